This design comes from an exercise in tuning for small area, a short achievable clock period and few clock cycles per item on the open sky130 flow, not from production work. The RTL was checked by simulation tests, not by an equivalence proof against the original design. Runs are listed by start time; runs that overlapped did not see each other's results, and the first one shown may already differ from the original design. Not every run is shown, and edits may drop behaviour that the tests do not exercise.

**design/flow/design.v**
```verilog
package llgs_pkg;
  localparam int unsigned VALUE_WIDTH_DEF = 32;
  localparam int unsigned FRAC_BITS_DEF   = 28;
  localparam int unsigned CFG_IDX_W = 3;
  localparam int unsigned UPC_W     = 5;
  localparam logic REQ_LOAD = 1'b0;
  localparam logic REQ_STEP = 1'b1;
  localparam logic [63:0] ONE_Q28       = 64'd268435456;
  localparam logic [63:0] PREFACTOR_Q28 = 64'd265777686;
  localparam logic [63:0] DAMPING_Q28   = 64'd26843546;
  localparam logic [63:0] TIME_STEP_Q28 = 64'd2684355;
  typedef enum logic [CFG_IDX_W-1:0] {
    REG_FIELD_X   = 3'd0,
    REG_FIELD_Y   = 3'd1,
    REG_FIELD_Z   = 3'd2,
    REG_PREFACTOR = 3'd3,
    REG_DAMPING   = 3'd4,
    REG_TIME_STEP = 3'd5
  } cfg_reg_e;
  typedef enum logic [3:0] {
    SEL_SX, SEL_SY, SEL_SZ,
    SEL_HX, SEL_HY, SEL_HZ,
    SEL_AX, SEL_AY, SEL_AZ,
    SEL_BX, SEL_BY, SEL_BZ,
    SEL_T,  SEL_DAMP, SEL_PREF, SEL_DT
  } opnd_e;
  typedef enum logic [2:0] {
    ALU_NONE,
    ALU_MOV,
    ALU_ADD,
    ALU_SUB,
    ALU_LOAD
  } alu_e;
  typedef enum logic [1:0] {
    SEQ_NEXT,
    SEQ_BR_LOAD,
    SEQ_END
  } seq_e;
  typedef enum logic [1:0] {
    ST_IDLE,
    ST_RUN,
    ST_DONE
  } state_e;
  typedef struct packed {
    opnd_e             mul_a;
    opnd_e             mul_b;
    alu_e              alu;
    opnd_e             left;
    opnd_e             dst;
    seq_e              seq;
    logic [UPC_W-1:0]  target;
  } ucode_t;
  localparam logic [UPC_W-1:0] LOAD_ADDR = 5'd22;
  localparam int unsigned UCODE_W = 26;
endpackage
module llgs_mul #(
  parameter int unsigned VALUE_WIDTH = llgs_pkg::VALUE_WIDTH_DEF,
  parameter int unsigned FRAC_BITS   = llgs_pkg::FRAC_BITS_DEF,
  parameter int unsigned OPW         = (VALUE_WIDTH > FRAC_BITS) ? VALUE_WIDTH
                                                                 : FRAC_BITS + 1
) (
  input  logic                          clk_i,
  input  logic signed [OPW-1:0]         a_i,
  input  logic signed [OPW-1:0]         b_i,
  output logic signed [VALUE_WIDTH-1:0] res_o
);
  localparam int unsigned PW = 2 * OPW;
  logic signed [PW-1:0]            prod_d;
  logic signed [PW-1:0]            prod_q;
  logic signed [PW-1:0]            shifted;
  logic        [PW-VALUE_WIDTH:0]  upper;
  logic                            in_range;
  assign prod_d = PW'(a_i) * PW'(b_i);
  always_ff @(posedge clk_i) begin
    prod_q <= prod_d;
  end
  assign shifted  = prod_q >>> FRAC_BITS;
  assign upper    = shifted[PW-1:VALUE_WIDTH-1];
  assign in_range = (&upper) | ~(|upper);
  always_comb begin
    if (in_range) begin
      res_o = shifted[VALUE_WIDTH-1:0];
    end else if (shifted[PW-1]) begin
      res_o = {1'b1, {(VALUE_WIDTH-1){1'b0}}};
    end else begin
      res_o = {1'b0, {(VALUE_WIDTH-1){1'b1}}};
    end
  end
endmodule
import llgs_pkg::*;
module llg_spin_euler_step #(
  parameter int unsigned VALUE_WIDTH = llgs_pkg::VALUE_WIDTH_DEF,
  parameter int unsigned FRAC_BITS   = llgs_pkg::FRAC_BITS_DEF
) (
  input  logic                                 clk_i,
  input  logic                                 rst_ni,
  input  logic                                 cfg_we_i,
  input  logic [llgs_pkg::CFG_IDX_W-1:0]       cfg_index_i,
  input  logic [((VALUE_WIDTH > FRAC_BITS) ? VALUE_WIDTH : FRAC_BITS + 1)-1:0]
                                               cfg_data_i,
  input  logic                                 req_valid_i,
  output logic                                 req_ready_o,
  input  logic                                 req_type_i,
  input  logic signed [VALUE_WIDTH-1:0]        req_load_x_i,
  input  logic signed [VALUE_WIDTH-1:0]        req_load_y_i,
  input  logic signed [VALUE_WIDTH-1:0]        req_load_z_i,
  output logic                                 rsp_valid_o,
  input  logic                                 rsp_ready_i,
  output logic signed [VALUE_WIDTH-1:0]        rsp_spin_out_x_o,
  output logic signed [VALUE_WIDTH-1:0]        rsp_spin_out_y_o,
  output logic signed [VALUE_WIDTH-1:0]        rsp_spin_out_z_o
);
  localparam int unsigned W   = VALUE_WIDTH;
  localparam int unsigned OPW = (VALUE_WIDTH > FRAC_BITS) ? VALUE_WIDTH : FRAC_BITS + 1;
  localparam logic [127:0] ONE_R  = (FRAC_BITS >= 28) ? ({64'd0, ONE_Q28} << (FRAC_BITS - 28))
                                      : ({64'd0, ONE_Q28} >> (28 - FRAC_BITS));
  localparam logic [127:0] PREF_R = (FRAC_BITS >= 28) ? ({64'd0, PREFACTOR_Q28} << (FRAC_BITS - 28))
                                      : ({64'd0, PREFACTOR_Q28} >> (28 - FRAC_BITS));
  localparam logic [127:0] DAMP_R = (FRAC_BITS >= 28) ? ({64'd0, DAMPING_Q28} << (FRAC_BITS - 28))
                                      : ({64'd0, DAMPING_Q28} >> (28 - FRAC_BITS));
  localparam logic [127:0] DT_R   = (FRAC_BITS >= 28) ? ({64'd0, TIME_STEP_Q28} << (FRAC_BITS - 28))
                                      : ({64'd0, TIME_STEP_Q28} >> (28 - FRAC_BITS));
  localparam logic signed [W-1:0] VMAX = {1'b0, {(W-1){1'b1}}};
  localparam logic signed [W-1:0] VMIN = {1'b1, {(W-1){1'b0}}};
  logic signed [W-1:0]     field_x_q, field_y_q, field_z_q;
  logic        [W-2:0]     pref_q, damp_q;
  logic        [FRAC_BITS:0] dt_q;
  logic signed [W-1:0] sx_q, sy_q, sz_q;
  logic signed [W-1:0] ax_q, ay_q, az_q;
  logic signed [W-1:0] bx_q, by_q, bz_q;
  logic signed [W-1:0] t_q;
  logic                req_type_q;
  logic signed [W-1:0] load_x_q, load_y_q, load_z_q;
  logic                out_valid_q;
  logic signed [W-1:0] out_x_q, out_y_q, out_z_q;
  logic [1:0]          state_q, state_d;
  logic [UPC_W-1:0]    upc_q, upc_d;
  logic [UCODE_W-1:0]  uword;
  logic [3:0]          uw_mul_a, uw_mul_b, uw_left, uw_dst;
  logic [2:0]          uw_alu;
  logic [1:0]          uw_seq;
  logic [UPC_W-1:0]    uw_target;
  logic                req_take;
  logic                run;
  logic                out_load;
  logic        [16*OPW-1:0] src;
  logic signed [OPW-1:0] mul_a, mul_b;
  logic signed [W-1:0]   mul_res;
  logic signed [W-1:0]   left_val;
  logic signed [W:0]     sum;
  logic signed [W-1:0]   alu_res;
  logic                  wr_en;
  always_comb begin
    case (upc_q)
      5'd0:  uword = {SEL_SY,   SEL_HZ, ALU_NONE, SEL_T,  SEL_T,  SEQ_BR_LOAD, LOAD_ADDR};
      5'd1:  uword = {SEL_SZ,   SEL_HY, ALU_MOV,  SEL_T,  SEL_T,  SEQ_NEXT, LOAD_ADDR};
      5'd2:  uword = {SEL_SZ,   SEL_HX, ALU_SUB,  SEL_T,  SEL_AX, SEQ_NEXT, LOAD_ADDR};
      5'd3:  uword = {SEL_SX,   SEL_HZ, ALU_MOV,  SEL_T,  SEL_T,  SEQ_NEXT, LOAD_ADDR};
      5'd4:  uword = {SEL_SX,   SEL_HY, ALU_SUB,  SEL_T,  SEL_AY, SEQ_NEXT, LOAD_ADDR};
      5'd5:  uword = {SEL_SY,   SEL_HX, ALU_MOV,  SEL_T,  SEL_T,  SEQ_NEXT, LOAD_ADDR};
      5'd6:  uword = {SEL_SX,   SEL_AY, ALU_SUB,  SEL_T,  SEL_AZ, SEQ_NEXT, LOAD_ADDR};
      5'd7:  uword = {SEL_SY,   SEL_AX, ALU_MOV,  SEL_T,  SEL_T,  SEQ_NEXT, LOAD_ADDR};
      5'd8:  uword = {SEL_SY,   SEL_AZ, ALU_SUB,  SEL_T,  SEL_BZ, SEQ_NEXT, LOAD_ADDR};
      5'd9:  uword = {SEL_SZ,   SEL_AY, ALU_MOV,  SEL_T,  SEL_T,  SEQ_NEXT, LOAD_ADDR};
      5'd10: uword = {SEL_SZ,   SEL_AX, ALU_SUB,  SEL_T,  SEL_BX, SEQ_NEXT, LOAD_ADDR};
      5'd11: uword = {SEL_SX,   SEL_AZ, ALU_MOV,  SEL_T,  SEL_T,  SEQ_NEXT, LOAD_ADDR};
      5'd12: uword = {SEL_DAMP, SEL_BX, ALU_SUB,  SEL_T,  SEL_BY, SEQ_NEXT, LOAD_ADDR};
      5'd13: uword = {SEL_DAMP, SEL_BY, ALU_ADD,  SEL_AX, SEL_AX, SEQ_NEXT, LOAD_ADDR};
      5'd14: uword = {SEL_PREF, SEL_AX, ALU_ADD,  SEL_AY, SEL_AY, SEQ_NEXT, LOAD_ADDR};
      5'd15: uword = {SEL_DAMP, SEL_BZ, ALU_MOV,  SEL_T,  SEL_AX, SEQ_NEXT, LOAD_ADDR};
      5'd16: uword = {SEL_PREF, SEL_AY, ALU_ADD,  SEL_AZ, SEL_AZ, SEQ_NEXT, LOAD_ADDR};
      5'd17: uword = {SEL_AX,   SEL_DT, ALU_MOV,  SEL_T,  SEL_AY, SEQ_NEXT, LOAD_ADDR};
      5'd18: uword = {SEL_PREF, SEL_AZ, ALU_SUB,  SEL_SX, SEL_SX, SEQ_NEXT, LOAD_ADDR};
      5'd19: uword = {SEL_AY,   SEL_DT, ALU_MOV,  SEL_T,  SEL_AZ, SEQ_NEXT, LOAD_ADDR};
      5'd20: uword = {SEL_AZ,   SEL_DT, ALU_SUB,  SEL_SY, SEL_SY, SEQ_NEXT, LOAD_ADDR};
      5'd21: uword = {SEL_SX,   SEL_SX, ALU_SUB,  SEL_SZ, SEL_SZ, SEQ_END, LOAD_ADDR};
      5'd22: uword = {SEL_SX,   SEL_SX, ALU_LOAD, SEL_T,  SEL_SX, SEQ_END, LOAD_ADDR};
      default: uword = {SEL_SX, SEL_SX, ALU_NONE, SEL_T,  SEL_T,  SEQ_END, LOAD_ADDR};
    endcase
  end
  assign {uw_mul_a, uw_mul_b, uw_alu, uw_left, uw_dst, uw_seq, uw_target} = uword;
  assign req_take = req_valid_i && req_ready_o;
  always_comb begin
    state_d = state_q;
    case (state_q)
      ST_IDLE: begin
        if (req_valid_i) begin
          state_d = ST_RUN;
        end
      end
      ST_RUN: begin
        if (uw_seq == SEQ_END) begin
          state_d = ST_DONE;
        end
      end
      ST_DONE: begin
        if (!out_valid_q || rsp_ready_i) begin
          state_d = ST_IDLE;
        end
      end
      default: state_d = ST_IDLE;
    endcase
  end
  always_comb begin
    req_ready_o = 1'b0;
    run       = 1'b0;
    out_load  = 1'b0;
    case (state_q)
      ST_IDLE: req_ready_o = 1'b1;
      ST_RUN:  run       = 1'b1;
      ST_DONE: out_load  = !out_valid_q || rsp_ready_i;
      default: ;
    endcase
  end
  always_comb begin
    upc_d = upc_q;
    if (req_take) begin
      upc_d = '0;
    end else if (run) begin
      if (uw_seq == SEQ_BR_LOAD && req_type_q == REQ_LOAD) begin
        upc_d = uw_target;
      end else if (uw_seq != SEQ_END) begin
        upc_d = upc_q + 1'b1;
      end
    end
  end
  always_ff @(posedge clk_i or negedge rst_ni) begin
    if (!rst_ni) begin
      state_q <= ST_IDLE;
      upc_q   <= '0;
    end else begin
      state_q <= state_d;
      upc_q   <= upc_d;
    end
  end
  always_ff @(posedge clk_i) begin
    if (req_take) begin
      req_type_q <= req_type_i;
      load_x_q   <= req_load_x_i;
      load_y_q   <= req_load_y_i;
      load_z_q   <= req_load_z_i;
    end
  end
  always_ff @(posedge clk_i or negedge rst_ni) begin
    if (!rst_ni) begin
      field_x_q <= '0;
      field_y_q <= '0;
      field_z_q <= ONE_R[W-1:0];
      pref_q    <= PREF_R[W-2:0];
      damp_q    <= DAMP_R[W-2:0];
      dt_q      <= DT_R[FRAC_BITS:0];
    end else if (cfg_we_i) begin
      case (cfg_index_i)
        REG_FIELD_X:   field_x_q <= cfg_data_i[W-1:0];
        REG_FIELD_Y:   field_y_q <= cfg_data_i[W-1:0];
        REG_FIELD_Z:   field_z_q <= cfg_data_i[W-1:0];
        REG_PREFACTOR: pref_q    <= cfg_data_i[W-2:0];
        REG_DAMPING:   damp_q    <= cfg_data_i[W-2:0];
        REG_TIME_STEP: dt_q      <= cfg_data_i[FRAC_BITS:0];
        default: ;
      endcase
    end
  end
  always_comb begin
    src[SEL_SX*OPW +: OPW]   = OPW'(sx_q);
    src[SEL_SY*OPW +: OPW]   = OPW'(sy_q);
    src[SEL_SZ*OPW +: OPW]   = OPW'(sz_q);
    src[SEL_HX*OPW +: OPW]   = OPW'(field_x_q);
    src[SEL_HY*OPW +: OPW]   = OPW'(field_y_q);
    src[SEL_HZ*OPW +: OPW]   = OPW'(field_z_q);
    src[SEL_AX*OPW +: OPW]   = OPW'(ax_q);
    src[SEL_AY*OPW +: OPW]   = OPW'(ay_q);
    src[SEL_AZ*OPW +: OPW]   = OPW'(az_q);
    src[SEL_BX*OPW +: OPW]   = OPW'(bx_q);
    src[SEL_BY*OPW +: OPW]   = OPW'(by_q);
    src[SEL_BZ*OPW +: OPW]   = OPW'(bz_q);
    src[SEL_T*OPW +: OPW]    = OPW'(t_q);
    src[SEL_DAMP*OPW +: OPW] = OPW'(damp_q);
    src[SEL_PREF*OPW +: OPW] = OPW'(pref_q);
    src[SEL_DT*OPW +: OPW]   = OPW'(dt_q);
  end
  assign mul_a    = src[uw_mul_a*OPW +: OPW];
  assign mul_b    = src[uw_mul_b*OPW +: OPW];
  assign left_val = src[uw_left*OPW +: W];
  llgs_mul #(
    .VALUE_WIDTH (VALUE_WIDTH),
    .FRAC_BITS   (FRAC_BITS),
    .OPW         (OPW)
  ) u_mul (
    .clk_i (clk_i),
    .a_i   (mul_a),
    .b_i   (mul_b),
    .res_o (mul_res)
  );
  always_comb begin
    sum = '0;
    case (uw_alu)
      ALU_ADD: sum = {left_val[W-1], left_val} + {mul_res[W-1], mul_res};
      ALU_SUB: sum = {left_val[W-1], left_val} - {mul_res[W-1], mul_res};
      default: sum = {mul_res[W-1], mul_res};
    endcase
    if (sum[W] != sum[W-1]) begin
      alu_res = sum[W] ? VMIN : VMAX;
    end else begin
      alu_res = sum[W-1:0];
    end
  end
  assign wr_en = run && (uw_alu == ALU_MOV || uw_alu == ALU_ADD ||
                         uw_alu == ALU_SUB);
  always_ff @(posedge clk_i) begin
    if (wr_en) begin
      case (uw_dst)
        SEL_AX: ax_q <= alu_res;
        SEL_AY: ay_q <= alu_res;
        SEL_AZ: az_q <= alu_res;
        SEL_BX: bx_q <= alu_res;
        SEL_BY: by_q <= alu_res;
        SEL_BZ: bz_q <= alu_res;
        SEL_T:  t_q  <= alu_res;
        default: ;
      endcase
    end
  end
  always_ff @(posedge clk_i or negedge rst_ni) begin
    if (!rst_ni) begin
      sx_q <= ONE_R[W-1:0];
      sy_q <= '0;
      sz_q <= '0;
    end else if (run && uw_alu == ALU_LOAD) begin
      sx_q <= load_x_q;
      sy_q <= load_y_q;
      sz_q <= load_z_q;
    end else if (wr_en) begin
      case (uw_dst)
        SEL_SX: sx_q <= alu_res;
        SEL_SY: sy_q <= alu_res;
        SEL_SZ: sz_q <= alu_res;
        default: ;
      endcase
    end
  end
  always_ff @(posedge clk_i or negedge rst_ni) begin
    if (!rst_ni) begin
      out_valid_q <= 1'b0;
    end else if (out_load) begin
      out_valid_q <= 1'b1;
    end else if (rsp_ready_i) begin
      out_valid_q <= 1'b0;
    end
  end
  always_ff @(posedge clk_i) begin
    if (out_load) begin
      out_x_q <= sx_q;
      out_y_q <= sy_q;
      out_z_q <= sz_q;
    end
  end
  assign rsp_valid_o      = out_valid_q;
  assign rsp_spin_out_x_o = out_x_q;
  assign rsp_spin_out_y_o = out_y_q;
  assign rsp_spin_out_z_o = out_z_q;
endmodule
```
**design/flow/run.sh**
```bash
#!/bin/bash
# synth_recipe.tcl (not shown) runs the flow's synth.tcl, then flattens the netlist and writes it again
# the make line also repeats each setting of config.mk as NAME=value (left out here)
make -C /OpenROAD-flow-scripts/flow DESIGN_CONFIG=/design/flow/config.mk WORK_HOME=/design/flow/orfs CLKGATE_MAP_FILE= SYNTH_SCRIPT=/design/flow/synth_recipe.tcl finish
```
**design/flow/config.mk**
```make
export PLATFORM = sky130hd
export DESIGN_NAME = llg_spin_euler_step
export DESIGN_NICKNAME = llg_spin_euler_step
export VERILOG_FILES = /design/flow/design.v
export SDC_FILE = /design/flow/constraint.sdc
export NUM_CORES = 4
export LEC_CHECK = 0
export CAP_MARGIN = 20
export CORE_MARGIN = 2
export CORE_UTILIZATION = 40
export PLACE_DENSITY = 0.6
export SLEW_MARGIN = 20
```
**design/flow/constraint.sdc**
```tcl
create_clock -name core_clock -period 12.0 [get_ports {clk_i}]
set_input_delay 2.4000 -clock core_clock [delete_from_list [all_inputs] [get_ports {clk_i}]]
set_output_delay 2.4000 -clock core_clock [all_outputs]
set_load 0.01 [all_outputs]
```
==> impl_metrics.prom, run 1 <==
# TYPE chip_impl_metric gauge
chip_impl_metric{name="critical_path_buffers_and_inverters",unit=""} 6
chip_impl_info{name="hold_class",value="flip-flop to flip-flop"} 1
chip_impl_info{name="critical_path.most_common_cell",value="fa_1"} 1
chip_impl_metric{name="io_count",unit=""} 235
chip_impl_metric{name="design.die.area",unit="µm²"} 200000
chip_impl_metric{name="layout.area.seq",unit="µm²"} 20600
chip_impl_metric{name="antenna_violations_before_repair",unit=""} 24
chip_impl_info{name="timing.critical_path.from_type",value="flip-flop"} 1
chip_impl_info{name="cpMaxStageDelayCell",value="fa_1"} 1
chip_impl_metric{name="multi_input_area",unit="µm²"} 52700
chip_impl_metric{name="required",unit="ns"} 12.66
chip_impl_metric{name="timing.clock.skew",unit="ns"} 0.0493
chip_impl_metric{name="detail_route.wirelength",unit="µm"} 304000
chip_impl_metric{name="fmaxAchievable",unit="GHz"} 0.0861
chip_impl_metric{name="floorplan.initialDensity",unit="%"} 40.3
chip_impl_metric{name="grt_pass1_wl",unit="µm"} 449000
chip_impl_info{name="outcome",value="complete, no violations"} 1
chip_impl_metric{name="timing.critical_path.fanout_max",unit=""} 23
chip_impl_metric{name="period_share",unit="%"} 96.8
chip_impl_metric{name="post_synth_inst_count",unit=""} 8255
chip_impl_metric{name="synth_seq_area_share",unit="%"} 26.2
chip_impl_info{name="largest-register",value="u_mul.prod_q"} 1
chip_impl_metric{name="viasPerCell",unit=""} 5.88
chip_impl_metric{name="drc_errors",unit=""} 0
chip_impl_metric{name="ant_nets",unit=""} 0
chip_impl_info{name="hp-start",value="load_y_q[21]"} 1
chip_impl_info{name="clk_root_buffer_cell",value="clkbuf_16"} 1
chip_impl_metric{name="reg2reg_depth",unit=""} 38
chip_impl_metric{name="clk_path_buf_depth",unit=""} 3
chip_impl_info{name="yosys-top-cells-area",value="fa_1 (28%), edfxtp_1 (16%), dfrtp_1 (7.9%)"} 1
chip_impl_metric{name="globalplace.congestion",unit=""} 0.959
chip_impl_metric{name="core_region_area",unit="µm²"} 195000
chip_impl_metric{name="dieWidth",unit="µm"} 447
chip_impl_metric{name="timing_hold_violations_final",unit=""} 0
chip_impl_metric{name="synth_xor_xnor_area_share",unit="%"} 1.05
chip_impl_metric{name="post_synth_fa_ha_maj_area_fraction",unit="%"} 31.1
chip_impl_metric{name="number_of_global_route_vias_before_repair",unit=""} 66200
chip_impl_metric{name="finalHoldWorstSlack",unit="ns"} 0.455
chip_impl_metric{name="dp_hpwl",unit="µm"} 225000
chip_impl_metric{name="wire_per_inst",unit="µm"} 27.6
chip_impl_info{name="crit-reg2reg-capture",value="u_mul.prod_q[61]"} 1
chip_impl_metric{name="max-slew-margin-rel",unit="%"} 11.3
chip_impl_metric{name="synthesis.nets",unit=""} 9696
chip_impl_metric{name="maximum_number_of_pins_on_one_net_before_global_route_repair",unit=""} 80
chip_impl_metric{name="hold-path-cell-count",unit=""} 2
chip_impl_metric{name="synth_cell_type_count",unit=""} 105
chip_impl_metric{name="portBuffers",unit=""} 234
chip_impl_metric{name="setup_tns",unit="ns"} 0
chip_impl_metric{name="final_layout_size_suffix_gt1_share",unit="%"} 16.9
chip_impl_info{name="timing.hold.worst_endpoint",value="sy_q[21]"} 1
chip_impl_metric{name="cp.depth",unit=""} 38
chip_impl_info{name="dominant_register_cell_in_the_synthesized_netlist",value="edfxtp_1"} 1
chip_impl_metric{name="timing.final.max_slew_violations",unit=""} 0
chip_impl_metric{name="setup_viol",unit=""} 0
chip_impl_metric{name="drt_iter0_drc",unit=""} 7505
chip_impl_metric{name="final_nets",unit=""} 9759
chip_impl_metric{name="slew_at_the_pin_closest_to_its_max_slew_limit",unit="ns"} 1.33
chip_impl_metric{name="drt_first_pass_iters",unit=""} 6
chip_impl_info{name="tritoncts",value="built"} 1
chip_impl_metric{name="final.fill_count",unit=""} 18700
chip_impl_metric{name="global_route.overflow_total",unit=""} 0
chip_impl_metric{name="cap_viol_max_count",unit=""} 0
chip_impl_info{name="cpLargestDelayFamily",value="adder cells"} 1
chip_impl_info{name="worst_setup_path_end_kind",value="flip-flop"} 1
chip_impl_metric{name="preCtsSetupSlack",unit="ns"} -0.0607
chip_impl_metric{name="synth.mux.area_fraction",unit="%"} 6.52
chip_impl_metric{name="fp.dieH",unit="µm"} 447
chip_impl_metric{name="ys_async_sr_fraction",unit="%"} 39.1
chip_impl_metric{name="synth.ff_latch_count",unit=""} 744
chip_impl_metric{name="compound_gate_portion_of_the_synthesized_area",unit="%"} 9.17
chip_impl_metric{name="numClockSinks",unit=""} 744
chip_impl_info{name="timing.rr.start",value="upc_q[0]"} 1
chip_impl_metric{name="clk_latency",unit="ns"} 0.75
chip_impl_metric{name="r2r_slack",unit="ns"} 0.39
chip_impl_info{name="grt_setup_unrepaired",value="false"} 1
chip_impl_metric{name="worst-endpoint-arrival",unit="ns"} 12.27
chip_impl_metric{name="row_count",unit=""} 162
chip_impl_info{name="criticalPathCategory",value="flip-flop to flip-flop"} 1
chip_impl_metric{name="critical_path.max_stage_delay",unit="ns"} 0.59
chip_impl_metric{name="number_of_enable_type_register_cells_in_the_synthesized_netlist",unit=""} 417
chip_impl_metric{name="worst_path_clk_slew",unit="ns"} 0.07
chip_impl_metric{name="post_synth_and_or_nand_nor_area_fraction",unit="%"} 18.4
chip_impl_metric{name="final_critical_path_setup_slack",unit="ns"} 0.386
chip_impl_metric{name="cts_inserted_buffers",unit=""} 82
chip_impl_metric{name="gr-usage-all-layers",unit="%"} 30.6
chip_impl_metric{name="synth_area_per_cell",unit="µm²"} 9.51
chip_impl_metric{name="ys_warn_count",unit=""} 2
chip_impl_metric{name="synth_top_cell_area_share",unit="%"} 27.6
chip_impl_metric{name="syn-cell-area",unit="µm²"} 78500
chip_impl_metric{name="areaGrowthSynthToFinish",unit="%"} 12.1
chip_impl_metric{name="holdBufCountCts",unit=""} 0
chip_impl_metric{name="layout_min_cycle_time",unit="ns"} 11.61
chip_impl_metric{name="detailroute.via_count",unit=""} 64800
chip_impl_metric{name="cts_max_level",unit=""} 3
chip_impl_metric{name="largest_reg_flops",unit=""} 36
chip_impl_info{name="dominant_combinational_cell_family_by_area_after_synthesis",value="adder cells"} 1
chip_impl_info{name="yosys.area.top_type",value="fa_1"} 1
## cell type report
cell class / instances / share of cell area [%]
inverters: 997 / 4.25
clock inverters: 38 / 0.485
flip-flops and latches: 744 / 23.4
repair buffers: 528 / 5.60
diodes: 8 / 0.0227
clock buffers: 116 / 2.71
well taps: 2624 / 3.73
multi-input cells: 5965 / 59.8
## worst max-delay path by stage
stage,start,endpoint
floorplan,upc_q[0],u_mul.prod_q[60]
global placement,upc_q[0],u_mul.prod_q[61]
detailed placement,upc_q[0],u_mul.prod_q[61]
CTS,upc_q[0],u_mul.prod_q[61]
global route,upc_q[0],u_mul.prod_q[61]
finish,upc_q[0],u_mul.prod_q[61]
## through the flow
step | utilization, % | instance area (µm²) | instances
floorplan | - | 78500 | 8255
finish | 45.2 | 88000 | 11000
global route | 45.1 | 88000 | 11000
detailed placement | 43.6 | 85100 | 10900
global placement | 43.6 | 85100 | 10900
CTS | 45.1 | 87900 | 11000
## cells in the mapped netlist, types with 36 or more instances
cell type / number
fa_1: 1082
nand2_1: 1059
inv_1: 994
nor2_1: 677
nand3_1: 524
or2_2: 487
clkbuf_1: 422
edfxtp_1: 417
a21oi_1: 388
dfrtp_1: 247
ha_1: 222
o21ai_0: 199
mux2_2: 186
mux4_2: 120
a21o_1: 76
buf_1: 74
and3_1: 68
a31oi_1: 60
nor2b_1: 54
xnor2_1: 54
nor3_1: 53
a221oi_1: 52
a211oi_1: 46
dfstp_2: 44
and2_1: 41
a311oi_1: 39
o211ai_1: 39
buf_2: 38
nand2b_1: 37
dfxtp_1: 36
xor2_1: 36
## placed cells by master, fill, tap and decap left out, drive strengths merged, types with 120 or more instances in the layout
| master | synthesis | final |
|---|---|---|
| fa | 1082 | 1082 |
| nand2 | 1062 | 1062 |
| inv | 994 | 1001 |
| nor2 | 679 | 680 |
| nand3 | 524 | 524 |
| or2 | 489 | 490 |
| edfxtp | 417 | 417 |
| a21oi | 390 | 390 |
| buf | 128 | 295 |
| dfrtp | 247 | 247 |
| o21ai | 236 | 236 |
| clkdlybuf4s50 | 0 | 233 |
| ha | 222 | 222 |
| mux2 | 189 | 189 |
| mux4 | 120 | 120 |
## tightest hold or removal path: stages, from the launching register on
cell	delay, ns
edfxtp_1	0.32
nand2_1	0.04
o21ai_1	0.06
## kinds of logic (layout without fill, tap and decap cells)
family                   after synthesis  in the layout
AND/OR/NAND/NOR                     3098           3100
XOR/XNOR                              92             92
other                                  0              8
multiplexers                         337            337
buffers and inverters               1548           1679
flip-flops                           744            744
adder cells (fa/ha/maj)             1305           1305
AO/OA/AOI/OAI                       1131           1131
## per-layer routing
layer,wire length (µm),GRT usage (%),share of wire (%)
met1,119000,40.9,39
met3,33300,7.63,11
met2,133000,45.8,44
met4,19200,16.1,6.3
met5,90,0,0.030
## what timing repair did
item | 4_1_cts | 5_1_grt
gates resized for setup | 0 | 6
endpoints found under the setup margin | 1 | 17
hold endpoints to repair | 0 | 0
setup buffers | 1 | 4
cloned | 1 | 1
pin swaps | 2 | 4
Testbench counts, summed over its fixed seeds: cycles 108,456, items 4,862.
Power of run 1 is not shown: default switching activity piles up to over one toggle a cycle in this logic, so the estimate is an artifact.
==> run 2: changes to the inputs <==
==> design/flow/design.v (replaced) <==
package llgs_pkg;
  localparam int unsigned CFG_IDX_W = 3;
  localparam logic [31:0] ONE_Q28       = 32'd268435456;
  localparam logic [30:0] PREFACTOR_Q28 = 31'd265777686;
  localparam logic [30:0] DAMPING_Q28   = 31'd26843546;
  localparam logic [28:0] TIME_STEP_Q28 = 29'd2684355;
endpackage
module llgs_mul (
  input  logic signed [31:0] a_i,
  input  logic signed [31:0] b_i,
  input  logic signed [31:0] l_i,
  input  logic               sub_i,
  output logic signed [31:0] res_o
);
  logic one0, two0, neg0;
  logic [32:0] pp0;
  logic one1, two1, neg1;
  logic [32:0] pp1;
  logic one2, two2, neg2;
  logic [32:0] pp2;
  logic one3, two3, neg3;
  logic [32:0] pp3;
  logic one4, two4, neg4;
  logic [32:0] pp4;
  logic one5, two5, neg5;
  logic [32:0] pp5;
  logic one6, two6, neg6;
  logic [32:0] pp6;
  logic one7, two7, neg7;
  logic [32:0] pp7;
  logic one8, two8, neg8;
  logic [32:0] pp8;
  logic one9, two9, neg9;
  logic [32:0] pp9;
  logic one10, two10, neg10;
  logic [32:0] pp10;
  logic one11, two11, neg11;
  logic [32:0] pp11;
  logic one12, two12, neg12;
  logic [32:0] pp12;
  logic one13, two13, neg13;
  logic [32:0] pp13;
  logic one14, two14, neg14;
  logic [32:0] pp14;
  logic one15, two15, neg15;
  logic [32:0] pp15;
  logic s1;
  logic s2;
  logic s3;
  logic s4;
  logic s5;
  logic s6;
  logic s7;
  logic s8;
  logic s9;
  logic s10;
  logic s11;
  logic s12;
  logic s13;
  logic s14;
  logic s15;
  logic c16;
  logic s17;
  logic c18;
  logic s19;
  logic c20;
  logic s21;
  logic c22;
  logic s23;
  logic c24;
  logic s25;
  logic c26;
  logic s27;
  logic c28;
  logic s29;
  logic c30;
  logic s31;
  logic c32;
  logic s33;
  logic c34;
  logic s35;
  logic c36;
  logic s37;
  logic c38;
  logic s39;
  logic c40;
  logic s41;
  logic c42;
  logic s43;
  logic c44;
  logic s45;
  logic c46;
  logic s47;
  logic c48;
  logic s49;
  logic c50;
  logic s51;
  logic c52;
  logic s53;
  logic c54;
  logic s55;
  logic c56;
  logic s57;
  logic c58;
  logic s59;
  logic c60;
  logic s61;
  logic c62;
  logic s63;
  logic c64;
  logic s65;
  logic c66;
  logic s67;
  logic c68;
  logic s69;
  logic c70;
  logic s71;
  logic c72;
  logic s73;
  logic c74;
  logic s75;
  logic c76;
  logic s77;
  logic c78;
  logic s79;
  logic c80;
  logic s81;
  logic c82;
  logic s83;
  logic c84;
  logic s85;
  logic c86;
  logic s87;
  logic c88;
  logic s89;
  logic c90;
  logic s91;
  logic c92;
  logic s93;
  logic c94;
  logic s95;
  logic c96;
  logic s97;
  logic c98;
  logic s99;
  logic c100;
  logic s101;
  logic c102;
  logic s103;
  logic c104;
  logic s105;
  logic c106;
  logic s107;
  logic c108;
  logic s109;
  logic c110;
  logic s111;
  logic c112;
  logic s113;
  logic c114;
  logic s115;
  logic c116;
  logic s117;
  logic c118;
  logic s119;
  logic c120;
  logic s121;
  logic c122;
  logic s123;
  logic c124;
  logic s125;
  logic c126;
  logic s127;
  logic c128;
  logic s129;
  logic c130;
  logic s131;
  logic c132;
  logic s133;
  logic c134;
  logic s135;
  logic c136;
  logic s137;
  logic c138;
  logic s139;
  logic c140;
  logic s141;
  logic c142;
  logic s143;
  logic c144;
  logic s145;
  logic c146;
  logic s147;
  logic c148;
  logic s149;
  logic c150;
  logic s151;
  logic c152;
  logic s153;
  logic c154;
  logic s155;
  logic c156;
  logic s157;
  logic c158;
  logic s159;
  logic c160;
  logic s161;
  logic c162;
  logic s163;
  logic c164;
  logic s165;
  logic c166;
  logic s167;
  logic c168;
  logic s169;
  logic c170;
  logic s171;
  logic c172;
  logic s173;
  logic c174;
  logic s175;
  logic c176;
  logic s177;
  logic c178;
  logic s179;
  logic c180;
  logic s181;
  logic c182;
  logic s183;
  logic c184;
  logic s185;
  logic c186;
  logic s187;
  logic c188;
  logic s189;
  logic c190;
  logic s191;
  logic c192;
  logic s193;
  logic c194;
  logic s195;
  logic c196;
  logic s197;
  logic c198;
  logic s199;
  logic c200;
  logic s201;
  logic c202;
  logic s203;
  logic c204;
  logic s205;
  logic c206;
  logic s207;
  logic c208;
  logic s209;
  logic c210;
  logic s211;
  logic c212;
  logic s213;
  logic c214;
  logic s215;
  logic c216;
  logic s217;
  logic c218;
  logic s219;
  logic c220;
  logic s221;
  logic c222;
  logic s223;
  logic c224;
  logic s225;
  logic c226;
  logic s227;
  logic c228;
  logic s229;
  logic c230;
  logic s231;
  logic c232;
  logic s233;
  logic c234;
  logic s235;
  logic c236;
  logic s237;
  logic c238;
  logic s239;
  logic c240;
  logic s241;
  logic c242;
  logic s243;
  logic c244;
  logic s245;
  logic c246;
  logic s247;
  logic c248;
  logic s249;
  logic c250;
  logic s251;
  logic c252;
  logic s253;
  logic c254;
  logic s255;
  logic c256;
  logic s257;
  logic c258;
  logic s259;
  logic c260;
  logic s261;
  logic c262;
  logic s263;
  logic c264;
  logic s265;
  logic c266;
  logic s267;
  logic c268;
  logic s269;
  logic c270;
  logic s271;
  logic c272;
  logic s273;
  logic c274;
  logic s275;
  logic c276;
  logic s277;
  logic c278;
  logic s279;
  logic c280;
  logic s281;
  logic c282;
  logic s283;
  logic c284;
  logic s285;
  logic c286;
  logic s287;
  logic c288;
  logic s289;
  logic c290;
  logic s291;
  logic c292;
  logic s293;
  logic c294;
  logic s295;
  logic c296;
  logic s297;
  logic c298;
  logic s299;
  logic c300;
  logic s301;
  logic c302;
  logic s303;
  logic c304;
  logic s305;
  logic c306;
  logic s307;
  logic c308;
  logic s309;
  logic c310;
  logic s311;
  logic c312;
  logic s313;
  logic c314;
  logic s315;
  logic c316;
  logic s317;
  logic c318;
  logic s319;
  logic c320;
  logic s321;
  logic c322;
  logic s323;
  logic c324;
  logic s325;
  logic c326;
  logic s327;
  logic c328;
  logic s329;
  logic c330;
  logic s331;
  logic c332;
  logic s333;
  logic c334;
  logic s335;
  logic c336;
  logic s337;
  logic c338;
  logic s339;
  logic c340;
  logic s341;
  logic c342;
  logic s343;
  logic c344;
  logic s345;
  logic c346;
  logic s347;
  logic c348;
  logic s349;
  logic c350;
  logic s351;
  logic c352;
  logic s353;
  logic c354;
  logic s355;
  logic c356;
  logic s357;
  logic c358;
  logic s359;
  logic c360;
  logic s361;
  logic c362;
  logic s363;
  logic c364;
  logic s365;
  logic c366;
  logic s367;
  logic c368;
  logic s369;
  logic c370;
  logic s371;
  logic c372;
  logic s373;
  logic c374;
  logic s375;
  logic c376;
  logic s377;
  logic c378;
  logic s379;
  logic c380;
  logic s381;
  logic c382;
  logic s383;
  logic c384;
  logic s385;
  logic c386;
  logic s387;
  logic c388;
  logic s389;
  logic c390;
  logic s391;
  logic c392;
  logic s393;
  logic c394;
  logic s395;
  logic c396;
  logic s397;
  logic c398;
  logic s399;
  logic c400;
  logic s401;
  logic c402;
  logic s403;
  logic c404;
  logic s405;
  logic c406;
  logic s407;
  logic c408;
  logic s409;
  logic c410;
  logic s411;
  logic c412;
  logic s413;
  logic c414;
  logic s415;
  logic c416;
  logic s417;
  logic c418;
  logic s419;
  logic c420;
  logic s421;
  logic c422;
  logic s423;
  logic c424;
  logic s425;
  logic c426;
  logic s427;
  logic c428;
  logic s429;
  logic c430;
  logic s431;
  logic c432;
  logic s433;
  logic c434;
  logic s435;
  logic c436;
  logic s437;
  logic c438;
  logic s439;
  logic c440;
  logic s441;
  logic c442;
  logic s443;
  logic c444;
  logic s445;
  logic c446;
  logic s447;
  logic c448;
  logic s449;
  logic c450;
  logic s451;
  logic c452;
  logic s453;
  logic c454;
  logic s455;
  logic c456;
  logic s457;
  logic c458;
  logic s459;
  logic c460;
  logic s461;
  logic c462;
  logic s463;
  logic c464;
  logic s465;
  logic c466;
  logic s467;
  logic c468;
  logic s469;
  logic c470;
  logic s471;
  logic c472;
  logic s473;
  logic c474;
  logic s475;
  logic c476;
  logic s477;
  logic c478;
  logic s479;
  logic c480;
  logic s481;
  logic c482;
  logic s483;
  logic c484;
  logic s485;
  logic c486;
  logic s487;
  logic c488;
  logic s489;
  logic c490;
  logic s491;
  logic c492;
  logic s493;
  logic c494;
  logic s495;
  logic c496;
  logic s497;
  logic c498;
  logic s499;
  logic c500;
  logic s501;
  logic c502;
  logic s503;
  logic c504;
  logic s505;
  logic c506;
  logic s507;
  logic c508;
  logic s509;
  logic c510;
  logic s511;
  logic c512;
  logic s513;
  logic c514;
  logic s515;
  logic c516;
  logic s517;
  logic c518;
  logic s519;
  logic c520;
  logic s521;
  logic c522;
  logic s523;
  logic c524;
  logic s525;
  logic c526;
  logic s527;
  logic c528;
  logic s529;
  logic c530;
  logic s531;
  logic c532;
  logic s533;
  logic c534;
  logic s535;
  logic c536;
  logic s537;
  logic c538;
  logic s539;
  logic c540;
  logic s541;
  logic c542;
  logic s543;
  logic c544;
  logic s545;
  logic c546;
  logic s547;
  logic c548;
  logic s549;
  logic c550;
  logic s551;
  logic c552;
  logic s553;
  logic c554;
  logic s555;
  logic c556;
  logic s557;
  logic c558;
  logic s559;
  logic c560;
  logic s561;
  logic c562;
  logic s563;
  logic c564;
  logic s565;
  logic c566;
  logic s567;
  logic c568;
  logic s569;
  logic c570;
  logic s571;
  logic c572;
  logic s573;
  logic c574;
  logic s575;
  logic c576;
  logic s577;
  logic c578;
  logic s579;
  logic c580;
  logic s581;
  logic c582;
  logic s583;
  logic c584;
  logic s585;
  logic c586;
  logic s587;
  logic c588;
  logic s589;
  logic c590;
  logic s591;
  logic c592;
  logic s593;
  logic c594;
  logic s595;
  logic c596;
  logic s597;
  logic c598;
  logic s599;
  logic c600;
  logic s601;
  logic c602;
  logic s603;
  logic c604;
  logic s605;
  logic c606;
  logic s607;
  logic c608;
  logic s609;
  logic c610;
  logic s611;
  logic c612;
  logic s613;
  logic c614;
  logic s615;
  logic c616;
  logic s617;
  logic c618;
  logic s619;
  logic c620;
  logic s621;
  logic c622;
  logic s623;
  logic c624;
  logic s625;
  logic c626;
  logic s627;
  logic c628;
  logic s629;
  logic c630;
  logic s631;
  logic c632;
  logic s633;
  logic c634;
  logic s635;
  logic c636;
  logic s637;
  logic c638;
  logic s639;
  logic c640;
  logic s641;
  logic c642;
  logic s643;
  logic c644;
  logic s645;
  logic c646;
  logic s647;
  logic c648;
  logic s649;
  logic c650;
  logic s651;
  logic c652;
  logic s653;
  logic c654;
  logic s655;
  logic c656;
  logic s657;
  logic c658;
  logic s659;
  logic c660;
  logic s661;
  logic c662;
  logic s663;
  logic c664;
  logic s665;
  logic c666;
  logic s667;
  logic c668;
  logic s669;
  logic c670;
  logic s671;
  logic c672;
  logic s673;
  logic c674;
  logic s675;
  logic c676;
  logic s677;
  logic c678;
  logic s679;
  logic c680;
  logic s681;
  logic c682;
  logic s683;
  logic c684;
  logic s685;
  logic c686;
  logic s687;
  logic c688;
  logic s689;
  logic c690;
  logic s691;
  logic c692;
  logic s693;
  logic c694;
  logic s695;
  logic c696;
  logic s697;
  logic c698;
  logic s699;
  logic c700;
  logic s701;
  logic c702;
  logic s703;
  logic c704;
  logic s705;
  logic c706;
  logic s707;
  logic c708;
  logic s709;
  logic c710;
  logic s711;
  logic c712;
  logic s713;
  logic c714;
  logic s715;
  logic c716;
  logic s717;
  logic c718;
  logic s719;
  logic c720;
  logic s721;
  logic c722;
  logic s723;
  logic c724;
  logic s725;
  logic c726;
  logic s727;
  logic c728;
  logic s729;
  logic c730;
  logic s731;
  logic c732;
  logic s733;
  logic c734;
  logic s735;
  logic c736;
  logic s737;
  logic c738;
  logic s739;
  logic c740;
  logic s741;
  logic c742;
  logic s743;
  logic c744;
  logic s745;
  logic c746;
  logic s747;
  logic c748;
  logic s749;
  logic c750;
  logic s751;
  logic c752;
  logic s753;
  logic c754;
  logic s755;
  logic c756;
  logic s757;
  logic c758;
  logic s759;
  logic c760;
  logic s761;
  logic c762;
  logic s763;
  logic c764;
  logic s765;
  logic c766;
  logic s767;
  logic c768;
  logic s769;
  logic c770;
  logic s771;
  logic c772;
  logic s773;
  logic c774;
  logic s775;
  logic c776;
  logic s777;
  logic c778;
  logic s779;
  logic c780;
  logic s781;
  logic c782;
  logic s783;
  logic c784;
  logic s785;
  logic c786;
  logic s787;
  logic c788;
  logic s789;
  logic c790;
  logic s791;
  logic c792;
  logic s793;
  logic c794;
  logic s795;
  logic c796;
  logic s797;
  logic c798;
  logic s799;
  logic c800;
  logic s801;
  logic c802;
  logic s803;
  logic c804;
  logic s805;
  logic c806;
  logic s807;
  logic c808;
  logic s809;
  logic c810;
  logic s811;
  logic c812;
  logic s813;
  logic c814;
  logic s815;
  logic c816;
  logic s817;
  logic c818;
  logic s819;
  logic c820;
  logic s821;
  logic c822;
  logic s823;
  logic c824;
  logic s825;
  logic c826;
  logic s827;
  logic c828;
  logic s829;
  logic c830;
  logic s831;
  logic c832;
  logic s833;
  logic c834;
  logic s835;
  logic c836;
  logic s837;
  logic c838;
  logic s839;
  logic c840;
  logic s841;
  logic c842;
  logic s843;
  logic c844;
  logic s845;
  logic c846;
  logic s847;
  logic c848;
  logic s849;
  logic c850;
  logic s851;
  logic c852;
  logic s853;
  logic c854;
  logic s855;
  logic c856;
  logic s857;
  logic c858;
  logic s859;
  logic c860;
  logic s861;
  logic c862;
  logic s863;
  logic c864;
  logic s865;
  logic c866;
  logic s867;
  logic c868;
  logic s869;
  logic c870;
  logic s871;
  logic c872;
  logic s873;
  logic c874;
  logic s875;
  logic c876;
  logic s877;
  logic c878;
  logic s879;
  logic c880;
  logic s881;
  logic c882;
  logic s883;
  logic c884;
  logic s885;
  logic c886;
  logic s887;
  logic c888;
  logic s889;
  logic c890;
  logic s891;
  logic c892;
  logic s893;
  logic c894;
  logic s895;
  logic c896;
  logic s897;
  logic c898;
  logic s899;
  logic c900;
  logic s901;
  logic c902;
  logic s903;
  logic c904;
  logic s905;
  logic c906;
  logic s907;
  logic c908;
  logic s909;
  logic c910;
  logic s911;
  logic c912;
  logic s913;
  logic c914;
  logic s915;
  logic c916;
  logic s917;
  logic c918;
  logic s919;
  logic c920;
  logic s921;
  logic c922;
  logic s923;
  logic c924;
  logic s925;
  logic c926;
  logic s927;
  logic c928;
  logic s929;
  logic c930;
  logic s931;
  logic c932;
  logic s933;
  logic c934;
  logic s935;
  logic c936;
  logic s937;
  logic c938;
  logic s939;
  logic c940;
  logic s941;
  logic c942;
  logic s943;
  logic c944;
  logic s945;
  logic c946;
  logic s947;
  logic c948;
  logic s949;
  logic c950;
  logic s951;
  logic c952;
  logic s953;
  logic c954;
  logic s955;
  logic c956;
  logic s957;
  logic c958;
  logic s959;
  logic c960;
  logic s961;
  logic c962;
  logic s963;
  logic c964;
  logic s965;
  logic c966;
  logic s967;
  logic c968;
  logic s969;
  logic c970;
  logic s971;
  logic c972;
  logic s973;
  logic c974;
  logic s975;
  logic c976;
  logic s977;
  logic c978;
  logic s979;
  logic c980;
  logic s981;
  logic c982;
  logic s983;
  logic c984;
  logic s985;
  logic c986;
  logic s987;
  logic c988;
  logic s989;
  logic c990;
  logic s991;
  logic c992;
  logic s993;
  logic c994;
  logic s995;
  logic c996;
  logic s997;
  logic c998;
  logic s999;
  logic c1000;
  logic s1001;
  logic c1002;
  logic s1003;
  logic c1004;
  logic [63:0] cs_a, cs_b;
  logic [63:0] lrow, vrow;
  logic [63:0] fs, fc, vs, vc;
  logic [63:0] fsum, vsum;
  logic [35:0] fh;
  logic        f_in, p_ovf, m_max, m_min;
  logic [31:0] lx, ldec, linc, spec, fsat;
  logic        l_pos, l_neg, l_gem1;
  assign one0 = b_i[0] ^ 1'b0;
  assign two0 = (b_i[1] & ~b_i[0] & ~1'b0) | (~b_i[1] & b_i[0] & 1'b0);
  assign neg0 = b_i[1] ^ sub_i;
  assign pp0 = (({33{one0}} & {a_i[31], a_i}) | ({33{two0}} & {a_i, 1'b0})) ^ {33{neg0}};
  assign one1 = b_i[2] ^ b_i[1];
  assign two1 = (b_i[3] & ~b_i[2] & ~b_i[1]) | (~b_i[3] & b_i[2] & b_i[1]);
  assign neg1 = b_i[3] ^ sub_i;
  assign pp1 = (({33{one1}} & {a_i[31], a_i}) | ({33{two1}} & {a_i, 1'b0})) ^ {33{neg1}};
  assign one2 = b_i[4] ^ b_i[3];
  assign two2 = (b_i[5] & ~b_i[4] & ~b_i[3]) | (~b_i[5] & b_i[4] & b_i[3]);
  assign neg2 = b_i[5] ^ sub_i;
  assign pp2 = (({33{one2}} & {a_i[31], a_i}) | ({33{two2}} & {a_i, 1'b0})) ^ {33{neg2}};
  assign one3 = b_i[6] ^ b_i[5];
  assign two3 = (b_i[7] & ~b_i[6] & ~b_i[5]) | (~b_i[7] & b_i[6] & b_i[5]);
  assign neg3 = b_i[7] ^ sub_i;
  assign pp3 = (({33{one3}} & {a_i[31], a_i}) | ({33{two3}} & {a_i, 1'b0})) ^ {33{neg3}};
  assign one4 = b_i[8] ^ b_i[7];
  assign two4 = (b_i[9] & ~b_i[8] & ~b_i[7]) | (~b_i[9] & b_i[8] & b_i[7]);
  assign neg4 = b_i[9] ^ sub_i;
  assign pp4 = (({33{one4}} & {a_i[31], a_i}) | ({33{two4}} & {a_i, 1'b0})) ^ {33{neg4}};
  assign one5 = b_i[10] ^ b_i[9];
  assign two5 = (b_i[11] & ~b_i[10] & ~b_i[9]) | (~b_i[11] & b_i[10] & b_i[9]);
  assign neg5 = b_i[11] ^ sub_i;
  assign pp5 = (({33{one5}} & {a_i[31], a_i}) | ({33{two5}} & {a_i, 1'b0})) ^ {33{neg5}};
  assign one6 = b_i[12] ^ b_i[11];
  assign two6 = (b_i[13] & ~b_i[12] & ~b_i[11]) | (~b_i[13] & b_i[12] & b_i[11]);
  assign neg6 = b_i[13] ^ sub_i;
  assign pp6 = (({33{one6}} & {a_i[31], a_i}) | ({33{two6}} & {a_i, 1'b0})) ^ {33{neg6}};
  assign one7 = b_i[14] ^ b_i[13];
  assign two7 = (b_i[15] & ~b_i[14] & ~b_i[13]) | (~b_i[15] & b_i[14] & b_i[13]);
  assign neg7 = b_i[15] ^ sub_i;
  assign pp7 = (({33{one7}} & {a_i[31], a_i}) | ({33{two7}} & {a_i, 1'b0})) ^ {33{neg7}};
  assign one8 = b_i[16] ^ b_i[15];
  assign two8 = (b_i[17] & ~b_i[16] & ~b_i[15]) | (~b_i[17] & b_i[16] & b_i[15]);
  assign neg8 = b_i[17] ^ sub_i;
  assign pp8 = (({33{one8}} & {a_i[31], a_i}) | ({33{two8}} & {a_i, 1'b0})) ^ {33{neg8}};
  assign one9 = b_i[18] ^ b_i[17];
  assign two9 = (b_i[19] & ~b_i[18] & ~b_i[17]) | (~b_i[19] & b_i[18] & b_i[17]);
  assign neg9 = b_i[19] ^ sub_i;
  assign pp9 = (({33{one9}} & {a_i[31], a_i}) | ({33{two9}} & {a_i, 1'b0})) ^ {33{neg9}};
  assign one10 = b_i[20] ^ b_i[19];
  assign two10 = (b_i[21] & ~b_i[20] & ~b_i[19]) | (~b_i[21] & b_i[20] & b_i[19]);
  assign neg10 = b_i[21] ^ sub_i;
  assign pp10 = (({33{one10}} & {a_i[31], a_i}) | ({33{two10}} & {a_i, 1'b0})) ^ {33{neg10}};
  assign one11 = b_i[22] ^ b_i[21];
  assign two11 = (b_i[23] & ~b_i[22] & ~b_i[21]) | (~b_i[23] & b_i[22] & b_i[21]);
  assign neg11 = b_i[23] ^ sub_i;
  assign pp11 = (({33{one11}} & {a_i[31], a_i}) | ({33{two11}} & {a_i, 1'b0})) ^ {33{neg11}};
  assign one12 = b_i[24] ^ b_i[23];
  assign two12 = (b_i[25] & ~b_i[24] & ~b_i[23]) | (~b_i[25] & b_i[24] & b_i[23]);
  assign neg12 = b_i[25] ^ sub_i;
  assign pp12 = (({33{one12}} & {a_i[31], a_i}) | ({33{two12}} & {a_i, 1'b0})) ^ {33{neg12}};
  assign one13 = b_i[26] ^ b_i[25];
  assign two13 = (b_i[27] & ~b_i[26] & ~b_i[25]) | (~b_i[27] & b_i[26] & b_i[25]);
  assign neg13 = b_i[27] ^ sub_i;
  assign pp13 = (({33{one13}} & {a_i[31], a_i}) | ({33{two13}} & {a_i, 1'b0})) ^ {33{neg13}};
  assign one14 = b_i[28] ^ b_i[27];
  assign two14 = (b_i[29] & ~b_i[28] & ~b_i[27]) | (~b_i[29] & b_i[28] & b_i[27]);
  assign neg14 = b_i[29] ^ sub_i;
  assign pp14 = (({33{one14}} & {a_i[31], a_i}) | ({33{two14}} & {a_i, 1'b0})) ^ {33{neg14}};
  assign one15 = b_i[30] ^ b_i[29];
  assign two15 = (b_i[31] & ~b_i[30] & ~b_i[29]) | (~b_i[31] & b_i[30] & b_i[29]);
  assign neg15 = b_i[31] ^ sub_i;
  assign pp15 = (({33{one15}} & {a_i[31], a_i}) | ({33{two15}} & {a_i, 1'b0})) ^ {33{neg15}};
  assign s1 = ~pp2[31];
  assign s2 = ~pp3[31];
  assign s3 = ~pp4[31];
  assign s4 = ~pp5[31];
  assign s5 = ~pp6[31];
  assign s6 = ~pp7[31];
  assign s7 = ~pp8[31];
  assign s8 = ~pp9[31];
  assign s9 = ~pp10[31];
  assign s10 = ~pp11[31];
  assign s11 = ~pp12[31];
  assign s12 = ~pp13[31];
  assign s13 = ~pp14[31];
  assign s14 = ~pp15[31];
  assign s15 = pp0[24] ^ pp1[22];
  assign c16 = pp0[24] & pp1[22];
  assign s17 = pp0[25] ^ pp1[23];
  assign c18 = pp0[25] & pp1[23];
  assign s19 = pp0[26] ^ pp1[24] ^ pp2[22];
  assign c20 = (pp0[26] & pp1[24]) | (pp2[22] & (pp0[26] ^ pp1[24]));
  assign s21 = pp3[20] ^ pp4[18];
  assign c22 = pp3[20] & pp4[18];
  assign s23 = pp0[27] ^ pp1[25] ^ pp2[23];
  assign c24 = (pp0[27] & pp1[25]) | (pp2[23] & (pp0[27] ^ pp1[25]));
  assign s25 = pp3[21] ^ pp4[19];
  assign c26 = pp3[21] & pp4[19];
  assign s27 = pp0[28] ^ pp1[26] ^ pp2[24];
  assign c28 = (pp0[28] & pp1[26]) | (pp2[24] & (pp0[28] ^ pp1[26]));
  assign s29 = pp3[22] ^ pp4[20] ^ pp5[18];
  assign c30 = (pp3[22] & pp4[20]) | (pp5[18] & (pp3[22] ^ pp4[20]));
  assign s31 = pp6[16] ^ pp7[14];
  assign c32 = pp6[16] & pp7[14];
  assign s33 = pp0[29] ^ pp1[27] ^ pp2[25];
  assign c34 = (pp0[29] & pp1[27]) | (pp2[25] & (pp0[29] ^ pp1[27]));
  assign s35 = pp3[23] ^ pp4[21] ^ pp5[19];
  assign c36 = (pp3[23] & pp4[21]) | (pp5[19] & (pp3[23] ^ pp4[21]));
  assign s37 = pp6[17] ^ pp7[15];
  assign c38 = pp6[17] & pp7[15];
  assign s39 = pp0[30] ^ pp1[28] ^ pp2[26];
  assign c40 = (pp0[30] & pp1[28]) | (pp2[26] & (pp0[30] ^ pp1[28]));
  assign s41 = pp3[24] ^ pp4[22] ^ pp5[20];
  assign c42 = (pp3[24] & pp4[22]) | (pp5[20] & (pp3[24] ^ pp4[22]));
  assign s43 = pp6[18] ^ pp7[16] ^ pp8[14];
  assign c44 = (pp6[18] & pp7[16]) | (pp8[14] & (pp6[18] ^ pp7[16]));
  assign s45 = pp9[12] ^ pp10[10];
  assign c46 = pp9[12] & pp10[10];
  assign s47 = pp0[31] ^ pp1[29] ^ pp2[27];
  assign c48 = (pp0[31] & pp1[29]) | (pp2[27] & (pp0[31] ^ pp1[29]));
  assign s49 = pp3[25] ^ pp4[23] ^ pp5[21];
  assign c50 = (pp3[25] & pp4[23]) | (pp5[21] & (pp3[25] ^ pp4[23]));
  assign s51 = pp6[19] ^ pp7[17] ^ pp8[15];
  assign c52 = (pp6[19] & pp7[17]) | (pp8[15] & (pp6[19] ^ pp7[17]));
  assign s53 = pp9[13] ^ pp10[11];
  assign c54 = pp9[13] & pp10[11];
  assign s55 = pp0[32] ^ pp1[30] ^ pp2[28];
  assign c56 = (pp0[32] & pp1[30]) | (pp2[28] & (pp0[32] ^ pp1[30]));
  assign s57 = pp3[26] ^ pp4[24] ^ pp5[22];
  assign c58 = (pp3[26] & pp4[24]) | (pp5[22] & (pp3[26] ^ pp4[24]));
  assign s59 = pp6[20] ^ pp7[18] ^ pp8[16];
  assign c60 = (pp6[20] & pp7[18]) | (pp8[16] & (pp6[20] ^ pp7[18]));
  assign s61 = pp9[14] ^ pp10[12];
  assign c62 = pp9[14] & pp10[12];
  assign s63 = pp0[32] ^ pp1[31] ^ pp2[29];
  assign c64 = (pp0[32] & pp1[31]) | (pp2[29] & (pp0[32] ^ pp1[31]));
  assign s65 = pp3[27] ^ pp4[25] ^ pp5[23];
  assign c66 = (pp3[27] & pp4[25]) | (pp5[23] & (pp3[27] ^ pp4[25]));
  assign s67 = pp6[21] ^ pp7[19] ^ pp8[17];
  assign c68 = (pp6[21] & pp7[19]) | (pp8[17] & (pp6[21] ^ pp7[19]));
  assign s69 = pp9[15] ^ pp10[13];
  assign c70 = pp9[15] & pp10[13];
  assign s71 = ~pp0[32] ^ ~pp1[32] ^ pp2[30];
  assign c72 = (~pp0[32] & ~pp1[32]) | (pp2[30] & (~pp0[32] ^ ~pp1[32]));
  assign s73 = pp3[28] ^ pp4[26] ^ pp5[24];
  assign c74 = (pp3[28] & pp4[26]) | (pp5[24] & (pp3[28] ^ pp4[26]));
  assign s75 = pp6[22] ^ pp7[20] ^ pp8[18];
  assign c76 = (pp6[22] & pp7[20]) | (pp8[18] & (pp6[22] ^ pp7[20]));
  assign s77 = pp9[16] ^ pp10[14];
  assign c78 = pp9[16] & pp10[14];
  assign s79 = pp3[29] ^ pp4[27] ^ pp5[25];
  assign c80 = (pp3[29] & pp4[27]) | (pp5[25] & (pp3[29] ^ pp4[27]));
  assign s81 = pp6[23] ^ pp7[21] ^ pp8[19];
  assign c82 = (pp6[23] & pp7[21]) | (pp8[19] & (pp6[23] ^ pp7[21]));
  assign s83 = pp9[17] ^ pp10[15];
  assign c84 = pp9[17] & pp10[15];
  assign s85 = ~pp2[32] ^ pp3[30] ^ pp4[28];
  assign c86 = (~pp2[32] & pp3[30]) | (pp4[28] & (~pp2[32] ^ pp3[30]));
  assign s87 = pp5[26] ^ pp6[24] ^ pp7[22];
  assign c88 = (pp5[26] & pp6[24]) | (pp7[22] & (pp5[26] ^ pp6[24]));
  assign s89 = pp8[20] ^ pp9[18];
  assign c90 = pp8[20] & pp9[18];
  assign s91 = pp4[29] ^ pp5[27] ^ pp6[25];
  assign c92 = (pp4[29] & pp5[27]) | (pp6[25] & (pp4[29] ^ pp5[27]));
  assign s93 = pp7[23] ^ pp8[21];
  assign c94 = pp7[23] & pp8[21];
  assign s95 = ~pp3[32] ^ pp4[30] ^ pp5[28];
  assign c96 = (~pp3[32] & pp4[30]) | (pp5[28] & (~pp3[32] ^ pp4[30]));
  assign s97 = pp6[26] ^ pp7[24];
  assign c98 = pp6[26] & pp7[24];
  assign s99 = pp5[29] ^ pp6[27];
  assign c100 = pp5[29] & pp6[27];
  assign s101 = ~pp4[32] ^ pp5[30];
  assign c102 = ~pp4[32] & pp5[30];
  assign s103 = pp0[16] ^ pp1[14];
  assign c104 = pp0[16] & pp1[14];
  assign s105 = pp0[17] ^ pp1[15];
  assign c106 = pp0[17] & pp1[15];
  assign s107 = pp0[18] ^ pp1[16] ^ pp2[14];
  assign c108 = (pp0[18] & pp1[16]) | (pp2[14] & (pp0[18] ^ pp1[16]));
  assign s109 = pp3[12] ^ pp4[10];
  assign c110 = pp3[12] & pp4[10];
  assign s111 = pp0[19] ^ pp1[17] ^ pp2[15];
  assign c112 = (pp0[19] & pp1[17]) | (pp2[15] & (pp0[19] ^ pp1[17]));
  assign s113 = pp3[13] ^ pp4[11];
  assign c114 = pp3[13] & pp4[11];
  assign s115 = pp0[20] ^ pp1[18] ^ pp2[16];
  assign c116 = (pp0[20] & pp1[18]) | (pp2[16] & (pp0[20] ^ pp1[18]));
  assign s117 = pp3[14] ^ pp4[12] ^ pp5[10];
  assign c118 = (pp3[14] & pp4[12]) | (pp5[10] & (pp3[14] ^ pp4[12]));
  assign s119 = pp6[8] ^ pp7[6];
  assign c120 = pp6[8] & pp7[6];
  assign s121 = pp0[21] ^ pp1[19] ^ pp2[17];
  assign c122 = (pp0[21] & pp1[19]) | (pp2[17] & (pp0[21] ^ pp1[19]));
  assign s123 = pp3[15] ^ pp4[13] ^ pp5[11];
  assign c124 = (pp3[15] & pp4[13]) | (pp5[11] & (pp3[15] ^ pp4[13]));
  assign s125 = pp6[9] ^ pp7[7];
  assign c126 = pp6[9] & pp7[7];
  assign s127 = pp0[22] ^ pp1[20] ^ pp2[18];
  assign c128 = (pp0[22] & pp1[20]) | (pp2[18] & (pp0[22] ^ pp1[20]));
  assign s129 = pp3[16] ^ pp4[14] ^ pp5[12];
  assign c130 = (pp3[16] & pp4[14]) | (pp5[12] & (pp3[16] ^ pp4[14]));
  assign s131 = pp6[10] ^ pp7[8] ^ pp8[6];
  assign c132 = (pp6[10] & pp7[8]) | (pp8[6] & (pp6[10] ^ pp7[8]));
  assign s133 = pp9[4] ^ pp10[2];
  assign c134 = pp9[4] & pp10[2];
  assign s135 = pp0[23] ^ pp1[21] ^ pp2[19];
  assign c136 = (pp0[23] & pp1[21]) | (pp2[19] & (pp0[23] ^ pp1[21]));
  assign s137 = pp3[17] ^ pp4[15] ^ pp5[13];
  assign c138 = (pp3[17] & pp4[15]) | (pp5[13] & (pp3[17] ^ pp4[15]));
  assign s139 = pp6[11] ^ pp7[9] ^ pp8[7];
  assign c140 = (pp6[11] & pp7[9]) | (pp8[7] & (pp6[11] ^ pp7[9]));
  assign s141 = pp9[5] ^ pp10[3];
  assign c142 = pp9[5] & pp10[3];
  assign s143 = s15 ^ pp2[20] ^ pp3[18];
  assign c144 = (s15 & pp2[20]) | (pp3[18] & (s15 ^ pp2[20]));
  assign s145 = pp4[16] ^ pp5[14] ^ pp6[12];
  assign c146 = (pp4[16] & pp5[14]) | (pp6[12] & (pp4[16] ^ pp5[14]));
  assign s147 = pp7[10] ^ pp8[8] ^ pp9[6];
  assign c148 = (pp7[10] & pp8[8]) | (pp9[6] & (pp7[10] ^ pp8[8]));
  assign s149 = pp10[4] ^ pp11[2] ^ pp12[0];
  assign c150 = (pp10[4] & pp11[2]) | (pp12[0] & (pp10[4] ^ pp11[2]));
  assign s151 = s17 ^ pp2[21] ^ pp3[19];
  assign c152 = (s17 & pp2[21]) | (pp3[19] & (s17 ^ pp2[21]));
  assign s153 = pp4[17] ^ pp5[15] ^ pp6[13];
  assign c154 = (pp4[17] & pp5[15]) | (pp6[13] & (pp4[17] ^ pp5[15]));
  assign s155 = pp7[11] ^ pp8[9] ^ pp9[7];
  assign c156 = (pp7[11] & pp8[9]) | (pp9[7] & (pp7[11] ^ pp8[9]));
  assign s157 = pp10[5] ^ pp11[3] ^ pp12[1];
  assign c158 = (pp10[5] & pp11[3]) | (pp12[1] & (pp10[5] ^ pp11[3]));
  assign s159 = s19 ^ s21 ^ pp5[16];
  assign c160 = (s19 & s21) | (pp5[16] & (s19 ^ s21));
  assign s161 = pp6[14] ^ pp7[12] ^ pp8[10];
  assign c162 = (pp6[14] & pp7[12]) | (pp8[10] & (pp6[14] ^ pp7[12]));
  assign s163 = pp9[8] ^ pp10[6] ^ pp11[4];
  assign c164 = (pp9[8] & pp10[6]) | (pp11[4] & (pp9[8] ^ pp10[6]));
  assign s165 = pp12[2] ^ pp13[0] ^ neg13;
  assign c166 = (pp12[2] & pp13[0]) | (neg13 & (pp12[2] ^ pp13[0]));
  assign s167 = s23 ^ s25 ^ pp5[17];
  assign c168 = (s23 & s25) | (pp5[17] & (s23 ^ s25));
  assign s169 = pp6[15] ^ pp7[13] ^ pp8[11];
  assign c170 = (pp6[15] & pp7[13]) | (pp8[11] & (pp6[15] ^ pp7[13]));
  assign s171 = pp9[9] ^ pp10[7] ^ pp11[5];
  assign c172 = (pp9[9] & pp10[7]) | (pp11[5] & (pp9[9] ^ pp10[7]));
  assign s173 = pp12[3] ^ pp13[1] ^ c20;
  assign c174 = (pp12[3] & pp13[1]) | (c20 & (pp12[3] ^ pp13[1]));
  assign s175 = s27 ^ s29 ^ s31;
  assign c176 = (s27 & s29) | (s31 & (s27 ^ s29));
  assign s177 = pp8[12] ^ pp9[10] ^ pp10[8];
  assign c178 = (pp8[12] & pp9[10]) | (pp10[8] & (pp8[12] ^ pp9[10]));
  assign s179 = pp11[6] ^ pp12[4] ^ pp13[2];
  assign c180 = (pp11[6] & pp12[4]) | (pp13[2] & (pp11[6] ^ pp12[4]));
  assign s181 = pp14[0] ^ neg14 ^ c24;
  assign c182 = (pp14[0] & neg14) | (c24 & (pp14[0] ^ neg14));
  assign s183 = s33 ^ s35 ^ s37;
  assign c184 = (s33 & s35) | (s37 & (s33 ^ s35));
  assign s185 = pp8[13] ^ pp9[11] ^ pp10[9];
  assign c186 = (pp8[13] & pp9[11]) | (pp10[9] & (pp8[13] ^ pp9[11]));
  assign s187 = pp11[7] ^ pp12[5] ^ pp13[3];
  assign c188 = (pp11[7] & pp12[5]) | (pp13[3] & (pp11[7] ^ pp12[5]));
  assign s189 = pp14[1] ^ c28 ^ c30;
  assign c190 = (pp14[1] & c28) | (c30 & (pp14[1] ^ c28));
  assign s191 = s39 ^ s41 ^ s43;
  assign c192 = (s39 & s41) | (s43 & (s39 ^ s41));
  assign s193 = s45 ^ pp11[8] ^ pp12[6];
  assign c194 = (s45 & pp11[8]) | (pp12[6] & (s45 ^ pp11[8]));
  assign s195 = pp13[4] ^ pp14[2] ^ pp15[0];
  assign c196 = (pp13[4] & pp14[2]) | (pp15[0] & (pp13[4] ^ pp14[2]));
  assign s197 = neg15 ^ c34 ^ c36;
  assign c198 = (neg15 & c34) | (c36 & (neg15 ^ c34));
  assign s199 = s47 ^ s49 ^ s51;
  assign c200 = (s47 & s49) | (s51 & (s47 ^ s49));
  assign s201 = s53 ^ pp11[9] ^ pp12[7];
  assign c202 = (s53 & pp11[9]) | (pp12[7] & (s53 ^ pp11[9]));
  assign s203 = pp13[5] ^ pp14[3] ^ pp15[1];
  assign c204 = (pp13[5] & pp14[3]) | (pp15[1] & (pp13[5] ^ pp14[3]));
  assign s205 = c40 ^ c42 ^ c44;
  assign c206 = (c40 & c42) | (c44 & (c40 ^ c42));
  assign s207 = s55 ^ s57 ^ s59;
  assign c208 = (s55 & s57) | (s59 & (s55 ^ s57));
  assign s209 = s61 ^ pp11[10] ^ pp12[8];
  assign c210 = (s61 & pp11[10]) | (pp12[8] & (s61 ^ pp11[10]));
  assign s211 = pp13[6] ^ pp14[4] ^ pp15[2];
  assign c212 = (pp13[6] & pp14[4]) | (pp15[2] & (pp13[6] ^ pp14[4]));
  assign s213 = c48 ^ c50 ^ c52;
  assign c214 = (c48 & c50) | (c52 & (c48 ^ c50));
  assign s215 = s63 ^ s65 ^ s67;
  assign c216 = (s63 & s65) | (s67 & (s63 ^ s65));
  assign s217 = s69 ^ pp11[11] ^ pp12[9];
  assign c218 = (s69 & pp11[11]) | (pp12[9] & (s69 ^ pp11[11]));
  assign s219 = pp13[7] ^ pp14[5] ^ pp15[3];
  assign c220 = (pp13[7] & pp14[5]) | (pp15[3] & (pp13[7] ^ pp14[5]));
  assign s221 = c56 ^ c58 ^ c60;
  assign c222 = (c56 & c58) | (c60 & (c56 ^ c58));
  assign s223 = s71 ^ s73 ^ s75;
  assign c224 = (s71 & s73) | (s75 & (s71 ^ s73));
  assign s225 = s77 ^ pp11[12] ^ pp12[10];
  assign c226 = (s77 & pp11[12]) | (pp12[10] & (s77 ^ pp11[12]));
  assign s227 = pp13[8] ^ pp14[6] ^ pp15[4];
  assign c228 = (pp13[8] & pp14[6]) | (pp15[4] & (pp13[8] ^ pp14[6]));
  assign s229 = c64 ^ c66 ^ c68;
  assign c230 = (c64 & c66) | (c68 & (c64 ^ c66));
  assign s231 = s79 ^ s81 ^ s83;
  assign c232 = (s79 & s81) | (s83 & (s79 ^ s81));
  assign s233 = pp11[13] ^ pp12[11] ^ pp13[9];
  assign c234 = (pp11[13] & pp12[11]) | (pp13[9] & (pp11[13] ^ pp12[11]));
  assign s235 = pp14[7] ^ pp15[5] ^ s1;
  assign c236 = (pp14[7] & pp15[5]) | (s1 & (pp14[7] ^ pp15[5]));
  assign s237 = c72 ^ c74 ^ c76;
  assign c238 = (c72 & c74) | (c76 & (c72 ^ c74));
  assign s239 = s85 ^ s87 ^ s89;
  assign c240 = (s85 & s87) | (s89 & (s85 ^ s87));
  assign s241 = pp10[16] ^ pp11[14] ^ pp12[12];
  assign c242 = (pp10[16] & pp11[14]) | (pp12[12] & (pp10[16] ^ pp11[14]));
  assign s243 = pp13[10] ^ pp14[8] ^ pp15[6];
  assign c244 = (pp13[10] & pp14[8]) | (pp15[6] & (pp13[10] ^ pp14[8]));
  assign s245 = pp2[31] ^ c80 ^ c82;
  assign c246 = (pp2[31] & c80) | (c82 & (pp2[31] ^ c80));
  assign s247 = s91 ^ s93 ^ pp9[19];
  assign c248 = (s91 & s93) | (pp9[19] & (s91 ^ s93));
  assign s249 = pp10[17] ^ pp11[15] ^ pp12[13];
  assign c250 = (pp10[17] & pp11[15]) | (pp12[13] & (pp10[17] ^ pp11[15]));
  assign s251 = pp13[11] ^ pp14[9] ^ pp15[7];
  assign c252 = (pp13[11] & pp14[9]) | (pp15[7] & (pp13[11] ^ pp14[9]));
  assign s253 = s2 ^ c86 ^ c88;
  assign c254 = (s2 & c86) | (c88 & (s2 ^ c86));
  assign s255 = s95 ^ s97 ^ pp8[22];
  assign c256 = (s95 & s97) | (pp8[22] & (s95 ^ s97));
  assign s257 = pp9[20] ^ pp10[18] ^ pp11[16];
  assign c258 = (pp9[20] & pp10[18]) | (pp11[16] & (pp9[20] ^ pp10[18]));
  assign s259 = pp12[14] ^ pp13[12] ^ pp14[10];
  assign c260 = (pp12[14] & pp13[12]) | (pp14[10] & (pp12[14] ^ pp13[12]));
  assign s261 = pp15[8] ^ pp3[31] ^ c92;
  assign c262 = (pp15[8] & pp3[31]) | (c92 & (pp15[8] ^ pp3[31]));
  assign s263 = s99 ^ pp7[25] ^ pp8[23];
  assign c264 = (s99 & pp7[25]) | (pp8[23] & (s99 ^ pp7[25]));
  assign s265 = pp9[21] ^ pp10[19] ^ pp11[17];
  assign c266 = (pp9[21] & pp10[19]) | (pp11[17] & (pp9[21] ^ pp10[19]));
  assign s267 = pp12[15] ^ pp13[13] ^ pp14[11];
  assign c268 = (pp12[15] & pp13[13]) | (pp14[11] & (pp12[15] ^ pp13[13]));
  assign s269 = pp15[9] ^ s3 ^ c96;
  assign c270 = (pp15[9] & s3) | (c96 & (pp15[9] ^ s3));
  assign s271 = s101 ^ pp6[28] ^ pp7[26];
  assign c272 = (s101 & pp6[28]) | (pp7[26] & (s101 ^ pp6[28]));
  assign s273 = pp8[24] ^ pp9[22] ^ pp10[20];
  assign c274 = (pp8[24] & pp9[22]) | (pp10[20] & (pp8[24] ^ pp9[22]));
  assign s275 = pp11[18] ^ pp12[16] ^ pp13[14];
  assign c276 = (pp11[18] & pp12[16]) | (pp13[14] & (pp11[18] ^ pp12[16]));
  assign s277 = pp14[12] ^ pp15[10] ^ pp4[31];
  assign c278 = (pp14[12] & pp15[10]) | (pp4[31] & (pp14[12] ^ pp15[10]));
  assign s279 = pp6[29] ^ pp7[27] ^ pp8[25];
  assign c280 = (pp6[29] & pp7[27]) | (pp8[25] & (pp6[29] ^ pp7[27]));
  assign s281 = pp9[23] ^ pp10[21] ^ pp11[19];
  assign c282 = (pp9[23] & pp10[21]) | (pp11[19] & (pp9[23] ^ pp10[21]));
  assign s283 = pp12[17] ^ pp13[15] ^ pp14[13];
  assign c284 = (pp12[17] & pp13[15]) | (pp14[13] & (pp12[17] ^ pp13[15]));
  assign s285 = pp15[11] ^ s4;
  assign c286 = pp15[11] & s4;
  assign s287 = ~pp5[32] ^ pp6[30] ^ pp7[28];
  assign c288 = (~pp5[32] & pp6[30]) | (pp7[28] & (~pp5[32] ^ pp6[30]));
  assign s289 = pp8[26] ^ pp9[24] ^ pp10[22];
  assign c290 = (pp8[26] & pp9[24]) | (pp10[22] & (pp8[26] ^ pp9[24]));
  assign s291 = pp11[20] ^ pp12[18] ^ pp13[16];
  assign c292 = (pp11[20] & pp12[18]) | (pp13[16] & (pp11[20] ^ pp12[18]));
  assign s293 = pp14[14] ^ pp15[12];
  assign c294 = pp14[14] & pp15[12];
  assign s295 = pp7[29] ^ pp8[27] ^ pp9[25];
  assign c296 = (pp7[29] & pp8[27]) | (pp9[25] & (pp7[29] ^ pp8[27]));
  assign s297 = pp10[23] ^ pp11[21] ^ pp12[19];
  assign c298 = (pp10[23] & pp11[21]) | (pp12[19] & (pp10[23] ^ pp11[21]));
  assign s299 = pp13[17] ^ pp14[15];
  assign c300 = pp13[17] & pp14[15];
  assign s301 = ~pp6[32] ^ pp7[30] ^ pp8[28];
  assign c302 = (~pp6[32] & pp7[30]) | (pp8[28] & (~pp6[32] ^ pp7[30]));
  assign s303 = pp9[26] ^ pp10[24] ^ pp11[22];
  assign c304 = (pp9[26] & pp10[24]) | (pp11[22] & (pp9[26] ^ pp10[24]));
  assign s305 = pp12[20] ^ pp13[18];
  assign c306 = pp12[20] & pp13[18];
  assign s307 = pp8[29] ^ pp9[27] ^ pp10[25];
  assign c308 = (pp8[29] & pp9[27]) | (pp10[25] & (pp8[29] ^ pp9[27]));
  assign s309 = pp11[23] ^ pp12[21];
  assign c310 = pp11[23] & pp12[21];
  assign s311 = ~pp7[32] ^ pp8[30] ^ pp9[28];
  assign c312 = (~pp7[32] & pp8[30]) | (pp9[28] & (~pp7[32] ^ pp8[30]));
  assign s313 = pp10[26] ^ pp11[24];
  assign c314 = pp10[26] & pp11[24];
  assign s315 = pp9[29] ^ pp10[27];
  assign c316 = pp9[29] & pp10[27];
  assign s317 = ~pp8[32] ^ pp9[30];
  assign c318 = ~pp8[32] & pp9[30];
  assign s319 = pp0[10] ^ pp1[8];
  assign c320 = pp0[10] & pp1[8];
  assign s321 = pp0[11] ^ pp1[9];
  assign c322 = pp0[11] & pp1[9];
  assign s323 = pp0[12] ^ pp1[10] ^ pp2[8];
  assign c324 = (pp0[12] & pp1[10]) | (pp2[8] & (pp0[12] ^ pp1[10]));
  assign s325 = pp3[6] ^ pp4[4];
  assign c326 = pp3[6] & pp4[4];
  assign s327 = pp0[13] ^ pp1[11] ^ pp2[9];
  assign c328 = (pp0[13] & pp1[11]) | (pp2[9] & (pp0[13] ^ pp1[11]));
  assign s329 = pp3[7] ^ pp4[5];
  assign c330 = pp3[7] & pp4[5];
  assign s331 = pp0[14] ^ pp1[12] ^ pp2[10];
  assign c332 = (pp0[14] & pp1[12]) | (pp2[10] & (pp0[14] ^ pp1[12]));
  assign s333 = pp3[8] ^ pp4[6] ^ pp5[4];
  assign c334 = (pp3[8] & pp4[6]) | (pp5[4] & (pp3[8] ^ pp4[6]));
  assign s335 = pp6[2] ^ pp7[0];
  assign c336 = pp6[2] & pp7[0];
  assign s337 = pp0[15] ^ pp1[13] ^ pp2[11];
  assign c338 = (pp0[15] & pp1[13]) | (pp2[11] & (pp0[15] ^ pp1[13]));
  assign s339 = pp3[9] ^ pp4[7] ^ pp5[5];
  assign c340 = (pp3[9] & pp4[7]) | (pp5[5] & (pp3[9] ^ pp4[7]));
  assign s341 = pp6[3] ^ pp7[1];
  assign c342 = pp6[3] & pp7[1];
  assign s343 = s103 ^ pp2[12] ^ pp3[10];
  assign c344 = (s103 & pp2[12]) | (pp3[10] & (s103 ^ pp2[12]));
  assign s345 = pp4[8] ^ pp5[6] ^ pp6[4];
  assign c346 = (pp4[8] & pp5[6]) | (pp6[4] & (pp4[8] ^ pp5[6]));
  assign s347 = pp7[2] ^ pp8[0] ^ neg8;
  assign c348 = (pp7[2] & pp8[0]) | (neg8 & (pp7[2] ^ pp8[0]));
  assign s349 = s105 ^ pp2[13] ^ pp3[11];
  assign c350 = (s105 & pp2[13]) | (pp3[11] & (s105 ^ pp2[13]));
  assign s351 = pp4[9] ^ pp5[7] ^ pp6[5];
  assign c352 = (pp4[9] & pp5[7]) | (pp6[5] & (pp4[9] ^ pp5[7]));
  assign s353 = pp7[3] ^ pp8[1] ^ c104;
  assign c354 = (pp7[3] & pp8[1]) | (c104 & (pp7[3] ^ pp8[1]));
  assign s355 = s107 ^ s109 ^ pp5[8];
  assign c356 = (s107 & s109) | (pp5[8] & (s107 ^ s109));
  assign s357 = pp6[6] ^ pp7[4] ^ pp8[2];
  assign c358 = (pp6[6] & pp7[4]) | (pp8[2] & (pp6[6] ^ pp7[4]));
  assign s359 = pp9[0] ^ neg9 ^ c106;
  assign c360 = (pp9[0] & neg9) | (c106 & (pp9[0] ^ neg9));
  assign s361 = s111 ^ s113 ^ pp5[9];
  assign c362 = (s111 & s113) | (pp5[9] & (s111 ^ s113));
  assign s363 = pp6[7] ^ pp7[5] ^ pp8[3];
  assign c364 = (pp6[7] & pp7[5]) | (pp8[3] & (pp6[7] ^ pp7[5]));
  assign s365 = pp9[1] ^ c108 ^ c110;
  assign c366 = (pp9[1] & c108) | (c110 & (pp9[1] ^ c108));
  assign s367 = s115 ^ s117 ^ s119;
  assign c368 = (s115 & s117) | (s119 & (s115 ^ s117));
  assign s369 = pp8[4] ^ pp9[2] ^ pp10[0];
  assign c370 = (pp8[4] & pp9[2]) | (pp10[0] & (pp8[4] ^ pp9[2]));
  assign s371 = neg10 ^ c112 ^ c114;
  assign c372 = (neg10 & c112) | (c114 & (neg10 ^ c112));
  assign s373 = s121 ^ s123 ^ s125;
  assign c374 = (s121 & s123) | (s125 & (s121 ^ s123));
  assign s375 = pp8[5] ^ pp9[3] ^ pp10[1];
  assign c376 = (pp8[5] & pp9[3]) | (pp10[1] & (pp8[5] ^ pp9[3]));
  assign s377 = c116 ^ c118 ^ c120;
  assign c378 = (c116 & c118) | (c120 & (c116 ^ c118));
  assign s379 = s127 ^ s129 ^ s131;
  assign c380 = (s127 & s129) | (s131 & (s127 ^ s129));
  assign s381 = s133 ^ pp11[0] ^ neg11;
  assign c382 = (s133 & pp11[0]) | (neg11 & (s133 ^ pp11[0]));
  assign s383 = c122 ^ c124 ^ c126;
  assign c384 = (c122 & c124) | (c126 & (c122 ^ c124));
  assign s385 = s135 ^ s137 ^ s139;
  assign c386 = (s135 & s137) | (s139 & (s135 ^ s137));
  assign s387 = s141 ^ pp11[1] ^ c128;
  assign c388 = (s141 & pp11[1]) | (c128 & (s141 ^ pp11[1]));
  assign s389 = c130 ^ c132 ^ c134;
  assign c390 = (c130 & c132) | (c134 & (c130 ^ c132));
  assign s391 = s143 ^ s145 ^ s147;
  assign c392 = (s143 & s145) | (s147 & (s143 ^ s145));
  assign s393 = s149 ^ neg12 ^ c136;
  assign c394 = (s149 & neg12) | (c136 & (s149 ^ neg12));
  assign s395 = c138 ^ c140 ^ c142;
  assign c396 = (c138 & c140) | (c142 & (c138 ^ c140));
  assign s397 = s151 ^ s153 ^ s155;
  assign c398 = (s151 & s153) | (s155 & (s151 ^ s153));
  assign s399 = s157 ^ c16 ^ c144;
  assign c400 = (s157 & c16) | (c144 & (s157 ^ c16));
  assign s401 = c146 ^ c148 ^ c150;
  assign c402 = (c146 & c148) | (c150 & (c146 ^ c148));
  assign s403 = s159 ^ s161 ^ s163;
  assign c404 = (s159 & s161) | (s163 & (s159 ^ s161));
  assign s405 = s165 ^ c18 ^ c152;
  assign c406 = (s165 & c18) | (c152 & (s165 ^ c18));
  assign s407 = c154 ^ c156 ^ c158;
  assign c408 = (c154 & c156) | (c158 & (c154 ^ c156));
  assign s409 = s167 ^ s169 ^ s171;
  assign c410 = (s167 & s169) | (s171 & (s167 ^ s169));
  assign s411 = s173 ^ c22 ^ c160;
  assign c412 = (s173 & c22) | (c160 & (s173 ^ c22));
  assign s413 = c162 ^ c164 ^ c166;
  assign c414 = (c162 & c164) | (c166 & (c162 ^ c164));
  assign s415 = s175 ^ s177 ^ s179;
  assign c416 = (s175 & s177) | (s179 & (s175 ^ s177));
  assign s417 = s181 ^ c26 ^ c168;
  assign c418 = (s181 & c26) | (c168 & (s181 ^ c26));
  assign s419 = c170 ^ c172 ^ c174;
  assign c420 = (c170 & c172) | (c174 & (c170 ^ c172));
  assign s421 = s183 ^ s185 ^ s187;
  assign c422 = (s183 & s185) | (s187 & (s183 ^ s185));
  assign s423 = s189 ^ c32 ^ c176;
  assign c424 = (s189 & c32) | (c176 & (s189 ^ c32));
  assign s425 = c178 ^ c180 ^ c182;
  assign c426 = (c178 & c180) | (c182 & (c178 ^ c180));
  assign s427 = s191 ^ s193 ^ s195;
  assign c428 = (s191 & s193) | (s195 & (s191 ^ s193));
  assign s429 = s197 ^ c38 ^ c184;
  assign c430 = (s197 & c38) | (c184 & (s197 ^ c38));
  assign s431 = c186 ^ c188 ^ c190;
  assign c432 = (c186 & c188) | (c190 & (c186 ^ c188));
  assign s433 = s199 ^ s201 ^ s203;
  assign c434 = (s199 & s201) | (s203 & (s199 ^ s201));
  assign s435 = s205 ^ c46 ^ c192;
  assign c436 = (s205 & c46) | (c192 & (s205 ^ c46));
  assign s437 = c194 ^ c196 ^ c198;
  assign c438 = (c194 & c196) | (c198 & (c194 ^ c196));
  assign s439 = s207 ^ s209 ^ s211;
  assign c440 = (s207 & s209) | (s211 & (s207 ^ s209));
  assign s441 = s213 ^ c54 ^ c200;
  assign c442 = (s213 & c54) | (c200 & (s213 ^ c54));
  assign s443 = c202 ^ c204 ^ c206;
  assign c444 = (c202 & c204) | (c206 & (c202 ^ c204));
  assign s445 = s215 ^ s217 ^ s219;
  assign c446 = (s215 & s217) | (s219 & (s215 ^ s217));
  assign s447 = s221 ^ c62 ^ c208;
  assign c448 = (s221 & c62) | (c208 & (s221 ^ c62));
  assign s449 = c210 ^ c212 ^ c214;
  assign c450 = (c210 & c212) | (c214 & (c210 ^ c212));
  assign s451 = s223 ^ s225 ^ s227;
  assign c452 = (s223 & s225) | (s227 & (s223 ^ s225));
  assign s453 = s229 ^ c70 ^ c216;
  assign c454 = (s229 & c70) | (c216 & (s229 ^ c70));
  assign s455 = c218 ^ c220 ^ c222;
  assign c456 = (c218 & c220) | (c222 & (c218 ^ c220));
  assign s457 = s231 ^ s233 ^ s235;
  assign c458 = (s231 & s233) | (s235 & (s231 ^ s233));
  assign s459 = s237 ^ c78 ^ c224;
  assign c460 = (s237 & c78) | (c224 & (s237 ^ c78));
  assign s461 = c226 ^ c228 ^ c230;
  assign c462 = (c226 & c228) | (c230 & (c226 ^ c228));
  assign s463 = s239 ^ s241 ^ s243;
  assign c464 = (s239 & s241) | (s243 & (s239 ^ s241));
  assign s465 = s245 ^ c84 ^ c232;
  assign c466 = (s245 & c84) | (c232 & (s245 ^ c84));
  assign s467 = c234 ^ c236 ^ c238;
  assign c468 = (c234 & c236) | (c238 & (c234 ^ c236));
  assign s469 = s247 ^ s249 ^ s251;
  assign c470 = (s247 & s249) | (s251 & (s247 ^ s249));
  assign s471 = s253 ^ c90 ^ c240;
  assign c472 = (s253 & c90) | (c240 & (s253 ^ c90));
  assign s473 = c242 ^ c244 ^ c246;
  assign c474 = (c242 & c244) | (c246 & (c242 ^ c244));
  assign s475 = s255 ^ s257 ^ s259;
  assign c476 = (s255 & s257) | (s259 & (s255 ^ s257));
  assign s477 = s261 ^ c94 ^ c248;
  assign c478 = (s261 & c94) | (c248 & (s261 ^ c94));
  assign s479 = c250 ^ c252 ^ c254;
  assign c480 = (c250 & c252) | (c254 & (c250 ^ c252));
  assign s481 = s263 ^ s265 ^ s267;
  assign c482 = (s263 & s265) | (s267 & (s263 ^ s265));
  assign s483 = s269 ^ c98 ^ c256;
  assign c484 = (s269 & c98) | (c256 & (s269 ^ c98));
  assign s485 = c258 ^ c260 ^ c262;
  assign c486 = (c258 & c260) | (c262 & (c258 ^ c260));
  assign s487 = s271 ^ s273 ^ s275;
  assign c488 = (s271 & s273) | (s275 & (s271 ^ s273));
  assign s489 = s277 ^ c100 ^ c264;
  assign c490 = (s277 & c100) | (c264 & (s277 ^ c100));
  assign s491 = c266 ^ c268 ^ c270;
  assign c492 = (c266 & c268) | (c270 & (c266 ^ c268));
  assign s493 = s279 ^ s281 ^ s283;
  assign c494 = (s279 & s281) | (s283 & (s279 ^ s281));
  assign s495 = s285 ^ c102 ^ c272;
  assign c496 = (s285 & c102) | (c272 & (s285 ^ c102));
  assign s497 = c274 ^ c276 ^ c278;
  assign c498 = (c274 & c276) | (c278 & (c274 ^ c276));
  assign s499 = s287 ^ s289 ^ s291;
  assign c500 = (s287 & s289) | (s291 & (s287 ^ s289));
  assign s501 = s293 ^ pp5[31] ^ c280;
  assign c502 = (s293 & pp5[31]) | (c280 & (s293 ^ pp5[31]));
  assign s503 = c282 ^ c284 ^ c286;
  assign c504 = (c282 & c284) | (c286 & (c282 ^ c284));
  assign s505 = s295 ^ s297 ^ s299;
  assign c506 = (s295 & s297) | (s299 & (s295 ^ s297));
  assign s507 = pp15[13] ^ s5 ^ c288;
  assign c508 = (pp15[13] & s5) | (c288 & (pp15[13] ^ s5));
  assign s509 = c290 ^ c292 ^ c294;
  assign c510 = (c290 & c292) | (c294 & (c290 ^ c292));
  assign s511 = s301 ^ s303 ^ s305;
  assign c512 = (s301 & s303) | (s305 & (s301 ^ s303));
  assign s513 = pp14[16] ^ pp15[14] ^ pp6[31];
  assign c514 = (pp14[16] & pp15[14]) | (pp6[31] & (pp14[16] ^ pp15[14]));
  assign s515 = c296 ^ c298 ^ c300;
  assign c516 = (c296 & c298) | (c300 & (c296 ^ c298));
  assign s517 = s307 ^ s309 ^ pp13[19];
  assign c518 = (s307 & s309) | (pp13[19] & (s307 ^ s309));
  assign s519 = pp14[17] ^ pp15[15] ^ s6;
  assign c520 = (pp14[17] & pp15[15]) | (s6 & (pp14[17] ^ pp15[15]));
  assign s521 = c302 ^ c304 ^ c306;
  assign c522 = (c302 & c304) | (c306 & (c302 ^ c304));
  assign s523 = s311 ^ s313 ^ pp12[22];
  assign c524 = (s311 & s313) | (pp12[22] & (s311 ^ s313));
  assign s525 = pp13[20] ^ pp14[18] ^ pp15[16];
  assign c526 = (pp13[20] & pp14[18]) | (pp15[16] & (pp13[20] ^ pp14[18]));
  assign s527 = pp7[31] ^ c308 ^ c310;
  assign c528 = (pp7[31] & c308) | (c310 & (pp7[31] ^ c308));
  assign s529 = s315 ^ pp11[25] ^ pp12[23];
  assign c530 = (s315 & pp11[25]) | (pp12[23] & (s315 ^ pp11[25]));
  assign s531 = pp13[21] ^ pp14[19] ^ pp15[17];
  assign c532 = (pp13[21] & pp14[19]) | (pp15[17] & (pp13[21] ^ pp14[19]));
  assign s533 = s7 ^ c312 ^ c314;
  assign c534 = (s7 & c312) | (c314 & (s7 ^ c312));
  assign s535 = s317 ^ pp10[28] ^ pp11[26];
  assign c536 = (s317 & pp10[28]) | (pp11[26] & (s317 ^ pp10[28]));
  assign s537 = pp12[24] ^ pp13[22] ^ pp14[20];
  assign c538 = (pp12[24] & pp13[22]) | (pp14[20] & (pp12[24] ^ pp13[22]));
  assign s539 = pp15[18] ^ pp8[31] ^ c316;
  assign c540 = (pp15[18] & pp8[31]) | (c316 & (pp15[18] ^ pp8[31]));
  assign s541 = pp10[29] ^ pp11[27] ^ pp12[25];
  assign c542 = (pp10[29] & pp11[27]) | (pp12[25] & (pp10[29] ^ pp11[27]));
  assign s543 = pp13[23] ^ pp14[21] ^ pp15[19];
  assign c544 = (pp13[23] & pp14[21]) | (pp15[19] & (pp13[23] ^ pp14[21]));
  assign s545 = s8 ^ c318;
  assign c546 = s8 & c318;
  assign s547 = ~pp9[32] ^ pp10[30] ^ pp11[28];
  assign c548 = (~pp9[32] & pp10[30]) | (pp11[28] & (~pp9[32] ^ pp10[30]));
  assign s549 = pp12[26] ^ pp13[24] ^ pp14[22];
  assign c550 = (pp12[26] & pp13[24]) | (pp14[22] & (pp12[26] ^ pp13[24]));
  assign s551 = pp15[20] ^ pp9[31];
  assign c552 = pp15[20] & pp9[31];
  assign s553 = pp11[29] ^ pp12[27] ^ pp13[25];
  assign c554 = (pp11[29] & pp12[27]) | (pp13[25] & (pp11[29] ^ pp12[27]));
  assign s555 = pp14[23] ^ pp15[21];
  assign c556 = pp14[23] & pp15[21];
  assign s557 = ~pp10[32] ^ pp11[30] ^ pp12[28];
  assign c558 = (~pp10[32] & pp11[30]) | (pp12[28] & (~pp10[32] ^ pp11[30]));
  assign s559 = pp13[26] ^ pp14[24];
  assign c560 = pp13[26] & pp14[24];
  assign s561 = pp12[29] ^ pp13[27];
  assign c562 = pp12[29] & pp13[27];
  assign s563 = ~pp11[32] ^ pp12[30];
  assign c564 = ~pp11[32] & pp12[30];
  assign s565 = pp0[6] ^ pp1[4];
  assign c566 = pp0[6] & pp1[4];
  assign s567 = pp0[7] ^ pp1[5];
  assign c568 = pp0[7] & pp1[5];
  assign s569 = pp0[8] ^ pp1[6] ^ pp2[4];
  assign c570 = (pp0[8] & pp1[6]) | (pp2[4] & (pp0[8] ^ pp1[6]));
  assign s571 = pp3[2] ^ pp4[0];
  assign c572 = pp3[2] & pp4[0];
  assign s573 = pp0[9] ^ pp1[7] ^ pp2[5];
  assign c574 = (pp0[9] & pp1[7]) | (pp2[5] & (pp0[9] ^ pp1[7]));
  assign s575 = pp3[3] ^ pp4[1];
  assign c576 = pp3[3] & pp4[1];
  assign s577 = s319 ^ pp2[6] ^ pp3[4];
  assign c578 = (s319 & pp2[6]) | (pp3[4] & (s319 ^ pp2[6]));
  assign s579 = pp4[2] ^ pp5[0] ^ neg5;
  assign c580 = (pp4[2] & pp5[0]) | (neg5 & (pp4[2] ^ pp5[0]));
  assign s581 = s321 ^ pp2[7] ^ pp3[5];
  assign c582 = (s321 & pp2[7]) | (pp3[5] & (s321 ^ pp2[7]));
  assign s583 = pp4[3] ^ pp5[1] ^ c320;
  assign c584 = (pp4[3] & pp5[1]) | (c320 & (pp4[3] ^ pp5[1]));
  assign s585 = s323 ^ s325 ^ pp5[2];
  assign c586 = (s323 & s325) | (pp5[2] & (s323 ^ s325));
  assign s587 = pp6[0] ^ neg6 ^ c322;
  assign c588 = (pp6[0] & neg6) | (c322 & (pp6[0] ^ neg6));
  assign s589 = s327 ^ s329 ^ pp5[3];
  assign c590 = (s327 & s329) | (pp5[3] & (s327 ^ s329));
  assign s591 = pp6[1] ^ c324 ^ c326;
  assign c592 = (pp6[1] & c324) | (c326 & (pp6[1] ^ c324));
  assign s593 = s331 ^ s333 ^ s335;
  assign c594 = (s331 & s333) | (s335 & (s331 ^ s333));
  assign s595 = neg7 ^ c328 ^ c330;
  assign c596 = (neg7 & c328) | (c330 & (neg7 ^ c328));
  assign s597 = s337 ^ s339 ^ s341;
  assign c598 = (s337 & s339) | (s341 & (s337 ^ s339));
  assign s599 = c332 ^ c334 ^ c336;
  assign c600 = (c332 & c334) | (c336 & (c332 ^ c334));
  assign s601 = s343 ^ s345 ^ s347;
  assign c602 = (s343 & s345) | (s347 & (s343 ^ s345));
  assign s603 = c338 ^ c340 ^ c342;
  assign c604 = (c338 & c340) | (c342 & (c338 ^ c340));
  assign s605 = s349 ^ s351 ^ s353;
  assign c606 = (s349 & s351) | (s353 & (s349 ^ s351));
  assign s607 = c344 ^ c346 ^ c348;
  assign c608 = (c344 & c346) | (c348 & (c344 ^ c346));
  assign s609 = s355 ^ s357 ^ s359;
  assign c610 = (s355 & s357) | (s359 & (s355 ^ s357));
  assign s611 = c350 ^ c352 ^ c354;
  assign c612 = (c350 & c352) | (c354 & (c350 ^ c352));
  assign s613 = s361 ^ s363 ^ s365;
  assign c614 = (s361 & s363) | (s365 & (s361 ^ s363));
  assign s615 = c356 ^ c358 ^ c360;
  assign c616 = (c356 & c358) | (c360 & (c356 ^ c358));
  assign s617 = s367 ^ s369 ^ s371;
  assign c618 = (s367 & s369) | (s371 & (s367 ^ s369));
  assign s619 = c362 ^ c364 ^ c366;
  assign c620 = (c362 & c364) | (c366 & (c362 ^ c364));
  assign s621 = s373 ^ s375 ^ s377;
  assign c622 = (s373 & s375) | (s377 & (s373 ^ s375));
  assign s623 = c368 ^ c370 ^ c372;
  assign c624 = (c368 & c370) | (c372 & (c368 ^ c370));
  assign s625 = s379 ^ s381 ^ s383;
  assign c626 = (s379 & s381) | (s383 & (s379 ^ s381));
  assign s627 = c374 ^ c376 ^ c378;
  assign c628 = (c374 & c376) | (c378 & (c374 ^ c376));
  assign s629 = s385 ^ s387 ^ s389;
  assign c630 = (s385 & s387) | (s389 & (s385 ^ s387));
  assign s631 = c380 ^ c382 ^ c384;
  assign c632 = (c380 & c382) | (c384 & (c380 ^ c382));
  assign s633 = s391 ^ s393 ^ s395;
  assign c634 = (s391 & s393) | (s395 & (s391 ^ s393));
  assign s635 = c386 ^ c388 ^ c390;
  assign c636 = (c386 & c388) | (c390 & (c386 ^ c388));
  assign s637 = s397 ^ s399 ^ s401;
  assign c638 = (s397 & s399) | (s401 & (s397 ^ s399));
  assign s639 = c392 ^ c394 ^ c396;
  assign c640 = (c392 & c394) | (c396 & (c392 ^ c394));
  assign s641 = s403 ^ s405 ^ s407;
  assign c642 = (s403 & s405) | (s407 & (s403 ^ s405));
  assign s643 = c398 ^ c400 ^ c402;
  assign c644 = (c398 & c400) | (c402 & (c398 ^ c400));
  assign s645 = s409 ^ s411 ^ s413;
  assign c646 = (s409 & s411) | (s413 & (s409 ^ s411));
  assign s647 = c404 ^ c406 ^ c408;
  assign c648 = (c404 & c406) | (c408 & (c404 ^ c406));
  assign s649 = s415 ^ s417 ^ s419;
  assign c650 = (s415 & s417) | (s419 & (s415 ^ s417));
  assign s651 = c410 ^ c412 ^ c414;
  assign c652 = (c410 & c412) | (c414 & (c410 ^ c412));
  assign s653 = s421 ^ s423 ^ s425;
  assign c654 = (s421 & s423) | (s425 & (s421 ^ s423));
  assign s655 = c416 ^ c418 ^ c420;
  assign c656 = (c416 & c418) | (c420 & (c416 ^ c418));
  assign s657 = s427 ^ s429 ^ s431;
  assign c658 = (s427 & s429) | (s431 & (s427 ^ s429));
  assign s659 = c422 ^ c424 ^ c426;
  assign c660 = (c422 & c424) | (c426 & (c422 ^ c424));
  assign s661 = s433 ^ s435 ^ s437;
  assign c662 = (s433 & s435) | (s437 & (s433 ^ s435));
  assign s663 = c428 ^ c430 ^ c432;
  assign c664 = (c428 & c430) | (c432 & (c428 ^ c430));
  assign s665 = s439 ^ s441 ^ s443;
  assign c666 = (s439 & s441) | (s443 & (s439 ^ s441));
  assign s667 = c434 ^ c436 ^ c438;
  assign c668 = (c434 & c436) | (c438 & (c434 ^ c436));
  assign s669 = s445 ^ s447 ^ s449;
  assign c670 = (s445 & s447) | (s449 & (s445 ^ s447));
  assign s671 = c440 ^ c442 ^ c444;
  assign c672 = (c440 & c442) | (c444 & (c440 ^ c442));
  assign s673 = s451 ^ s453 ^ s455;
  assign c674 = (s451 & s453) | (s455 & (s451 ^ s453));
  assign s675 = c446 ^ c448 ^ c450;
  assign c676 = (c446 & c448) | (c450 & (c446 ^ c448));
  assign s677 = s457 ^ s459 ^ s461;
  assign c678 = (s457 & s459) | (s461 & (s457 ^ s459));
  assign s679 = c452 ^ c454 ^ c456;
  assign c680 = (c452 & c454) | (c456 & (c452 ^ c454));
  assign s681 = s463 ^ s465 ^ s467;
  assign c682 = (s463 & s465) | (s467 & (s463 ^ s465));
  assign s683 = c458 ^ c460 ^ c462;
  assign c684 = (c458 & c460) | (c462 & (c458 ^ c460));
  assign s685 = s469 ^ s471 ^ s473;
  assign c686 = (s469 & s471) | (s473 & (s469 ^ s471));
  assign s687 = c464 ^ c466 ^ c468;
  assign c688 = (c464 & c466) | (c468 & (c464 ^ c466));
  assign s689 = s475 ^ s477 ^ s479;
  assign c690 = (s475 & s477) | (s479 & (s475 ^ s477));
  assign s691 = c470 ^ c472 ^ c474;
  assign c692 = (c470 & c472) | (c474 & (c470 ^ c472));
  assign s693 = s481 ^ s483 ^ s485;
  assign c694 = (s481 & s483) | (s485 & (s481 ^ s483));
  assign s695 = c476 ^ c478 ^ c480;
  assign c696 = (c476 & c478) | (c480 & (c476 ^ c478));
  assign s697 = s487 ^ s489 ^ s491;
  assign c698 = (s487 & s489) | (s491 & (s487 ^ s489));
  assign s699 = c482 ^ c484 ^ c486;
  assign c700 = (c482 & c484) | (c486 & (c482 ^ c484));
  assign s701 = s493 ^ s495 ^ s497;
  assign c702 = (s493 & s495) | (s497 & (s493 ^ s495));
  assign s703 = c488 ^ c490 ^ c492;
  assign c704 = (c488 & c490) | (c492 & (c488 ^ c490));
  assign s705 = s499 ^ s501 ^ s503;
  assign c706 = (s499 & s501) | (s503 & (s499 ^ s501));
  assign s707 = c494 ^ c496 ^ c498;
  assign c708 = (c494 & c496) | (c498 & (c494 ^ c496));
  assign s709 = s505 ^ s507 ^ s509;
  assign c710 = (s505 & s507) | (s509 & (s505 ^ s507));
  assign s711 = c500 ^ c502 ^ c504;
  assign c712 = (c500 & c502) | (c504 & (c500 ^ c502));
  assign s713 = s511 ^ s513 ^ s515;
  assign c714 = (s511 & s513) | (s515 & (s511 ^ s513));
  assign s715 = c506 ^ c508 ^ c510;
  assign c716 = (c506 & c508) | (c510 & (c506 ^ c508));
  assign s717 = s517 ^ s519 ^ s521;
  assign c718 = (s517 & s519) | (s521 & (s517 ^ s519));
  assign s719 = c512 ^ c514 ^ c516;
  assign c720 = (c512 & c514) | (c516 & (c512 ^ c514));
  assign s721 = s523 ^ s525 ^ s527;
  assign c722 = (s523 & s525) | (s527 & (s523 ^ s525));
  assign s723 = c518 ^ c520 ^ c522;
  assign c724 = (c518 & c520) | (c522 & (c518 ^ c520));
  assign s725 = s529 ^ s531 ^ s533;
  assign c726 = (s529 & s531) | (s533 & (s529 ^ s531));
  assign s727 = c524 ^ c526 ^ c528;
  assign c728 = (c524 & c526) | (c528 & (c524 ^ c526));
  assign s729 = s535 ^ s537 ^ s539;
  assign c730 = (s535 & s537) | (s539 & (s535 ^ s537));
  assign s731 = c530 ^ c532 ^ c534;
  assign c732 = (c530 & c532) | (c534 & (c530 ^ c532));
  assign s733 = s541 ^ s543 ^ s545;
  assign c734 = (s541 & s543) | (s545 & (s541 ^ s543));
  assign s735 = c536 ^ c538 ^ c540;
  assign c736 = (c536 & c538) | (c540 & (c536 ^ c538));
  assign s737 = s547 ^ s549 ^ s551;
  assign c738 = (s547 & s549) | (s551 & (s547 ^ s549));
  assign s739 = c542 ^ c544 ^ c546;
  assign c740 = (c542 & c544) | (c546 & (c542 ^ c544));
  assign s741 = s553 ^ s555 ^ s9;
  assign c742 = (s553 & s555) | (s9 & (s553 ^ s555));
  assign s743 = c548 ^ c550 ^ c552;
  assign c744 = (c548 & c550) | (c552 & (c548 ^ c550));
  assign s745 = s557 ^ s559 ^ pp15[22];
  assign c746 = (s557 & s559) | (pp15[22] & (s557 ^ s559));
  assign s747 = pp10[31] ^ c554 ^ c556;
  assign c748 = (pp10[31] & c554) | (c556 & (pp10[31] ^ c554));
  assign s749 = s561 ^ pp14[25] ^ pp15[23];
  assign c750 = (s561 & pp14[25]) | (pp15[23] & (s561 ^ pp14[25]));
  assign s751 = s10 ^ c558 ^ c560;
  assign c752 = (s10 & c558) | (c560 & (s10 ^ c558));
  assign s753 = s563 ^ pp13[28] ^ pp14[26];
  assign c754 = (s563 & pp13[28]) | (pp14[26] & (s563 ^ pp13[28]));
  assign s755 = pp15[24] ^ pp11[31] ^ c562;
  assign c756 = (pp15[24] & pp11[31]) | (c562 & (pp15[24] ^ pp11[31]));
  assign s757 = pp13[29] ^ pp14[27] ^ pp15[25];
  assign c758 = (pp13[29] & pp14[27]) | (pp15[25] & (pp13[29] ^ pp14[27]));
  assign s759 = s11 ^ c564;
  assign c760 = s11 & c564;
  assign s761 = ~pp12[32] ^ pp13[30] ^ pp14[28];
  assign c762 = (~pp12[32] & pp13[30]) | (pp14[28] & (~pp12[32] ^ pp13[30]));
  assign s763 = pp15[26] ^ pp12[31];
  assign c764 = pp15[26] & pp12[31];
  assign s765 = pp14[29] ^ pp15[27];
  assign c766 = pp14[29] & pp15[27];
  assign s767 = ~pp13[32] ^ pp14[30];
  assign c768 = ~pp13[32] & pp14[30];
  assign s769 = pp0[4] ^ pp1[2];
  assign c770 = pp0[4] & pp1[2];
  assign s771 = pp0[5] ^ pp1[3];
  assign c772 = pp0[5] & pp1[3];
  assign s773 = s565 ^ pp2[2] ^ pp3[0];
  assign c774 = (s565 & pp2[2]) | (pp3[0] & (s565 ^ pp2[2]));
  assign s775 = s567 ^ pp2[3] ^ pp3[1];
  assign c776 = (s567 & pp2[3]) | (pp3[1] & (s567 ^ pp2[3]));
  assign s777 = s569 ^ s571 ^ neg4;
  assign c778 = (s569 & s571) | (neg4 & (s569 ^ s571));
  assign s779 = s573 ^ s575 ^ c570;
  assign c780 = (s573 & s575) | (c570 & (s573 ^ s575));
  assign s781 = s577 ^ s579 ^ c574;
  assign c782 = (s577 & s579) | (c574 & (s577 ^ s579));
  assign s783 = s581 ^ s583 ^ c578;
  assign c784 = (s581 & s583) | (c578 & (s581 ^ s583));
  assign s785 = s585 ^ s587 ^ c582;
  assign c786 = (s585 & s587) | (c582 & (s585 ^ s587));
  assign s787 = s589 ^ s591 ^ c586;
  assign c788 = (s589 & s591) | (c586 & (s589 ^ s591));
  assign s789 = s593 ^ s595 ^ c590;
  assign c790 = (s593 & s595) | (c590 & (s593 ^ s595));
  assign s791 = s597 ^ s599 ^ c594;
  assign c792 = (s597 & s599) | (c594 & (s597 ^ s599));
  assign s793 = s601 ^ s603 ^ c598;
  assign c794 = (s601 & s603) | (c598 & (s601 ^ s603));
  assign s795 = s605 ^ s607 ^ c602;
  assign c796 = (s605 & s607) | (c602 & (s605 ^ s607));
  assign s797 = s609 ^ s611 ^ c606;
  assign c798 = (s609 & s611) | (c606 & (s609 ^ s611));
  assign s799 = s613 ^ s615 ^ c610;
  assign c800 = (s613 & s615) | (c610 & (s613 ^ s615));
  assign s801 = s617 ^ s619 ^ c614;
  assign c802 = (s617 & s619) | (c614 & (s617 ^ s619));
  assign s803 = s621 ^ s623 ^ c618;
  assign c804 = (s621 & s623) | (c618 & (s621 ^ s623));
  assign s805 = s625 ^ s627 ^ c622;
  assign c806 = (s625 & s627) | (c622 & (s625 ^ s627));
  assign s807 = s629 ^ s631 ^ c626;
  assign c808 = (s629 & s631) | (c626 & (s629 ^ s631));
  assign s809 = s633 ^ s635 ^ c630;
  assign c810 = (s633 & s635) | (c630 & (s633 ^ s635));
  assign s811 = s637 ^ s639 ^ c634;
  assign c812 = (s637 & s639) | (c634 & (s637 ^ s639));
  assign s813 = s641 ^ s643 ^ c638;
  assign c814 = (s641 & s643) | (c638 & (s641 ^ s643));
  assign s815 = s645 ^ s647 ^ c642;
  assign c816 = (s645 & s647) | (c642 & (s645 ^ s647));
  assign s817 = s649 ^ s651 ^ c646;
  assign c818 = (s649 & s651) | (c646 & (s649 ^ s651));
  assign s819 = s653 ^ s655 ^ c650;
  assign c820 = (s653 & s655) | (c650 & (s653 ^ s655));
  assign s821 = s657 ^ s659 ^ c654;
  assign c822 = (s657 & s659) | (c654 & (s657 ^ s659));
  assign s823 = s661 ^ s663 ^ c658;
  assign c824 = (s661 & s663) | (c658 & (s661 ^ s663));
  assign s825 = s665 ^ s667 ^ c662;
  assign c826 = (s665 & s667) | (c662 & (s665 ^ s667));
  assign s827 = s669 ^ s671 ^ c666;
  assign c828 = (s669 & s671) | (c666 & (s669 ^ s671));
  assign s829 = s673 ^ s675 ^ c670;
  assign c830 = (s673 & s675) | (c670 & (s673 ^ s675));
  assign s831 = s677 ^ s679 ^ c674;
  assign c832 = (s677 & s679) | (c674 & (s677 ^ s679));
  assign s833 = s681 ^ s683 ^ c678;
  assign c834 = (s681 & s683) | (c678 & (s681 ^ s683));
  assign s835 = s685 ^ s687 ^ c682;
  assign c836 = (s685 & s687) | (c682 & (s685 ^ s687));
  assign s837 = s689 ^ s691 ^ c686;
  assign c838 = (s689 & s691) | (c686 & (s689 ^ s691));
  assign s839 = s693 ^ s695 ^ c690;
  assign c840 = (s693 & s695) | (c690 & (s693 ^ s695));
  assign s841 = s697 ^ s699 ^ c694;
  assign c842 = (s697 & s699) | (c694 & (s697 ^ s699));
  assign s843 = s701 ^ s703 ^ c698;
  assign c844 = (s701 & s703) | (c698 & (s701 ^ s703));
  assign s845 = s705 ^ s707 ^ c702;
  assign c846 = (s705 & s707) | (c702 & (s705 ^ s707));
  assign s847 = s709 ^ s711 ^ c706;
  assign c848 = (s709 & s711) | (c706 & (s709 ^ s711));
  assign s849 = s713 ^ s715 ^ c710;
  assign c850 = (s713 & s715) | (c710 & (s713 ^ s715));
  assign s851 = s717 ^ s719 ^ c714;
  assign c852 = (s717 & s719) | (c714 & (s717 ^ s719));
  assign s853 = s721 ^ s723 ^ c718;
  assign c854 = (s721 & s723) | (c718 & (s721 ^ s723));
  assign s855 = s725 ^ s727 ^ c722;
  assign c856 = (s725 & s727) | (c722 & (s725 ^ s727));
  assign s857 = s729 ^ s731 ^ c726;
  assign c858 = (s729 & s731) | (c726 & (s729 ^ s731));
  assign s859 = s733 ^ s735 ^ c730;
  assign c860 = (s733 & s735) | (c730 & (s733 ^ s735));
  assign s861 = s737 ^ s739 ^ c734;
  assign c862 = (s737 & s739) | (c734 & (s737 ^ s739));
  assign s863 = s741 ^ s743 ^ c738;
  assign c864 = (s741 & s743) | (c738 & (s741 ^ s743));
  assign s865 = s745 ^ s747 ^ c742;
  assign c866 = (s745 & s747) | (c742 & (s745 ^ s747));
  assign s867 = s749 ^ s751 ^ c746;
  assign c868 = (s749 & s751) | (c746 & (s749 ^ s751));
  assign s869 = s753 ^ s755 ^ c750;
  assign c870 = (s753 & s755) | (c750 & (s753 ^ s755));
  assign s871 = s757 ^ s759 ^ c754;
  assign c872 = (s757 & s759) | (c754 & (s757 ^ s759));
  assign s873 = s761 ^ s763 ^ c758;
  assign c874 = (s761 & s763) | (c758 & (s761 ^ s763));
  assign s875 = s765 ^ s12 ^ c762;
  assign c876 = (s765 & s12) | (c762 & (s765 ^ s12));
  assign s877 = s767 ^ pp15[28] ^ pp13[31];
  assign c878 = (s767 & pp15[28]) | (pp13[31] & (s767 ^ pp15[28]));
  assign s879 = pp15[29] ^ s13;
  assign c880 = pp15[29] & s13;
  assign s881 = ~pp14[32] ^ pp15[30];
  assign c882 = ~pp14[32] & pp15[30];
  assign s883 = pp0[2] ^ pp1[0];
  assign c884 = pp0[2] & pp1[0];
  assign s885 = pp0[3] ^ pp1[1];
  assign c886 = pp0[3] & pp1[1];
  assign s887 = s769 ^ pp2[0] ^ neg2;
  assign c888 = (s769 & pp2[0]) | (neg2 & (s769 ^ pp2[0]));
  assign s889 = s771 ^ pp2[1] ^ c770;
  assign c890 = (s771 & pp2[1]) | (c770 & (s771 ^ pp2[1]));
  assign s891 = s773 ^ neg3 ^ c772;
  assign c892 = (s773 & neg3) | (c772 & (s773 ^ neg3));
  assign s893 = s775 ^ c566 ^ c774;
  assign c894 = (s775 & c566) | (c774 & (s775 ^ c566));
  assign s895 = s777 ^ c568 ^ c776;
  assign c896 = (s777 & c568) | (c776 & (s777 ^ c568));
  assign s897 = s779 ^ c572 ^ c778;
  assign c898 = (s779 & c572) | (c778 & (s779 ^ c572));
  assign s899 = s781 ^ c576 ^ c780;
  assign c900 = (s781 & c576) | (c780 & (s781 ^ c576));
  assign s901 = s783 ^ c580 ^ c782;
  assign c902 = (s783 & c580) | (c782 & (s783 ^ c580));
  assign s903 = s785 ^ c584 ^ c784;
  assign c904 = (s785 & c584) | (c784 & (s785 ^ c584));
  assign s905 = s787 ^ c588 ^ c786;
  assign c906 = (s787 & c588) | (c786 & (s787 ^ c588));
  assign s907 = s789 ^ c592 ^ c788;
  assign c908 = (s789 & c592) | (c788 & (s789 ^ c592));
  assign s909 = s791 ^ c596 ^ c790;
  assign c910 = (s791 & c596) | (c790 & (s791 ^ c596));
  assign s911 = s793 ^ c600 ^ c792;
  assign c912 = (s793 & c600) | (c792 & (s793 ^ c600));
  assign s913 = s795 ^ c604 ^ c794;
  assign c914 = (s795 & c604) | (c794 & (s795 ^ c604));
  assign s915 = s797 ^ c608 ^ c796;
  assign c916 = (s797 & c608) | (c796 & (s797 ^ c608));
  assign s917 = s799 ^ c612 ^ c798;
  assign c918 = (s799 & c612) | (c798 & (s799 ^ c612));
  assign s919 = s801 ^ c616 ^ c800;
  assign c920 = (s801 & c616) | (c800 & (s801 ^ c616));
  assign s921 = s803 ^ c620 ^ c802;
  assign c922 = (s803 & c620) | (c802 & (s803 ^ c620));
  assign s923 = s805 ^ c624 ^ c804;
  assign c924 = (s805 & c624) | (c804 & (s805 ^ c624));
  assign s925 = s807 ^ c628 ^ c806;
  assign c926 = (s807 & c628) | (c806 & (s807 ^ c628));
  assign s927 = s809 ^ c632 ^ c808;
  assign c928 = (s809 & c632) | (c808 & (s809 ^ c632));
  assign s929 = s811 ^ c636 ^ c810;
  assign c930 = (s811 & c636) | (c810 & (s811 ^ c636));
  assign s931 = s813 ^ c640 ^ c812;
  assign c932 = (s813 & c640) | (c812 & (s813 ^ c640));
  assign s933 = s815 ^ c644 ^ c814;
  assign c934 = (s815 & c644) | (c814 & (s815 ^ c644));
  assign s935 = s817 ^ c648 ^ c816;
  assign c936 = (s817 & c648) | (c816 & (s817 ^ c648));
  assign s937 = s819 ^ c652 ^ c818;
  assign c938 = (s819 & c652) | (c818 & (s819 ^ c652));
  assign s939 = s821 ^ c656 ^ c820;
  assign c940 = (s821 & c656) | (c820 & (s821 ^ c656));
  assign s941 = s823 ^ c660 ^ c822;
  assign c942 = (s823 & c660) | (c822 & (s823 ^ c660));
  assign s943 = s825 ^ c664 ^ c824;
  assign c944 = (s825 & c664) | (c824 & (s825 ^ c664));
  assign s945 = s827 ^ c668 ^ c826;
  assign c946 = (s827 & c668) | (c826 & (s827 ^ c668));
  assign s947 = s829 ^ c672 ^ c828;
  assign c948 = (s829 & c672) | (c828 & (s829 ^ c672));
  assign s949 = s831 ^ c676 ^ c830;
  assign c950 = (s831 & c676) | (c830 & (s831 ^ c676));
  assign s951 = s833 ^ c680 ^ c832;
  assign c952 = (s833 & c680) | (c832 & (s833 ^ c680));
  assign s953 = s835 ^ c684 ^ c834;
  assign c954 = (s835 & c684) | (c834 & (s835 ^ c684));
  assign s955 = s837 ^ c688 ^ c836;
  assign c956 = (s837 & c688) | (c836 & (s837 ^ c688));
  assign s957 = s839 ^ c692 ^ c838;
  assign c958 = (s839 & c692) | (c838 & (s839 ^ c692));
  assign s959 = s841 ^ c696 ^ c840;
  assign c960 = (s841 & c696) | (c840 & (s841 ^ c696));
  assign s961 = s843 ^ c700 ^ c842;
  assign c962 = (s843 & c700) | (c842 & (s843 ^ c700));
  assign s963 = s845 ^ c704 ^ c844;
  assign c964 = (s845 & c704) | (c844 & (s845 ^ c704));
  assign s965 = s847 ^ c708 ^ c846;
  assign c966 = (s847 & c708) | (c846 & (s847 ^ c708));
  assign s967 = s849 ^ c712 ^ c848;
  assign c968 = (s849 & c712) | (c848 & (s849 ^ c712));
  assign s969 = s851 ^ c716 ^ c850;
  assign c970 = (s851 & c716) | (c850 & (s851 ^ c716));
  assign s971 = s853 ^ c720 ^ c852;
  assign c972 = (s853 & c720) | (c852 & (s853 ^ c720));
  assign s973 = s855 ^ c724 ^ c854;
  assign c974 = (s855 & c724) | (c854 & (s855 ^ c724));
  assign s975 = s857 ^ c728 ^ c856;
  assign c976 = (s857 & c728) | (c856 & (s857 ^ c728));
  assign s977 = s859 ^ c732 ^ c858;
  assign c978 = (s859 & c732) | (c858 & (s859 ^ c732));
  assign s979 = s861 ^ c736 ^ c860;
  assign c980 = (s861 & c736) | (c860 & (s861 ^ c736));
  assign s981 = s863 ^ c740 ^ c862;
  assign c982 = (s863 & c740) | (c862 & (s863 ^ c740));
  assign s983 = s865 ^ c744 ^ c864;
  assign c984 = (s865 & c744) | (c864 & (s865 ^ c744));
  assign s985 = s867 ^ c748 ^ c866;
  assign c986 = (s867 & c748) | (c866 & (s867 ^ c748));
  assign s987 = s869 ^ c752 ^ c868;
  assign c988 = (s869 & c752) | (c868 & (s869 ^ c752));
  assign s989 = s871 ^ c756 ^ c870;
  assign c990 = (s871 & c756) | (c870 & (s871 ^ c756));
  assign s991 = s873 ^ c760 ^ c872;
  assign c992 = (s873 & c760) | (c872 & (s873 ^ c760));
  assign s993 = s875 ^ c764 ^ c874;
  assign c994 = (s875 & c764) | (c874 & (s875 ^ c764));
  assign s995 = s877 ^ c766 ^ c876;
  assign c996 = (s877 & c766) | (c876 & (s877 ^ c766));
  assign s997 = s879 ^ c768 ^ c878;
  assign c998 = (s879 & c768) | (c878 & (s879 ^ c768));
  assign s999 = s881 ^ pp14[31] ^ c880;
  assign c1000 = (s881 & pp14[31]) | (c880 & (s881 ^ pp14[31]));
  assign s1001 = s14 ^ c882;
  assign c1002 = s14 & c882;
  assign s1003 = ~pp15[32] ^ pp15[31];
  assign c1004 = ~pp15[32] & pp15[31];
  assign cs_a = {1'b1, s1003, s1001, s999, s997, s995, s993, s991, s989, s987, s985, s983, s981, s979, s977, s975, s973, s971, s969, s967, s965, s963, s961, s959, s957, s955, s953, s951, s949, s947, s945, s943, s941, s939, s937, s935, s933, s931, s929, s927, s925, s923, s921, s919, s917, s915, s913, s911, s909, s907, s905, s903, s901, s899, s897, s895, s893, s891, s889, s887, s885, s883, pp0[1], pp0[0]};
  assign cs_b = {c1004, c1002, c1000, c998, c996, c994, c992, c990, c988, c986, c984, c982, c980, c978, c976, c974, c972, c970, c968, c966, c964, c962, c960, c958, c956, c954, c952, c950, c948, c946, c944, c942, c940, c938, c936, c934, c932, c930, c928, c926, c924, c922, c920, c918, c916, c914, c912, c910, c908, c906, c904, c902, c900, c898, c896, c894, c892, c890, c888, c886, c884, neg1, 1'b0, neg0};
  assign lrow = {{4{l_i[31]}}, l_i, {28{sub_i}}};
  assign fs   = cs_a ^ cs_b ^ lrow;
  assign fc   = {(cs_a[62:0] & cs_b[62:0]) | (lrow[62:0] & (cs_a[62:0] ^ cs_b[62:0])), 1'b0};
  assign fsum = fs + fc;
  assign fh   = fsum[63:28];
  assign f_in = (&fh[35:31]) | ~(|fh[35:31]);
  assign fsat = f_in ? fh[31:0] : (fh[35] ? 32'h8000_0000 : 32'h7fff_ffff);
  assign vrow = {64{sub_i}};
  assign vs   = cs_a ^ cs_b ^ vrow;
  assign vc   = {(cs_a[62:0] & cs_b[62:0]) | (vrow[62:0] & (cs_a[62:0] ^ cs_b[62:0])), 1'b0};
  assign vsum = vs + vc;
  assign p_ovf = ~((&vsum[63:59]) | ~(|vsum[63:59]));
  assign m_max = p_ovf & (vsum[63] ^ ~sub_i);
  assign m_min = p_ovf & ~(vsum[63] ^ ~sub_i);
  assign lx     = l_i ^ 32'h8000_0000;
  assign ldec   = lx - 32'd1;
  assign linc   = lx + 32'd1;
  assign l_pos  = ~l_i[31] & (|l_i[30:0]);
  assign l_neg  = l_i[31];
  assign l_gem1 = ~l_i[31] | (&l_i[30:0]);
  always_comb begin
    if (!sub_i) begin
      if (m_max) spec = l_pos ? 32'h7fff_ffff : ldec;
      else       spec = l_neg ? 32'h8000_0000 : lx;
    end else begin
      if (m_max) spec = l_gem1 ? linc : 32'h8000_0000;
      else       spec = l_neg ? lx : 32'h7fff_ffff;
    end
  end
  assign res_o = p_ovf ? spec : fsat;
endmodule
import llgs_pkg::*;
module llg_spin_euler_step (
  input  logic                  clk_i,
  input  logic                  rst_ni,
  input  logic                  cfg_we_i,
  input  logic [CFG_IDX_W-1:0]  cfg_index_i,
  input  logic [31:0]           cfg_data_i,
  input  logic                  req_valid_i,
  output logic                  req_ready_o,
  input  logic                  req_type_i,
  input  logic signed [31:0]    req_load_x_i,
  input  logic signed [31:0]    req_load_y_i,
  input  logic signed [31:0]    req_load_z_i,
  output logic                  rsp_valid_o,
  input  logic                  rsp_ready_i,
  output logic signed [31:0]    rsp_spin_out_x_o,
  output logic signed [31:0]    rsp_spin_out_y_o,
  output logic signed [31:0]    rsp_spin_out_z_o
);
  logic signed [31:0] hx_q, hy_q, hz_q;
  logic        [30:0] pref_q, damp_q;
  logic        [28:0] dt_q;
  logic signed [31:0] sx_q, sy_q, sz_q;
  logic signed [31:0] ax_q, ay_q, az_q;
  logic signed [31:0] tx_q, ty_q, tz_q;
  logic [2:0] ph_q;
  logic       vld_q;
  logic       take, step_go, load_go;
  assign req_ready_o = (ph_q == 3'd0) && (!vld_q || rsp_ready_i);
  assign take        = req_valid_i && req_ready_o;
  assign step_go     = take && req_type_i;
  assign load_go     = take && !req_type_i;
  logic signed [31:0] kk;
  logic signed [31:0] xa, xb, xl, ya, yb, yl, za, zb, zl;
  logic               sub;
  logic signed [31:0] xo, yo, zo;
  always_comb begin
    case (ph_q)
      3'd4:    kk = {1'b0, damp_q};
      3'd5:    kk = {1'b0, pref_q};
      default: kk = {3'b000, dt_q};
    endcase
    sub = (ph_q == 3'd1) || (ph_q == 3'd3) || (ph_q == 3'd6);
    case (ph_q)
      3'd0: begin
        xb = sx_q; xa = hy_q; xl = '0;
        yb = sy_q; ya = hz_q; yl = '0;
        zb = sz_q; za = hx_q; zl = '0;
      end
      3'd1: begin
        xb = sz_q; xa = hy_q; xl = ty_q;
        yb = sx_q; ya = hz_q; yl = tz_q;
        zb = sy_q; za = hx_q; zl = tx_q;
      end
      3'd2: begin
        xb = sx_q; xa = ay_q; xl = '0;
        yb = sy_q; ya = az_q; yl = '0;
        zb = sz_q; za = ax_q; zl = '0;
      end
      3'd3: begin
        xb = sz_q; xa = ay_q; xl = ty_q;
        yb = sx_q; ya = az_q; yl = tz_q;
        zb = sy_q; za = ax_q; zl = tx_q;
      end
      3'd4: begin
        xb = tx_q; xa = kk; xl = ax_q;
        yb = ty_q; ya = kk; yl = ay_q;
        zb = tz_q; za = kk; zl = az_q;
      end
      3'd6: begin
        xb = tx_q; xa = kk; xl = sx_q;
        yb = ty_q; ya = kk; yl = sy_q;
        zb = tz_q; za = kk; zl = sz_q;
      end
      default: begin
        xb = tx_q; xa = kk; xl = '0;
        yb = ty_q; ya = kk; yl = '0;
        zb = tz_q; za = kk; zl = '0;
      end
    endcase
  end
  llgs_mul u_x (.a_i(xa), .b_i(xb), .l_i(xl), .sub_i(sub), .res_o(xo));
  llgs_mul u_y (.a_i(ya), .b_i(yb), .l_i(yl), .sub_i(sub), .res_o(yo));
  llgs_mul u_z (.a_i(za), .b_i(zb), .l_i(zl), .sub_i(sub), .res_o(zo));
  always_ff @(posedge clk_i or negedge rst_ni) begin
    if (!rst_ni) begin
      ph_q  <= 3'd0;
      vld_q <= 1'b0;
    end else begin
      if (ph_q == 3'd0) begin
        if (step_go) ph_q <= 3'd1;
      end else if (ph_q == 3'd6) begin
        ph_q <= 3'd0;
      end else begin
        ph_q <= ph_q + 3'd1;
      end
      if (load_go || ph_q == 3'd6) vld_q <= 1'b1;
      else if (rsp_ready_i)        vld_q <= 1'b0;
    end
  end
  always_ff @(posedge clk_i) begin
    if ((ph_q == 3'd0 && step_go) || ph_q == 3'd2 || ph_q == 3'd3 ||
        ph_q == 3'd4 || ph_q == 3'd5) begin
      tx_q <= xo;
      ty_q <= yo;
      tz_q <= zo;
    end
    if (ph_q == 3'd1) begin
      ax_q <= xo;
      ay_q <= yo;
      az_q <= zo;
    end
  end
  always_ff @(posedge clk_i or negedge rst_ni) begin
    if (!rst_ni) begin
      sx_q <= ONE_Q28;
      sy_q <= '0;
      sz_q <= '0;
    end else if (load_go) begin
      sx_q <= req_load_x_i;
      sy_q <= req_load_y_i;
      sz_q <= req_load_z_i;
    end else if (ph_q == 3'd6) begin
      sx_q <= xo;
      sy_q <= yo;
      sz_q <= zo;
    end
  end
  always_ff @(posedge clk_i or negedge rst_ni) begin
    if (!rst_ni) begin
      hx_q   <= '0;
      hy_q   <= '0;
      hz_q   <= ONE_Q28;
      pref_q <= PREFACTOR_Q28;
      damp_q <= DAMPING_Q28;
      dt_q   <= TIME_STEP_Q28;
    end else if (cfg_we_i) begin
      case (cfg_index_i)
        3'd0: hx_q   <= cfg_data_i;
        3'd1: hy_q   <= cfg_data_i;
        3'd2: hz_q   <= cfg_data_i;
        3'd3: pref_q <= cfg_data_i[30:0];
        3'd4: damp_q <= cfg_data_i[30:0];
        3'd5: dt_q   <= cfg_data_i[28:0];
        default: ;
      endcase
    end
  end
  assign rsp_valid_o      = vld_q;
  assign rsp_spin_out_x_o = sx_q;
  assign rsp_spin_out_y_o = sy_q;
  assign rsp_spin_out_z_o = sz_q;
endmodule
--- a/design/flow/config.mk
+++ b/design/flow/config.mk
@@ -11,2 +11,3 @@
 export PLACE_DENSITY = 0.6
 export SLEW_MARGIN = 20
+export SYNTH_HIERARCHICAL = 1
==> impl_metrics.prom, run 2 <==
# TYPE chip_impl_metric gauge
chip_impl_info{name="outcome",value="complete, no violations"} 1
chip_impl_metric{name="setup_viol",unit=""} 0
chip_impl_metric{name="ys_async_sr_fraction",unit="%"} 59.9
chip_impl_info{name="cpLargestDelayFamily",value="adder cells"} 1
chip_impl_metric{name="timing.final.max_slew_violations",unit=""} 0
chip_impl_metric{name="dieWidth",unit="µm"} 547
chip_impl_info{name="hp-start",value="damp_q[5]"} 1
chip_impl_metric{name="max-slew-margin-rel",unit="%"} 15.6
chip_impl_metric{name="areaGrowthSynthToFinish",unit="%"} 13.2
chip_impl_metric{name="timing.critical_path.fanout_max",unit=""} 25
chip_impl_info{name="timing.rr.start",value="ph_q[2]"} 1
chip_impl_metric{name="synth_cell_type_count",unit=""} 94
chip_impl_metric{name="number_of_global_route_vias_before_repair",unit=""} 107000
chip_impl_metric{name="synth_top_cell_area_share",unit="%"} 26.5
chip_impl_metric{name="fmaxAchievable",unit="GHz"} 0.0854
chip_impl_metric{name="io_count",unit=""} 235
chip_impl_info{name="criticalPathCategory",value="flip-flop to flip-flop"} 1
chip_impl_metric{name="number_of_enable_type_register_cells_in_the_synthesized_netlist",unit=""} 192
chip_impl_metric{name="synth.mux.area_fraction",unit="%"} 4.98
chip_impl_metric{name="design_area",unit="µm²"} 133000
chip_impl_metric{name="required",unit="ns"} 12.57
chip_impl_metric{name="design.die.area",unit="µm²"} 299000
chip_impl_metric{name="post_synth_and_or_nand_nor_area_fraction",unit="%"} 7.47
chip_impl_metric{name="gr-usage-all-layers",unit="%"} 34.8
chip_impl_metric{name="wire_per_inst",unit="µm"} 30.6
chip_impl_metric{name="final_layout_size_suffix_gt1_share",unit="%"} 13.2
chip_impl_info{name="timing.critical_path.from_type",value="flip-flop"} 1
chip_impl_metric{name="maximum_number_of_pins_on_one_net_before_global_route_repair",unit=""} 144
chip_impl_metric{name="critical_path_buffers_and_inverters",unit=""} 16
chip_impl_metric{name="synth_xor_xnor_area_share",unit="%"} 13.7
chip_impl_metric{name="synth_seq_area_share",unit="%"} 11.0
chip_impl_metric{name="cts_max_level",unit=""} 2
chip_impl_metric{name="core_region_area",unit="µm²"} 294000
chip_impl_metric{name="post_layout_nonfiller_instances",unit=""} 17400
chip_impl_info{name="cpMaxStageDelayCell",value="xnor2_2"} 1
chip_impl_metric{name="reg2reg_depth",unit=""} 42
chip_impl_metric{name="worst_path_clk_slew",unit="ns"} 0.07
chip_impl_metric{name="row_count",unit=""} 199
chip_impl_metric{name="drc_errors",unit=""} 0
chip_impl_info{name="synthMostInstantiatedCell",value="inv_1"} 1
chip_impl_info{name="layout_commonest_cell",value="inv_1"} 1
chip_impl_metric{name="layout_min_cycle_time",unit="ns"} 11.71
chip_impl_metric{name="post_synth_inst_count",unit=""} 13300
chip_impl_info{name="dominant_register_cell_in_the_synthesized_netlist",value="dfrtp_1"} 1
chip_impl_info{name="grt_setup_unrepaired",value="false"} 1
chip_impl_metric{name="timing.clock.skew",unit="ns"} 0.0807
chip_impl_metric{name="clk_path_buf_depth",unit=""} 3
chip_impl_metric{name="detailroute.via_count",unit=""} 107000
chip_impl_metric{name="synth.ff_latch_count",unit=""} 479
chip_impl_metric{name="portBuffers",unit=""} 234
chip_impl_info{name="timing.hold.worst_endpoint",value="damp_q[5]"} 1
chip_impl_metric{name="critical_path.max_stage_delay",unit="ns"} 0.85
chip_impl_info{name="tritoncts",value="built"} 1
chip_impl_metric{name="setup_tns",unit="ns"} 0
chip_impl_metric{name="syn-cell-area",unit="µm²"} 118000
chip_impl_info{name="crit-reg2reg-capture",value="sx_q[2]"} 1
chip_impl_metric{name="detailed_place.area",unit="µm²"} 131000
chip_impl_metric{name="place_inst",unit=""} 17200
chip_impl_metric{name="r2r_slack",unit="ns"} 0.29
chip_impl_metric{name="cts_inserted_buffers",unit=""} 58
chip_impl_metric{name="post_synth_fa_ha_maj_area_fraction",unit="%"} 31.7
chip_impl_metric{name="hold-path-cell-count",unit=""} 1
chip_impl_metric{name="period_share",unit="%"} 97.6
chip_impl_info{name="dominant_combinational_cell_family_by_area_after_synthesis",value="adder cells"} 1
chip_impl_metric{name="dp_hpwl",unit="µm"} 436000
chip_impl_metric{name="grt_pass1_wl",unit="µm"} 768000
chip_impl_info{name="clk_root_buffer_cell",value="clkbuf_16"} 1
chip_impl_metric{name="synth_area_per_cell",unit="µm²"} 8.85
chip_impl_info{name="hold_class",value="flip-flop to flip-flop"} 1
chip_impl_metric{name="ys_warn_count",unit=""} 8
chip_impl_metric{name="antenna_violations_before_repair",unit=""} 57
chip_impl_metric{name="globalplace.congestion",unit=""} 1.05
chip_impl_metric{name="numClockSinks",unit=""} 479
chip_impl_metric{name="final_nets",unit=""} 15600
chip_impl_info{name="synth.top_cells.by_count",value="inv_1 (1995), fa_1 (1563), a22oi_1 (1437), xnor2_1 (987), clkbuf_1 (912)"} 1
chip_impl_info{name="yosys.area.top_type",value="fa_1"} 1
chip_impl_metric{name="viasPerCell",unit=""} 6.15
chip_impl_metric{name="clk_latency",unit="ns"} 0.75
chip_impl_metric{name="drt_iter0_drc",unit=""} 12500
chip_impl_metric{name="worst-endpoint-arrival",unit="ns"} 12.28
chip_impl_info{name="worst_setup_path_end_kind",value="flip-flop"} 1
chip_impl_metric{name="floorplan.initialDensity",unit="%"} 40.2
chip_impl_metric{name="compound_gate_portion_of_the_synthesized_area",unit="%"} 20.9
chip_impl_metric{name="holdBufCountCts",unit=""} 0
chip_impl_metric{name="fp.dieH",unit="µm"} 547
chip_impl_info{name="setup.worst_path.start",value="ph_q[2]"} 1
chip_impl_info{name="yosys-top-cells-area",value="fa_1 (27%), a22oi_1 (9.2%), xnor2_1 (7.3%)"} 1
chip_impl_metric{name="final.fill_count",unit=""} 28700
chip_impl_metric{name="ant_nets",unit=""} 0
chip_impl_metric{name="slew_at_the_pin_closest_to_its_max_slew_limit",unit="ns"} 1.25
chip_impl_metric{name="drt_first_pass_iters",unit=""} 7
chip_impl_metric{name="global_route.overflow_total",unit=""} 0
chip_impl_metric{name="timing_hold_violations_final",unit=""} 0
chip_impl_metric{name="detail_route.wirelength",unit="µm"} 532000
chip_impl_metric{name="cap_viol_max_count",unit=""} 0
chip_impl_metric{name="synthesis.nets",unit=""} 15500
chip_impl_info{name="mostFrequentLayoutCells",value="inv_1 (1990), fa_1 (1563), a22oi_1 (1437)"} 1
run 2: modules after synthesis (local to each module, per instance):
module	copies in the design	cells
llg_spin_euler_step	1	1755
llgs_mul	3	3857
run 2: repair_timing:
| action | CTS | global route |
|---|---|---|
| cloned | 0 | 3 |
| resized for setup | 3 | 92 |
| pin swaps | 1 | 10 |
| setup endpoints to repair | 4 | 255 |
| setup buffers | 0 | 20 |
run 2: worst max-delay path by stage:
stage               endpoint  slack (ns)  cells after the start
finish               sx_q[2]        0.29                     42
CTS                 sx_q[12]     -0.0001                     41
floorplan           sy_q[24]        0.03                     40
global route        sz_q[24]       0.007                     44
detailed placement   sy_q[7]      -0.006                     40
global placement    sx_q[12]        0.02                     39
run 2: cell type report:
class	count	area (µm²)	share of cell area [%]
tap	3919	4900	3.67
multi-input combinational	9692	95800	71.8
clock inverter	36	410	0.307
inverter	2010	7550	5.66
clock buffer	74	1560	1.17
timing repair buffer	1160	10200	7.62
sequential	479	13000	9.74
antenna	39	97.6	0.0731
run 2: metrics by stage:
step | util [%] | hold WS [ns] | setup slack [ns]
floorplan | - | 0.454 | 0.0271
global placement | 44.5 | 0.466 | 0.0157
detailed placement | 44.5 | 0.475 | -0.00566
CTS | 45.2 | 0.489 | -0.000141
global route | 45.5 | 0.501 | 0.00700
finish | 45.5 | 0.488 | 0.293
run 2: routing by layer:
layer	share of wire, %	track usage [%]	up-vias
met5	0.054	0	-
met4	7.4	21.1	36
met3	11	8.97	1473
met2	45	54.5	6281
met1	37	43.0	53800
li1	-	-	45500
run 2: worst register-to-register path: cells and delay by family, from the launching register on:
family                   cells  cell delay [ns]
AO/OA/AOI/OAI                7             1.82
XOR/XNOR                     3             1.26
adder cells (fa/ha/maj)      8             3.64
buffers and inverters       16             2.43
flip-flops                   1             0.44
multiplexers                 2             0.69
AND/OR/NAND/NOR              6             1.24
run 2: cell families after synthesis:
| kind of cell | count (synthesis) |
|---|---|
| buffers and inverters | 3158 |
| and+or+nand+nor | 1807 |
| muxes | 530 |
| DFF | 479 |
| xor gates and xnor gates | 1842 |
| AOI/OAI and AO/OA | 3463 |
| adders and majority gates | 2047 |
Testbench counts for the RTL of run 2, summed over its fixed seeds: cycles 31,570, items 4,862.
Power of run 2 is left out for the same reason.
==> run 3: changes to the inputs <==
--- a/design/flow/design.v
+++ b/design/flow/design.v
@@ -8,7 +8,10 @@
 module llgs_mul (
   input  logic signed [31:0] a_i,
-  input  logic signed [31:0] b_i,
+  input  logic        [15:0] one_i,    
+  input  logic        [15:0] two_i,
+  input  logic        [15:0] nb_i,
   input  logic signed [31:0] l_i,
-  input  logic               sub_i,
+  input  logic               sub_i,    
+  input  logic               cor_i,    
   output logic signed [31:0] res_o
 );
@@ -1052,72 +1055,75 @@
   logic [63:0] lrow, vrow;
   logic [63:0] fs, fc, vs, vc;
-  logic [63:0] fsum, vsum;
+  logic [58:0] flo;
+  logic [4:0]  fhi0, fhi1, vhi0, vhi1;
+  logic        fc59, vc59, fin0, fin1, vin0, vin1, vsgn;
+  logic [4:0]  fhs;
   logic [35:0] fh;
   logic        f_in, p_ovf, m_max, m_min;
-  logic [31:0] lx, ldec, linc, spec, fsat;
+  logic [31:0] lx, lpm, spec, fsat;
   logic        l_pos, l_neg, l_gem1;
-  assign one0 = b_i[0] ^ 1'b0;
-  assign two0 = (b_i[1] & ~b_i[0] & ~1'b0) | (~b_i[1] & b_i[0] & 1'b0);
-  assign neg0 = b_i[1] ^ sub_i;
+  assign one0 = one_i[0];
+  assign two0 = two_i[0];
+  assign neg0 = nb_i[0] ^ sub_i;
   assign pp0 = (({33{one0}} & {a_i[31], a_i}) | ({33{two0}} & {a_i, 1'b0})) ^ {33{neg0}};
-  assign one1 = b_i[2] ^ b_i[1];
-  assign two1 = (b_i[3] & ~b_i[2] & ~b_i[1]) | (~b_i[3] & b_i[2] & b_i[1]);
-  assign neg1 = b_i[3] ^ sub_i;
+  assign one1 = one_i[1];
+  assign two1 = two_i[1];
+  assign neg1 = nb_i[1] ^ sub_i;
   assign pp1 = (({33{one1}} & {a_i[31], a_i}) | ({33{two1}} & {a_i, 1'b0})) ^ {33{neg1}};
-  assign one2 = b_i[4] ^ b_i[3];
-  assign two2 = (b_i[5] & ~b_i[4] & ~b_i[3]) | (~b_i[5] & b_i[4] & b_i[3]);
-  assign neg2 = b_i[5] ^ sub_i;
+  assign one2 = one_i[2];
+  assign two2 = two_i[2];
+  assign neg2 = nb_i[2] ^ sub_i;
   assign pp2 = (({33{one2}} & {a_i[31], a_i}) | ({33{two2}} & {a_i, 1'b0})) ^ {33{neg2}};
-  assign one3 = b_i[6] ^ b_i[5];
-  assign two3 = (b_i[7] & ~b_i[6] & ~b_i[5]) | (~b_i[7] & b_i[6] & b_i[5]);
-  assign neg3 = b_i[7] ^ sub_i;
+  assign one3 = one_i[3];
+  assign two3 = two_i[3];
+  assign neg3 = nb_i[3] ^ sub_i;
   assign pp3 = (({33{one3}} & {a_i[31], a_i}) | ({33{two3}} & {a_i, 1'b0})) ^ {33{neg3}};
-  assign one4 = b_i[8] ^ b_i[7];
-  assign two4 = (b_i[9] & ~b_i[8] & ~b_i[7]) | (~b_i[9] & b_i[8] & b_i[7]);
-  assign neg4 = b_i[9] ^ sub_i;
+  assign one4 = one_i[4];
+  assign two4 = two_i[4];
+  assign neg4 = nb_i[4] ^ sub_i;
   assign pp4 = (({33{one4}} & {a_i[31], a_i}) | ({33{two4}} & {a_i, 1'b0})) ^ {33{neg4}};
-  assign one5 = b_i[10] ^ b_i[9];
-  assign two5 = (b_i[11] & ~b_i[10] & ~b_i[9]) | (~b_i[11] & b_i[10] & b_i[9]);
-  assign neg5 = b_i[11] ^ sub_i;
+  assign one5 = one_i[5];
+  assign two5 = two_i[5];
+  assign neg5 = nb_i[5] ^ sub_i;
   assign pp5 = (({33{one5}} & {a_i[31], a_i}) | ({33{two5}} & {a_i, 1'b0})) ^ {33{neg5}};
-  assign one6 = b_i[12] ^ b_i[11];
-  assign two6 = (b_i[13] & ~b_i[12] & ~b_i[11]) | (~b_i[13] & b_i[12] & b_i[11]);
-  assign neg6 = b_i[13] ^ sub_i;
+  assign one6 = one_i[6];
+  assign two6 = two_i[6];
+  assign neg6 = nb_i[6] ^ sub_i;
   assign pp6 = (({33{one6}} & {a_i[31], a_i}) | ({33{two6}} & {a_i, 1'b0})) ^ {33{neg6}};
-  assign one7 = b_i[14] ^ b_i[13];
-  assign two7 = (b_i[15] & ~b_i[14] & ~b_i[13]) | (~b_i[15] & b_i[14] & b_i[13]);
-  assign neg7 = b_i[15] ^ sub_i;
+  assign one7 = one_i[7];
+  assign two7 = two_i[7];
+  assign neg7 = nb_i[7] ^ sub_i;
   assign pp7 = (({33{one7}} & {a_i[31], a_i}) | ({33{two7}} & {a_i, 1'b0})) ^ {33{neg7}};
-  assign one8 = b_i[16] ^ b_i[15];
-  assign two8 = (b_i[17] & ~b_i[16] & ~b_i[15]) | (~b_i[17] & b_i[16] & b_i[15]);
-  assign neg8 = b_i[17] ^ sub_i;
+  assign one8 = one_i[8];
+  assign two8 = two_i[8];
+  assign neg8 = nb_i[8] ^ sub_i;
   assign pp8 = (({33{one8}} & {a_i[31], a_i}) | ({33{two8}} & {a_i, 1'b0})) ^ {33{neg8}};
-  assign one9 = b_i[18] ^ b_i[17];
-  assign two9 = (b_i[19] & ~b_i[18] & ~b_i[17]) | (~b_i[19] & b_i[18] & b_i[17]);
-  assign neg9 = b_i[19] ^ sub_i;
+  assign one9 = one_i[9];
+  assign two9 = two_i[9];
+  assign neg9 = nb_i[9] ^ sub_i;
   assign pp9 = (({33{one9}} & {a_i[31], a_i}) | ({33{two9}} & {a_i, 1'b0})) ^ {33{neg9}};
-  assign one10 = b_i[20] ^ b_i[19];
-  assign two10 = (b_i[21] & ~b_i[20] & ~b_i[19]) | (~b_i[21] & b_i[20] & b_i[19]);
-  assign neg10 = b_i[21] ^ sub_i;
+  assign one10 = one_i[10];
+  assign two10 = two_i[10];
+  assign neg10 = nb_i[10] ^ sub_i;
   assign pp10 = (({33{one10}} & {a_i[31], a_i}) | ({33{two10}} & {a_i, 1'b0})) ^ {33{neg10}};
-  assign one11 = b_i[22] ^ b_i[21];
-  assign two11 = (b_i[23] & ~b_i[22] & ~b_i[21]) | (~b_i[23] & b_i[22] & b_i[21]);
-  assign neg11 = b_i[23] ^ sub_i;
+  assign one11 = one_i[11];
+  assign two11 = two_i[11];
+  assign neg11 = nb_i[11] ^ sub_i;
   assign pp11 = (({33{one11}} & {a_i[31], a_i}) | ({33{two11}} & {a_i, 1'b0})) ^ {33{neg11}};
-  assign one12 = b_i[24] ^ b_i[23];
-  assign two12 = (b_i[25] & ~b_i[24] & ~b_i[23]) | (~b_i[25] & b_i[24] & b_i[23]);
-  assign neg12 = b_i[25] ^ sub_i;
+  assign one12 = one_i[12];
+  assign two12 = two_i[12];
+  assign neg12 = nb_i[12] ^ sub_i;
   assign pp12 = (({33{one12}} & {a_i[31], a_i}) | ({33{two12}} & {a_i, 1'b0})) ^ {33{neg12}};
-  assign one13 = b_i[26] ^ b_i[25];
-  assign two13 = (b_i[27] & ~b_i[26] & ~b_i[25]) | (~b_i[27] & b_i[26] & b_i[25]);
-  assign neg13 = b_i[27] ^ sub_i;
+  assign one13 = one_i[13];
+  assign two13 = two_i[13];
+  assign neg13 = nb_i[13] ^ sub_i;
   assign pp13 = (({33{one13}} & {a_i[31], a_i}) | ({33{two13}} & {a_i, 1'b0})) ^ {33{neg13}};
-  assign one14 = b_i[28] ^ b_i[27];
-  assign two14 = (b_i[29] & ~b_i[28] & ~b_i[27]) | (~b_i[29] & b_i[28] & b_i[27]);
-  assign neg14 = b_i[29] ^ sub_i;
+  assign one14 = one_i[14];
+  assign two14 = two_i[14];
+  assign neg14 = nb_i[14] ^ sub_i;
   assign pp14 = (({33{one14}} & {a_i[31], a_i}) | ({33{two14}} & {a_i, 1'b0})) ^ {33{neg14}};
-  assign one15 = b_i[30] ^ b_i[29];
-  assign two15 = (b_i[31] & ~b_i[30] & ~b_i[29]) | (~b_i[31] & b_i[30] & b_i[29]);
-  assign neg15 = b_i[31] ^ sub_i;
+  assign one15 = one_i[15];
+  assign two15 = two_i[15];
+  assign neg15 = nb_i[15] ^ sub_i;
   assign pp15 = (({33{one15}} & {a_i[31], a_i}) | ({33{two15}} & {a_i, 1'b0})) ^ {33{neg15}};
   assign s1 = ~pp2[31];
@@ -2127,34 +2133,43 @@
   assign cs_a = {1'b1, s1003, s1001, s999, s997, s995, s993, s991, s989, s987, s985, s983, s981, s979, s977, s975, s973, s971, s969, s967, s965, s963, s961, s959, s957, s955, s953, s951, s949, s947, s945, s943, s941, s939, s937, s935, s933, s931, s929, s927, s925, s923, s921, s919, s917, s915, s913, s911, s909, s907, s905, s903, s901, s899, s897, s895, s893, s891, s889, s887, s885, s883, pp0[1], pp0[0]};
   assign cs_b = {c1004, c1002, c1000, c998, c996, c994, c992, c990, c988, c986, c984, c982, c980, c978, c976, c974, c972, c970, c968, c966, c964, c962, c960, c958, c956, c954, c952, c950, c948, c946, c944, c942, c940, c938, c936, c934, c932, c930, c928, c926, c924, c922, c920, c918, c916, c914, c912, c910, c908, c906, c904, c902, c900, c898, c896, c894, c892, c890, c888, c886, c884, neg1, 1'b0, neg0};
-  assign lrow = {{4{l_i[31]}}, l_i, {28{sub_i}}};
+  assign lrow = {{4{l_i[31]}}, l_i, {28{cor_i}}};
   assign fs   = cs_a ^ cs_b ^ lrow;
   assign fc   = {(cs_a[62:0] & cs_b[62:0]) | (lrow[62:0] & (cs_a[62:0] ^ cs_b[62:0])), 1'b0};
-  assign fsum = fs + fc;
-  assign fh   = fsum[63:28];
-  assign f_in = (&fh[35:31]) | ~(|fh[35:31]);
-  assign fsat = f_in ? fh[31:0] : (fh[35] ? 32'h8000_0000 : 32'h7fff_ffff);
-  assign vrow = {64{sub_i}};
+  assign {fc59, flo} = {1'b0, fs[58:0]} + {1'b0, fc[58:0]};
+  assign fhi0 = fs[63:59] + fc[63:59];
+  assign fhi1 = fs[63:59] + fc[63:59] + 5'd1;
+  assign fin0 = (&fhi0) | ~(|fhi0);
+  assign fin1 = (&fhi1) | ~(|fhi1);
+  assign f_in = fc59 ? fin1 : fin0;
+  assign fhs  = fc59 ? fhi1 : fhi0;
+  assign fh   = {fhs, flo[58:28]};
+  assign vrow = {64{cor_i}};
   assign vs   = cs_a ^ cs_b ^ vrow;
   assign vc   = {(cs_a[62:0] & cs_b[62:0]) | (vrow[62:0] & (cs_a[62:0] ^ cs_b[62:0])), 1'b0};
-  assign vsum = vs + vc;
-  assign p_ovf = ~((&vsum[63:59]) | ~(|vsum[63:59]));
-  assign m_max = p_ovf & (vsum[63] ^ ~sub_i);
-  assign m_min = p_ovf & ~(vsum[63] ^ ~sub_i);
+  assign vc59 = ({1'b0, vs[58:0]} + {1'b0, vc[58:0]}) >> 59;
+  assign vhi0 = vs[63:59] + vc[63:59];
+  assign vhi1 = vs[63:59] + vc[63:59] + 5'd1;
+  assign vin0 = (&vhi0) | ~(|vhi0);
+  assign vin1 = (&vhi1) | ~(|vhi1);
+  assign p_ovf = ~(vc59 ? vin1 : vin0);
+  assign vsgn  = vc59 ? vhi1[4] : vhi0[4];
+  assign m_max = p_ovf & (vsgn ^ ~cor_i);
+  assign m_min = p_ovf & ~(vsgn ^ ~cor_i);
   assign lx     = l_i ^ 32'h8000_0000;
-  assign ldec   = lx - 32'd1;
-  assign linc   = lx + 32'd1;
+  assign lpm    = lx + (cor_i ? 32'd1 : 32'hffff_ffff);   
   assign l_pos  = ~l_i[31] & (|l_i[30:0]);
   assign l_neg  = l_i[31];
   assign l_gem1 = ~l_i[31] | (&l_i[30:0]);
   always_comb begin
-    if (!sub_i) begin
-      if (m_max) spec = l_pos ? 32'h7fff_ffff : ldec;
+    if (!cor_i) begin
+      if (m_max) spec = l_pos ? 32'h7fff_ffff : lpm;
       else       spec = l_neg ? 32'h8000_0000 : lx;
     end else begin
-      if (m_max) spec = l_gem1 ? linc : 32'h8000_0000;
+      if (m_max) spec = l_gem1 ? lpm : 32'h8000_0000;
       else       spec = l_neg ? lx : 32'h7fff_ffff;
     end
   end
-  assign res_o = p_ovf ? spec : fsat;
+  assign fsat  = p_ovf ? spec : (fh[35] ? 32'h8000_0000 : 32'h7fff_ffff);
+  assign res_o = (f_in & ~p_ovf) ? fh[31:0] : fsat;
 endmodule
 import llgs_pkg::*;
@@ -2183,87 +2198,134 @@
   logic signed [31:0] ax_q, ay_q, az_q;
   logic signed [31:0] tx_q, ty_q, tz_q;
-  logic [2:0] ph_q;
+  logic [6:0] ph_q, ph_d;
   logic       vld_q;
   logic       take, step_go, load_go;
-  assign req_ready_o = (ph_q == 3'd0) && (!vld_q || rsp_ready_i);
+  logic       sbx_own_q, sbx_oth_q, sbx_t_q;
+  logic       sby_own_n, sby_oth_n, sby_t_n;
+  logic       sbz_own_q, sbz_oth_q, sbz_t_q;
+  logic       sa_h_q, sa_a_q, sa_d_q, sa_p_q, sa_dt_q;   
+  logic       sl_t_q, sl_a_q, sl_s_q;               
+  logic       sub_q;                                
+  logic       cor_n_q;                              
+  assign req_ready_o = ph_q[0] && (!vld_q || rsp_ready_i);
   assign take        = req_valid_i && req_ready_o;
   assign step_go     = take && req_type_i;
   assign load_go     = take && !req_type_i;
-  logic signed [31:0] kk;
-  logic signed [31:0] xa, xb, xl, ya, yb, yl, za, zb, zl;
-  logic               sub;
-  logic signed [31:0] xo, yo, zo;
   always_comb begin
-    case (ph_q)
-      3'd4:    kk = {1'b0, damp_q};
-      3'd5:    kk = {1'b0, pref_q};
-      default: kk = {3'b000, dt_q};
-    endcase
-    sub = (ph_q == 3'd1) || (ph_q == 3'd3) || (ph_q == 3'd6);
-    case (ph_q)
-      3'd0: begin
-        xb = sx_q; xa = hy_q; xl = '0;
-        yb = sy_q; ya = hz_q; yl = '0;
-        zb = sz_q; za = hx_q; zl = '0;
-      end
-      3'd1: begin
-        xb = sz_q; xa = hy_q; xl = ty_q;
-        yb = sx_q; ya = hz_q; yl = tz_q;
-        zb = sy_q; za = hx_q; zl = tx_q;
-      end
-      3'd2: begin
-        xb = sx_q; xa = ay_q; xl = '0;
-        yb = sy_q; ya = az_q; yl = '0;
-        zb = sz_q; za = ax_q; zl = '0;
-      end
-      3'd3: begin
-        xb = sz_q; xa = ay_q; xl = ty_q;
-        yb = sx_q; ya = az_q; yl = tz_q;
-        zb = sy_q; za = ax_q; zl = tx_q;
-      end
-      3'd4: begin
-        xb = tx_q; xa = kk; xl = ax_q;
-        yb = ty_q; ya = kk; yl = ay_q;
-        zb = tz_q; za = kk; zl = az_q;
-      end
-      3'd6: begin
-        xb = tx_q; xa = kk; xl = sx_q;
-        yb = ty_q; ya = kk; yl = sy_q;
-        zb = tz_q; za = kk; zl = sz_q;
-      end
-      default: begin
-        xb = tx_q; xa = kk; xl = '0;
-        yb = ty_q; ya = kk; yl = '0;
-        zb = tz_q; za = kk; zl = '0;
-      end
-    endcase
+    ph_d    = '0;
+    ph_d[0] = (ph_q[0] && !step_go) || ph_q[6];
+    ph_d[1] = ph_q[0] && step_go;
+    ph_d[2] = ph_q[1];
+    ph_d[3] = ph_q[2];
+    ph_d[4] = ph_q[3];
+    ph_d[5] = ph_q[4];
+    ph_d[6] = ph_q[5];
   end
-  llgs_mul u_x (.a_i(xa), .b_i(xb), .l_i(xl), .sub_i(sub), .res_o(xo));
-  llgs_mul u_y (.a_i(ya), .b_i(yb), .l_i(yl), .sub_i(sub), .res_o(yo));
-  llgs_mul u_z (.a_i(za), .b_i(zb), .l_i(zl), .sub_i(sub), .res_o(zo));
   always_ff @(posedge clk_i or negedge rst_ni) begin
     if (!rst_ni) begin
-      ph_q  <= 3'd0;
-      vld_q <= 1'b0;
+      ph_q     <= 7'b0000001;
+      vld_q    <= 1'b0;
+      sbx_own_q <= 1'b1;
+      sbx_oth_q <= 1'b0;
+      sbx_t_q   <= 1'b0;
+      sby_own_n <= 1'b0;
+      sby_oth_n <= 1'b1;
+      sby_t_n   <= 1'b1;
+      sbz_own_q <= 1'b1;
+      sbz_oth_q <= 1'b0;
+      sbz_t_q   <= 1'b0;
+      sa_h_q   <= 1'b1;
+      sa_a_q   <= 1'b0;
+      sa_d_q   <= 1'b0;
+      sa_p_q   <= 1'b0;
+      sa_dt_q  <= 1'b0;
+      sl_t_q   <= 1'b0;
+      sl_a_q   <= 1'b0;
+      sl_s_q   <= 1'b0;
+      sub_q    <= 1'b0;
+      cor_n_q  <= 1'b1;
     end else begin
-      if (ph_q == 3'd0) begin
-        if (step_go) ph_q <= 3'd1;
-      end else if (ph_q == 3'd6) begin
-        ph_q <= 3'd0;
-      end else begin
-        ph_q <= ph_q + 3'd1;
-      end
-      if (load_go || ph_q == 3'd6) vld_q <= 1'b1;
-      else if (rsp_ready_i)        vld_q <= 1'b0;
+      ph_q     <= ph_d;
+      if (load_go || ph_q[6]) vld_q <= 1'b1;
+      else if (rsp_ready_i)   vld_q <= 1'b0;
+      sbx_own_q <= ph_d[0] | ph_d[2];
+      sbx_oth_q <= ph_d[1] | ph_d[3];
+      sbx_t_q   <= ph_d[4] | ph_d[5] | ph_d[6];
+      sby_own_n <= ~(ph_d[0] | ph_d[2]);
+      sby_oth_n <= ~(ph_d[1] | ph_d[3]);
+      sby_t_n   <= ~(ph_d[4] | ph_d[5] | ph_d[6]);
+      sbz_own_q <= ~(ph_d[1] | ph_d[3] | ph_d[4] | ph_d[5] | ph_d[6]);
+      sbz_oth_q <= ~(ph_d[0] | ph_d[2] | ph_d[4] | ph_d[5] | ph_d[6]);
+      sbz_t_q   <= ~(ph_d[0] | ph_d[1] | ph_d[2] | ph_d[3]);
+      sa_h_q   <= ph_d[0] | ph_d[1];
+      sa_a_q   <= ph_d[2] | ph_d[3];
+      sa_d_q   <= ph_d[4];
+      sa_p_q   <= ph_d[5];
+      sa_dt_q  <= ph_d[6];
+      sl_t_q   <= ph_d[1] | ph_d[3];
+      sl_a_q   <= ph_d[4];
+      sl_s_q   <= ph_d[6];
+      sub_q    <= ph_d[1] | ph_d[3] | ph_d[6];
+      cor_n_q  <= ~(ph_d[1] | ph_d[3] | ph_d[6]);
     end
   end
+  logic signed [31:0] kd, kp, kt;
+  logic signed [31:0] xa, xl, ya, yl, za, zl;
+  logic signed [31:0] xo, yo, zo;
+  assign kd = {1'b0, damp_q};
+  assign kp = {1'b0, pref_q};
+  assign kt = {3'b000, dt_q};
+  function automatic logic [31:0] sel3(input logic s0, input logic [31:0] v0,
+                                       input logic s1, input logic [31:0] v1,
+                                       input logic s2, input logic [31:0] v2);
+    sel3 = ({32{s0}} & v0) | ({32{s1}} & v1) | ({32{s2}} & v2);
+  endfunction
+  function automatic logic [31:0] sel5(input logic [31:0] v0, input logic [31:0] v1);
+    sel5 = ({32{sa_h_q}} & v0) | ({32{sa_a_q}} & v1) | ({32{sa_d_q}} & kd) |
+           ({32{sa_p_q}} & kp) | ({32{sa_dt_q}} & kt);
+  endfunction
+  function automatic logic [47:0] booth_enc(input logic [31:0] v);
+    logic [32:0] vx;
+    logic [15:0] one, two, nb;
+    vx = {v, 1'b0};
+    for (int j = 0; j < 16; j++) begin
+      one[j] = vx[2*j+1] ^ vx[2*j];
+      two[j] = (vx[2*j+2] & ~vx[2*j+1] & ~vx[2*j]) | (~vx[2*j+2] & vx[2*j+1] & vx[2*j]);
+      nb[j]  = vx[2*j+2];
+    end
+    booth_enc = {one, two, nb};
+  endfunction
+  function automatic logic [47:0] sel3e(input logic s0, input logic [47:0] v0,
+                                        input logic s1, input logic [47:0] v1,
+                                        input logic s2, input logic [47:0] v2);
+    sel3e = ({48{s0}} & v0) | ({48{s1}} & v1) | ({48{s2}} & v2);
+  endfunction
+  logic [47:0] esx, esy, esz, etx, ety, etz;
+  logic [47:0] xe, ye, ze;
+  assign esx = booth_enc(sx_q);
+  assign esy = booth_enc(sy_q);
+  assign esz = booth_enc(sz_q);
+  assign etx = booth_enc(tx_q);
+  assign ety = booth_enc(ty_q);
+  assign etz = booth_enc(tz_q);
+  assign xe = sel3e(sbx_own_q, esx, sbx_oth_q, esz, sbx_t_q, etx);
+  assign ye = sel3e(~sby_own_n, esy, ~sby_oth_n, esx, ~sby_t_n, ety);
+  assign ze = sel3e(sbz_own_q, esz, sbz_oth_q, esy, sbz_t_q, etz);
+  assign xa = sel5(hy_q, ay_q);
+  assign ya = sel5(hz_q, az_q);
+  assign za = sel5(hx_q, ax_q);
+  assign xl = sel3(sl_t_q, ty_q, sl_a_q, ax_q, sl_s_q, sx_q);
+  assign yl = sel3(sl_t_q, tz_q, sl_a_q, ay_q, sl_s_q, sy_q);
+  assign zl = sel3(sl_t_q, tx_q, sl_a_q, az_q, sl_s_q, sz_q);
+  llgs_mul u_x (.a_i(xa), .one_i(xe[47:32]), .two_i(xe[31:16]), .nb_i(xe[15:0]), .l_i(xl), .sub_i(sub_q), .cor_i(~cor_n_q), .res_o(xo));
+  llgs_mul u_y (.a_i(ya), .one_i(ye[47:32]), .two_i(ye[31:16]), .nb_i(ye[15:0]), .l_i(yl), .sub_i(sub_q), .cor_i(~cor_n_q), .res_o(yo));
+  llgs_mul u_z (.a_i(za), .one_i(ze[47:32]), .two_i(ze[31:16]), .nb_i(ze[15:0]), .l_i(zl), .sub_i(sub_q), .cor_i(~cor_n_q), .res_o(zo));
   always_ff @(posedge clk_i) begin
-    if ((ph_q == 3'd0 && step_go) || ph_q == 3'd2 || ph_q == 3'd3 ||
-        ph_q == 3'd4 || ph_q == 3'd5) begin
+    if ((ph_q[0] && step_go) || ph_q[2] || ph_q[3] || ph_q[4] || ph_q[5]) begin
       tx_q <= xo;
       ty_q <= yo;
       tz_q <= zo;
     end
-    if (ph_q == 3'd1) begin
+    if (ph_q[1]) begin
       ax_q <= xo;
       ay_q <= yo;
@@ -2276,12 +2338,12 @@
       sy_q <= '0;
       sz_q <= '0;
+    end else if (ph_q[6]) begin
+      sx_q <= xo;
+      sy_q <= yo;
+      sz_q <= zo;
     end else if (load_go) begin
       sx_q <= req_load_x_i;
       sy_q <= req_load_y_i;
       sz_q <= req_load_z_i;
-    end else if (ph_q == 3'd6) begin
-      sx_q <= xo;
-      sy_q <= yo;
-      sz_q <= zo;
     end
   end
--- a/design/flow/config.mk
+++ b/design/flow/config.mk
@@ -10,4 +10,5 @@
 export CORE_UTILIZATION = 40
 export PLACE_DENSITY = 0.6
+export SETUP_SLACK_MARGIN = 1.0
 export SLEW_MARGIN = 20
 export SYNTH_HIERARCHICAL = 1
==> impl_metrics.prom, run 3 <==
# TYPE chip_impl_metric gauge
chip_impl_metric{name="grt_pass1_wl",unit="µm"} 734000
chip_impl_metric{name="cts_inserted_buffers",unit=""} 55
chip_impl_metric{name="final_nets",unit=""} 14500
chip_impl_metric{name="slew_at_the_pin_closest_to_its_max_slew_limit",unit="ns"} 1.34
chip_impl_metric{name="max-slew-margin-rel",unit="%"} 10.5
chip_impl_metric{name="layout.core_utilization",unit="%"} 44.0
chip_impl_metric{name="clk_path_buf_depth",unit=""} 3
chip_impl_metric{name="io_count",unit=""} 235
chip_impl_info{name="synth.top_cells.by_count",value="inv_1 (1786), fa_1 (1575), a22oi_1 (1537), xnor2_1 (1269), clkbuf_1 (958)"} 1
chip_impl_metric{name="portBuffers",unit=""} 234
chip_impl_metric{name="fmaxAchievable",unit="GHz"} 0.0913
chip_impl_metric{name="maximum_number_of_pins_on_one_net_before_global_route_repair",unit=""} 139
chip_impl_metric{name="areaGrowthSynthToFinish",unit="%"} 9.49
chip_impl_metric{name="viasPerCell",unit=""} 6.35
chip_impl_metric{name="antenna_violations_before_repair",unit=""} 53
chip_impl_info{name="hold_class",value="flip-flop to flip-flop"} 1
chip_impl_info{name="timing.critical_path.from_type",value="flip-flop"} 1
chip_impl_metric{name="period_share",unit="%"} 91.3
chip_impl_metric{name="global_route.overflow_total",unit=""} 0
chip_impl_metric{name="dieWidth",unit="µm"} 539
chip_impl_info{name="layout_commonest_cell",value="inv_1"} 1
chip_impl_metric{name="worst-endpoint-arrival",unit="ns"} 11.58
chip_impl_info{name="tritoncts",value="built"} 1
chip_impl_info{name="mostFrequentLayoutCells",value="inv_1 (1778), fa_1 (1575), a22oi_1 (1537)"} 1
chip_impl_info{name="yosys-top-cells-area",value="fa_1 (28%), a22oi_1 (10%), xnor2_1 (9.7%)"} 1
chip_impl_metric{name="wire_per_inst",unit="µm"} 31.9
chip_impl_metric{name="hold-path-cell-count",unit=""} 0
chip_impl_metric{name="core_region_area",unit="µm²"} 285000
chip_impl_metric{name="synth_seq_area_share",unit="%"} 11.7
chip_impl_metric{name="timing_hold_violations_final",unit=""} 0
chip_impl_info{name="yosys.area.top_type",value="fa_1"} 1
chip_impl_metric{name="drt_first_pass_iters",unit=""} 12
chip_impl_metric{name="ys_async_sr_fraction",unit="%"} 61.3
chip_impl_metric{name="clk_latency",unit="ns"} 0.72
chip_impl_metric{name="timing.critical_path.fanout_max",unit=""} 31
chip_impl_metric{name="detail_route.wirelength",unit="µm"} 512000
chip_impl_metric{name="drt_iter0_drc",unit=""} 15400
chip_impl_metric{name="cts_max_level",unit=""} 2
chip_impl_metric{name="synth_area_per_cell",unit="µm²"} 9.26
chip_impl_metric{name="reg2reg_depth",unit=""} 29
chip_impl_info{name="clk_root_buffer_cell",value="clkbuf_16"} 1
chip_impl_info{name="dominant_register_cell_in_the_synthesized_netlist",value="dfrtp_1"} 1
chip_impl_metric{name="critical_path.max_stage_delay",unit="ns"} 0.90
chip_impl_info{name="criticalPathCategory",value="flip-flop to flip-flop"} 1
chip_impl_metric{name="worst_path_clk_slew",unit="ns"} 0.07
chip_impl_metric{name="synth_cell_type_count",unit=""} 97
chip_impl_metric{name="dp_hpwl",unit="µm"} 401000
chip_impl_info{name="critical_path.most_common_cell",value="fa_1"} 1
chip_impl_info{name="worst_setup_path_end_kind",value="flip-flop"} 1
chip_impl_metric{name="globalplace.congestion",unit=""} 1.06
chip_impl_info{name="cpMaxStageDelayCell",value="dfrtp_1"} 1
chip_impl_metric{name="syn-cell-area",unit="µm²"} 114000
chip_impl_metric{name="timing.clock.skew",unit="ns"} 0.0802
chip_impl_metric{name="design.die.area",unit="µm²"} 290000
chip_impl_info{name="hp-start",value="ph_q[3]"} 1
chip_impl_metric{name="detailroute.via_count",unit=""} 102000
chip_impl_metric{name="r2r_slack",unit="ns"} 1.05
chip_impl_metric{name="post_synth_inst_count",unit=""} 12400
chip_impl_metric{name="final.fill_count",unit=""} 28000
chip_impl_metric{name="setup_tns",unit="ns"} 0
chip_impl_metric{name="floorplan.initialDensity",unit="%"} 40.2
chip_impl_metric{name="numClockSinks",unit=""} 496
chip_impl_info{name="timing.rr.start",value="sx_q[17]"} 1
chip_impl_metric{name="synth.ff_latch_count",unit=""} 496
chip_impl_metric{name="synth_top_cell_area_share",unit="%"} 27.5
chip_impl_metric{name="setup_viol",unit=""} 0
chip_impl_metric{name="timing.final.max_slew_violations",unit=""} 0
chip_impl_metric{name="layout_min_cycle_time",unit="ns"} 10.95
chip_impl_info{name="grt_setup_unrepaired",value="true"} 1
chip_impl_info{name="timing.hold.worst_endpoint",value="ph_q[4]"} 1
chip_impl_info{name="synthMostInstantiatedCell",value="inv_1"} 1
chip_impl_metric{name="cap_viol_max_count",unit=""} 0
chip_impl_info{name="cpLargestDelayFamily",value="compound AO/OA/AOI/OAI gates"} 1
chip_impl_metric{name="ys_warn_count",unit=""} 8
chip_impl_metric{name="number_of_enable_type_register_cells_in_the_synthesized_netlist",unit=""} 192
chip_impl_metric{name="row_count",unit=""} 196
chip_impl_metric{name="drc_errors",unit=""} 0
chip_impl_info{name="outcome",value="complete, no violations"} 1
chip_impl_info{name="crit-reg2reg-capture",value="sy_q[21]"} 1
chip_impl_metric{name="final_layout_size_suffix_gt1_share",unit="%"} 9.98
chip_impl_metric{name="critical_path_buffers_and_inverters",unit=""} 6
chip_impl_metric{name="fp.dieH",unit="µm"} 539
chip_impl_metric{name="gr-usage-all-layers",unit="%"} 34.5
chip_impl_metric{name="required",unit="ns"} 12.63
chip_impl_metric{name="number_of_global_route_vias_before_repair",unit=""} 99300
chip_impl_metric{name="synthesis.nets",unit=""} 14600
chip_impl_metric{name="ant_nets",unit=""} 0
[run 3: changes by cell type after synthesis, moves of 91 or more]
cell,before,now
nand2_1,607,390
xor2_1,852,624
a22o_1,123,13
nand2b_1,60,176
mux2i_1,106,15
a222oi_1,0,137
a22oi_1,1437,1537
mux2_2,308,192
nor3_1,142,43
mux2_1,113,13
inv_1,1995,1786
o21ai_0,405,223
and2_1,138,18
xnor2_1,987,1269
[run 3: cells by family (layout without fill, tap and decap cells)]
| logic type | count (synthesis) | in the layout | synth area share (%) |
|---|---|---|---|
| AOI/OAI and AO/OA | 3239 | 3239 | 21.2 |
| adders and majority gates | 2184 | 2184 | 34.1 |
| and+or+nand+nor | 1450 | 1450 | 6.63 |
| buffers and inverters | 2868 | 2749 | 9.55 |
| muxes | 220 | 220 | 2.15 |
| other | 0 | 23 | 0 |
| xor gates and xnor gates | 1899 | 1899 | 14.6 |
| DFF | 496 | 496 | 11.7 |
[run 3: final cells by class]
class,count,area [µm²],area share [%]
inverters,1787,6720,5.36
repair buffers,857,7190,5.74
well taps,3762,4710,3.76
repair inverters,1,5.00,0.00399
multi-input cells,8992,91200,72.8
flip-flops and latches,496,13500,10.8
clock buffers,72,1590,1.27
clock inverters,32,375,0.299
diodes,23,57.6,0.0459
[run 3: how the worst max path moves through the flow]
stage	from	to	cells after the start
floorplan	cor_n_q	sy_q[28]	20
global placement	sbx_own_q	sx_q[1]	32
detailed placement	sbx_own_q	sx_q[1]	32
CTS	sbx_own_q	sx_q[16]	31
global route	sx_q[13]	sx_q[8]	35
finish	sx_q[17]	sy_q[21]	29
[run 3: Yosys stat by module (local to each module, per instance)]
| module | times used | cell area [µm²] | cells inside |
|---|---|---|---|
| llg_spin_euler_step | 1 | 26000 | 2207 |
| llgs_mul | 3 | 29500 | 3383 |
[run 3: repair_timing]
action,4_1_cts,5_1_grt
hold buffers,0,0
endpoints found under the setup margin,0,168
setup buffers,0,33
resized for setup,0,34
[run 3: stage by stage]
stage / cells / setup slack [ns] / area, µm² / hold WS, ns
3_3_place_gp: 15800 / 1.07 / 123000 / 0.352
4_1_cts: 16000 / 1.01 / 125000 / 0.382
2_1_floorplan: 12400 / 2.24 / 114000 / 0.346
3_5_place_dp: 15800 / 1.11 / 123000 / 0.364
5_1_grt: 16000 / 0.982 / 125000 / 0.396
6_report: 16000 / 1.05 / 125000 / 0.385
[run 3: per-layer routing]
layer | GRT usage [%] | vias up | wire length [µm]
met5 | 0 | - | 276
met3 | 8.19 | 1390 | 57700
li1 | - | 42300 | -
met2 | 49.3 | 6710 | 213000
met1 | 45.2 | 51300 | 195000
met4 | 25.5 | 42 | 45300
Testbench counts for the RTL of run 3, summed over its fixed seeds: cycles 31,570, items 4,862.
Power of run 3 is left out for the same reason.
==> run 4: changes to the inputs <==
--- a/design/flow/config.mk
+++ b/design/flow/config.mk
@@ -6,9 +6,9 @@
 export NUM_CORES = 4
 export LEC_CHECK = 0
-export CAP_MARGIN = 20
+export CAP_MARGIN = 10
 export CORE_MARGIN = 2
 export CORE_UTILIZATION = 40
 export PLACE_DENSITY = 0.6
-export SETUP_SLACK_MARGIN = 1.0
-export SLEW_MARGIN = 20
+export SETUP_SLACK_MARGIN = 1.5
+export SLEW_MARGIN = 10
 export SYNTH_HIERARCHICAL = 1
==> impl_metrics.prom, run 4 <==
# TYPE chip_impl_metric gauge
chip_impl_info{name="outcome",value="complete, no violations"} 1
chip_impl_metric{name="max-slew-margin-rel",unit="%"} 1.08
chip_impl_metric{name="cts_max_level",unit=""} 2
chip_impl_metric{name="number_of_global_route_vias_before_repair",unit=""} 99500
chip_impl_metric{name="drt_iter0_drc",unit=""} 15200
chip_impl_metric{name="synth_top_cell_area_share",unit="%"} 27.5
chip_impl_info{name="clk_root_buffer_cell",value="clkbuf_16"} 1
chip_impl_metric{name="syn-cell-area",unit="µm²"} 114000
chip_impl_metric{name="areaGrowthSynthToFinish",unit="%"} 10.5
chip_impl_metric{name="post_synth_inst_count",unit=""} 12400
chip_impl_metric{name="design_area",unit="µm²"} 127000
chip_impl_info{name="yosys-top-cells-area",value="fa_1 (28%), a22oi_1 (10%), xnor2_1 (9.7%)"} 1
chip_impl_metric{name="number_of_enable_type_register_cells_in_the_synthesized_netlist",unit=""} 192
chip_impl_metric{name="grt_pass1_wl",unit="µm"} 737000
chip_impl_metric{name="timing.final.max_slew_violations",unit=""} 0
chip_impl_metric{name="preCtsSetupSlack",unit="ns"} 1.10
chip_impl_metric{name="slew_at_the_pin_closest_to_its_max_slew_limit",unit="ns"} 1.48
chip_impl_info{name="hold_class",value="flip-flop to flip-flop"} 1
chip_impl_metric{name="design.die.area",unit="µm²"} 290000
chip_impl_info{name="critical_path.most_common_cell",value="fa_1"} 1
chip_impl_metric{name="maximum_number_of_pins_on_one_net_before_global_route_repair",unit=""} 139
chip_impl_metric{name="period_share",unit="%"} 88.1
chip_impl_metric{name="final.fill_count",unit=""} 27900
chip_impl_metric{name="drc_errors",unit=""} 0
chip_impl_info{name="layout_commonest_cell",value="inv_1"} 1
chip_impl_metric{name="gr-usage-all-layers",unit="%"} 34.6
chip_impl_metric{name="multi_input_area",unit="µm²"} 91600
chip_impl_metric{name="antenna_violations_before_repair",unit=""} 56
chip_impl_metric{name="cts_inserted_buffers",unit=""} 55
chip_impl_metric{name="synthesis.nets",unit=""} 14600
chip_impl_metric{name="synth_cell_type_count",unit=""} 97
chip_impl_metric{name="row_count",unit=""} 196
chip_impl_metric{name="worst-endpoint-arrival",unit="ns"} 11.24
chip_impl_metric{name="io_count",unit=""} 235
chip_impl_metric{name="detailroute.via_count",unit=""} 103000
chip_impl_info{name="yosys.area.top_type",value="fa_1"} 1
chip_impl_metric{name="floorplan.initialDensity",unit="%"} 40.2
chip_impl_metric{name="final_layout_size_suffix_gt1_share",unit="%"} 11.5
chip_impl_metric{name="synth_xor_xnor_area_share",unit="%"} 14.6
chip_impl_metric{name="drt_first_pass_iters",unit=""} 14
chip_impl_metric{name="dp_hpwl",unit="µm"} 401000
chip_impl_info{name="worst_setup_path_end_kind",value="flip-flop"} 1
chip_impl_metric{name="post_layout_nonfiller_instances",unit=""} 16100
chip_impl_metric{name="final_critical_path_setup_slack",unit="ns"} 1.43
chip_impl_metric{name="final_nets",unit=""} 14600
chip_impl_metric{name="post_synth_fa_ha_maj_area_fraction",unit="%"} 34.1
chip_impl_metric{name="synth_area_per_cell",unit="µm²"} 9.26
chip_impl_metric{name="portBuffers",unit=""} 234
chip_impl_metric{name="worst_path_clk_slew",unit="ns"} 0.07
chip_impl_info{name="dominant_combinational_cell_family_by_area_after_synthesis",value="adder cells"} 1
chip_impl_metric{name="core_region_area",unit="µm²"} 285000
chip_impl_metric{name="clk_path_buf_depth",unit=""} 3
chip_impl_info{name="cpMaxStageDelayCell",value="a222oi_1"} 1
chip_impl_metric{name="synth.mux.area_fraction",unit="%"} 2.15
chip_impl_metric{name="synth_seq_area_share",unit="%"} 11.7
chip_impl_info{name="synth.top_cells.by_count",value="inv_1 (1786), fa_1 (1575), a22oi_1 (1537), xnor2_1 (1269), clkbuf_1 (958)"} 1
chip_impl_info{name="mostFrequentLayoutCells",value="inv_1 (1765), fa_1 (1575), a22oi_1 (1537)"} 1
chip_impl_metric{name="detailed_place.area",unit="µm²"} 123000
chip_impl_metric{name="wire_per_inst",unit="µm"} 32.3
chip_impl_metric{name="globalplace.congestion",unit=""} 1.06
chip_impl_metric{name="layout_min_cycle_time",unit="ns"} 10.57
chip_impl_metric{name="compound_gate_portion_of_the_synthesized_area",unit="%"} 21.2
chip_impl_metric{name="fp.dieH",unit="µm"} 539
chip_impl_metric{name="timing.critical_path.fanout_max",unit=""} 25
chip_impl_metric{name="required",unit="ns"} 12.67
chip_impl_metric{name="timing_hold_violations_final",unit=""} 0
chip_impl_metric{name="layout.area.seq",unit="µm²"} 13500
chip_impl_metric{name="numClockSinks",unit=""} 496
chip_impl_metric{name="dieWidth",unit="µm"} 539
chip_impl_metric{name="ys_warn_count",unit=""} 8
chip_impl_metric{name="synth.ff_latch_count",unit=""} 496
chip_impl_metric{name="cap_viol_max_count",unit=""} 0
chip_impl_info{name="timing.critical_path.from_type",value="flip-flop"} 1
chip_impl_metric{name="timing.clock.skew",unit="ns"} 0.0795
chip_impl_metric{name="viasPerCell",unit=""} 6.37
chip_impl_info{name="synthMostInstantiatedCell",value="inv_1"} 1
chip_impl_metric{name="detail_route.wirelength",unit="µm"} 521000
chip_impl_info{name="grt_setup_unrepaired",value="true"} 1
chip_impl_metric{name="global_route.overflow_total",unit=""} 0
chip_impl_metric{name="ys_async_sr_fraction",unit="%"} 61.3
chip_impl_metric{name="holdBufCountCts",unit=""} 0
chip_impl_metric{name="post_synth_and_or_nand_nor_area_fraction",unit="%"} 6.63
chip_impl_info{name="tritoncts",value="built"} 1
chip_impl_metric{name="clk_latency",unit="ns"} 0.74
chip_impl_info{name="criticalPathCategory",value="flip-flop to flip-flop"} 1
chip_impl_metric{name="setup_viol",unit=""} 0
chip_impl_metric{name="fmaxAchievable",unit="GHz"} 0.0946
chip_impl_info{name="dominant_register_cell_in_the_synthesized_netlist",value="dfrtp_1"} 1
chip_impl_metric{name="place_inst",unit=""} 15800
chip_impl_metric{name="critical_path.max_stage_delay",unit="ns"} 0.78
chip_impl_metric{name="ant_nets",unit=""} 0
chip_impl_metric{name="setup_tns",unit="ns"} 0
## run 4: cell counts after synthesis
Identical to the previous run, type by type.
## run 4: cells by family (layout without fill, tap and decap cells)
family	Yosys count	in the layout
adder cells (fa/ha/maj)	2184	2184
XOR/XNOR	1899	1901
other	0	27
AO/OA/AOI/OAI	3239	3242
multiplexers	220	220
buffers and inverters	2868	2841
flip-flops	496	496
AND/OR/NAND/NOR	1450	1450
## run 4: final timing paths
check / start / end / slack [ns] / cells past startpoint
worst max-delay path: sx_q[7] / sx_q[6] / 1.43 / 34
worst min-delay path: ph_q[3] / ph_q[4] / 0.44 / 0
max in group asynchronous: rst_ni / ph_q[4] / 8.60 / 2
worst min register to register: ph_q[3] / ph_q[4] / 0.44 / 0
worst max register to register: sx_q[7] / sx_q[6] / 1.43 / 34
min in group asynchronous: rst_ni / dt_q[2] / 1.78 / 1
## run 4: per-stage QoR
stage | hold slack (ns) | util, %
2_1_floorplan | 0.346 | -
3_3_place_gp | 0.352 | 43.1
3_5_place_dp | 0.374 | 43.1
4_1_cts | 0.433 | 43.8
5_1_grt | 0.454 | 44.4
6_report | 0.440 | 44.4
## run 4: worst max-delay path: cells and delay by family (launching register included)
kind	cells	cell delay [ns]
flip-flops	1	0.60
AO/OA/AOI/OAI	10	3.64
AND/OR/NAND/NOR	4	0.51
adder cells (fa/ha/maj)	8	3.98
XOR/XNOR	3	0.54
buffers and inverters	9	1.21
## run 4: repair_timing
action,4_1_cts,5_1_grt
setup buffers,13,120
gates resized for setup,39,127
gates cloned,0,6
pin swaps,4,22
endpoints found under the setup margin,181,277
## run 4: area by class of cell
type / instances / share of cell area, %
timing repair buffer: 949 / 6.45
sequential: 496 / 10.7
tap: 3762 / 3.72
antenna: 27 / 0.0534
inverter: 1787 / 5.31
clock inverter: 25 / 0.188
timing repair inverter: 1 / 0.00593
clock buffer: 79 / 1.22
multi-input combinational: 8997 / 72.4
## run 4: layer usage
metal | vias to the layer above | global-route usage, % | part of all wire (%)
met5 | - | 0 | 0.059
met4 | 44 | 24.8 | 8.5
met3 | 1433 | 8.88 | 12
met2 | 6744 | 49.8 | 42
met1 | 52000 | 45.1 | 38
li1 | 42400 | - | -
## run 4: modules after synthesis, one instance, submodules excluded
module | copies in the design | area, µm² | flops+latches | cells
llgs_mul | 3 | 29500 | 0 | 3383
llg_spin_euler_step | 1 | 26000 | 496 | 2207
Power of run 4 is left out for the same reason.

[re-timing with driven ports]
How much do the figures lean on ideal ports? The routed layouts below were timed once more, with nothing changed but the port constraints. Step 1 (the two cells are an assumption about what drives the block):
set clk [get_ports {clk_i}]
set_driving_cell -lib_cell sky130_fd_sc_hd__clkbuf_16 $clk
set_driving_cell -lib_cell sky130_fd_sc_hd__buf_2 [delete_from_list [all_inputs] $clk]
Step 2 adds t to the input delays and takes it off the output delays; t is the mean of the earliest and latest rising clock arrival at the registers after step 1. Input paths then give back, and output paths get back, about the clock's delay inside the block. a / b / c = no drivers / after step 1 / after step 2; a / b = the first two.
run | t, ns | setup WS [ns] | worst setup path at the end | latest minus earliest clock arrival (ns) | worst slew at a driven data input, ns
run 1 | 0.799 | 0.386 / 0.386 / 0.386 | register to register | 0.049 / 0.050 | 0.18
run 2 | 0.787 | 0.293 / 0.293 / 0.293 | register to register | 0.081 / 0.080 | 0.32
run 3 | 0.774 | 1.045 / 1.045 / 1.045 | register to register | 0.080 / 0.080 | 0.23
run 4 | 0.787 | 1.431 / 1.431 / 1.431 | register to register | 0.079 / 0.080 | 0.23
After both steps every run listed still meets setup and hold.
